This is an optimization exercise on Yosys and OpenROAD, whose aim is small area, a short achievable clock period and few clock cycles per item, not a production implementation.
At most, simulation tests tie the RTL to the original design; equivalence was not proved.
Order is by start time. A run may have started before the one above it ended, and the first run may already hold edits.
The series may have gaps, and a smaller design here may also do less where the tests do not look.
For runs 2 to 8, 10 and 19, only the layout was checked, not whether the RTL still works.
No activity file was given, so power comes from the tool's default toggle rates.

### flow/design.v
`default_nettype none
module bias_relu #(
  parameter int ROWS    = 4,
  parameter int COLS    = 4,
  parameter int RELU_EN = 1
) (
  input  logic                              clk,
  input  logic                              rst,
  input  logic                              enable,
  input  logic [ROWS-1:0][COLS-1:0][31:0]   matrix_in,
  input  logic [ROWS-1:0][31:0]             bias,
  output logic [ROWS-1:0][COLS-1:0][31:0]   result,
  output logic                              busy,
  output logic                              done
);
  logic done_q;
  always_ff @(posedge clk) begin
    if (rst) done_q <= 1'b0;
    else     done_q <= enable;
  end
  assign busy = 1'b0;
  assign done = done_q;
  for (genvar i = 0; i < ROWS * COLS; i++) begin : g_elem
    logic [31:0] e, b;
    logic [32:0] sum;
    logic [30:0] res_q;
    assign e   = matrix_in[(i / COLS)][(i % COLS)];
    assign b   = bias[(i / COLS)];
    assign sum = {e[31], e} + {b[31], b};
    always_ff @(posedge clk) begin
      if (!done_q) begin
        if (sum[32])      res_q <= '0;             
        else if (sum[31]) res_q <= {31{1'b1}};     
        else              res_q <= sum[30:0];
      end
    end
    assign result[(i / COLS)][(i % COLS)] = {1'b0, res_q};
  end
endmodule
`default_nettype wire
### flow/run.sh
#!/bin/bash
# synth_recipe.tcl (not shown) runs the flow's synth.tcl, then flattens the netlist and writes it again
# the make line also repeats each setting of config.mk as NAME=value (left out here)
make -C /OpenROAD-flow-scripts/flow DESIGN_CONFIG=/design/flow/config.mk WORK_HOME=/design/flow/orfs CLKGATE_MAP_FILE= SYNTH_SCRIPT=/design/flow/synth_recipe.tcl finish
### flow/config.mk
export PLATFORM = sky130hd
export DESIGN_NAME = bias_relu
export DESIGN_NICKNAME = bias_relu
export VERILOG_FILES = /design/flow/design.v
export SDC_FILE = /design/flow/constraint.sdc
export NUM_CORES = 4
export LEC_CHECK = 0
export CAP_MARGIN = 20
export CORE_MARGIN = 2
export CORE_UTILIZATION = 35
export SLEW_MARGIN = 20
### flow/constraint.sdc
create_clock -name core_clock -period 6.5 [get_ports {clk}]
set_input_delay 1.3000 -clock core_clock [delete_from_list [all_inputs] [get_ports {clk}]]
set_output_delay 1.3000 -clock core_clock [all_outputs]
set_load 0.01 [all_outputs]
==> results.py, run 1 <==
metrics = {
    "status": {
        "status": "complete, no violations",
    },
    "final_layout": {
        "seq_area_mm2": 0.0149,
        "instances_no_fill": 7249,
        "final_area_mm2": 0.0580,
        "drive_gt1_frac": 0.0401,
        "final_nets": 6724,
        "multiInputGateArea_mm2": 0.0265,
        "nFillCells": 11400,
        "area_growth_pct": 36.6,
    },
    "clock_network": {
        "post_cts_buffers": 0,
        "clock_latency_ns": 0.64,
        "hold_buffers": 0,
        "cts.sinks": 497,
        "cts_max_level": 3,
        "cts-buffers-inserted": 68,
        "path_clk_slew_ns": 0.05,
        "clock_path_buffers": 3,
        "cts_tree": "built",
        "root_buffer": "clkbuf_16",
        "cts_resized": 0,
    },
    "logic_synthesis": {
        "yosys_most_used_dff": "edfxtp_1",
        "synth.most_common_cell": "a21oi_1",
        "synthXorXnorAreaFrac": 0.0949,
        "synth_area_per_cell_um2": 9.53,
        "yosys_register_bits": 497,
        "synth_comb_area_leader": "compound AO/OA/AOI/OAI gates",
        "async_reset_ff_frac": 0,
        "synth-edff-count": 496,
        "synth_compound_area_frac": 0.270,
        "synth_area_mm2": 0.0425,
        "synth_simple_gate_area_share": 0.0933,
        "synth.cells.most_frequent": "a21oi_1 (877), ha_1 (512), edfxtp_1 (496)",
        "synthTopCellsByArea": "edfxtp_1 (35%), ha_1 (15%), a21oi_1 (10%)",
        "synthCells": 4453,
        "ys_seq_area_frac": 0.351,
        "synth_largest_area_cell": "edfxtp_1",
        "yosysWarnings": 1,
        "netlist-cell-type-count": 93,
        "synthAdderAreaFrac": 0.158,
        "yosys.area.top_type_share": 0.351,
        "synthMuxAreaShare": 0.00141,
    },
    "worst_setup_path": {
        "worstPathCellList": "clkdlybuf4s50_1 -> fa_1 -> a21o_1 -> a21oi_1 -> o21ai_1 -> a2111oi_2 -> o31ai_1 -> a31o_2 -> a21oi_1 -> o21ai_1 -> a221oi_4 -> buf_4 -> a21oi_1",
        "critPathSlowestCell": "clkdlybuf4s50_1",
        "crit_arrival_ns": 5.42,
        "cp_common_cell": "a21oi_1",
        "cp.required_ns": 6.86,
        "crit_type": "primary input to flop",
        "crit_path_end_kind": "flop",
        "critPathMaxFanout": 28,
        "cp-start-kind": "primary input",
        "critPathMaxStageDelay_ns": 0.73,
    },
    "die": {
        "io_pins": 1157,
        "dieArea_mm2": 0.124,
        "rows": 127,
        "start_util": 0.353,
        "fp.dieW_um": 352,
        "core_area_mm2": 0.120,
        "die_h_um": 352,
    },
    "grt": {
        "grt_pass1_vias": 39700,
        "grt_pass1_wl_um": 273000,
        "grtUsageTotal": 0.298,
        "antenna_found_initial": 58,
        "overflow": 0,
        "grt_max_degree": 159,
    },
    "place": {
        "post-dp-hpwl_um": 160000,
        "dp_cells": 7095,
        "dpl_cell_area_mm2": 0.0557,
        "numPortBuffers": 1139,
        "place.gp.congestion": 0.992,
    },
    "timing": {
        "min_period_ns": 5.06,
        "worstMarginPinSlew_ns": 1.15,
        "clock_skew_ns": 0.0109,
        "fmax_mhz": 197,
        "rsz0062_at_grt": "false",
        "max_slew_margin": 0.233,
        "hold_viol_final": 0,
        "finalCritPeriodShare": 0.779,
        "finalMaxSlewViolations": 0,
        "setup_viol": 0,
    },
    "flow_run": {
        "max_cap_viol_count": 0,
    },
    "power_and_ir_drop": {
        "leakage_nw": 23.5,
        "powerDensity_mw_per_mm2": 254,
        "p_comb_frac": 0.420,
        "clock_power_share": 0.256,
        "intPower_mw": 9.50,
        "seq_power_share": 0.324,
        "p_switching_mw": 5.25,
        "vdd_drop_max_mv": 0.178,
        "swShare": 0.356,
    },
    "drt": {
        "first_iter_violations": 3028,
        "detail-route-antenna-nets": 0,
        "dr_total_vias": 40700,
        "drt_wl_total_um": 193000,
        "drc": 0,
        "drtPass1Iterations": 6,
        "via_per_inst": 5.62,
        "route.detailed.wl_per_inst_um": 26.6,
    },
    "min_path": {
        "hold_path_class": "flop to flop",
    },
}
-- cells in the final DEF, fill, tap and decap left out, types with 22 or more instances in the layout --
cell	netlist	final
edfxtp_1	496	496
o21ai_0	214	214
nand2b_1	52	52
o21a_1	85	85
inv_1	132	131
a211oi_1	41	41
a21o_1	267	267
nor3_1	47	47
clkdlybuf4s50_1	0	1139
a21oi_1	877	877
nor2b_1	43	43
and2_1	22	22
ha_1	512	512
nand3_1	97	97
and3_1	41	41
nand2_1	205	205
clkbuf_16	0	71
o211ai_1	32	32
nor2_1	173	172
buf_4	32	38
diode_2	0	31
nand4_1	52	52
xor2_1	245	236
o21bai_1	52	52
a31oi_1	64	64
xnor2_1	213	209
-- critical path: cells and delay by family --
kind / cells / cell delay (ns)
fa+ha+maj: 1 / 0.59
compound gates: 10 / 2.42
buf+inv: 2 / 1.09
-- cell families after synthesis --
group | count (synthesis)
multiplexers | 6
buffers and inverters | 300
AO/OA/AOI/OAI | 1860
other | 1
flip-flops | 497
adder cells (fa/ha/maj) | 528
XOR/XNOR | 459
AND/OR/NAND/NOR | 802
-- through the flow --
step | setup slack (ns) | power [mW] | util | setup TNS (ns) | hold slack [ns]
detailed placement | 0.838 | 11.0 | 0.464 | 0 | 0.697
floorplan | -1.69 | 7.92 | - | -837.28 | 1.36
finish | 1.44 | 14.7 | 0.483 | 0 | 0.705
global placement | 0.911 | 11.0 | 0.464 | 0 | 0.700
global route | 1.14 | 15.4 | 0.482 | 0 | 0.752
CTS | 1.48 | 14.8 | 0.482 | 0 | 0.716
-- final timing paths --
path	from	endpoint	slack, ns	cells after the start
hold / removal	done_q	g_elem[1].res_q[12]	0.71	1
setup reg to reg	done_q	g_elem[13].res_q[0]	4.19	3
setup / recovery	bias[65]	g_elem[9].res_q[18]	1.44	13
hold reg to reg	done_q	g_elem[1].res_q[12]	0.71	1
-- final cells by class --
| cell class | count | area share |
|---|---|---|
| antenna | 31 | 0.00134 |
| clock buffer | 90 | 0.0322 |
| clock inverter | 33 | 0.00514 |
| inverter | 132 | 0.00861 |
| multi-input combinational | 3672 | 0.457 |
| sequential | 497 | 0.257 |
| tap | 1612 | 0.0348 |
| timing repair buffer | 1182 | 0.203 |
-- power groups by stage --
stage / Sequential (mW) / Clock (mW) / Combinational, mW
final: 4.77 / 3.77 / 6.20
after global routing: 4.83 / 3.95 / 6.62
after CTS: 4.78 / 3.86 / 6.18
after detailed placement: 4.83 / 0 / 6.13
after global placement: 4.83 / 0 / 6.13
after floorplan: 5.11 / 0 / 2.81
-- layer usage --
| layer | routed length [um] | part of all wire | GRT usage | up-vias |
|---|---|---|---|---|
| li1 | - | - | - | 19200 |
| met1 | 76000 | 0.39 | 0.352 | 19400 |
| met2 | 92000 | 0.48 | 0.502 | 1660 |
| met3 | 14500 | 0.075 | 0.0687 | 391 |
| met4 | 10400 | 0.054 | 0.155 | 36 |
| met5 | 246 | 0.0013 | 0 | - |
-- flip-flops by register name, indices dropped and copies added, names as in the netlist --
signal	count
g_elem.res_q	496
done_q	1
Testbench counts, summed over its fixed seeds: cycles 3,192, items 1,600.
==> inputs of run 2 (changes only) <==
==> flow/design.v (replaced) <==
`default_nettype none
module bias_relu #(
  parameter int ROWS    = 4,
  parameter int COLS    = 4,
  parameter int RELU_EN = 1
) (
  input  logic                              clk,
  input  logic                              rst,
  input  logic                              enable,
  input  logic [ROWS-1:0][COLS-1:0][31:0]   matrix_in,
  input  logic [ROWS-1:0][31:0]             bias,
  output logic [ROWS-1:0][COLS-1:0][31:0]   result,
  output logic                              busy,
  output logic                              done
);
  logic done_q;
  always_ff @(posedge clk) begin
    if (rst) done_q <= 1'b0;
    else     done_q <= enable;
  end
  assign busy = 1'b0;
  assign done = done_q;
  for (genvar i = 0; i < ROWS * COLS; i++) begin : g_elem
    logic [31:0] e, b;
    logic [32:0] sum;
    assign e = matrix_in[(i / COLS)][(i % COLS)];
    assign b = bias[(i / COLS)];
    logic [31:0] p, g;
    assign p = e ^ b;
    assign g = e & b;
    logic G0_1; logic P0_1;
    logic G0_3; logic P0_3;
    logic G0_5; logic P0_5;
    logic G0_7; logic P0_7;
    logic G0_9; logic P0_9;
    logic G0_11; logic P0_11;
    logic G0_13; logic P0_13;
    logic G0_15; logic P0_15;
    logic G0_17; logic P0_17;
    logic G0_19; logic P0_19;
    logic G0_21; logic P0_21;
    logic G0_23; logic P0_23;
    logic G0_25; logic P0_25;
    logic G0_27; logic P0_27;
    logic G0_29; logic P0_29;
    logic G0_31; logic P0_31;
    logic G1_2; logic P1_2;
    logic G1_3; logic P1_3;
    logic G1_6; logic P1_6;
    logic G1_7; logic P1_7;
    logic G1_10; logic P1_10;
    logic G1_11; logic P1_11;
    logic G1_14; logic P1_14;
    logic G1_15; logic P1_15;
    logic G1_18; logic P1_18;
    logic G1_19; logic P1_19;
    logic G1_22; logic P1_22;
    logic G1_23; logic P1_23;
    logic G1_26; logic P1_26;
    logic G1_27; logic P1_27;
    logic G1_30; logic P1_30;
    logic G1_31; logic P1_31;
    logic G2_4; logic P2_4;
    logic G2_5; logic P2_5;
    logic G2_6; logic P2_6;
    logic G2_7; logic P2_7;
    logic G2_12; logic P2_12;
    logic G2_13; logic P2_13;
    logic G2_14; logic P2_14;
    logic G2_15; logic P2_15;
    logic G2_20; logic P2_20;
    logic G2_21; logic P2_21;
    logic G2_22; logic P2_22;
    logic G2_23; logic P2_23;
    logic G2_28; logic P2_28;
    logic G2_29; logic P2_29;
    logic G2_30; logic P2_30;
    logic G2_31; logic P2_31;
    logic G3_8; logic P3_8;
    logic G3_9; logic P3_9;
    logic G3_10; logic P3_10;
    logic G3_11; logic P3_11;
    logic G3_12; logic P3_12;
    logic G3_13; logic P3_13;
    logic G3_14; logic P3_14;
    logic G3_15; logic P3_15;
    logic G3_24; logic P3_24;
    logic G3_25; logic P3_25;
    logic G3_26; logic P3_26;
    logic G3_27; logic P3_27;
    logic G3_28; logic P3_28;
    logic G3_29; logic P3_29;
    logic G3_30; logic P3_30;
    logic G3_31; logic P3_31;
    logic G4_16; logic P4_16;
    logic G4_17; logic P4_17;
    logic G4_18; logic P4_18;
    logic G4_19; logic P4_19;
    logic G4_20; logic P4_20;
    logic G4_21; logic P4_21;
    logic G4_22; logic P4_22;
    logic G4_23; logic P4_23;
    logic G4_24; logic P4_24;
    logic G4_25; logic P4_25;
    logic G4_26; logic P4_26;
    logic G4_27; logic P4_27;
    logic G4_28; logic P4_28;
    logic G4_29; logic P4_29;
    logic G4_30; logic P4_30;
    logic G4_31; logic P4_31;
    assign G0_1 = g[1] | (p[1] & g[0]);
    assign P0_1 = p[1] & p[0];
    assign G0_3 = g[3] | (p[3] & g[2]);
    assign P0_3 = p[3] & p[2];
    assign G0_5 = g[5] | (p[5] & g[4]);
    assign P0_5 = p[5] & p[4];
    assign G0_7 = g[7] | (p[7] & g[6]);
    assign P0_7 = p[7] & p[6];
    assign G0_9 = g[9] | (p[9] & g[8]);
    assign P0_9 = p[9] & p[8];
    assign G0_11 = g[11] | (p[11] & g[10]);
    assign P0_11 = p[11] & p[10];
    assign G0_13 = g[13] | (p[13] & g[12]);
    assign P0_13 = p[13] & p[12];
    assign G0_15 = g[15] | (p[15] & g[14]);
    assign P0_15 = p[15] & p[14];
    assign G0_17 = g[17] | (p[17] & g[16]);
    assign P0_17 = p[17] & p[16];
    assign G0_19 = g[19] | (p[19] & g[18]);
    assign P0_19 = p[19] & p[18];
    assign G0_21 = g[21] | (p[21] & g[20]);
    assign P0_21 = p[21] & p[20];
    assign G0_23 = g[23] | (p[23] & g[22]);
    assign P0_23 = p[23] & p[22];
    assign G0_25 = g[25] | (p[25] & g[24]);
    assign P0_25 = p[25] & p[24];
    assign G0_27 = g[27] | (p[27] & g[26]);
    assign P0_27 = p[27] & p[26];
    assign G0_29 = g[29] | (p[29] & g[28]);
    assign P0_29 = p[29] & p[28];
    assign G0_31 = g[31] | (p[31] & g[30]);
    assign P0_31 = p[31] & p[30];
    assign G1_2 = g[2] | (p[2] & G0_1);
    assign P1_2 = p[2] & P0_1;
    assign G1_3 = G0_3 | (P0_3 & G0_1);
    assign P1_3 = P0_3 & P0_1;
    assign G1_6 = g[6] | (p[6] & G0_5);
    assign P1_6 = p[6] & P0_5;
    assign G1_7 = G0_7 | (P0_7 & G0_5);
    assign P1_7 = P0_7 & P0_5;
    assign G1_10 = g[10] | (p[10] & G0_9);
    assign P1_10 = p[10] & P0_9;
    assign G1_11 = G0_11 | (P0_11 & G0_9);
    assign P1_11 = P0_11 & P0_9;
    assign G1_14 = g[14] | (p[14] & G0_13);
    assign P1_14 = p[14] & P0_13;
    assign G1_15 = G0_15 | (P0_15 & G0_13);
    assign P1_15 = P0_15 & P0_13;
    assign G1_18 = g[18] | (p[18] & G0_17);
    assign P1_18 = p[18] & P0_17;
    assign G1_19 = G0_19 | (P0_19 & G0_17);
    assign P1_19 = P0_19 & P0_17;
    assign G1_22 = g[22] | (p[22] & G0_21);
    assign P1_22 = p[22] & P0_21;
    assign G1_23 = G0_23 | (P0_23 & G0_21);
    assign P1_23 = P0_23 & P0_21;
    assign G1_26 = g[26] | (p[26] & G0_25);
    assign P1_26 = p[26] & P0_25;
    assign G1_27 = G0_27 | (P0_27 & G0_25);
    assign P1_27 = P0_27 & P0_25;
    assign G1_30 = g[30] | (p[30] & G0_29);
    assign P1_30 = p[30] & P0_29;
    assign G1_31 = G0_31 | (P0_31 & G0_29);
    assign P1_31 = P0_31 & P0_29;
    assign G2_4 = g[4] | (p[4] & G1_3);
    assign P2_4 = p[4] & P1_3;
    assign G2_5 = G0_5 | (P0_5 & G1_3);
    assign P2_5 = P0_5 & P1_3;
    assign G2_6 = G1_6 | (P1_6 & G1_3);
    assign P2_6 = P1_6 & P1_3;
    assign G2_7 = G1_7 | (P1_7 & G1_3);
    assign P2_7 = P1_7 & P1_3;
    assign G2_12 = g[12] | (p[12] & G1_11);
    assign P2_12 = p[12] & P1_11;
    assign G2_13 = G0_13 | (P0_13 & G1_11);
    assign P2_13 = P0_13 & P1_11;
    assign G2_14 = G1_14 | (P1_14 & G1_11);
    assign P2_14 = P1_14 & P1_11;
    assign G2_15 = G1_15 | (P1_15 & G1_11);
    assign P2_15 = P1_15 & P1_11;
    assign G2_20 = g[20] | (p[20] & G1_19);
    assign P2_20 = p[20] & P1_19;
    assign G2_21 = G0_21 | (P0_21 & G1_19);
    assign P2_21 = P0_21 & P1_19;
    assign G2_22 = G1_22 | (P1_22 & G1_19);
    assign P2_22 = P1_22 & P1_19;
    assign G2_23 = G1_23 | (P1_23 & G1_19);
    assign P2_23 = P1_23 & P1_19;
    assign G2_28 = g[28] | (p[28] & G1_27);
    assign P2_28 = p[28] & P1_27;
    assign G2_29 = G0_29 | (P0_29 & G1_27);
    assign P2_29 = P0_29 & P1_27;
    assign G2_30 = G1_30 | (P1_30 & G1_27);
    assign P2_30 = P1_30 & P1_27;
    assign G2_31 = G1_31 | (P1_31 & G1_27);
    assign P2_31 = P1_31 & P1_27;
    assign G3_8 = g[8] | (p[8] & G2_7);
    assign P3_8 = p[8] & P2_7;
    assign G3_9 = G0_9 | (P0_9 & G2_7);
    assign P3_9 = P0_9 & P2_7;
    assign G3_10 = G1_10 | (P1_10 & G2_7);
    assign P3_10 = P1_10 & P2_7;
    assign G3_11 = G1_11 | (P1_11 & G2_7);
    assign P3_11 = P1_11 & P2_7;
    assign G3_12 = G2_12 | (P2_12 & G2_7);
    assign P3_12 = P2_12 & P2_7;
    assign G3_13 = G2_13 | (P2_13 & G2_7);
    assign P3_13 = P2_13 & P2_7;
    assign G3_14 = G2_14 | (P2_14 & G2_7);
    assign P3_14 = P2_14 & P2_7;
    assign G3_15 = G2_15 | (P2_15 & G2_7);
    assign P3_15 = P2_15 & P2_7;
    assign G3_24 = g[24] | (p[24] & G2_23);
    assign P3_24 = p[24] & P2_23;
    assign G3_25 = G0_25 | (P0_25 & G2_23);
    assign P3_25 = P0_25 & P2_23;
    assign G3_26 = G1_26 | (P1_26 & G2_23);
    assign P3_26 = P1_26 & P2_23;
    assign G3_27 = G1_27 | (P1_27 & G2_23);
    assign P3_27 = P1_27 & P2_23;
    assign G3_28 = G2_28 | (P2_28 & G2_23);
    assign P3_28 = P2_28 & P2_23;
    assign G3_29 = G2_29 | (P2_29 & G2_23);
    assign P3_29 = P2_29 & P2_23;
    assign G3_30 = G2_30 | (P2_30 & G2_23);
    assign P3_30 = P2_30 & P2_23;
    assign G3_31 = G2_31 | (P2_31 & G2_23);
    assign P3_31 = P2_31 & P2_23;
    assign G4_16 = g[16] | (p[16] & G3_15);
    assign P4_16 = p[16] & P3_15;
    assign G4_17 = G0_17 | (P0_17 & G3_15);
    assign P4_17 = P0_17 & P3_15;
    assign G4_18 = G1_18 | (P1_18 & G3_15);
    assign P4_18 = P1_18 & P3_15;
    assign G4_19 = G1_19 | (P1_19 & G3_15);
    assign P4_19 = P1_19 & P3_15;
    assign G4_20 = G2_20 | (P2_20 & G3_15);
    assign P4_20 = P2_20 & P3_15;
    assign G4_21 = G2_21 | (P2_21 & G3_15);
    assign P4_21 = P2_21 & P3_15;
    assign G4_22 = G2_22 | (P2_22 & G3_15);
    assign P4_22 = P2_22 & P3_15;
    assign G4_23 = G2_23 | (P2_23 & G3_15);
    assign P4_23 = P2_23 & P3_15;
    assign G4_24 = G3_24 | (P3_24 & G3_15);
    assign P4_24 = P3_24 & P3_15;
    assign G4_25 = G3_25 | (P3_25 & G3_15);
    assign P4_25 = P3_25 & P3_15;
    assign G4_26 = G3_26 | (P3_26 & G3_15);
    assign P4_26 = P3_26 & P3_15;
    assign G4_27 = G3_27 | (P3_27 & G3_15);
    assign P4_27 = P3_27 & P3_15;
    assign G4_28 = G3_28 | (P3_28 & G3_15);
    assign P4_28 = P3_28 & P3_15;
    assign G4_29 = G3_29 | (P3_29 & G3_15);
    assign P4_29 = P3_29 & P3_15;
    assign G4_30 = G3_30 | (P3_30 & G3_15);
    assign P4_30 = P3_30 & P3_15;
    assign G4_31 = G3_31 | (P3_31 & G3_15);
    assign P4_31 = P3_31 & P3_15;
    logic [32:0] c;
    assign c[0] = 1'b0;
    assign c[1] = g[0];
    assign c[2] = G0_1;
    assign c[3] = G1_2;
    assign c[4] = G1_3;
    assign c[5] = G2_4;
    assign c[6] = G2_5;
    assign c[7] = G2_6;
    assign c[8] = G2_7;
    assign c[9] = G3_8;
    assign c[10] = G3_9;
    assign c[11] = G3_10;
    assign c[12] = G3_11;
    assign c[13] = G3_12;
    assign c[14] = G3_13;
    assign c[15] = G3_14;
    assign c[16] = G3_15;
    assign c[17] = G4_16;
    assign c[18] = G4_17;
    assign c[19] = G4_18;
    assign c[20] = G4_19;
    assign c[21] = G4_20;
    assign c[22] = G4_21;
    assign c[23] = G4_22;
    assign c[24] = G4_23;
    assign c[25] = G4_24;
    assign c[26] = G4_25;
    assign c[27] = G4_26;
    assign c[28] = G4_27;
    assign c[29] = G4_28;
    assign c[30] = G4_29;
    assign c[31] = G4_30;
    assign c[32] = G4_31;
    assign sum[31:0] = p ^ c[31:0];
    assign sum[32] = p[31] ^ c[32];
    logic [30:0] sum_q;
    logic        neg_q, ovf_q;
    always_ff @(posedge clk) begin
      if (!done_q) begin
        sum_q <= sum[30:0];
        neg_q <= sum[32];
        ovf_q <= sum[31];
      end
    end
    assign result[(i / COLS)][(i % COLS)] = {1'b0, (sum_q | {31{ovf_q}}) & {31{!neg_q}}};
  end
endmodule
`default_nettype wire
==> flow/flow/run.sh (new file) <==
#!/bin/bash
# Own layout flow: the standard layout, with the port buffers made of
# sky130_fd_sc_hd__buf_1 instead of the cell buffer_ports picks by default.
set -euo pipefail
export BUFFER_PORTS_ARGS="-buffer_cell sky130_fd_sc_hd__buf_1"
bash standard.sh finish > standard_make.log 2>&1
==> flow/standard.sh (new file) <==
#!/bin/bash
# synth_recipe.tcl (not shown) runs the flow's synth.tcl, then flattens the netlist and writes it again
# the make line also repeats each setting of config.mk as NAME=value (left out here)
make -C /OpenROAD-flow-scripts/flow DESIGN_CONFIG=/design/flow/config.mk WORK_HOME=/design/flow/orfs CLKGATE_MAP_FILE= SYNTH_SCRIPT=/design/flow/synth_recipe.tcl "${@:-finish}"
removed: flow/run.sh
==> run 2 against run 1 <==
Compared with the run above: power shrank 9.7%; synthesized cell count shrank 9.5%; first-iteration DRC count shrank 27%; via count shrank 14%; worst setup slack gained 0.67 ns; combinational power shrank 29%; die area shrank 6.7%; worst hold slack gained 0.11 ns; non-clock buffer count shrank 3; flip-flop and latch count grew 32; clock-buffer cell count shrank 9; highest routed layer unchanged.
==> results.py, run 2 <==
metrics = {
    "drt": {
        "first_iter_violations": 2213,
        "dr_total_vias": 35000,
        "drt_wl_total_um": 154000,
        "detail-route-antenna-nets": 0,
        "drc": 0,
        "route.detailed.wl_per_inst_um": 22.8,
        "drtPass1Iterations": 8,
        "via_per_inst": 5.17,
    },
    "worst_setup_path": {
        "crit_path_end_kind": "flop",
        "cp_common_cell": "o21ai_1",
        "r2r_slack_ns": 3.66,
        "r2r_cells": 4,
        "critPathMaxStageDelay_ns": 0.77,
        "cp-start-kind": "primary input",
        "r2r_end": "g_elem[4].sum_q[23]",
        "worstReg2RegStart": "done_q",
        "cp.required_ns": 6.88,
        "crit_type": "primary input to flop",
        "worstPathCellList": "buf_1 -> ha_1 -> fa_1 -> a211oi_1 -> o21bai_1 -> o22ai_1 -> o21ai_1 -> a211o_1 -> a31oi_1 -> o21ai_1 -> o31ai_2 -> xnor2_1",
        "critPathMaxFanout": 4,
        "crit_arrival_ns": 4.77,
        "critPathSlowestCell": "a31oi_1",
    },
    "timing": {
        "hold_viol_final": 0,
        "whs_ns": 0.813,
        "clock_skew_ns": 0.0161,
        "finalMaxSlewViolations": 0,
        "fmax_mhz": 228,
        "max_slew_margin": 0.218,
        "worstMarginPinSlew_ns": 1.17,
        "setup_tns_ns": 0,
        "finalCritPeriodShare": 0.676,
        "rsz0062_at_grt": "false",
        "setup_viol": 0,
        "min_period_ns": 4.39,
    },
    "clock_network": {
        "hold_buffers": 0,
        "path_clk_slew_ns": 0.05,
        "clock_latency_ns": 0.63,
        "cts-buffers-inserted": 68,
        "cts.sinks": 529,
        "post_cts_buffers": 0,
        "root_buffer": "clkbuf_16",
        "cts_resized": 0,
        "clock_path_buffers": 3,
        "cts_tree": "built",
        "cts_max_level": 3,
    },
    "logic_synthesis": {
        "ys_seq_area_frac": 0.401,
        "synth.cells.most_frequent": "nor2_1 (1,156), edfxtp_1 (528), ha_1 (496)",
        "yosys_register_bits": 529,
        "netlist-cell-type-count": 83,
        "synthTopCellsByArea": "edfxtp_1 (40%), ha_1 (16%), nor2_1 (11%)",
        "yosys.area.top_type_share": 0.401,
        "async_reset_ff_frac": 0,
        "synth_area_per_cell_um2": 9.82,
        "synth_area_mm2": 0.0396,
        "yosysWarnings": 1,
        "synth.most_common_cell": "nor2_1",
        "synth_largest_area_cell": "edfxtp_1",
        "yosys_most_used_dff": "edfxtp_1",
        "synth-edff-count": 528,
        "synthCells": 4030,
    },
    "die": {
        "die_h_um": 340,
        "fp.dieW_um": 340,
        "rows": 123,
        "io_pins": 1157,
        "dieArea_mm2": 0.116,
        "start_util": 0.352,
        "core_area_mm2": 0.112,
    },
    "final_layout": {
        "drive_gt1_frac": 0.0401,
        "final_nets": 6401,
        "largest_reg_flops": 496,
        "layout_common_cells": "nor2_1 (1,156), buf_1 (1,139), edfxtp_1 (528)",
        "top_regs": "g_elem.sum_q (496), g_elem.neg_q (16), g_elem.ovf_q (16)",
        "layout_commonest_cell": "nor2_1",
        "largest_register": "g_elem.sum_q",
        "area_growth_pct": 21.5,
        "final_area_mm2": 0.0481,
    },
    "grt": {
        "grtUsageTotal": 0.257,
        "grt_max_degree": 163,
        "grt_pass1_vias": 34100,
        "overflow": 0,
        "antenna_found_initial": 48,
        "grt_pass1_wl_um": 220000,
    },
    "place": {
        "numPortBuffers": 1139,
        "place.gp.congestion": 0.981,
        "dpl_cell_area_mm2": 0.0456,
        "post-dp-hpwl_um": 127000,
    },
    "min_path": {
        "holdPathStages": 2,
        "hold_path_class": "primary input to flop",
        "min_from": "rst",
        "min_delay_worst_endpoint": "done_q",
    },
    "power_and_ir_drop": {
        "leakage_nw": 20.1,
        "vdd_drop_max_mv": 0.165,
        "finalPower_mw": 13.3,
        "powerDensity_mw_per_mm2": 277,
    },
    "status": {
        "status": "complete, no violations",
    },
    "flow_run": {
        "max_cap_viol_count": 0,
    },
}
## run 2: layout make-up
class	instances	area, um2
Sequential cell	529	15900
Inverter	166	627
Multi-Input combinational cell	3238	22600
Fill cell	11300	64300
Antenna cell	26	65.1
Tap cell	1500	1880
Timing Repair Buffer	1179	4640
Clock inverter	42	515
Clock buffer	81	1830
## run 2: power breakdown
part	total (mW)	switching (mW)	internal (mW)
combinational	4.42	2.87	1.55
sequential	4.82	0.234	4.58
clock	4.08	1.62	2.46
## run 2: cell families after synthesis
group / share of synthesized area
adders and majority gates: 0.197
other: 0.0000948
AOI/OAI and AO/OA: 0.125
xor gates and xnor gates: 0.0832
DFF: 0.401
muxes: 0.000285
buffers and inverters: 0.0281
and+or+nand+nor: 0.165
## run 2: worst max-delay path: cells and delay by family
family / cells / cell delay [ns]
buffers and inverters: 1 / 0.16
adder cells (fa/ha/maj): 2 / 0.67
XOR/XNOR: 1 / 0.10
AO/OA/AOI/OAI: 8 / 2.51
## run 2: layer usage
layer | up-vias | global-route usage | share of wire | wire (um)
li1 | 16500 | - | - | -
met1 | 16800 | 0.304 | 0.39 | 60300
met2 | 1322 | 0.430 | 0.48 | 73900
met3 | 351 | 0.0621 | 0.077 | 11900
met4 | 32 | 0.140 | 0.053 | 8250
met5 | - | 0 | 0.0013 | 199
## run 2: worst max path at each step
stage / slack (ns) / cells past startpoint / endpoint / from
2_1_floorplan: -2.17 / 1 / g_elem[0].neg_q / done_q
3_3_place_gp: 1.70 / 11 / g_elem[6].ovf_q / bias[32]
3_5_place_dp: 1.61 / 11 / g_elem[6].ovf_q / bias[32]
4_1_cts: 2.31 / 11 / g_elem[6].ovf_q / bias[32]
5_1_grt: 2.13 / 12 / g_elem[10].ovf_q / bias[64]
6_report: 2.11 / 12 / g_elem[10].ovf_q / bias[64]
## run 2: per-stage QoR
stage	setup WS, ns	util	instances
floorplan	-2.17	-	4046
global placement	1.70	0.406	6610
detailed placement	1.61	0.406	6611
CTS	2.31	0.427	6734
global route	2.13	0.428	6753
finish	2.11	0.428	6761
==> inputs of run 3 (changes only) <==
--- a/flow/config.mk
+++ b/flow/config.mk
@@ -8,4 +8,5 @@
 export CAP_MARGIN = 20
 export CORE_MARGIN = 2
 export CORE_UTILIZATION = 35
+export SETUP_SLACK_MARGIN = 3.5
 export SLEW_MARGIN = 20
==> run 3 against run 2 <==
Compared with the run above: utilization is 12 points higher; flip-flop and latch count stayed put; clock power is 4% lower; worst hold slack worse by 0.0083 ns; largest cell class unchanged; final cell count is 5.0% higher; power is 21% higher.
==> results.py, run 3 <==
metrics = {
    "worst_setup_path": {
        "path_delay_family": "compound AO/OA/AOI/OAI gates",
        "r2r_cells": 2,
        "worstPathCellList": "buf_12 -> buf_12 -> ha_4 -> fa_2 -> a21o_1 -> a31o_1 -> nand4_1 -> and2_4 -> o31a_1 -> buf_6 -> o31a_4 -> o211ai_1 -> a31oi_2 -> a21o_1",
        "cp.required_ns": 6.88,
        "critPathSlowestCell": "o31a_4",
        "critPathMaxStageDelay_ns": 0.38,
        "crit_path_end_kind": "flop",
        "critPathMaxFanout": 4,
        "cp-start-kind": "primary input",
        "crit_type": "primary input to flop",
        "crit_buf_inv": 3,
        "worstReg2RegStart": "done_q",
        "r2r_end": "g_elem[12].sum_q[25]",
        "r2r_slack_ns": 4.10,
        "crit_arrival_ns": 3.82,
    },
    "power_and_ir_drop": {
        "p_comb_frac": 0.446,
        "intPower_mw": 10.1,
        "powerDensity_mw_per_mm2": 263,
        "clock_power_share": 0.243,
        "vdd_drop_max_mv": 0.173,
        "seq_power_share": 0.311,
        "p_switching_mw": 6.02,
        "finalPower_mw": 16.1,
        "leakage_nw": 25.2,
        "swShare": 0.375,
    },
    "min_path": {
        "hold_path_class": "primary input to flop",
        "min_from": "rst",
        "min_delay_worst_endpoint": "done_q",
        "holdPathStages": 2,
    },
    "final_layout": {
        "fin_util": 0.545,
        "final_nets": 6755,
        "top_regs": "g_elem.sum_q (496), g_elem.neg_q (16), g_elem.ovf_q (16)",
        "layout_commonest_cell": "buf_1",
        "nFillCells": 9792,
        "layout_common_cells": "buf_1 (632), nor2_1 (570), edfxtp_1 (528)",
        "drive_gt1_frac": 0.373,
        "area_growth_pct": 54.7,
        "largest_reg_flops": 496,
        "final_area_mm2": 0.0612,
        "largest_register": "g_elem.sum_q",
    },
    "logic_synthesis": {
        "synthTopCellsByArea": "edfxtp_1 (40%), ha_1 (16%), nor2_1 (11%)",
        "ys_seq_area_frac": 0.401,
        "async_reset_ff_frac": 0,
        "synthCells": 4030,
        "yosysWarnings": 1,
        "synth-edff-count": 528,
        "yosys_most_used_dff": "edfxtp_1",
        "synth.most_common_cell": "nor2_1",
        "yosys_register_bits": 529,
        "synth_area_per_cell_um2": 9.82,
        "synth.cells.most_frequent": "nor2_1 (1,156), edfxtp_1 (528), ha_1 (496)",
        "yosys.area.top_type_share": 0.401,
        "netlist-cell-type-count": 83,
        "synth_largest_area_cell": "edfxtp_1",
        "synth_area_mm2": 0.0396,
    },
    "place": {
        "numPortBuffers": 1139,
        "dp_slack_ns": 1.64,
        "dpl_cell_area_mm2": 0.0460,
        "place.gp.congestion": 0.966,
        "post-dp-hpwl_um": 136000,
    },
    "clock_network": {
        "clock_path_buffers": 3,
        "cts_max_level": 3,
        "cts_tree": "built",
        "path_clk_slew_ns": 0.05,
        "clock_latency_ns": 0.64,
        "cts.sinks": 529,
        "hold_buffers": 0,
        "cts-buffers-inserted": 71,
        "root_buffer": "clkbuf_16",
    },
    "timing": {
        "whs_ns": 0.805,
        "setup_viol": 0,
        "clock_skew_ns": 0.0301,
        "hold_viol_final": 0,
        "max_slew_margin": 0.299,
        "min_period_ns": 3.44,
        "finalCritPeriodShare": 0.529,
        "finalMaxSlewViolations": 0,
        "fmax_mhz": 291,
        "fin_ws_ns": 3.06,
        "rsz0062_at_grt": "true",
        "worstMarginPinSlew_ns": 1.05,
    },
    "die": {
        "dieArea_mm2": 0.116,
        "die_h_um": 340,
        "rows": 123,
        "start_util": 0.352,
        "fp.dieW_um": 340,
        "io_pins": 1157,
        "core_area_mm2": 0.112,
    },
    "grt": {
        "overflow": 0,
        "grt_pass1_vias": 37200,
        "grt_pass1_wl_um": 249000,
        "grt_max_degree": 152,
        "antenna_found_initial": 29,
        "grtUsageTotal": 0.297,
    },
    "status": {
        "status": "complete, no violations",
    },
    "drt": {
        "route.detailed.wl_per_inst_um": 25.9,
        "drt_wl_total_um": 184000,
        "dr_total_vias": 37600,
        "drtPass1Iterations": 5,
        "via_per_inst": 5.30,
        "first_iter_violations": 2164,
        "detail-route-antenna-nets": 0,
        "drc": 0,
    },
    "flow_run": {
        "max_cap_viol_count": 0,
    },
}
run 3: cell types whose count changed in the layout (fill, tap and decap cells not counted), sizes merged:
cell / previous run / this run
buf: 1179 / 1489
clkinv: 27 / 20
inv: 167 / 168
clkbuf: 81 / 131
bufinv: 11 / 5
diode: 26 / 17
run 3: cells by family (layout without fill, tap and decap cells):
group / count (synthesis) / count (layout) / share of synthesized area
AOI/OAI and AO/OA: 731 / 731 / 0.125
adders and majority gates: 576 / 576 / 0.197
buffers and inverters: 279 / 1816 / 0.0281
muxes: 1 / 1 / 0.000285
xor gates and xnor gates: 376 / 376 / 0.0832
and+or+nand+nor: 1537 / 1537 / 0.165
other: 1 / 34 / 0.0000948
DFF: 529 / 529 / 0.401
run 3: through the flow:
step | std cells | setup TNS [ns]
after CTS | 6961 | 0
after global placement | 6612 | 0
after global routing | 7095 | 0
after detailed placement | 6615 | 0
after floorplan | 4046 | -1146.25
final | 7100 | 0
run 3: layout make-up:
type,instances,area (um2),share of cell area
Tap cell,1500,1880,0.0307
Clock inverter,30,288,0.00470
Multi-Input combinational cell,3238,29600,0.484
Sequential cell,529,15900,0.259
Timing Repair Buffer,1530,10900,0.179
Clock buffer,90,1910,0.0312
Antenna cell,17,42.5,0.000695
Inverter,166,632,0.0103
run 3: worst max path at each step:
stage,to,start,slack [ns],cells past startpoint
2_1_floorplan,g_elem[0].neg_q,done_q,-2.17,1
3_3_place_gp,g_elem[6].neg_q,bias[32],1.60,12
3_5_place_dp,g_elem[6].ovf_q,bias[32],1.64,11
4_1_cts,g_elem[1].ovf_q,bias[0],3.13,12
5_1_grt,g_elem[0].neg_q,bias[0],2.97,14
6_report,g_elem[0].neg_q,bias[0],3.06,14
run 3: power groups by stage:
stage | clock (mW) | sequential (mW) | combinational (mW)
after floorplan | 0 | 4.83 | 2.75
after global placement | 0 | 4.85 | 4.53
after detailed placement | 0 | 4.85 | 4.58
after global routing | 4.09 | 5.05 | 7.59
after CTS | 3.98 | 4.91 | 6.26
final | 3.91 | 4.99 | 7.17
run 3: what timing repair did:
| action | CTS | global route |
|---|---|---|
| gates cloned | 30 | 9 |
| endpoints found under the setup margin | 781 | 650 |
| setup buffers | 196 | 113 |
| pin swaps | 469 | 404 |
| gates resized for setup | 1751 | 937 |
run 3: layer usage:
metal / wire (um) / vias up / part of all wire / global-route usage
met5: 164 / - / 0.00089 / 0
met4: 13700 / 24 / 0.074 / 0.191
met3: 14100 / 484 / 0.077 / 0.0737
met2: 89100 / 1499 / 0.48 / 0.508
met1: 67100 / 18400 / 0.36 / 0.329
li1: - / 17200 / - / -
==> inputs of run 4 (changes only) <==
--- a/flow/config.mk
+++ b/flow/config.mk
@@ -8,5 +8,5 @@
 export CAP_MARGIN = 20
 export CORE_MARGIN = 2
 export CORE_UTILIZATION = 35
-export SETUP_SLACK_MARGIN = 3.5
+export SETUP_SLACK_MARGIN = 2.8
 export SLEW_MARGIN = 20
==> run 4 against run 3 <==
Compared with the run above: still clean; critical path depth fell by 2; combinational power fell by 36%; synthesized cell count did not move; wire length fell by 12%; largest cell class unchanged; highest routed layer unchanged.
==> results.py, run 4 <==
metrics = {
    "min_path": {
        "hold_path_class": "flop to flop",
    },
    "worst_setup_path": {
        "crit_arrival_ns": 3.99,
        "crit_buf_inv": 1,
        "critPathSlowestCell": "a221o_1",
        "cp-start-kind": "primary input",
        "path_delay_family": "compound AO/OA/AOI/OAI gates",
        "critPathMaxFanout": 6,
        "crit_path_end_kind": "flop",
        "cp.required_ns": 6.89,
        "crit_type": "primary input to flop",
        "worstPathCellList": "buf_1 -> ha_1 -> fa_1 -> a21o_1 -> a21oi_1 -> o21ai_2 -> a31oi_2 -> o21ai_2 -> a221o_1 -> a31o_2 -> a21oi_1 -> xnor2_1",
        "critPathMaxStageDelay_ns": 0.39,
    },
    "drt": {
        "detail-route-antenna-nets": 0,
        "via_per_inst": 5.19,
        "dr_total_vias": 35200,
        "route.detailed.wl_per_inst_um": 23.8,
        "drt_wl_total_um": 162000,
        "first_iter_violations": 2307,
        "drc": 0,
        "drtPass1Iterations": 5,
    },
    "logic_synthesis": {
        "synth_area_per_cell_um2": 9.82,
        "yosys_register_bits": 529,
        "yosys.area.top_type_share": 0.401,
        "yosys_most_used_dff": "edfxtp_1",
        "synth_largest_area_cell": "edfxtp_1",
        "ys_seq_area_frac": 0.401,
        "synth.most_common_cell": "nor2_1",
        "netlist-cell-type-count": 83,
        "synthCells": 4030,
        "async_reset_ff_frac": 0,
        "synth.cells.most_frequent": "nor2_1 (1,156), edfxtp_1 (528), ha_1 (496)",
        "synth_area_mm2": 0.0396,
        "yosysWarnings": 1,
        "synthTopCellsByArea": "edfxtp_1 (40%), ha_1 (16%), nor2_1 (11%)",
        "synth-edff-count": 528,
    },
    "final_layout": {
        "largest_register": "g_elem.sum_q",
        "layout_commonest_cell": "nor2_1",
        "largest_reg_flops": 496,
        "seq_area_mm2": 0.0159,
        "drive_gt1_frac": 0.0513,
        "fin_util": 0.431,
        "nFillCells": 11300,
        "multiInputGateArea_mm2": 0.0229,
        "top_regs": "g_elem.sum_q (496), g_elem.neg_q (16), g_elem.ovf_q (16)",
        "final_nets": 6428,
        "area_growth_pct": 22.4,
        "instances_no_fill": 6790,
        "layout_common_cells": "nor2_1 (1,154), buf_1 (1,130), edfxtp_1 (528)",
        "final_area_mm2": 0.0484,
    },
    "timing": {
        "setup_viol": 0,
        "hold_viol_final": 0,
        "finalCritPeriodShare": 0.554,
        "rsz0062_at_grt": "false",
        "max_slew_margin": 0.247,
        "finalMaxSlewViolations": 0,
        "fin_ws_ns": 2.90,
        "fmax_mhz": 278,
        "worstMarginPinSlew_ns": 1.13,
        "whs_ns": 0.820,
        "clock_skew_ns": 0.0160,
        "min_period_ns": 3.60,
    },
    "die": {
        "core_area_mm2": 0.112,
        "fp.dieW_um": 340,
        "io_pins": 1157,
        "dieArea_mm2": 0.116,
        "start_util": 0.352,
        "die_h_um": 340,
        "rows": 123,
    },
    "flow_run": {
        "max_cap_viol_count": 0,
    },
    "status": {
        "status": "complete, no violations",
    },
    "grt": {
        "grt_pass1_wl_um": 229000,
        "grtUsageTotal": 0.270,
        "antenna_found_initial": 56,
        "grt_pass1_vias": 34200,
        "grt_max_degree": 160,
        "overflow": 0,
    },
    "power_and_ir_drop": {
        "powerDensity_mw_per_mm2": 273,
        "vdd_drop_max_mv": 0.164,
        "leakage_nw": 20.2,
    },
    "clock_network": {
        "cts_max_level": 3,
        "cts_tree": "built",
        "path_clk_slew_ns": 0.06,
        "root_buffer": "clkbuf_16",
        "clock_latency_ns": 0.62,
        "clock_path_buffers": 3,
        "hold_buffers": 0,
        "cts.sinks": 529,
        "cts-buffers-inserted": 71,
    },
    "place": {
        "numPortBuffers": 1139,
        "post-dp-hpwl_um": 134000,
        "dpl_cell_area_mm2": 0.0457,
        "dp_cells": 6614,
        "place.gp.congestion": 0.969,
        "dp_slack_ns": 1.75,
    },
}
[run 4: final timing paths]
kind / from / to / slack, ns / depth (start not counted)
worst min-delay path: done_q / g_elem[2].sum_q[3] / 0.82 / 1
worst max-delay path: bias[96] / g_elem[12].sum_q[26] / 2.90 / 12
worst min register to register: done_q / g_elem[2].sum_q[3] / 0.82 / 1
worst max register to register: done_q / g_elem[4].sum_q[23] / 4.16 / 3
[run 4: stage by stage]
stage               TNS (ns)  power, mW
CTS                        0       13.3
global placement           0       9.34
floorplan           -1146.25       7.56
detailed placement         0       9.38
finish                     0       13.2
global route               0       13.9
[run 4: final cells by class]
type                       count  area share
antenna                       28     0.00145
clock buffer                  86      0.0392
clock inverter                40     0.00617
inverter                     166      0.0129
multi-input combinational   3238       0.473
sequential                   529       0.328
tap                         1500      0.0388
timing repair buffer        1203       0.101
[run 4: cell families after synthesis]
logic type	Yosys count	share of synthesized area
xor gates and xnor gates	376	0.0832
buffers and inverters	279	0.0281
muxes	1	0.000285
adders and majority gates	576	0.197
other	1	0.0000948
DFF	529	0.401
and+or+nand+nor	1537	0.165
AOI/OAI and AO/OA	731	0.125
[run 4: metal layers]
layer | vias up | global-route usage | share of wire
met3 | 374 | 0.0669 | 0.074
met2 | 1360 | 0.454 | 0.48
li1 | 16600 | - | -
met1 | 16900 | 0.317 | 0.39
met4 | 28 | 0.147 | 0.059
met5 | - | 0 | 0.0011
[run 4: power breakdown]
part           total [mW]  internal (mW)  switching, mW  leakage [nW]
Clock                3.81           2.20           1.62          1.07
Sequential           4.80           4.58          0.215          5.39
Combinational        4.61           1.60           3.01          13.7
Total                13.2           8.39           4.84          20.2
[run 4: repair_timing]
item / 4_1_cts / 5_1_grt
hold endpoints to repair: 0 / 0
setup endpoints to repair: 35 / 54
setup buffers: 11 / 9
gates resized for setup: 9 / 32
pin swaps: 3 / 6
==> inputs of run 5 (changes only) <==
--- a/flow/design.v
+++ b/flow/design.v
@@ -304,16 +304,16 @@
     assign c[32] = G4_31;
     assign sum[31:0] = p ^ c[31:0];
     assign sum[32] = p[31] ^ c[32];
-    logic [30:0] sum_q;
-    logic        neg_q, ovf_q;
+    logic [30:0] nsum_q;
+    logic        nbig_q, neg_q;
     always_ff @(posedge clk) begin
       if (!done_q) begin
-        sum_q <= sum[30:0];
-        neg_q <= sum[32];
-        ovf_q <= sum[31];
+        nsum_q <= ~sum[30:0];
+        nbig_q <= ~sum[31];
+        neg_q  <= sum[32];
       end
     end
-    assign result[(i / COLS)][(i % COLS)] = {1'b0, (sum_q | {31{ovf_q}}) & {31{!neg_q}}};
+    assign result[(i / COLS)][(i % COLS)] = {1'b0, ~((nsum_q & {31{nbig_q}}) | {31{neg_q}})};
   end
 endmodule
 `default_nettype wire
--- a/flow/config.mk
+++ b/flow/config.mk
@@ -7,6 +7,6 @@
 export LEC_CHECK = 0
 export CAP_MARGIN = 20
 export CORE_MARGIN = 2
-export CORE_UTILIZATION = 35
-export SETUP_SLACK_MARGIN = 2.8
+export CORE_UTILIZATION = 65
+export SETUP_SLACK_MARGIN = 3.0
 export SLEW_MARGIN = 20
==> run 5 against run 4 <==
Compared with the run above: the flow now stops in I/O pin placement (3_2_place_iop); synthesized cell count is 11% lower; area after synthesis is 3.4% lower.
==> results.py, run 5 <==
metrics = {
    "logic_synthesis": {
        "ys_seq_area_frac": 0.415,
        "synth_area_mm2": 0.0382,
        "yosys.area.top_type_share": 0.415,
        "synth.most_common_cell": "a21oi_1",
        "synth_area_per_cell_um2": 10.7,
        "synth-edff-count": 528,
        "yosys_most_used_dff": "edfxtp_1",
        "synth_largest_area_cell": "edfxtp_1",
        "synth.cells.most_frequent": "a21oi_1 (702), edfxtp_1 (528), ha_1 (496)",
        "synthTopCellsByArea": "edfxtp_1 (41%), ha_1 (16%), a21oi_1 (9.2%)",
        "synthCells": 3570,
        "netlist-cell-type-count": 68,
        "async_reset_ff_frac": 0,
        "yosys_register_bits": 529,
        "yosysWarnings": 1,
    },
    "status": {
        "status": "stopped before the end",
        "error": "[ERROR PPL-0024] Number of IO pins (1157) exceeds maximum number of available positions (886). Increase the die perimeter from 986.04um to 1573.52um.",
        "lastStage": "I/O pin placement (3_2_place_iop)",
    },
    "die": {
        "start_util": 0.660,
        "rows": 88,
        "fp.dieW_um": 247,
        "die_h_um": 247,
    },
}
[run 5: changes by cell type after synthesis, moves of 51 or more]
| cell | before | now |
|---|---|---|
| clkbuf_1 | 29 | 80 |
| xnor2_1 | 231 | 161 |
| xor2_1 | 145 | 203 |
| a21oi_1 | 215 | 702 |
| nor2_1 | 1156 | 132 |
| a21o_1 | 194 | 137 |
| buf_1 | 67 | 16 |
[run 5: cells by family after synthesis]
group / count (synthesis) / synth area share
AO/OA/AOI/OAI: 1178 / 0.181
AND/OR/NAND/NOR: 613 / 0.0836
adder cells (fa/ha/maj): 576 / 0.204
flip-flops: 529 / 0.415
XOR/XNOR: 364 / 0.0834
buffers and inverters: 305 / 0.0316
multiplexers: 4 / 0.00115
other: 1 / 0.0000981
==> inputs of run 6 (changes only) <==
--- a/flow/design.v
+++ b/flow/design.v
@@ -304,16 +304,15 @@
     assign c[32] = G4_31;
     assign sum[31:0] = p ^ c[31:0];
     assign sum[32] = p[31] ^ c[32];
-    logic [30:0] nsum_q;
-    logic        nbig_q, neg_q;
+    logic [30:0] res_q;
     always_ff @(posedge clk) begin
       if (!done_q) begin
-        nsum_q <= ~sum[30:0];
-        nbig_q <= ~sum[31];
-        neg_q  <= sum[32];
+        if (sum[32])      res_q <= '0;             
+        else if (sum[31]) res_q <= {31{1'b1}};     
+        else              res_q <= sum[30:0];
       end
     end
-    assign result[(i / COLS)][(i % COLS)] = {1'b0, ~((nsum_q & {31{nbig_q}}) | {31{neg_q}})};
+    assign result[(i / COLS)][(i % COLS)] = {1'b0, res_q};
   end
 endmodule
 `default_nettype wire
==> run 6 against run 5 <==
Compared with the run above: the flow again stops in I/O pin placement (3_2_place_iop); area after synthesis increased by 3.6%; synthesized cell count increased by 8.9%.
==> results.py, run 6 <==
metrics = {
    "die": {
        "die_h_um": 251,
        "rows": 90,
        "start_util": 0.657,
        "fp.dieW_um": 251,
    },
    "logic_synthesis": {
        "yosys_register_bits": 497,
        "ys_seq_area_frac": 0.377,
        "synthCells": 3887,
        "synth-edff-count": 496,
        "yosysWarnings": 1,
        "yosys_most_used_dff": "edfxtp_1",
        "synth_area_mm2": 0.0396,
        "synth_area_per_cell_um2": 10.2,
        "yosys.area.top_type_share": 0.376,
        "synth.most_common_cell": "a21oi_1",
        "synthTopCellsByArea": "edfxtp_1 (38%), ha_1 (16%), a21oi_1 (7.7%)",
        "synth.cells.most_frequent": "a21oi_1 (612), edfxtp_1 (496), ha_1 (496)",
        "async_reset_ff_frac": 0,
        "netlist-cell-type-count": 82,
        "synth_largest_area_cell": "edfxtp_1",
    },
    "status": {
        "lastStage": "I/O pin placement (3_2_place_iop)",
        "status": "stopped before the end",
        "error": "[ERROR PPL-0024] Number of IO pins (1157) exceeds maximum number of available positions (904). Increase the die perimeter from 1003.20um to 1573.52um.",
    },
}
==> run 6: kinds of logic after synthesis <==
logic type / synth area share
AOI/OAI and AO/OA: 0.208
and+or+nand+nor: 0.100
adders and majority gates: 0.197
DFF: 0.377
xor gates and xnor gates: 0.0785
buffers and inverters: 0.0318
muxes: 0.00714
other: 0.0000947
==> inputs of run 7 (changes only) <==
--- a/flow/design.v
+++ b/flow/design.v
@@ -304,15 +304,16 @@
     assign c[32] = G4_31;
     assign sum[31:0] = p ^ c[31:0];
     assign sum[32] = p[31] ^ c[32];
-    logic [30:0] res_q;
+    logic [30:0] nsum_q;
+    logic        nbig_q, neg_q;
     always_ff @(posedge clk) begin
       if (!done_q) begin
-        if (sum[32])      res_q <= '0;             
-        else if (sum[31]) res_q <= {31{1'b1}};     
-        else              res_q <= sum[30:0];
+        nsum_q <= ~sum[30:0];
+        nbig_q <= ~sum[31];
+        neg_q  <= sum[32];
       end
     end
-    assign result[(i / COLS)][(i % COLS)] = {1'b0, res_q};
+    assign result[(i / COLS)][(i % COLS)] = {1'b0, ~((nsum_q & {31{nbig_q}}) | {31{neg_q}})};
   end
 endmodule
 `default_nettype wire
--- a/flow/config.mk
+++ b/flow/config.mk
@@ -7,6 +7,6 @@
 export LEC_CHECK = 0
 export CAP_MARGIN = 20
 export CORE_MARGIN = 2
-export CORE_UTILIZATION = 65
+export CORE_UTILIZATION = 35
 export SETUP_SLACK_MARGIN = 3.0
 export SLEW_MARGIN = 20
==> run 7 against run 6 <==
Compared with the run above: the run now finishes clean; synthesized cell count down 8.2%; area after synthesis down 3.4%.
==> results.py, run 7 <==
metrics = {
    "clock_network": {
        "clock_path_buffers": 3,
        "root_buffer": "clkbuf_16",
        "cts_tree": "built",
        "hold_buffers": 0,
        "cts-buffers-inserted": 69,
        "clock_latency_ns": 0.62,
        "path_clk_slew_ns": 0.06,
        "cts_max_level": 3,
        "cts.sinks": 529,
    },
    "final_layout": {
        "final_area_mm2": 0.0485,
        "largest_register": "g_elem.nsum_q",
        "layout_common_cells": "buf_1 (1,087), a21oi_1 (669), edfxtp_1 (528)",
        "top_regs": "g_elem.nsum_q (496), g_elem.nbig_q (16), g_elem.neg_q (16)",
        "area_growth_pct": 27.0,
        "largest_reg_flops": 496,
        "seq_area_mm2": 0.0159,
        "multiInputGateArea_mm2": 0.0224,
        "fin_util": 0.447,
        "drive_gt1_frac": 0.105,
        "nFillCells": 10600,
        "final_nets": 6016,
        "layout_commonest_cell": "buf_1",
    },
    "place": {
        "place.gp.congestion": 0.985,
        "dpl_cell_area_mm2": 0.0445,
        "numPortBuffers": 1139,
        "dp_slack_ns": 1.52,
        "post-dp-hpwl_um": 118000,
    },
    "die": {
        "rows": 121,
        "dieArea_mm2": 0.112,
        "io_pins": 1157,
        "die_h_um": 334,
        "start_util": 0.352,
        "fp.dieW_um": 334,
        "core_area_mm2": 0.109,
    },
    "grt": {
        "antenna_found_initial": 56,
        "overflow": 0,
        "grtUsageTotal": 0.252,
        "grt_pass1_vias": 32600,
        "grt_max_degree": 137,
        "grt_pass1_wl_um": 209000,
    },
    "worst_setup_path": {
        "critPathSlowestCell": "a311o_1",
        "crit_type": "primary input to flop",
        "path_delay_family": "compound AO/OA/AOI/OAI gates",
        "critPathMaxStageDelay_ns": 0.42,
        "critPathMaxFanout": 4,
        "r2r_slack_ns": 3.87,
        "crit_arrival_ns": 4.13,
        "crit_path_end_kind": "flop",
        "worstPathCellList": "clkbuf_2 -> inv_4 -> fa_2 -> nand2b_4 -> a21o_1 -> a311o_1 -> a311o_1 -> o31a_1 -> o22ai_2 -> o21a_1 -> o31a_1 -> nor3_1 -> mux2_2",
        "cp-start-kind": "primary input",
        "crit_buf_inv": 2,
        "cp.required_ns": 6.86,
    },
    "logic_synthesis": {
        "synth-edff-count": 528,
        "synth_area_mm2": 0.0382,
        "yosys_register_bits": 529,
        "synth.most_common_cell": "a21oi_1",
        "synth_area_per_cell_um2": 10.7,
        "async_reset_ff_frac": 0,
        "synthTopCellsByArea": "edfxtp_1 (41%), ha_1 (16%), a21oi_1 (9.2%)",
        "yosysWarnings": 1,
        "synthCells": 3570,
        "yosys_most_used_dff": "edfxtp_1",
        "ys_seq_area_frac": 0.415,
        "yosys.area.top_type_share": 0.415,
        "synth.cells.most_frequent": "a21oi_1 (702), edfxtp_1 (528), ha_1 (496)",
        "netlist-cell-type-count": 68,
        "synth_largest_area_cell": "edfxtp_1",
    },
    "power_and_ir_drop": {
        "finalPower_mw": 13.1,
        "leakage_nw": 19.6,
        "powerDensity_mw_per_mm2": 269,
        "vdd_drop_max_mv": 0.170,
    },
    "timing": {
        "finalMaxSlewViolations": 0,
        "finalCritPeriodShare": 0.579,
        "min_period_ns": 3.76,
        "fin_ws_ns": 2.74,
        "fmax_mhz": 266,
        "max_slew_margin": 0.385,
        "worstMarginPinSlew_ns": 0.922,
        "hold_viol_final": 0,
        "setup_tns_ns": 0,
        "rsz0062_at_grt": "true",
        "clock_skew_ns": 0.0228,
        "setup_viol": 0,
    },
    "min_path": {
        "hold_path_class": "primary input to flop",
    },
    "status": {
        "status": "complete, no violations",
    },
    "drt": {
        "drc": 0,
        "first_iter_violations": 1926,
        "via_per_inst": 5.34,
        "drtPass1Iterations": 6,
        "route.detailed.wl_per_inst_um": 23.5,
        "dr_total_vias": 33700,
        "drt_wl_total_um": 148000,
        "detail-route-antenna-nets": 0,
    },
    "flow_run": {
        "max_cap_viol_count": 0,
    },
}
run 7: changes by cell type after synthesis, sizes merged, moves of 32 or more:
cell	previous run	this run
nor2	246	132
a21oi	622	703
nand2	144	97
xor2	157	203
a211oi	52	10
nand2b	30	70
xnor2	197	161
o22ai	38	5
edfxtp	496	528
nor3	82	50
run 7: layer usage:
| metal | up-vias | share of wire | track usage |
|---|---|---|---|
| met5 | - | 0.00097 | 0 |
| met4 | 24 | 0.061 | 0.151 |
| met1 | 16200 | 0.38 | 0.290 |
| li1 | 15700 | - | - |
| met2 | 1324 | 0.48 | 0.422 |
| met3 | 379 | 0.079 | 0.0620 |
run 7: cells by family after synthesis:
family	synth area share
AO/OA/AOI/OAI	0.181
AND/OR/NAND/NOR	0.0836
adder cells (fa/ha/maj)	0.204
flip-flops	0.415
XOR/XNOR	0.0834
buffers and inverters	0.0316
multiplexers	0.00115
other	0.0000981
run 7: per-stage QoR:
| stage | hold WS (ns) | std cells |
|---|---|---|
| final | 0.824 | 6307 |
| after global routing | 0.814 | 6302 |
| after CTS | 0.761 | 6220 |
| after detailed placement | 1.16 | 6062 |
| after global placement | 1.18 | 6062 |
| after floorplan | 1.36 | 3586 |
run 7: what timing repair did:
| item | 4_1_cts | 5_1_grt |
|---|---|---|
| resized for setup | 138 | 152 |
| setup buffers | 35 | 40 |
| pin swaps | 57 | 101 |
| endpoints found under the setup margin | 170 | 117 |
run 7: cell type report:
cell class                 instances  share of cell area
clock inverter                    43             0.00910
sequential                       529               0.327
timing repair buffer            1253               0.111
inverter                         192              0.0151
antenna                           44             0.00227
multi-input combinational       2752               0.462
clock buffer                      80              0.0373
tap                             1414              0.0364
run 7: power breakdown:
| group | internal, mW | switching, mW |
|---|---|---|
| clock | 2.32 | 1.62 |
| sequential | 4.58 | 0.231 |
| combinational | 1.57 | 2.75 |
run 7: path summary, 6_finish.rpt:
| path | to | from | cells past startpoint |
|---|---|---|---|
| max | g_elem[13].neg_q | bias[97] | 13 |
| min reg2reg | g_elem[6].nsum_q[22] | done_q | 1 |
| max reg2reg | g_elem[2].nsum_q[21] | done_q | 3 |
| min | done_q | rst | 2 |
run 7: worst reg2reg max path: stages, from the launching register on:
cell	delay, ns
dfxtp_2	0.33
clkinvlp_4	0.53
buf_4	0.59
buf_12	0.53
==> inputs of run 8 (changes only) <==
--- a/flow/design.v
+++ b/flow/design.v
@@ -304,16 +304,15 @@
     assign c[32] = G4_31;
     assign sum[31:0] = p ^ c[31:0];
     assign sum[32] = p[31] ^ c[32];
-    logic [30:0] nsum_q;
-    logic        nbig_q, neg_q;
+    logic [30:0] res_q;
     always_ff @(posedge clk) begin
       if (!done_q) begin
-        nsum_q <= ~sum[30:0];
-        nbig_q <= ~sum[31];
-        neg_q  <= sum[32];
+        if (sum[32])      res_q <= '0;             
+        else if (sum[31]) res_q <= {31{1'b1}};     
+        else              res_q <= sum[30:0];
       end
     end
-    assign result[(i / COLS)][(i % COLS)] = {1'b0, ~((nsum_q & {31{nbig_q}}) | {31{neg_q}})};
+    assign result[(i / COLS)][(i % COLS)] = {1'b0, res_q};
   end
 endmodule
 `default_nettype wire
==> run 8 against run 7 <==
Compared with the run above: still clean on timing, DRC and antenna; largest power group is now combinational logic; clock-buffer cell count up 4; via count increased by 18%; utilization increased by 7.1 points; power increased by 19%; worst setup slack got worse by 0.081 ns; non-clock buffer count is 258 higher; worst hold slack lost 0.012 ns; flip-flop and latch count decreased by 32; largest cell class unchanged; first-iteration DRC count is 69% higher; combinational power increased by 58%.
==> results.py, run 8 <==
metrics = {
    "status": {
        "status": "complete, no violations",
    },
    "timing": {
        "fin_ws_ns": 2.66,
        "setup_viol": 0,
        "finalMaxSlewViolations": 0,
        "min_period_ns": 3.84,
        "rsz0062_at_grt": "true",
        "setup_tns_ns": 0,
        "clock_skew_ns": 0.0273,
        "hold_viol_final": 0,
        "fmax_mhz": 260,
        "whs_ns": 0.812,
        "finalCritPeriodShare": 0.591,
        "worstMarginPinSlew_ns": 1.20,
        "max_slew_margin": 0.195,
    },
    "logic_synthesis": {
        "ys_seq_area_frac": 0.377,
        "synthTopCellsByArea": "edfxtp_1 (38%), ha_1 (16%), a21oi_1 (7.7%)",
        "netlist-cell-type-count": 82,
        "synth.most_common_cell": "a21oi_1",
        "async_reset_ff_frac": 0,
        "synthCells": 3887,
        "synth-edff-count": 496,
        "yosys_register_bits": 497,
        "yosysWarnings": 1,
        "yosys.area.top_type_share": 0.376,
        "synth_largest_area_cell": "edfxtp_1",
        "yosys_most_used_dff": "edfxtp_1",
        "synth_area_mm2": 0.0396,
        "synth.cells.most_frequent": "a21oi_1 (612), edfxtp_1 (496), ha_1 (496)",
        "synth_area_per_cell_um2": 10.2,
    },
    "worst_setup_path": {
        "r2r_end": "g_elem[9].res_q[29]",
        "cp.required_ns": 6.88,
        "endpoint": "g_elem[9].res_q[18]",
        "crit_type": "primary input to flop",
        "r2r_slack_ns": 4.22,
        "crit_path_end_kind": "flop",
        "critPathMaxFanout": 6,
        "crit_arrival_ns": 4.23,
        "cp-start-kind": "primary input",
        "worstReg2RegStart": "done_q",
        "r2r_cells": 3,
        "worstSetupStartpoint": "bias[64]",
    },
    "die": {
        "rows": 123,
        "core_area_mm2": 0.112,
        "io_pins": 1157,
        "dieArea_mm2": 0.116,
        "die_h_um": 340,
        "start_util": 0.352,
        "fp.dieW_um": 340,
    },
    "final_layout": {
        "largest_register": "g_elem.res_q",
        "fin_util": 0.518,
        "final_nets": 6591,
        "drive_gt1_frac": 0.260,
        "layout_common_cells": "buf_1 (1,036), edfxtp_1 (496), ha_1 (409)",
        "top_regs": "g_elem.res_q (496), done_q (1)",
        "area_growth_pct": 47.0,
        "largest_reg_flops": 496,
        "layout_commonest_cell": "buf_1",
    },
    "clock_network": {
        "cts-buffers-inserted": 67,
        "clock_latency_ns": 0.65,
        "path_clk_slew_ns": 0.06,
        "clock_path_buffers": 3,
        "root_buffer": "clkbuf_16",
        "cts_tree": "built",
        "cts_max_level": 3,
        "cts.sinks": 497,
        "hold_buffers": 0,
    },
    "place": {
        "place.gp.congestion": 1.03,
        "post-dp-hpwl_um": 137000,
        "dp_slack_ns": 1.09,
        "numPortBuffers": 1139,
    },
    "grt": {
        "grt_pass1_wl_um": 257000,
        "grt_max_degree": 151,
        "overflow": 0,
        "grtUsageTotal": 0.302,
        "antenna_found_initial": 52,
        "grt_pass1_vias": 37900,
    },
    "power_and_ir_drop": {
        "finalPower_mw": 15.5,
        "leakage_nw": 22.9,
        "vdd_drop_max_mv": 0.171,
        "powerDensity_mw_per_mm2": 267,
    },
    "drt": {
        "drtPass1Iterations": 6,
        "drc": 0,
        "drt_wl_total_um": 189000,
        "detail-route-antenna-nets": 0,
        "dr_total_vias": 39800,
        "first_iter_violations": 3249,
        "route.detailed.wl_per_inst_um": 27.1,
        "via_per_inst": 5.71,
    },
    "flow_run": {
        "max_cap_viol_count": 0,
    },
    "min_path": {
        "hold_path_class": "primary input to flop",
    },
}
-- run 8: changes by cell type after synthesis, moves of 22 or more --
cell | previous run | this run
xnor2_1 | 161 | 196
nand2b_1 | 70 | 30
nor2_1 | 132 | 246
a21oi_1 | 702 | 612
o22ai_1 | 5 | 38
nor3_1 | 50 | 82
edfxtp_1 | 528 | 496
o21bai_1 | 23 | 49
nand2_1 | 97 | 144
a211oi_1 | 10 | 51
xor2_1 | 203 | 157
nor2b_1 | 64 | 42
a21o_1 | 137 | 161
-- run 8: how the worst min path moves through the flow --
stage / start / end / slack (ns) / depth (start not counted)
floorplan: rst / done_q / 1.36 / 1
global placement: done_q / g_elem[0].res_q[29] / 1.09 / 1
detailed placement: done_q / g_elem[0].res_q[29] / 1.09 / 1
CTS: rst / done_q / 0.77 / 2
global route: rst / done_q / 0.79 / 2
finish: rst / done_q / 0.81 / 2
-- run 8: cell type report --
type	count	area, um2
Antenna cell	35	87.6
Clock buffer	84	1780
Clock inverter	39	505
Fill cell	9960	54200
Inverter	192	724
Multi-Input combinational cell	3103	28700
Sequential cell	497	14900
Tap cell	1500	1880
Timing Repair Buffer	1511	9600
-- run 8: cells by family after synthesis --
group / synth area share
compound gates: 0.208
buf+inv: 0.0318
mux: 0.00714
flops: 0.377
other cells: 0.0000947
simple gates: 0.100
xor+xnor: 0.0785
fa+ha+maj: 0.197
-- run 8: repair_timing --
action                     4_1_cts  5_1_grt
setup endpoints to repair      496      494
hold endpoints to repair         0        0
pin swaps                      211      204
gates cloned                    55       10
resized for setup              809      522
setup buffers                  199       71
-- run 8: per-layer routing --
layer  wire length (um)  global-route usage
met1              70200               0.356
met2              85900               0.483
met3              18600              0.0928
met4              13600               0.180
met5                209                   0
-- run 8: worst max-delay path: stages --
cell and delay (ns):
buf_12 0.11, ha_4 0.15, fa_2 0.41, a21oi_4 0.20
o211ai_1 0.22, o211a_1 0.32, o2111ai_2 0.24, a21boi_2 0.09
o211ai_1 0.24, buf_4 0.16, buf_6 0.09, a211oi_4 0.06
o22ai_4 0.18, buf_12 0.16, buf_12 0.11, buf_16 0.13
a21oi_1 0.05
-- run 8: power breakdown --
part | internal [mW] | total, mW | switching, mW | leakage, nW
logic | 2.84 | 6.81 | 3.96 | 16.7
clock network | 2.39 | 4.01 | 1.62 | 1.11
registers | 4.41 | 4.69 | 0.286 | 5.14
total | 9.64 | 15.5 | 5.87 | 22.9
-- run 8: per-stage QoR --
stage	instance area (um2)	cells
after global routing	58200	6958
after global placement	46100	6467
after floorplan	40000	3903
final	58200	6961
after CTS	54700	6844
after detailed placement	46100	6467
==> inputs of run 9 (changes only) <==
==> flow/design.v (replaced) <==
`default_nettype none
module bias_relu #(
  parameter int ROWS    = 4,
  parameter int COLS    = 4,
  parameter int RELU_EN = 1
) (
  input  logic                              clk,
  input  logic                              rst,
  input  logic                              enable,
  input  logic [ROWS-1:0][COLS-1:0][31:0]   matrix_in,
  input  logic [ROWS-1:0][31:0]             bias,
  output logic [ROWS-1:0][COLS-1:0][31:0]   result,
  output logic                              busy,
  output logic                              done
);
  logic done_q;
  always_ff @(posedge clk) begin
    if (rst) done_q <= 1'b0;
    else     done_q <= enable;
  end
  assign busy = 1'b0;
  assign done = done_q;
  for (genvar i = 0; i < ROWS * COLS; i++) begin : g_elem
    logic [31:0] e, b;
    logic [32:0] sum;
    assign e = matrix_in[(i / COLS)][(i % COLS)];
    assign b = bias[(i / COLS)];
    logic [31:0] p, g;
    assign p = e ^ b;
    assign g = e & b;
    logic G0_1; logic P0_1;
    logic G0_3; logic P0_3;
    logic G0_5; logic P0_5;
    logic G0_7; logic P0_7;
    logic G0_9; logic P0_9;
    logic G0_11; logic P0_11;
    logic G0_13; logic P0_13;
    logic G0_15; logic P0_15;
    logic G0_17; logic P0_17;
    logic G0_19; logic P0_19;
    logic G0_21; logic P0_21;
    logic G0_23; logic P0_23;
    logic G0_25; logic P0_25;
    logic G0_27; logic P0_27;
    logic G0_29; logic P0_29;
    logic G0_31; logic P0_31;
    logic G1_3; logic P1_3;
    logic G1_5; logic P1_5;
    logic G1_7; logic P1_7;
    logic G1_9; logic P1_9;
    logic G1_11; logic P1_11;
    logic G1_13; logic P1_13;
    logic G1_15; logic P1_15;
    logic G1_17; logic P1_17;
    logic G1_19; logic P1_19;
    logic G1_21; logic P1_21;
    logic G1_23; logic P1_23;
    logic G1_25; logic P1_25;
    logic G1_27; logic P1_27;
    logic G1_29; logic P1_29;
    logic G1_31; logic P1_31;
    logic G2_5; logic P2_5;
    logic G2_7; logic P2_7;
    logic G2_9; logic P2_9;
    logic G2_11; logic P2_11;
    logic G2_13; logic P2_13;
    logic G2_15; logic P2_15;
    logic G2_17; logic P2_17;
    logic G2_19; logic P2_19;
    logic G2_21; logic P2_21;
    logic G2_23; logic P2_23;
    logic G2_25; logic P2_25;
    logic G2_27; logic P2_27;
    logic G2_29; logic P2_29;
    logic G2_31; logic P2_31;
    logic G3_9; logic P3_9;
    logic G3_11; logic P3_11;
    logic G3_13; logic P3_13;
    logic G3_15; logic P3_15;
    logic G3_17; logic P3_17;
    logic G3_19; logic P3_19;
    logic G3_21; logic P3_21;
    logic G3_23; logic P3_23;
    logic G3_25; logic P3_25;
    logic G3_27; logic P3_27;
    logic G3_29; logic P3_29;
    logic G3_31; logic P3_31;
    logic G4_17; logic P4_17;
    logic G4_19; logic P4_19;
    logic G4_21; logic P4_21;
    logic G4_23; logic P4_23;
    logic G4_25; logic P4_25;
    logic G4_27; logic P4_27;
    logic G4_29; logic P4_29;
    logic G4_31; logic P4_31;
    logic G5_2; logic P5_2;
    logic G5_4; logic P5_4;
    logic G5_6; logic P5_6;
    logic G5_8; logic P5_8;
    logic G5_10; logic P5_10;
    logic G5_12; logic P5_12;
    logic G5_14; logic P5_14;
    logic G5_16; logic P5_16;
    logic G5_18; logic P5_18;
    logic G5_20; logic P5_20;
    logic G5_22; logic P5_22;
    logic G5_24; logic P5_24;
    logic G5_26; logic P5_26;
    logic G5_28; logic P5_28;
    logic G5_30; logic P5_30;
    assign G0_1 = g[1] | (p[1] & g[0]);
    assign P0_1 = p[1] & p[0];
    assign G0_3 = g[3] | (p[3] & g[2]);
    assign P0_3 = p[3] & p[2];
    assign G0_5 = g[5] | (p[5] & g[4]);
    assign P0_5 = p[5] & p[4];
    assign G0_7 = g[7] | (p[7] & g[6]);
    assign P0_7 = p[7] & p[6];
    assign G0_9 = g[9] | (p[9] & g[8]);
    assign P0_9 = p[9] & p[8];
    assign G0_11 = g[11] | (p[11] & g[10]);
    assign P0_11 = p[11] & p[10];
    assign G0_13 = g[13] | (p[13] & g[12]);
    assign P0_13 = p[13] & p[12];
    assign G0_15 = g[15] | (p[15] & g[14]);
    assign P0_15 = p[15] & p[14];
    assign G0_17 = g[17] | (p[17] & g[16]);
    assign P0_17 = p[17] & p[16];
    assign G0_19 = g[19] | (p[19] & g[18]);
    assign P0_19 = p[19] & p[18];
    assign G0_21 = g[21] | (p[21] & g[20]);
    assign P0_21 = p[21] & p[20];
    assign G0_23 = g[23] | (p[23] & g[22]);
    assign P0_23 = p[23] & p[22];
    assign G0_25 = g[25] | (p[25] & g[24]);
    assign P0_25 = p[25] & p[24];
    assign G0_27 = g[27] | (p[27] & g[26]);
    assign P0_27 = p[27] & p[26];
    assign G0_29 = g[29] | (p[29] & g[28]);
    assign P0_29 = p[29] & p[28];
    assign G0_31 = g[31] | (p[31] & g[30]);
    assign P0_31 = p[31] & p[30];
    assign G1_3 = G0_3 | (P0_3 & G0_1);
    assign P1_3 = P0_3 & P0_1;
    assign G1_5 = G0_5 | (P0_5 & G0_3);
    assign P1_5 = P0_5 & P0_3;
    assign G1_7 = G0_7 | (P0_7 & G0_5);
    assign P1_7 = P0_7 & P0_5;
    assign G1_9 = G0_9 | (P0_9 & G0_7);
    assign P1_9 = P0_9 & P0_7;
    assign G1_11 = G0_11 | (P0_11 & G0_9);
    assign P1_11 = P0_11 & P0_9;
    assign G1_13 = G0_13 | (P0_13 & G0_11);
    assign P1_13 = P0_13 & P0_11;
    assign G1_15 = G0_15 | (P0_15 & G0_13);
    assign P1_15 = P0_15 & P0_13;
    assign G1_17 = G0_17 | (P0_17 & G0_15);
    assign P1_17 = P0_17 & P0_15;
    assign G1_19 = G0_19 | (P0_19 & G0_17);
    assign P1_19 = P0_19 & P0_17;
    assign G1_21 = G0_21 | (P0_21 & G0_19);
    assign P1_21 = P0_21 & P0_19;
    assign G1_23 = G0_23 | (P0_23 & G0_21);
    assign P1_23 = P0_23 & P0_21;
    assign G1_25 = G0_25 | (P0_25 & G0_23);
    assign P1_25 = P0_25 & P0_23;
    assign G1_27 = G0_27 | (P0_27 & G0_25);
    assign P1_27 = P0_27 & P0_25;
    assign G1_29 = G0_29 | (P0_29 & G0_27);
    assign P1_29 = P0_29 & P0_27;
    assign G1_31 = G0_31 | (P0_31 & G0_29);
    assign P1_31 = P0_31 & P0_29;
    assign G2_5 = G1_5 | (P1_5 & G0_1);
    assign P2_5 = P1_5 & P0_1;
    assign G2_7 = G1_7 | (P1_7 & G1_3);
    assign P2_7 = P1_7 & P1_3;
    assign G2_9 = G1_9 | (P1_9 & G1_5);
    assign P2_9 = P1_9 & P1_5;
    assign G2_11 = G1_11 | (P1_11 & G1_7);
    assign P2_11 = P1_11 & P1_7;
    assign G2_13 = G1_13 | (P1_13 & G1_9);
    assign P2_13 = P1_13 & P1_9;
    assign G2_15 = G1_15 | (P1_15 & G1_11);
    assign P2_15 = P1_15 & P1_11;
    assign G2_17 = G1_17 | (P1_17 & G1_13);
    assign P2_17 = P1_17 & P1_13;
    assign G2_19 = G1_19 | (P1_19 & G1_15);
    assign P2_19 = P1_19 & P1_15;
    assign G2_21 = G1_21 | (P1_21 & G1_17);
    assign P2_21 = P1_21 & P1_17;
    assign G2_23 = G1_23 | (P1_23 & G1_19);
    assign P2_23 = P1_23 & P1_19;
    assign G2_25 = G1_25 | (P1_25 & G1_21);
    assign P2_25 = P1_25 & P1_21;
    assign G2_27 = G1_27 | (P1_27 & G1_23);
    assign P2_27 = P1_27 & P1_23;
    assign G2_29 = G1_29 | (P1_29 & G1_25);
    assign P2_29 = P1_29 & P1_25;
    assign G2_31 = G1_31 | (P1_31 & G1_27);
    assign P2_31 = P1_31 & P1_27;
    assign G3_9 = G2_9 | (P2_9 & G0_1);
    assign P3_9 = P2_9 & P0_1;
    assign G3_11 = G2_11 | (P2_11 & G1_3);
    assign P3_11 = P2_11 & P1_3;
    assign G3_13 = G2_13 | (P2_13 & G2_5);
    assign P3_13 = P2_13 & P2_5;
    assign G3_15 = G2_15 | (P2_15 & G2_7);
    assign P3_15 = P2_15 & P2_7;
    assign G3_17 = G2_17 | (P2_17 & G2_9);
    assign P3_17 = P2_17 & P2_9;
    assign G3_19 = G2_19 | (P2_19 & G2_11);
    assign P3_19 = P2_19 & P2_11;
    assign G3_21 = G2_21 | (P2_21 & G2_13);
    assign P3_21 = P2_21 & P2_13;
    assign G3_23 = G2_23 | (P2_23 & G2_15);
    assign P3_23 = P2_23 & P2_15;
    assign G3_25 = G2_25 | (P2_25 & G2_17);
    assign P3_25 = P2_25 & P2_17;
    assign G3_27 = G2_27 | (P2_27 & G2_19);
    assign P3_27 = P2_27 & P2_19;
    assign G3_29 = G2_29 | (P2_29 & G2_21);
    assign P3_29 = P2_29 & P2_21;
    assign G3_31 = G2_31 | (P2_31 & G2_23);
    assign P3_31 = P2_31 & P2_23;
    assign G4_17 = G3_17 | (P3_17 & G0_1);
    assign P4_17 = P3_17 & P0_1;
    assign G4_19 = G3_19 | (P3_19 & G1_3);
    assign P4_19 = P3_19 & P1_3;
    assign G4_21 = G3_21 | (P3_21 & G2_5);
    assign P4_21 = P3_21 & P2_5;
    assign G4_23 = G3_23 | (P3_23 & G2_7);
    assign P4_23 = P3_23 & P2_7;
    assign G4_25 = G3_25 | (P3_25 & G3_9);
    assign P4_25 = P3_25 & P3_9;
    assign G4_27 = G3_27 | (P3_27 & G3_11);
    assign P4_27 = P3_27 & P3_11;
    assign G4_29 = G3_29 | (P3_29 & G3_13);
    assign P4_29 = P3_29 & P3_13;
    assign G4_31 = G3_31 | (P3_31 & G3_15);
    assign P4_31 = P3_31 & P3_15;
    assign G5_2 = g[2] | (p[2] & G0_1);
    assign P5_2 = p[2] & P0_1;
    assign G5_4 = g[4] | (p[4] & G1_3);
    assign P5_4 = p[4] & P1_3;
    assign G5_6 = g[6] | (p[6] & G2_5);
    assign P5_6 = p[6] & P2_5;
    assign G5_8 = g[8] | (p[8] & G2_7);
    assign P5_8 = p[8] & P2_7;
    assign G5_10 = g[10] | (p[10] & G3_9);
    assign P5_10 = p[10] & P3_9;
    assign G5_12 = g[12] | (p[12] & G3_11);
    assign P5_12 = p[12] & P3_11;
    assign G5_14 = g[14] | (p[14] & G3_13);
    assign P5_14 = p[14] & P3_13;
    assign G5_16 = g[16] | (p[16] & G3_15);
    assign P5_16 = p[16] & P3_15;
    assign G5_18 = g[18] | (p[18] & G4_17);
    assign P5_18 = p[18] & P4_17;
    assign G5_20 = g[20] | (p[20] & G4_19);
    assign P5_20 = p[20] & P4_19;
    assign G5_22 = g[22] | (p[22] & G4_21);
    assign P5_22 = p[22] & P4_21;
    assign G5_24 = g[24] | (p[24] & G4_23);
    assign P5_24 = p[24] & P4_23;
    assign G5_26 = g[26] | (p[26] & G4_25);
    assign P5_26 = p[26] & P4_25;
    assign G5_28 = g[28] | (p[28] & G4_27);
    assign P5_28 = p[28] & P4_27;
    assign G5_30 = g[30] | (p[30] & G4_29);
    assign P5_30 = p[30] & P4_29;
    logic [32:0] c;
    assign c[0] = 1'b0;
    assign c[1] = g[0];
    assign c[2] = G0_1;
    assign c[3] = G5_2;
    assign c[4] = G1_3;
    assign c[5] = G5_4;
    assign c[6] = G2_5;
    assign c[7] = G5_6;
    assign c[8] = G2_7;
    assign c[9] = G5_8;
    assign c[10] = G3_9;
    assign c[11] = G5_10;
    assign c[12] = G3_11;
    assign c[13] = G5_12;
    assign c[14] = G3_13;
    assign c[15] = G5_14;
    assign c[16] = G3_15;
    assign c[17] = G5_16;
    assign c[18] = G4_17;
    assign c[19] = G5_18;
    assign c[20] = G4_19;
    assign c[21] = G5_20;
    assign c[22] = G4_21;
    assign c[23] = G5_22;
    assign c[24] = G4_23;
    assign c[25] = G5_24;
    assign c[26] = G4_25;
    assign c[27] = G5_26;
    assign c[28] = G4_27;
    assign c[29] = G5_28;
    assign c[30] = G4_29;
    assign c[31] = G5_30;
    assign c[32] = G4_31;
    assign sum[31:0] = p ^ c[31:0];
    assign sum[32] = p[31] ^ c[32];
    logic [30:0] nsum_q;
    logic        nbig_q, neg_q;
    always_ff @(posedge clk) begin
      if (!done_q) begin
        nsum_q <= ~sum[30:0];
        nbig_q <= ~sum[31];
        neg_q  <= sum[32];
      end
    end
    assign result[(i / COLS)][(i % COLS)] = {1'b0, ~((nsum_q & {31{nbig_q}}) | {31{neg_q}})};
  end
endmodule
`default_nettype wire
==> flow/flow/run.sh (replaced) <==
#!/bin/bash
# Own layout flow: the standard layout (standard.sh), with
#  - synthesis through flow/synth.tcl: the standard flow's synthesis script with ABC on
#    flow/abc.script (structural mapping, no restructuring) and without the
#    full/half-adder extraction, so the RTL's adder structure is kept;
#  - the port buffers made of sky130_fd_sc_hd__buf_1 instead of the cell
#    buffer_ports picks by default.
# make's output goes to standard_make.log; ORFS keeps each step's log in
# orfs/logs/.
set -euo pipefail
export OWN_WORK=$PWD
export OWN_ABC_SCRIPT=$PWD/flow/abc.script
export BUFFER_PORTS_ARGS="-buffer_cell sky130_fd_sc_hd__buf_1"
bash standard.sh SYNTH_SCRIPT=$PWD/flow/synth.tcl ADDER_MAP_FILE= finish > standard_make.log 2>&1
==> flow/flow/abc.script (new file) <==
&get -n
&st
&dch
&nf
&put
buffer -c
topo
stime -c
upsize -c
dnsize -c
==> flow/flow/synth.tcl (new file) <==
proc abc {args} {
  set i [lsearch -exact $args -script]
  if {$i >= 0} { lset args [expr {$i + 1}] $::env(OWN_ABC_SCRIPT) }
  yosys abc {*}$args
}
source $::env(OWN_WORK)/synth_recipe.tcl
==> run 9 against run 8 <==
Compared with the run above: still clean on timing, DRC and antenna; worst setup slack gained 0.36 ns; final cell count grew 4.8%; non-clock buffer count shrank 297; fmax grew 10%; final area shrank 14%; critical path type is now flop to output pin; critical endpoint is now result[345].
==> results.py, run 9 <==
metrics = {
    "grt": {
        "grt_pass1_vias": 38400,
        "grt_pass1_wl_um": 254000,
        "antenna_found_initial": 62,
        "overflow": 0,
        "grtUsageTotal": 0.283,
        "grt_max_degree": 180,
    },
    "clock_network": {
        "cts.sinks": 529,
        "cts-buffers-inserted": 72,
        "cts_tree": "built",
        "root_buffer": "clkbuf_16",
        "cts_max_level": 3,
        "clock_path_buffers": 3,
        "clock_latency_ns": 0.66,
        "path_clk_slew_ns": 0.06,
    },
    "power_and_ir_drop": {
        "vdd_drop_max_mv": 0.215,
        "seq_power_share": 0.359,
        "powerDensity_mw_per_mm2": 274,
        "clock_power_share": 0.316,
        "intPower_mw": 8.65,
        "leakage_nw": 16.3,
        "p_comb_frac": 0.325,
        "finalPower_mw": 13.7,
        "swShare": 0.368,
        "p_switching_mw": 5.04,
    },
    "flow_run": {
        "max_cap_viol_count": 0,
    },
    "final_layout": {
        "final_nets": 6317,
        "fin_util": 0.424,
        "top_regs": "g_elem.nsum_q (496), g_elem.nbig_q (16), g_elem.neg_q (16)",
        "final_area_mm2": 0.0500,
        "layout_common_cells": "buf_1 (1,129), a21oi_1 (731), xnor2_1 (672)",
        "nFillCells": 11900,
        "drive_gt1_frac": 0.0707,
        "seq_area_mm2": 0.0159,
        "layout_commonest_cell": "buf_1",
        "multiInputGateArea_mm2": 0.0247,
        "largest_register": "g_elem.nsum_q",
        "area_growth_pct": 20.0,
        "largest_reg_flops": 496,
    },
    "worst_setup_path": {
        "cp.required_ns": 5.20,
        "critPathMaxFanout": 31,
        "critPathMaxStageDelay_ns": 0.69,
        "r2r_slack_ns": 3.47,
        "worstReg2RegStart": "done_q",
        "crit_arrival_ns": 2.18,
        "r2r_end": "g_elem[9].nsum_q[30]",
        "crit_path_end_kind": "output pin",
        "cp-start-kind": "flop",
        "critPathSlowestCell": "a21oi_1",
        "crit_type": "flop to output pin",
        "r2r_cells": 4,
        "worstPathCellList": "buf_4 -> a21oi_1 -> buf_1",
    },
    "drt": {
        "drt_wl_total_um": 182000,
        "dr_total_vias": 40300,
        "via_per_inst": 5.52,
        "drtPass1Iterations": 6,
        "route.detailed.wl_per_inst_um": 24.9,
        "drc": 0,
        "first_iter_violations": 3424,
        "detail-route-antenna-nets": 0,
    },
    "logic_synthesis": {
        "yosys_most_used_dff": "edfxtp_1",
        "synth.cells.most_frequent": "a21oi_1 (737), xnor2_1 (673), nand2_1 (640)",
        "netlist-cell-type-count": 45,
        "yosys.area.top_type_share": 0.380,
        "ys_seq_area_frac": 0.381,
        "yosysWarnings": 1,
        "synth.most_common_cell": "a21oi_1",
        "async_reset_ff_frac": 0,
        "synth_area_per_cell_um2": 9.04,
        "synthCells": 4611,
        "yosys_register_bits": 529,
        "synth_area_mm2": 0.0417,
        "synth_largest_area_cell": "edfxtp_1",
        "synth-edff-count": 528,
        "synthTopCellsByArea": "edfxtp_1 (38%), xnor2_1 (14%), a21oi_1 (8.8%)",
    },
    "min_path": {
        "min_from": "rst",
        "min_delay_worst_endpoint": "done_q",
        "holdPathStages": 2,
        "hold_path_class": "primary input to flop",
    },
    "timing": {
        "worstMarginPinSlew_ns": 1.04,
        "finalMaxSlewViolations": 0,
        "clock_skew_ns": 0.0337,
        "finalCritPeriodShare": 0.536,
        "fmax_mhz": 287,
        "setup_viol": 0,
        "max_slew_margin": 0.306,
        "hold_viol_final": 0,
        "setup_tns_ns": 0,
        "rsz0062_at_grt": "true",
        "whs_ns": 0.846,
        "min_period_ns": 3.48,
    },
    "die": {
        "io_pins": 1157,
        "start_util": 0.353,
        "core_area_mm2": 0.118,
        "dieArea_mm2": 0.122,
        "fp.dieW_um": 349,
        "die_h_um": 349,
        "rows": 126,
    },
    "place": {
        "post-dp-hpwl_um": 150000,
        "place.gp.congestion": 0.996,
        "numPortBuffers": 1139,
        "dpl_cell_area_mm2": 0.0472,
    },
    "status": {
        "status": "complete, no violations",
    },
}
[run 9: cell types whose count changed in the layout (fill, tap and decap cells not counted), sizes merged, moves of 73 or more]
cell / delta
xnor2: +519
buf: -275
inv: -188
xor2: +163
a21o: -161
nor4: +73
ha: -496
a21oi: +116
o21ai: +356
fa: -80
nand2: +496
nor2: +234
[run 9: cells by family after synthesis]
kind of cell / Yosys count / synth area share
buffers and inverters: 242 / 0.0305
flip-flops: 529 / 0.381
adder cells (fa/ha/maj): 66 / 0.0159
other: 1 / 0.0000900
AND/OR/NAND/NOR: 1267 / 0.126
AO/OA/AOI/OAI: 1470 / 0.216
XOR/XNOR: 1036 / 0.231
[run 9: metal layers]
metal  up-vias  routed length [um]  track usage
met2      1744               86600        0.476
met4        48                8320        0.129
met5         -                 312            0
met1     19500               70700        0.340
met3       395               16000       0.0689
li1      18700                   -            -
[run 9: worst max path at each step]
stage                 startpoint                     to  slack, ns  depth (start not counted)
2_1_floorplan             done_q       g_elem[0].nbig_q      -2.17                          1
3_3_place_gp            bias[99]  g_elem[13].nsum_q[25]       2.16                          8
3_5_place_dp             bias[3]   g_elem[1].nsum_q[29]       2.13                          8
4_1_cts         g_elem[2].nbig_q             result[91]       3.01                          3
5_1_grt        g_elem[12].nbig_q            result[400]       2.92                          3
6_report       g_elem[10].nbig_q            result[345]       3.02                          3
[run 9: worst max-delay path, delay by kind of cell, from the launching register on]
kind,cells,cell delay (ns)
compound gates,1,0.69
buf+inv,2,0.49
flops,1,0.35
[run 9: cell type report]
cell class	count	share of cell area
Multi-Input combinational cell	3856	0.494
Sequential cell	529	0.317
Timing Repair Buffer	1214	0.0986
Tap cell	1536	0.0384
Clock buffer	80	0.0370
Clock inverter	51	0.0130
Antenna cell	30	0.00150
Inverter	1	0.000150
[run 9: repair_timing]
action	4_1_cts	5_1_grt
pin swaps	0	0
setup endpoints to repair	49	57
setup buffers	2	2
resized for setup	13	21
endpoints found under the hold margin	0	0
cloned	0	0
hold buffers	0	0
[run 9: metrics by stage]
| step | std cells | worst slack (ns) |
|---|---|---|
| after floorplan | 4627 | -2.17 |
| after global placement | 7130 | 2.16 |
| after detailed placement | 7131 | 2.13 |
| after CTS | 7264 | 3.01 |
| after global routing | 7290 | 2.92 |
| final | 7297 | 3.02 |
[run 9: power groups by stage]
stage          registers, mW  logic [mW]  clock network (mW)
6_report                4.91        4.45                4.33
5_1_grt                 4.97        4.77                4.51
4_1_cts                 4.91        4.38                4.40
3_5_place_dp            4.98        4.33                   0
3_3_place_gp            4.98        4.30                   0
2_1_floorplan           4.85        2.79                   0
Testbench counts for the RTL of run 9, summed over its fixed seeds: cycles 3,192, items 1,600.
==> inputs of run 10 (changes only) <==
--- a/flow/design.v
+++ b/flow/design.v
@@ -304,16 +304,15 @@
     assign c[32] = G4_31;
     assign sum[31:0] = p ^ c[31:0];
     assign sum[32] = p[31] ^ c[32];
-    logic [30:0] nsum_q;
-    logic        nbig_q, neg_q;
+    logic [30:0] res_q;
     always_ff @(posedge clk) begin
       if (!done_q) begin
-        nsum_q <= ~sum[30:0];
-        nbig_q <= ~sum[31];
-        neg_q  <= sum[32];
+        if (sum[32])      res_q <= '0;             
+        else if (sum[31]) res_q <= {31{1'b1}};     
+        else              res_q <= sum[30:0];
       end
     end
-    assign result[(i / COLS)][(i % COLS)] = {1'b0, ~((nsum_q & {31{nbig_q}}) | {31{neg_q}})};
+    assign result[(i / COLS)][(i % COLS)] = {1'b0, res_q};
   end
 endmodule
 `default_nettype wire
==> run 10 against run 9 <==
Compared with the run above: clock power down 7.6%; via count increased by 2.1%; largest power group is now combinational logic; combinational power grew 12%; clock skew shrank 0.011 ns; wire length up 6.4%; first-iteration DRC count decreased by 2.3%; final area rose by 4.2%; critical endpoint is now g_elem[13].res_q[5].
==> results.py, run 10 <==
metrics = {
    "timing": {
        "fin_ws_ns": 3.00,
        "finalMaxSlewViolations": 0,
        "fmax_mhz": 286,
        "rsz0062_at_grt": "true",
        "min_period_ns": 3.50,
        "worstMarginPinSlew_ns": 1.10,
        "finalCritPeriodShare": 0.538,
        "hold_viol_final": 0,
        "setup_viol": 0,
        "setup_tns_ns": 0,
        "clock_skew_ns": 0.0224,
        "max_slew_margin": 0.265,
    },
    "clock_network": {
        "root_buffer": "clkbuf_16",
        "cts.sinks": 497,
        "cts-buffers-inserted": 68,
        "clock_path_buffers": 3,
        "cts_tree": "built",
        "clock_latency_ns": 0.66,
        "path_clk_slew_ns": 0.06,
        "cts_max_level": 3,
    },
    "grt": {
        "met2_usage": 0.481,
        "overflow": 0,
        "grt_use_met3": 0.0934,
        "antenna_found_initial": 81,
        "top_usage_layer": "met2",
        "grtUsageTotal": 0.296,
        "grt_max_degree": 163,
        "grt_use_met1": 0.335,
        "grt_pass1_vias": 38600,
        "grt_pass1_wl_um": 264000,
    },
    "worst_setup_path": {
        "critPathMaxFanout": 16,
        "r2r_cells": 3,
        "crit_arrival_ns": 3.86,
        "cp-start-kind": "primary input",
        "crit_type": "primary input to flop",
        "crit_path_end_kind": "flop",
        "worstSetupStartpoint": "bias[105]",
        "worstReg2RegStart": "done_q",
        "cp.required_ns": 6.86,
    },
    "drt": {
        "drt_wl_total_um": 194000,
        "drc": 0,
        "drtPass1Iterations": 6,
        "via_per_inst": 5.55,
        "detail-route-antenna-nets": 0,
        "route.detailed.wl_per_inst_um": 26.1,
        "dr_total_vias": 41200,
        "first_iter_violations": 3346,
    },
    "logic_synthesis": {
        "synth-edff-count": 496,
        "ys_seq_area_frac": 0.352,
        "synthCells": 4581,
        "yosys.area.top_type_share": 0.352,
        "yosysWarnings": 1,
        "netlist-cell-type-count": 47,
        "async_reset_ff_frac": 0,
        "synth_area_per_cell_um2": 9.24,
        "yosys_most_used_dff": "edfxtp_1",
        "synth_largest_area_cell": "edfxtp_1",
        "synth_area_mm2": 0.0423,
        "yosys_register_bits": 497,
        "synth.cells.most_frequent": "xnor2_1 (615), nand2_1 (608), edfxtp_1 (496)",
        "synth.most_common_cell": "xnor2_1",
        "synthTopCellsByArea": "edfxtp_1 (35%), xnor2_1 (13%), xor2_1 (6.9%)",
    },
    "place": {
        "dp_slack_ns": 1.46,
        "place.gp.congestion": 1.01,
        "dp_cells": 7160,
        "numPortBuffers": 1139,
        "post-dp-hpwl_um": 155000,
    },
    "status": {
        "status": "complete, no violations",
    },
    "final_layout": {
        "area_growth_pct": 23.2,
        "drive_gt1_frac": 0.146,
        "top_regs": "g_elem.res_q (496), done_q (1)",
        "layout_common_cells": "buf_1 (1,038), nand2_1 (608), xnor2_1 (589)",
        "layout_commonest_cell": "buf_1",
        "largest_register": "g_elem.res_q",
        "nFillCells": 12000,
        "final_nets": 6354,
        "fin_util": 0.435,
        "largest_reg_flops": 496,
        "instances_no_fill": 7422,
    },
    "die": {
        "dieArea_mm2": 0.124,
        "rows": 127,
        "die_h_um": 352,
        "core_area_mm2": 0.120,
        "fp.dieW_um": 352,
        "io_pins": 1157,
        "start_util": 0.353,
    },
    "min_path": {
        "holdPathStages": 2,
        "min_from": "rst",
        "hold_path_class": "primary input to flop",
    },
    "power_and_ir_drop": {
        "vdd_drop_max_mv": 0.163,
        "leakage_nw": 17.5,
        "powerDensity_mw_per_mm2": 259,
    },
    "flow_run": {
        "max_cap_viol_count": 0,
    },
}
run 10: critical path, stage by stage:
cell and delay (ns):
buf_2 0.31, xnor2_1 0.18, nor2_1 0.52, nand4_1 0.19, o221ai_2 0.37, a211oi_2 0.18, o21ai_4 0.24, buf_12 0.17
xnor2_4 0.13, buf_12 0.17, a21oi_1 0.08
run 10: stage by stage:
stage                     area (um2)  power [mW]  hold WS [ns]
after floorplan                42600        7.57          1.36
after global placement         47600        9.06         0.845
after detailed placement       47600        9.07         0.842
after CTS                      51300        13.4         0.756
after global routing           52100        14.0         0.790
final                          52100        13.5         0.809
run 10: path summary, 6_finish.rpt:
path | end | slack (ns)
hold reg to reg | g_elem[8].res_q[12] | 0.85
setup reg to reg | g_elem[2].res_q[13] | 3.82
hold / removal | done_q | 0.81
setup / recovery | g_elem[13].res_q[5] | 3.00
run 10: kinds of logic (layout without fill, tap and decap cells):
| group | count (synthesis) | in the layout | synth area share |
|---|---|---|---|
| fa+ha+maj | 97 | 98 | 0.0230 |
| simple gates | 1280 | 1280 | 0.126 |
| other cells | 1 | 64 | 0.0000886 |
| buf+inv | 258 | 1411 | 0.0423 |
| flops | 497 | 497 | 0.352 |
| compound gates | 1439 | 1443 | 0.232 |
| xor+xnor | 1009 | 1017 | 0.224 |
run 10: report_power, final:
| group | switching [mW] | internal (mW) | leakage (nW) | total [mW] |
|---|---|---|---|---|
| Clock | 1.61 | 2.39 | 1.10 | 4.00 |
| Sequential | 0.318 | 4.18 | 5.41 | 4.50 |
| Combinational | 3.27 | 1.73 | 11.0 | 4.99 |
run 10: cell type report:
type | count | area (um2) | share of cell area
Inverter | 17 | 67.6 | 0.00130
Clock inverter | 44 | 547 | 0.0105
Sequential cell | 497 | 14900 | 0.286
Clock buffer | 78 | 1760 | 0.0338
Tap cell | 1612 | 2020 | 0.0387
Antenna cell | 47 | 118 | 0.00226
Timing Repair Buffer | 1272 | 5880 | 0.113
Multi-Input combinational cell | 3855 | 26800 | 0.515
run 10: per-layer routing:
| metal | routed length, um | vias to the layer above |
|---|---|---|
| li1 | - | 18700 |
| met1 | 70500 | 19900 |
| met2 | 89500 | 1935 |
| met3 | 19100 | 531 |
| met4 | 14100 | 68 |
| met5 | 459 | - |
run 10: timing repair:
item,4_1_cts,5_1_grt
hold buffers,0,0
resized for setup,172,145
cloned,12,2
setup endpoints to repair,496,489
pin swaps,37,20
setup buffers,58,21
==> inputs of run 11 (changes only) <==
--- a/flow/design.v
+++ b/flow/design.v
@@ -304,15 +304,16 @@
     assign c[32] = G4_31;
     assign sum[31:0] = p ^ c[31:0];
     assign sum[32] = p[31] ^ c[32];
-    logic [30:0] res_q;
+    logic [30:0] nsum_q;
+    logic        nbig_q, neg_q;
     always_ff @(posedge clk) begin
       if (!done_q) begin
-        if (sum[32])      res_q <= '0;             
-        else if (sum[31]) res_q <= {31{1'b1}};     
-        else              res_q <= sum[30:0];
+        nsum_q <= ~sum[30:0];
+        nbig_q <= ~sum[31];
+        neg_q  <= sum[32];
       end
     end
-    assign result[(i / COLS)][(i % COLS)] = {1'b0, res_q};
+    assign result[(i / COLS)][(i % COLS)] = {1'b0, ~((nsum_q & {31{nbig_q}}) | {31{neg_q}})};
   end
 endmodule
 `default_nettype wire
--- a/flow/config.mk
+++ b/flow/config.mk
@@ -8,5 +8,5 @@
 export CAP_MARGIN = 20
 export CORE_MARGIN = 2
 export CORE_UTILIZATION = 35
-export SETUP_SLACK_MARGIN = 3.0
+export SETUP_SLACK_MARGIN = 4.0
 export SLEW_MARGIN = 20
==> run 11 against run 10 <==
Compared with the run above: sequential power increased by 13%; non-clock buffer count increased by 440; area after synthesis decreased by 1.5%; clock-buffer cell count increased by 19; power rose by 27%; final cell count increased by 5.5%; utilization increased by 16 points; worst setup slack better by 0.35 ns; synthesized cell count up 0.65%; highest routed layer unchanged.
==> results.py, run 11 <==
metrics = {
    "worst_setup_path": {
        "crit_buf_inv": 4,
        "critPathSlowestCell": "edfxtp_1",
        "cp-start-kind": "flop",
        "path_delay_family": "buffers and inverters",
        "critPathMaxStageDelay_ns": 0.43,
        "crit_arrival_ns": 1.85,
        "cp_num_cells": 5,
        "crit_path_end_kind": "output pin",
        "worstPathCellList": "buf_12 -> buf_12 -> buf_16 -> a21oi_2 -> buf_2",
        "crit_type": "flop to output pin",
        "cp_common_cell": "buf_12",
        "cp.required_ns": 5.20,
        "worstSetupStartpoint": "g_elem[15].neg_q",
        "worstReg2RegStart": "done_q",
        "r2r_cells": 3,
        "critPathMaxFanout": 7,
    },
    "die": {
        "start_util": 0.353,
        "io_pins": 1157,
        "core_area_mm2": 0.118,
        "die_h_um": 349,
        "rows": 126,
        "fp.dieW_um": 349,
        "dieArea_mm2": 0.122,
    },
    "grt": {
        "grt_pass1_wl_um": 289000,
        "grtUsageTotal": 0.322,
        "antenna_found_initial": 92,
        "overflow": 0,
        "grt_pass1_vias": 43300,
        "grt_max_degree": 136,
    },
    "timing": {
        "worstMarginPinSlew_ns": 0.928,
        "clock_skew_ns": 0.0207,
        "setup_viol": 0,
        "fmax_mhz": 318,
        "max_slew_margin": 0.382,
        "min_period_ns": 3.15,
        "rsz0062_at_grt": "true",
        "hold_viol_final": 0,
        "finalCritPeriodShare": 0.484,
        "finalMaxSlewViolations": 0,
    },
    "clock_network": {
        "path_clk_slew_ns": 0.06,
        "cts.sinks": 529,
        "clock_path_buffers": 3,
        "cts_tree": "built",
        "clock_latency_ns": 0.66,
        "cts-buffers-inserted": 72,
        "cts_max_level": 3,
        "root_buffer": "clkbuf_16",
    },
    "place": {
        "place.gp.congestion": 1.01,
        "dpl_cell_area_mm2": 0.0477,
        "numPortBuffers": 1139,
        "post-dp-hpwl_um": 154000,
    },
    "power_and_ir_drop": {
        "leakage_nw": 25.5,
        "powerDensity_mw_per_mm2": 242,
        "vdd_drop_max_mv": 0.183,
    },
    "final_layout": {
        "seq_area_mm2": 0.0159,
        "nFillCells": 9378,
        "top_regs": "g_elem.nsum_q (496), g_elem.nbig_q (16), g_elem.neg_q (16)",
        "fin_util": 0.599,
        "multiInputGateArea_mm2": 0.0368,
        "largest_register": "g_elem.nsum_q",
        "largest_reg_flops": 496,
        "final_area_mm2": 0.0707,
        "final_nets": 6815,
        "area_growth_pct": 69.6,
        "layout_commonest_cell": "nand2_1",
        "layout_common_cells": "nand2_1 (605), edfxtp_1 (528), buf_1 (444)",
        "drive_gt1_frac": 0.480,
    },
    "logic_synthesis": {
        "yosys_register_bits": 529,
        "synth.most_common_cell": "a21oi_1",
        "ys_seq_area_frac": 0.381,
        "async_reset_ff_frac": 0,
        "yosys_most_used_dff": "edfxtp_1",
        "netlist-cell-type-count": 45,
        "synth_largest_area_cell": "edfxtp_1",
        "synth.cells.most_frequent": "a21oi_1 (737), xnor2_1 (673), nand2_1 (640)",
        "yosysWarnings": 1,
        "yosys.area.top_type_share": 0.380,
        "synth_area_per_cell_um2": 9.04,
        "synthTopCellsByArea": "edfxtp_1 (38%), xnor2_1 (14%), a21oi_1 (8.8%)",
        "synth_area_mm2": 0.0417,
        "synthCells": 4611,
        "synth-edff-count": 528,
    },
    "drt": {
        "first_iter_violations": 3741,
        "drt_wl_total_um": 216000,
        "route.detailed.wl_per_inst_um": 27.6,
        "drc": 0,
        "detail-route-antenna-nets": 0,
        "drtPass1Iterations": 6,
        "dr_total_vias": 45000,
        "via_per_inst": 5.75,
    },
    "min_path": {
        "min_from": "rst",
        "holdPathStages": 2,
        "hold_path_class": "primary input to flop",
    },
    "flow_run": {
        "max_cap_viol_count": 0,
    },
    "status": {
        "status": "complete, no violations",
    },
}
[run 11: worst reg2reg max path, delay by kind of cell, from the launching register on]
kind / cells / cell delay (ns)
buffers and inverters: 3 / 1.38
DFF: 1 / 0.35
[run 11: kinds of logic after synthesis]
logic type / after synthesis / synth area share
AOI/OAI and AO/OA: 1470 / 0.216
xor gates and xnor gates: 1036 / 0.231
adders and majority gates: 66 / 0.0159
buffers and inverters: 242 / 0.0305
DFF: 529 / 0.381
other: 1 / 0.0000900
and+or+nand+nor: 1267 / 0.126
[run 11: where the power goes]
group	switching, mW	internal, mW	total (mW)
logic	4.41	3.41	7.81
clock network	1.71	2.48	4.19
registers	0.445	4.64	5.08
total	6.56	10.5	17.1
[run 11: worst paths after layout]
kind,to,slack [ns]
setup / recovery,result[488],3.35
hold / removal,done_q,0.81
setup reg to reg,g_elem[8].nbig_q,4.08
hold reg to reg,g_elem[15].nsum_q[5],1.14
[run 11: what timing repair did]
action | in CTS | in global routing
setup buffers | 331 | 162
hold buffers | 0 | 0
gates resized for setup | 2414 | 1202
endpoints found under the setup margin | 943 | 841
gates cloned | 29 | 10
pin swaps | 315 | 311
[run 11: area by class of cell]
cell class / count / area share
Antenna cell: 62 / 0.00219
Clock buffer: 97 / 0.0289
Inverter: 1 / 0.000106
Sequential cell: 529 / 0.225
Timing Repair Buffer: 1712 / 0.191
Multi-Input combinational cell: 3856 / 0.521
Clock inverter: 35 / 0.00490
Tap cell: 1536 / 0.0272
[run 11: through the flow]
stage	TNS, ns	setup WS, ns	hold slack (ns)	std cells	power [mW]
final	0	3.35	0.806	7828	17.1
after floorplan	-1146.25	-2.17	1.36	4627	7.71
after detailed placement	0	2.13	1.13	7102	9.43
after CTS	0	3.33	0.772	7594	15.8
after global routing	0	3.32	0.775	7819	17.6
after global placement	0	2.22	1.11	7102	9.39
[run 11: layer usage]
| layer | track usage | up-vias | part of all wire |
|---|---|---|---|
| met4 | 0.216 | 58 | 0.083 |
| met1 | 0.354 | 22000 | 0.34 |
| met3 | 0.101 | 744 | 0.10 |
| met5 | 0 | - | 0.0018 |
| li1 | - | 19800 | - |
| met2 | 0.534 | 2353 | 0.47 |
Testbench counts for the RTL of run 11, summed over its fixed seeds: cycles 3,192, items 1,600.
==> inputs of run 12 (changes only) <==
--- a/flow/design.v
+++ b/flow/design.v
@@ -304,16 +304,18 @@
     assign c[32] = G4_31;
     assign sum[31:0] = p ^ c[31:0];
     assign sum[32] = p[31] ^ c[32];
-    logic [30:0] nsum_q;
-    logic        nbig_q, neg_q;
+    logic pos, mixed, big, nonneg, ld_one, ld_keep;
+    assign pos     = !e[31] && !b[31];
+    assign mixed   = e[31] ^ b[31];
+    assign big     = pos && c[31];
+    assign nonneg  = pos || (mixed && c[31]);
+    assign ld_one  = !done_q && big;
+    assign ld_keep = !done_q && nonneg;
+    logic [30:0] res_q;
     always_ff @(posedge clk) begin
-      if (!done_q) begin
-        nsum_q <= ~sum[30:0];
-        nbig_q <= ~sum[31];
-        neg_q  <= sum[32];
-      end
+      res_q <= ({31{done_q}} & res_q) | {31{ld_one}} | ({31{ld_keep}} & sum[30:0]);
     end
-    assign result[(i / COLS)][(i % COLS)] = {1'b0, ~((nsum_q & {31{nbig_q}}) | {31{neg_q}})};
+    assign result[(i / COLS)][(i % COLS)] = {1'b0, res_q};
   end
 endmodule
 `default_nettype wire
--- a/flow/config.mk
+++ b/flow/config.mk
@@ -8,5 +8,5 @@
 export CAP_MARGIN = 20
 export CORE_MARGIN = 2
 export CORE_UTILIZATION = 35
-export SETUP_SLACK_MARGIN = 4.0
+export SETUP_SLACK_MARGIN = 3.0
 export SLEW_MARGIN = 20
==> run 12 against run 11 <==
Compared with the run above: sequential power down about 20%; clock-buffer cell count decreased by 20; synthesized cell count grew 4.7%; final cell count fell by 5.0%; combinational power down 36%; flip-flop and latch count shrank 32; critical path depth is 5 higher; wire length decreased by 10%; worst setup slack worse by 0.37 ns; power fell by 24%; register-to-register slack worse by 0.08 ns; worst hold slack got worse by 0.34 ns; critical endpoint is now g_elem[5].res_q[25].
==> results.py, run 12 <==
metrics = {
    "drt": {
        "route.detailed.wl_per_inst_um": 26.1,
        "drc": 0,
        "dr_total_vias": 42700,
        "first_iter_violations": 3287,
        "detail-route-antenna-nets": 0,
        "via_per_inst": 5.74,
        "drtPass1Iterations": 5,
        "drt_wl_total_um": 194000,
    },
    "place": {
        "place.gp.congestion": 1.01,
        "numPortBuffers": 1139,
        "post-dp-hpwl_um": 160000,
    },
    "worst_setup_path": {
        "r2r_cells": 5,
        "worstReg2RegStart": "done_q",
        "crit_path_end_kind": "flop",
        "critPathSlowestCell": "a211oi_1",
        "cp-start-kind": "primary input",
        "crit_type": "primary input to flop",
        "worstSetupStartpoint": "bias[35]",
        "cp_common_cell": "o21ai_1",
        "worstPathCellList": "buf_1 -> buf_4 -> xnor2_4 -> o21ai_1 -> a21oi_1 -> o21ai_1 -> a211oi_1 -> o21ai_0 -> xnor2_1 -> a221o_1",
        "critPathMaxFanout": 9,
        "r2r_slack_ns": 4.00,
        "critPathMaxStageDelay_ns": 0.67,
        "endpoint": "g_elem[5].res_q[25]",
        "cp_num_cells": 10,
        "cp.required_ns": 7.03,
        "r2r_end": "g_elem[8].res_q[13]",
        "path_delay_family": "compound AO/OA/AOI/OAI gates",
        "crit_arrival_ns": 4.05,
        "crit_buf_inv": 2,
    },
    "die": {
        "dieArea_mm2": 0.115,
        "core_area_mm2": 0.111,
        "fp.dieW_um": 339,
        "start_util": 0.354,
        "die_h_um": 339,
        "io_pins": 1157,
        "rows": 122,
    },
    "logic_synthesis": {
        "synth_compound_area_frac": 0.284,
        "yosysWarnings": 1,
        "synthTopCellsByArea": "dfxtp_1 (25%), xnor2_1 (16%), a221o_1 (12%)",
        "synth_largest_area_cell": "dfxtp_1",
        "synthAdderAreaFrac": 0.0206,
        "synth.cells.most_frequent": "xnor2_1 (707), nand2_1 (610), nor2_1 (547)",
        "yosys.area.top_type_share": 0.253,
        "synthXorXnorAreaFrac": 0.220,
        "ys_seq_area_frac": 0.253,
        "yosys_most_used_dff": "dfxtp_1",
        "netlist-cell-type-count": 54,
        "synthMuxAreaShare": 0,
        "synth.most_common_cell": "xnor2_1",
        "synthCells": 4829,
        "synth_simple_gate_area_share": 0.175,
        "synth_area_per_cell_um2": 8.13,
        "yosys_register_bits": 497,
        "synth_area_mm2": 0.0393,
        "synth-edff-count": 0,
        "synth_comb_area_leader": "compound AO/OA/AOI/OAI gates",
        "async_reset_ff_frac": 0,
    },
    "grt": {
        "grt_use_met3": 0.0963,
        "grt_max_degree": 167,
        "antenna_found_initial": 80,
        "grt_pass1_wl_um": 272000,
        "grt_pass1_vias": 39400,
        "top_usage_layer": "met2",
        "met2_usage": 0.509,
        "overflow": 0,
        "grt_use_met1": 0.366,
        "grtUsageTotal": 0.317,
    },
    "final_layout": {
        "largest_register": "g_elem.res_q",
        "top_regs": "g_elem.res_q (496), done_q (1)",
        "layout_common_cells": "buf_1 (1,051), xnor2_1 (678), nand2_1 (610)",
        "area_growth_pct": 21.9,
        "layout_commonest_cell": "buf_1",
        "final_nets": 6498,
        "largest_reg_flops": 496,
        "drive_gt1_frac": 0.0867,
    },
    "clock_network": {
        "clock_latency_ns": 0.68,
        "cts-buffers-inserted": 61,
        "hold_buffers": 0,
        "root_buffer": "clkbuf_16",
        "cts_tree": "built",
        "cts.sinks": 497,
        "clock_path_buffers": 3,
        "cts_max_level": 2,
        "path_clk_slew_ns": 0.05,
    },
    "timing": {
        "fmax_mhz": 284,
        "worstMarginPinSlew_ns": 1.25,
        "max_slew_margin": 0.168,
        "min_period_ns": 3.52,
        "hold_viol_final": 0,
        "finalMaxSlewViolations": 0,
        "clock_skew_ns": 0.0395,
        "rsz0062_at_grt": "true",
        "setup_viol": 0,
        "finalCritPeriodShare": 0.541,
        "setup_tns_ns": 0,
    },
    "power_and_ir_drop": {
        "leakage_nw": 16.5,
        "finalPower_mw": 13.0,
        "powerDensity_mw_per_mm2": 272,
        "vdd_drop_max_mv": 0.223,
    },
    "status": {
        "status": "complete, no violations",
    },
    "min_path": {
        "hold_path_class": "flop to flop",
        "holdPathStages": 1,
    },
    "flow_run": {
        "max_cap_viol_count": 0,
    },
}
[run 12: cell types whose count changed in the layout (fill, tap and decap cells not counted), moves of 139 or more]
cell / delta
dfxtp_1: +496
xnor2_4: -139
xnor2_1: +360
a21oi_4: -257
buf_4: -282
xnor2_2: -188
o21ai_0: +182
buf_1: +607
edfxtp_1: -528
a21oi_2: -303
a221o_1: +455
buf_2: -270
nor2_1: +190
buf_6: -369
[run 12: area by class of cell]
type / instances / area, um2
clock inverter: 35 / 584
antenna: 44 / 110
clock buffer: 77 / 1710
inverter: 24 / 90.1
fill: 11500 / 63100
sequential: 497 / 9950
multi-input combinational: 4032 / 28300
timing repair buffer: 1239 / 5300
tap: 1488 / 1860
[run 12: repair_timing]
action | in CTS | in global routing
setup buffers | 17 | 19
setup endpoints to repair | 493 | 458
gates resized for setup | 102 | 98
cloned | 7 | 0
pin swaps | 12 | 14
[run 12: stage by stage]
stage	utilization	hold WS (ns)	setup slack, ns	std cells	instance area (um2)
detailed placement	0.400	0.455	1.47	7237	44300
CTS	0.425	0.470	3.00	7373	47200
global placement	0.400	0.450	1.54	7237	44300
finish	0.431	0.467	2.98	7436	47900
floorplan	-	0.508	2.99	4845	39400
global route	0.431	0.477	2.93	7425	47800
[run 12: logic make-up (layout without fill, tap and decap cells)]
group                    count (synthesis)  count (layout)
buffers and inverters                  323            1375
XOR/XNOR                               937             937
flip-flops                             497             497
adder cells (fa/ha/maj)                 81              81
other                                    1              61
AND/OR/NAND/NOR                       1530            1537
AO/OA/AOI/OAI                         1460            1460
[run 12: routing by layer]
metal  up-vias  share of wire
li1      19800              -
met1     20400           0.38
met2      1913           0.45
met3       501          0.094
met4        64          0.071
met5         -         0.0022
[run 12: worst register-to-register path: cells and delay by family, from the launching register on]
| kind | cells | cell delay (ns) |
|---|---|---|
| compound gates | 1 | 0.29 |
| buf+inv | 3 | 1.38 |
| flops | 1 | 0.57 |
| simple gates | 1 | 0.12 |
[run 12: worst min-delay path by stage]
stage / startpoint / endpoint
final: g_elem[5].res_q[24] / g_elem[5].res_q[24]
after global routing: g_elem[12].res_q[24] / g_elem[12].res_q[24]
after CTS: g_elem[12].res_q[24] / g_elem[12].res_q[24]
after detailed placement: g_elem[2].res_q[24] / g_elem[2].res_q[24]
after global placement: g_elem[2].res_q[24] / g_elem[2].res_q[24]
after floorplan: g_elem[10].res_q[24] / g_elem[10].res_q[24]
[run 12: report_power, final]
part	switching, mW	internal, mW	leakage, nW
Clock	1.54	2.44	1.11
Combinational	3.14	1.82	11.2
Sequential	0.400	3.68	4.16
Total	5.08	7.94	16.5
Testbench counts for the RTL of run 12, summed over its fixed seeds: cycles 3,192, items 1,600.
==> inputs of run 13 (changes only) <==
--- a/flow/design.v
+++ b/flow/design.v
@@ -304,18 +304,16 @@
     assign c[32] = G4_31;
     assign sum[31:0] = p ^ c[31:0];
     assign sum[32] = p[31] ^ c[32];
-    logic pos, mixed, big, nonneg, ld_one, ld_keep;
-    assign pos     = !e[31] && !b[31];
-    assign mixed   = e[31] ^ b[31];
-    assign big     = pos && c[31];
-    assign nonneg  = pos || (mixed && c[31]);
-    assign ld_one  = !done_q && big;
-    assign ld_keep = !done_q && nonneg;
-    logic [30:0] res_q;
+    logic [30:0] nsum_q;
+    logic        nbig_q, neg_q;
     always_ff @(posedge clk) begin
-      res_q <= ({31{done_q}} & res_q) | {31{ld_one}} | ({31{ld_keep}} & sum[30:0]);
+      if (!done_q) begin
+        nsum_q <= ~sum[30:0];
+        nbig_q <= ~sum[31];
+        neg_q  <= sum[32];
+      end
     end
-    assign result[(i / COLS)][(i % COLS)] = {1'b0, res_q};
+    assign result[(i / COLS)][(i % COLS)] = {1'b0, ~((nsum_q & {31{nbig_q}}) | {31{neg_q}})};
   end
 endmodule
 `default_nettype wire
--- a/flow/config.mk
+++ b/flow/config.mk
@@ -8,5 +8,5 @@
 export CAP_MARGIN = 20
 export CORE_MARGIN = 2
 export CORE_UTILIZATION = 35
-export SETUP_SLACK_MARGIN = 3.0
+export SETUP_SLACK_MARGIN = 3.5
 export SLEW_MARGIN = 20
==> run 13 against run 12 <==
Compared with the run above: synthesized cell count is 4.5% lower; critical path type is now flop to output pin; non-clock buffer count rose by 66; highest routed layer unchanged; critical path depth is 6 lower; final cell count is 0.38% lower; via count decreased by 3.3%; still clean on timing, DRC and antenna; first-iteration DRC count increased by 2.3%; utilization rose by 4.6 points; largest power group unchanged.
==> results.py, run 13 <==
metrics = {
    "logic_synthesis": {
        "async_reset_ff_frac": 0,
        "yosysWarnings": 1,
        "synthCells": 4611,
        "synth_area_per_cell_um2": 9.04,
        "synthTopCellsByArea": "edfxtp_1 (38%), xnor2_1 (14%), a21oi_1 (8.8%)",
        "synth.cells.most_frequent": "a21oi_1 (737), xnor2_1 (673), nand2_1 (640)",
        "yosys_register_bits": 529,
        "ys_seq_area_frac": 0.381,
        "synth_area_mm2": 0.0417,
        "yosys.area.top_type_share": 0.380,
        "synth.most_common_cell": "a21oi_1",
        "netlist-cell-type-count": 45,
        "yosys_most_used_dff": "edfxtp_1",
        "synth-edff-count": 528,
        "synth_largest_area_cell": "edfxtp_1",
    },
    "final_layout": {
        "largest_reg_flops": 496,
        "area_growth_pct": 35.1,
        "final_area_mm2": 0.0563,
        "fin_util": 0.477,
        "layout_commonest_cell": "buf_1",
        "top_regs": "g_elem.nsum_q (496), g_elem.nbig_q (16), g_elem.neg_q (16)",
        "final_nets": 6407,
        "instances_no_fill": 7408,
        "drive_gt1_frac": 0.233,
        "layout_common_cells": "buf_1 (717), nand2_1 (640), xnor2_1 (619)",
        "largest_register": "g_elem.nsum_q",
    },
    "grt": {
        "antenna_found_initial": 78,
        "grt_max_degree": 167,
        "grt_pass1_vias": 39200,
        "overflow": 0,
        "grtUsageTotal": 0.290,
        "grt_pass1_wl_um": 259000,
    },
    "die": {
        "core_area_mm2": 0.118,
        "io_pins": 1157,
        "fp.dieW_um": 349,
        "die_h_um": 349,
        "rows": 126,
        "dieArea_mm2": 0.122,
        "start_util": 0.353,
    },
    "clock_network": {
        "cts.sinks": 529,
        "root_buffer": "clkbuf_16",
        "cts-buffers-inserted": 71,
        "cts_tree": "built",
        "path_clk_slew_ns": 0.06,
        "clock_latency_ns": 0.64,
        "cts_max_level": 3,
        "clock_path_buffers": 3,
        "hold_buffers": 0,
    },
    "worst_setup_path": {
        "crit_buf_inv": 3,
        "path_delay_family": "buffers and inverters",
        "cp_common_cell": "buf_6",
        "worstPathCellList": "buf_6 -> buf_12 -> a21oi_4 -> buf_6",
        "cp.required_ns": 5.20,
        "crit_type": "flop to output pin",
        "crit_path_end_kind": "output pin",
        "cp-start-kind": "flop",
        "critPathMaxStageDelay_ns": 0.43,
        "crit_arrival_ns": 1.82,
        "critPathSlowestCell": "edfxtp_1",
        "critPathMaxFanout": 6,
    },
    "place": {
        "post-dp-hpwl_um": 149000,
        "numPortBuffers": 1139,
        "place.gp.congestion": 0.980,
        "dp_cells": 7097,
        "dp_slack_ns": 2.24,
        "dpl_cell_area_mm2": 0.0477,
    },
    "drt": {
        "detail-route-antenna-nets": 0,
        "route.detailed.wl_per_inst_um": 25.7,
        "first_iter_violations": 3363,
        "drc": 0,
        "dr_total_vias": 41300,
        "via_per_inst": 5.58,
        "drt_wl_total_um": 190000,
        "drtPass1Iterations": 6,
    },
    "timing": {
        "clock_skew_ns": 0.0248,
        "hold_viol_final": 0,
        "fin_ws_ns": 3.38,
        "finalCritPeriodShare": 0.480,
        "setup_tns_ns": 0,
        "setup_viol": 0,
        "max_slew_margin": 0.224,
        "rsz0062_at_grt": "true",
        "worstMarginPinSlew_ns": 1.16,
        "fmax_mhz": 321,
        "min_period_ns": 3.12,
        "finalMaxSlewViolations": 0,
    },
    "power_and_ir_drop": {
        "leakage_nw": 19.1,
        "vdd_drop_max_mv": 0.182,
        "powerDensity_mw_per_mm2": 260,
    },
    "flow_run": {
        "max_cap_viol_count": 0,
    },
    "min_path": {
        "hold_path_class": "primary input to flop",
    },
    "status": {
        "status": "complete, no violations",
    },
}
[run 13: path summary, 6_finish.rpt]
check                         from  cells past startpoint               endpoint  slack [ns]
setup / recovery  g_elem[3].nbig_q                      4            result[111]        3.38
hold / removal              enable                      2                 done_q        0.89
setup reg to reg            done_q                      3   g_elem[7].nsum_q[15]        4.13
hold reg to reg             done_q                      2  g_elem[10].nsum_q[24]        1.05
[run 13: layout make-up]
type                       instances  area [um2]
fill                           11300       61800
multi-input combinational       3856       28400
sequential                       529       15900
timing repair buffer            1305        7770
tap                             1536        1920
clock buffer                      87        1880
clock inverter                    38         373
antenna                           56         140
inverter                           1        7.51
[run 13: worst reg2reg max path, stage by stage (launching register included)]
cell and delay [ns]:
dfxtp_2 0.33, clkinvlp_4 0.11, buf_12 0.53, buf_4 0.99
[run 13: cell families (layout without fill, tap and decap cells)]
kind of cell | after synthesis | in the layout | synth area share
other | 1 | 73 | 0.0000900
xor gates and xnor gates | 1036 | 1036 | 0.231
and+or+nand+nor | 1267 | 1267 | 0.126
adders and majority gates | 66 | 66 | 0.0159
buffers and inverters | 242 | 1431 | 0.0305
DFF | 529 | 529 | 0.381
AOI/OAI and AO/OA | 1470 | 1470 | 0.216
[run 13: power by group]
group	internal [mW]	leakage, nW	switching, mW
clock network	2.30	1.09	1.67
registers	4.63	5.38	0.392
logic	2.20	12.6	3.47
[run 13: per-layer routing]
layer  GRT usage  part of all wire  up-vias  wire (um)
met3      0.0650             0.078      434      14900
met5           0            0.0012        -        233
met2       0.497              0.49     1782      93300
met1       0.334              0.37    20200      70900
met4       0.158             0.057       40      10800
li1            -                 -    18900          -
[run 13: through the flow]
step / hold slack [ns] / power [mW]
after global routing: 0.871 / 15.2
final: 0.894 / 14.7
after global placement: 1.05 / 9.28
after CTS: 0.824 / 14.1
after floorplan: 1.36 / 7.71
after detailed placement: 1.06 / 9.32
[run 13: timing repair]
item                       in CTS  in global routing
setup buffers                  89                 14
resized for setup             719                642
pin swaps                      10                 32
cloned                          8                 19
setup endpoints to repair     760                487
Testbench counts for the RTL of run 13, summed over its fixed seeds: cycles 3,192, items 1,600.
==> inputs of run 14 (changes only) <==
--- a/flow/design.v
+++ b/flow/design.v
@@ -304,16 +304,18 @@
     assign c[32] = G4_31;
     assign sum[31:0] = p ^ c[31:0];
     assign sum[32] = p[31] ^ c[32];
-    logic [30:0] nsum_q;
-    logic        nbig_q, neg_q;
+    logic pos, mixed, big, nonneg, ld_one, ld_keep;
+    assign pos     = !e[31] && !b[31];
+    assign mixed   = e[31] ^ b[31];
+    assign big     = pos && c[31];
+    assign nonneg  = pos || (mixed && c[31]);
+    assign ld_one  = !done_q && big;
+    assign ld_keep = !done_q && nonneg;
+    logic [30:0] res_q;
     always_ff @(posedge clk) begin
-      if (!done_q) begin
-        nsum_q <= ~sum[30:0];
-        nbig_q <= ~sum[31];
-        neg_q  <= sum[32];
-      end
+      res_q <= ({31{done_q}} & res_q) | {31{ld_one}} | ({31{ld_keep}} & sum[30:0]);
     end
-    assign result[(i / COLS)][(i % COLS)] = {1'b0, ~((nsum_q & {31{nbig_q}}) | {31{neg_q}})};
+    assign result[(i / COLS)][(i % COLS)] = {1'b0, res_q};
   end
 endmodule
 `default_nettype wire
==> run 14 against run 13 <==
Compared with the run above: critical path depth rose by 9; global-route usage rose by 6.0 points; via count grew 11%; largest cell class unchanged; clock-buffer cell count increased by 3; sequential share of layout area shrank 10 points; die area fell by 5.7%; critical endpoint is now g_elem[10].res_q[14].
==> results.py, run 14 <==
metrics = {
    "grt": {
        "grt_pass1_vias": 42200,
        "antenna_found_initial": 96,
        "grt_max_degree": 155,
        "grt_pass1_wl_um": 297000,
        "grtUsageTotal": 0.350,
        "overflow": 0,
    },
    "worst_setup_path": {
        "critPathMaxStageDelay_ns": 0.39,
        "cp_common_cell": "buf_12",
        "crit_path_end_kind": "flop",
        "crit_type": "primary input to flop",
        "critPathMaxFanout": 8,
        "cp-start-kind": "primary input",
        "crit_arrival_ns": 3.77,
        "critPathSlowestCell": "a311oi_4",
        "cp.required_ns": 7.02,
        "worstPathCellList": "buf_12 -> buf_8 -> buf_12 -> xnor2_4 -> nor2_4 -> a221oi_4 -> o221ai_4 -> a311oi_4 -> o21ai_2 -> nor4b_4 -> buf_6 -> clkbuf_16 -> a221o_1",
    },
    "timing": {
        "finalCritPeriodShare": 0.499,
        "fmax_mhz": 308,
        "finalMaxSlewViolations": 0,
        "hold_viol_final": 0,
        "clock_skew_ns": 0.0220,
        "fin_ws_ns": 3.26,
        "min_period_ns": 3.24,
        "worstMarginPinSlew_ns": 1.25,
        "rsz0062_at_grt": "true",
        "setup_viol": 0,
        "max_slew_margin": 0.164,
        "setup_tns_ns": 0,
    },
    "drt": {
        "detail-route-antenna-nets": 0,
        "first_iter_violations": 4304,
        "dr_total_vias": 45900,
        "via_per_inst": 5.88,
        "drtPass1Iterations": 7,
        "drc": 0,
        "drt_wl_total_um": 217000,
        "route.detailed.wl_per_inst_um": 27.9,
    },
    "final_layout": {
        "layout_commonest_cell": "buf_1",
        "area_growth_pct": 42.0,
        "nFillCells": 10800,
        "final_nets": 6834,
        "instances_no_fill": 7805,
        "top_regs": "g_elem.res_q (496), done_q (1)",
        "drive_gt1_frac": 0.205,
        "layout_common_cells": "buf_1 (1,033), nand2_1 (606), xnor2_1 (518)",
        "largest_register": "g_elem.res_q",
        "largest_reg_flops": 496,
    },
    "clock_network": {
        "clock_latency_ns": 0.63,
        "hold_buffers": 0,
        "cts_max_level": 3,
        "cts.sinks": 497,
        "path_clk_slew_ns": 0.06,
        "cts-buffers-inserted": 66,
        "root_buffer": "clkbuf_16",
        "cts_tree": "built",
        "clock_path_buffers": 3,
    },
    "min_path": {
        "hold_path_class": "flop to flop",
    },
    "logic_synthesis": {
        "synth-edff-count": 0,
        "ys_seq_area_frac": 0.253,
        "synthTopCellsByArea": "dfxtp_1 (25%), xnor2_1 (16%), a221o_1 (12%)",
        "synth.most_common_cell": "xnor2_1",
        "async_reset_ff_frac": 0,
        "synth_area_mm2": 0.0393,
        "synth_area_per_cell_um2": 8.13,
        "yosys.area.top_type_share": 0.253,
        "yosys_register_bits": 497,
        "synth.cells.most_frequent": "xnor2_1 (707), nand2_1 (610), nor2_1 (547)",
        "synthCells": 4829,
        "netlist-cell-type-count": 54,
        "synth_largest_area_cell": "dfxtp_1",
        "yosys_most_used_dff": "dfxtp_1",
        "yosysWarnings": 1,
    },
    "place": {
        "post-dp-hpwl_um": 166000,
        "numPortBuffers": 1139,
        "place.gp.congestion": 1.02,
        "dp_cells": 7260,
        "dp_slack_ns": 1.62,
    },
    "die": {
        "core_area_mm2": 0.111,
        "dieArea_mm2": 0.115,
        "io_pins": 1157,
        "rows": 122,
        "start_util": 0.354,
        "die_h_um": 339,
        "fp.dieW_um": 339,
    },
    "power_and_ir_drop": {
        "vdd_drop_max_mv": 0.198,
        "finalPower_mw": 14.0,
        "powerDensity_mw_per_mm2": 252,
        "leakage_nw": 20.0,
    },
    "status": {
        "status": "complete, no violations",
    },
    "flow_run": {
        "max_cap_viol_count": 0,
    },
}
==> run 14: cell types whose count changed in the layout (fill, tap and decap cells not counted), moves of 101 or more <==
cell and change:
edfxtp_1 -528, dfxtp_1 +496, a221o_1 +455, buf_1 +316, buf_4 +200, a21oi_1 -194, buf_2 -152, a21oi_4 -148
xor2_1 -137, a21oi_2 -130, xnor2_1 -101
==> run 14: cells by family (layout without fill, tap and decap cells) <==
logic type	after synthesis	in the layout	synth area share
xor gates and xnor gates	937	937	0.220
adders and majority gates	81	81	0.0206
buffers and inverters	323	1713	0.0477
other	1	93	0.0000955
DFF	497	497	0.253
and+or+nand+nor	1530	1536	0.175
AOI/OAI and AO/OA	1460	1460	0.284
==> run 14: area by class of cell <==
| cell class | instances | area, um2 | area share |
|---|---|---|---|
| multi-input cells | 4031 | 31800 | 0.570 |
| clock buffers | 90 | 1930 | 0.0345 |
| flip-flops and latches | 497 | 9950 | 0.178 |
| inverters | 24 | 90.1 | 0.00161 |
| diodes | 76 | 190 | 0.00341 |
| repair buffers | 1571 | 9570 | 0.172 |
| well taps | 1488 | 1860 | 0.0334 |
| clock inverters | 28 | 399 | 0.00716 |
==> run 14: per-stage QoR <==
step	cell area [um2]	util	hold slack, ns
5_1_grt	55700	0.502	0.484
6_report	55800	0.503	0.464
4_1_cts	53300	0.480	0.468
2_1_floorplan	40400	-	0.508
3_3_place_gp	45300	0.408	0.448
3_5_place_dp	45300	0.408	0.455
==> run 14: power breakdown <==
part | internal [mW] | switching [mW] | total [mW] | leakage, nW
clock | 2.44 | 1.60 | 4.03 | 1.13
combinational | 2.40 | 3.50 | 5.90 | 14.7
sequential | 3.68 | 0.428 | 4.11 | 4.16
==> run 14: repair_timing <==
action	CTS	global route
setup buffers	210	86
pin swaps	160	107
resized for setup	766	268
gates cloned	32	23
setup endpoints to repair	497	496
==> run 14: critical path, delay by kind of cell <==
| kind | cells | cell delay [ns] |
|---|---|---|
| AO/OA/AOI/OAI | 5 | 1.31 |
| buffers and inverters | 5 | 0.72 |
| XOR/XNOR | 1 | 0.23 |
| AND/OR/NAND/NOR | 2 | 0.20 |
==> run 14: worst paths after layout <==
kind | start | to | slack [ns] | cells past startpoint
setup / recovery | bias[69] | g_elem[10].res_q[14] | 3.26 | 13
hold / removal | g_elem[2].res_q[24] | g_elem[2].res_q[24] | 0.46 | 1
setup reg to reg | done_q | g_elem[14].res_q[19] | 3.92 | 6
hold reg to reg | g_elem[2].res_q[24] | g_elem[2].res_q[24] | 0.46 | 1
==> run 14: layer usage <==
layer,routed length [um],part of all wire,global-route usage,vias up
met4,18000,0.083,0.250,54
met2,95600,0.44,0.547,2461
li1,-,-,-,20600
met3,22200,0.10,0.111,771
met5,375,0.0017,0,-
met1,81200,0.37,0.404,21900
Testbench counts for the RTL of run 14, summed over its fixed seeds: cycles 3,192, items 1,600.
==> inputs of run 15 (changes only) <==
==> flow/design.v (replaced) <==
`default_nettype none
module bias_relu #(
  parameter int ROWS    = 4,
  parameter int COLS    = 4,
  parameter int RELU_EN = 1
) (
  input  logic                              clk,
  input  logic                              rst,
  input  logic                              enable,
  input  logic [ROWS-1:0][COLS-1:0][31:0]   matrix_in,
  input  logic [ROWS-1:0][31:0]             bias,
  output logic [ROWS-1:0][COLS-1:0][31:0]   result,
  output logic                              busy,
  output logic                              done
);
  logic done_q;
  always_ff @(posedge clk) begin
    if (rst) done_q <= 1'b0;
    else     done_q <= enable;
  end
  assign busy = 1'b0;
  assign done = done_q;
  for (genvar i = 0; i < ROWS * COLS; i++) begin : g_elem
    logic [31:0] e, b;
    logic [32:0] sum;
    assign e = matrix_in[(i / COLS)][(i % COLS)];
    assign b = bias[(i / COLS)];
    logic [31:0] p, g;
    assign p = e ^ b;
    assign g = e & b;
    logic G0_1; logic P0_1;
    logic G0_3; logic P0_3;
    logic G0_5; logic P0_5;
    logic G0_7; logic P0_7;
    logic G0_9; logic P0_9;
    logic G0_11; logic P0_11;
    logic G0_13; logic P0_13;
    logic G0_15; logic P0_15;
    logic G0_17; logic P0_17;
    logic G0_19; logic P0_19;
    logic G0_21; logic P0_21;
    logic G0_23; logic P0_23;
    logic G0_25; logic P0_25;
    logic G0_27; logic P0_27;
    logic G0_29; logic P0_29;
    logic G0_31; logic P0_31;
    logic G1_2; logic P1_2;
    logic G1_3; logic P1_3;
    logic G1_6; logic P1_6;
    logic G1_7; logic P1_7;
    logic G1_10; logic P1_10;
    logic G1_11; logic P1_11;
    logic G1_14; logic P1_14;
    logic G1_15; logic P1_15;
    logic G1_18; logic P1_18;
    logic G1_19; logic P1_19;
    logic G1_22; logic P1_22;
    logic G1_23; logic P1_23;
    logic G1_26; logic P1_26;
    logic G1_27; logic P1_27;
    logic G1_30; logic P1_30;
    logic G1_31; logic P1_31;
    logic G2_4; logic P2_4;
    logic G2_5; logic P2_5;
    logic G2_6; logic P2_6;
    logic G2_7; logic P2_7;
    logic G2_12; logic P2_12;
    logic G2_13; logic P2_13;
    logic G2_14; logic P2_14;
    logic G2_15; logic P2_15;
    logic G2_20; logic P2_20;
    logic G2_21; logic P2_21;
    logic G2_22; logic P2_22;
    logic G2_23; logic P2_23;
    logic G2_28; logic P2_28;
    logic G2_29; logic P2_29;
    logic G2_30; logic P2_30;
    logic G2_31; logic P2_31;
    logic G3_8; logic P3_8;
    logic G3_9; logic P3_9;
    logic G3_10; logic P3_10;
    logic G3_11; logic P3_11;
    logic G3_12; logic P3_12;
    logic G3_13; logic P3_13;
    logic G3_14; logic P3_14;
    logic G3_15; logic P3_15;
    logic G3_24; logic P3_24;
    logic G3_25; logic P3_25;
    logic G3_26; logic P3_26;
    logic G3_27; logic P3_27;
    logic G3_28; logic P3_28;
    logic G3_29; logic P3_29;
    logic G3_30; logic P3_30;
    logic G3_31; logic P3_31;
    logic G4_16; logic P4_16;
    logic G4_17; logic P4_17;
    logic G4_18; logic P4_18;
    logic G4_19; logic P4_19;
    logic G4_20; logic P4_20;
    logic G4_21; logic P4_21;
    logic G4_22; logic P4_22;
    logic G4_23; logic P4_23;
    logic G4_24; logic P4_24;
    logic G4_25; logic P4_25;
    logic G4_26; logic P4_26;
    logic G4_27; logic P4_27;
    logic G4_28; logic P4_28;
    logic G4_29; logic P4_29;
    logic G4_30; logic P4_30;
    logic G4_31; logic P4_31;
    assign G0_1 = g[1] | (p[1] & g[0]);
    assign P0_1 = p[1] & p[0];
    assign G0_3 = g[3] | (p[3] & g[2]);
    assign P0_3 = p[3] & p[2];
    assign G0_5 = g[5] | (p[5] & g[4]);
    assign P0_5 = p[5] & p[4];
    assign G0_7 = g[7] | (p[7] & g[6]);
    assign P0_7 = p[7] & p[6];
    assign G0_9 = g[9] | (p[9] & g[8]);
    assign P0_9 = p[9] & p[8];
    assign G0_11 = g[11] | (p[11] & g[10]);
    assign P0_11 = p[11] & p[10];
    assign G0_13 = g[13] | (p[13] & g[12]);
    assign P0_13 = p[13] & p[12];
    assign G0_15 = g[15] | (p[15] & g[14]);
    assign P0_15 = p[15] & p[14];
    assign G0_17 = g[17] | (p[17] & g[16]);
    assign P0_17 = p[17] & p[16];
    assign G0_19 = g[19] | (p[19] & g[18]);
    assign P0_19 = p[19] & p[18];
    assign G0_21 = g[21] | (p[21] & g[20]);
    assign P0_21 = p[21] & p[20];
    assign G0_23 = g[23] | (p[23] & g[22]);
    assign P0_23 = p[23] & p[22];
    assign G0_25 = g[25] | (p[25] & g[24]);
    assign P0_25 = p[25] & p[24];
    assign G0_27 = g[27] | (p[27] & g[26]);
    assign P0_27 = p[27] & p[26];
    assign G0_29 = g[29] | (p[29] & g[28]);
    assign P0_29 = p[29] & p[28];
    assign G0_31 = g[31] | (p[31] & g[30]);
    assign P0_31 = p[31] & p[30];
    assign G1_2 = g[2] | (p[2] & G0_1);
    assign P1_2 = p[2] & P0_1;
    assign G1_3 = G0_3 | (P0_3 & G0_1);
    assign P1_3 = P0_3 & P0_1;
    assign G1_6 = g[6] | (p[6] & G0_5);
    assign P1_6 = p[6] & P0_5;
    assign G1_7 = G0_7 | (P0_7 & G0_5);
    assign P1_7 = P0_7 & P0_5;
    assign G1_10 = g[10] | (p[10] & G0_9);
    assign P1_10 = p[10] & P0_9;
    assign G1_11 = G0_11 | (P0_11 & G0_9);
    assign P1_11 = P0_11 & P0_9;
    assign G1_14 = g[14] | (p[14] & G0_13);
    assign P1_14 = p[14] & P0_13;
    assign G1_15 = G0_15 | (P0_15 & G0_13);
    assign P1_15 = P0_15 & P0_13;
    assign G1_18 = g[18] | (p[18] & G0_17);
    assign P1_18 = p[18] & P0_17;
    assign G1_19 = G0_19 | (P0_19 & G0_17);
    assign P1_19 = P0_19 & P0_17;
    assign G1_22 = g[22] | (p[22] & G0_21);
    assign P1_22 = p[22] & P0_21;
    assign G1_23 = G0_23 | (P0_23 & G0_21);
    assign P1_23 = P0_23 & P0_21;
    assign G1_26 = g[26] | (p[26] & G0_25);
    assign P1_26 = p[26] & P0_25;
    assign G1_27 = G0_27 | (P0_27 & G0_25);
    assign P1_27 = P0_27 & P0_25;
    assign G1_30 = g[30] | (p[30] & G0_29);
    assign P1_30 = p[30] & P0_29;
    assign G1_31 = G0_31 | (P0_31 & G0_29);
    assign P1_31 = P0_31 & P0_29;
    assign G2_4 = g[4] | (p[4] & G1_3);
    assign P2_4 = p[4] & P1_3;
    assign G2_5 = G0_5 | (P0_5 & G1_3);
    assign P2_5 = P0_5 & P1_3;
    assign G2_6 = G1_6 | (P1_6 & G1_3);
    assign P2_6 = P1_6 & P1_3;
    assign G2_7 = G1_7 | (P1_7 & G1_3);
    assign P2_7 = P1_7 & P1_3;
    assign G2_12 = g[12] | (p[12] & G1_11);
    assign P2_12 = p[12] & P1_11;
    assign G2_13 = G0_13 | (P0_13 & G1_11);
    assign P2_13 = P0_13 & P1_11;
    assign G2_14 = G1_14 | (P1_14 & G1_11);
    assign P2_14 = P1_14 & P1_11;
    assign G2_15 = G1_15 | (P1_15 & G1_11);
    assign P2_15 = P1_15 & P1_11;
    assign G2_20 = g[20] | (p[20] & G1_19);
    assign P2_20 = p[20] & P1_19;
    assign G2_21 = G0_21 | (P0_21 & G1_19);
    assign P2_21 = P0_21 & P1_19;
    assign G2_22 = G1_22 | (P1_22 & G1_19);
    assign P2_22 = P1_22 & P1_19;
    assign G2_23 = G1_23 | (P1_23 & G1_19);
    assign P2_23 = P1_23 & P1_19;
    assign G2_28 = g[28] | (p[28] & G1_27);
    assign P2_28 = p[28] & P1_27;
    assign G2_29 = G0_29 | (P0_29 & G1_27);
    assign P2_29 = P0_29 & P1_27;
    assign G2_30 = G1_30 | (P1_30 & G1_27);
    assign P2_30 = P1_30 & P1_27;
    assign G2_31 = G1_31 | (P1_31 & G1_27);
    assign P2_31 = P1_31 & P1_27;
    assign G3_8 = g[8] | (p[8] & G2_7);
    assign P3_8 = p[8] & P2_7;
    assign G3_9 = G0_9 | (P0_9 & G2_7);
    assign P3_9 = P0_9 & P2_7;
    assign G3_10 = G1_10 | (P1_10 & G2_7);
    assign P3_10 = P1_10 & P2_7;
    assign G3_11 = G1_11 | (P1_11 & G2_7);
    assign P3_11 = P1_11 & P2_7;
    assign G3_12 = G2_12 | (P2_12 & G2_7);
    assign P3_12 = P2_12 & P2_7;
    assign G3_13 = G2_13 | (P2_13 & G2_7);
    assign P3_13 = P2_13 & P2_7;
    assign G3_14 = G2_14 | (P2_14 & G2_7);
    assign P3_14 = P2_14 & P2_7;
    assign G3_15 = G2_15 | (P2_15 & G2_7);
    assign P3_15 = P2_15 & P2_7;
    assign G3_24 = g[24] | (p[24] & G2_23);
    assign P3_24 = p[24] & P2_23;
    assign G3_25 = G0_25 | (P0_25 & G2_23);
    assign P3_25 = P0_25 & P2_23;
    assign G3_26 = G1_26 | (P1_26 & G2_23);
    assign P3_26 = P1_26 & P2_23;
    assign G3_27 = G1_27 | (P1_27 & G2_23);
    assign P3_27 = P1_27 & P2_23;
    assign G3_28 = G2_28 | (P2_28 & G2_23);
    assign P3_28 = P2_28 & P2_23;
    assign G3_29 = G2_29 | (P2_29 & G2_23);
    assign P3_29 = P2_29 & P2_23;
    assign G3_30 = G2_30 | (P2_30 & G2_23);
    assign P3_30 = P2_30 & P2_23;
    assign G3_31 = G2_31 | (P2_31 & G2_23);
    assign P3_31 = P2_31 & P2_23;
    assign G4_16 = g[16] | (p[16] & G3_15);
    assign P4_16 = p[16] & P3_15;
    assign G4_17 = G0_17 | (P0_17 & G3_15);
    assign P4_17 = P0_17 & P3_15;
    assign G4_18 = G1_18 | (P1_18 & G3_15);
    assign P4_18 = P1_18 & P3_15;
    assign G4_19 = G1_19 | (P1_19 & G3_15);
    assign P4_19 = P1_19 & P3_15;
    assign G4_20 = G2_20 | (P2_20 & G3_15);
    assign P4_20 = P2_20 & P3_15;
    assign G4_21 = G2_21 | (P2_21 & G3_15);
    assign P4_21 = P2_21 & P3_15;
    assign G4_22 = G2_22 | (P2_22 & G3_15);
    assign P4_22 = P2_22 & P3_15;
    assign G4_23 = G2_23 | (P2_23 & G3_15);
    assign P4_23 = P2_23 & P3_15;
    assign G4_24 = G3_24 | (P3_24 & G3_15);
    assign P4_24 = P3_24 & P3_15;
    assign G4_25 = G3_25 | (P3_25 & G3_15);
    assign P4_25 = P3_25 & P3_15;
    assign G4_26 = G3_26 | (P3_26 & G3_15);
    assign P4_26 = P3_26 & P3_15;
    assign G4_27 = G3_27 | (P3_27 & G3_15);
    assign P4_27 = P3_27 & P3_15;
    assign G4_28 = G3_28 | (P3_28 & G3_15);
    assign P4_28 = P3_28 & P3_15;
    assign G4_29 = G3_29 | (P3_29 & G3_15);
    assign P4_29 = P3_29 & P3_15;
    assign G4_30 = G3_30 | (P3_30 & G3_15);
    assign P4_30 = P3_30 & P3_15;
    assign G4_31 = G3_31 | (P3_31 & G3_15);
    assign P4_31 = P3_31 & P3_15;
    logic [32:0] c;
    assign c[0] = 1'b0;
    assign c[1] = g[0];
    assign c[2] = G0_1;
    assign c[3] = G1_2;
    assign c[4] = G1_3;
    assign c[5] = G2_4;
    assign c[6] = G2_5;
    assign c[7] = G2_6;
    assign c[8] = G2_7;
    assign c[9] = G3_8;
    assign c[10] = G3_9;
    assign c[11] = G3_10;
    assign c[12] = G3_11;
    assign c[13] = G3_12;
    assign c[14] = G3_13;
    assign c[15] = G3_14;
    assign c[16] = G3_15;
    assign c[17] = G4_16;
    assign c[18] = G4_17;
    assign c[19] = G4_18;
    assign c[20] = G4_19;
    assign c[21] = G4_20;
    assign c[22] = G4_21;
    assign c[23] = G4_22;
    assign c[24] = G4_23;
    assign c[25] = G4_24;
    assign c[26] = G4_25;
    assign c[27] = G4_26;
    assign c[28] = G4_27;
    assign c[29] = G4_28;
    assign c[30] = G4_29;
    assign c[31] = G4_30;
    assign c[32] = G4_31;
    assign sum[31:0] = p ^ c[31:0];
    assign sum[32] = p[31] ^ c[32];
    logic pos, mixed, big, nonneg, ld_one, ld_keep;
    assign pos     = !e[31] && !b[31];
    assign mixed   = e[31] ^ b[31];
    assign big     = pos && c[31];
    assign nonneg  = pos || (mixed && c[31]);
    assign ld_one  = !done_q && big;
    assign ld_keep = !done_q && nonneg;
    logic [30:0] res_q;
    always_ff @(posedge clk) begin
      res_q <= ({31{done_q}} & res_q) | {31{ld_one}} | ({31{ld_keep}} & sum[30:0]);
    end
    assign result[(i / COLS)][(i % COLS)] = {1'b0, res_q};
  end
endmodule
`default_nettype wire
--- a/flow/config.mk
+++ b/flow/config.mk
@@ -8,5 +8,5 @@
 export CAP_MARGIN = 20
 export CORE_MARGIN = 2
 export CORE_UTILIZATION = 35
-export SETUP_SLACK_MARGIN = 3.5
+export SETUP_SLACK_MARGIN = 3.0
 export SLEW_MARGIN = 20
==> run 15 against run 14 <==
Compared with the run above: still clean on timing, DRC and antenna; area after synthesis decreased by 3.5%; final area decreased by 15%; die area decreased by 3.4%; first-iteration DRC count decreased by 19%; clock-buffer cell count decreased by 2; flip-flop and latch count unchanged; utilization decreased by 5.9 points; clock power decreased by 3%; non-clock buffer count decreased by 334; fmax decreased by 8.5%; via count decreased by 11%; register-to-register slack improved by 0.19 ns; largest cell class unchanged; highest routed layer unchanged.
==> results.py, run 15 <==
metrics = {
    "status": {
        "status": "complete, no violations",
    },
    "clock_network": {
        "cts.sinks": 497,
        "clock_path_buffers": 3,
        "hold_buffers": 0,
        "cts_tree": "built",
        "cts_max_level": 3,
        "cts-buffers-inserted": 67,
        "path_clk_slew_ns": 0.05,
        "root_buffer": "clkbuf_16",
        "clock_latency_ns": 0.63,
    },
    "grt": {
        "grt_pass1_wl_um": 253000,
        "grt_max_degree": 170,
        "overflow": 0,
        "grtUsageTotal": 0.303,
        "antenna_found_initial": 68,
        "grt_pass1_vias": 37800,
    },
    "timing": {
        "setup_tns_ns": 0,
        "max_slew_margin": 0.364,
        "fmax_mhz": 282,
        "clock_skew_ns": 0.0224,
        "fin_ws_ns": 2.95,
        "finalMaxSlewViolations": 0,
        "finalCritPeriodShare": 0.546,
        "hold_viol_final": 0,
        "rsz0062_at_grt": "true",
        "setup_viol": 0,
        "worstMarginPinSlew_ns": 0.947,
        "min_period_ns": 3.55,
    },
    "final_layout": {
        "final_nets": 6200,
        "area_growth_pct": 25.4,
        "layout_commonest_cell": "buf_1",
        "layout_common_cells": "buf_1 (1,041), dfxtp_1 (496), a221o_1 (485)",
        "instances_no_fill": 7056,
        "top_regs": "g_elem.res_q (496), done_q (1)",
        "largest_reg_flops": 496,
        "drive_gt1_frac": 0.103,
        "largest_register": "g_elem.res_q",
        "final_area_mm2": 0.0475,
    },
    "place": {
        "numPortBuffers": 1139,
        "dp_slack_ns": 1.54,
        "place.gp.congestion": 1.01,
        "dpl_cell_area_mm2": 0.0439,
        "post-dp-hpwl_um": 143000,
        "dp_cells": 6843,
    },
    "worst_setup_path": {
        "cp.required_ns": 6.99,
        "endpoint": "g_elem[8].res_q[10]",
        "r2r_end": "g_elem[4].res_q[28]",
        "worstSetupStartpoint": "bias[74]",
        "crit_arrival_ns": 4.04,
        "r2r_cells": 4,
        "r2r_slack_ns": 4.11,
        "critPathMaxFanout": 18,
        "worstReg2RegStart": "done_q",
        "crit_type": "primary input to flop",
        "crit_path_end_kind": "flop",
        "cp-start-kind": "primary input",
    },
    "die": {
        "fp.dieW_um": 333,
        "io_pins": 1157,
        "die_h_um": 333,
        "core_area_mm2": 0.107,
        "rows": 120,
        "start_util": 0.354,
        "dieArea_mm2": 0.111,
    },
    "min_path": {
        "hold_path_class": "flop to flop",
    },
    "drt": {
        "first_iter_violations": 3477,
        "drtPass1Iterations": 6,
        "dr_total_vias": 40700,
        "drc": 0,
        "via_per_inst": 5.77,
        "route.detailed.wl_per_inst_um": 25.3,
        "drt_wl_total_um": 179000,
        "detail-route-antenna-nets": 0,
    },
    "logic_synthesis": {
        "synth.cells.most_frequent": "dfxtp_1 (497), a221o_1 (490), xor2_1 (488)",
        "synthTopCellsByArea": "dfxtp_1 (26%), a221o_1 (13%), xor2_1 (11%)",
        "synth_area_per_cell_um2": 8.31,
        "synth.most_common_cell": "dfxtp_1",
        "netlist-cell-type-count": 84,
        "synth-edff-count": 0,
        "yosys_register_bits": 497,
        "synthCells": 4565,
        "yosysWarnings": 1,
        "async_reset_ff_frac": 0,
        "yosys_most_used_dff": "dfxtp_1",
        "synth_largest_area_cell": "dfxtp_1",
        "yosys.area.top_type_share": 0.262,
        "synth_area_mm2": 0.0379,
        "ys_seq_area_frac": 0.262,
    },
    "power_and_ir_drop": {
        "powerDensity_mw_per_mm2": 269,
        "vdd_drop_max_mv": 0.218,
        "leakage_nw": 17.6,
    },
    "flow_run": {
        "max_cap_viol_count": 0,
    },
}
run 15: area by class of cell:
| type | count | area, um2 |
|---|---|---|
| Inverter | 54 | 203 |
| Antenna cell | 50 | 125 |
| Tap cell | 1403 | 1760 |
| Timing Repair Buffer | 1237 | 5280 |
| Fill cell | 11000 | 59700 |
| Clock buffer | 88 | 1930 |
| Multi-Input combinational cell | 3700 | 28000 |
| Clock inverter | 27 | 332 |
| Sequential cell | 497 | 9950 |
run 15: what timing repair did:
action	4_1_cts	5_1_grt
endpoints found under the hold margin	0	0
setup buffers	9	34
gates resized for setup	160	115
gates cloned	1	4
pin swaps	12	28
endpoints found under the setup margin	495	472
run 15: cell families after synthesis:
family / share of synthesized area
flip-flops: 0.262
buffers and inverters: 0.0461
AO/OA/AOI/OAI: 0.294
other: 0.0000989
XOR/XNOR: 0.222
AND/OR/NAND/NOR: 0.149
adder cells (fa/ha/maj): 0.0275
run 15: critical path, cell delays in order:
cell	delay, ns
buf_2	0.21
xnor2_2	0.38
nor2b_1	0.09
a21oi_1	0.35
o221ai_1	0.31
a21oi_2	0.32
o211ai_1	0.16
o21a_2	0.33
buf_4	0.26
a221o_1	0.31
run 15: metal layers:
layer / GRT usage / part of all wire / up-vias
li1: - / - / 18900
met1: 0.339 / 0.37 / 19600
met2: 0.495 / 0.46 / 1781
met3: 0.0863 / 0.089 / 459
met4: 0.215 / 0.078 / 32
met5: 0 / 0.0012 / -
run 15: worst min-delay path by stage:
stage	cells after the start	start	slack (ns)	endpoint
after CTS	1	g_elem[5].res_q[14]	0.49	g_elem[5].res_q[14]
after global placement	1	g_elem[9].res_q[10]	0.47	g_elem[9].res_q[10]
final	1	g_elem[5].res_q[6]	0.48	g_elem[5].res_q[6]
after global routing	1	g_elem[6].res_q[7]	0.50	g_elem[6].res_q[7]
after detailed placement	1	g_elem[14].res_q[16]	0.47	g_elem[14].res_q[16]
after floorplan	2	g_elem[13].res_q[11]	0.52	g_elem[13].res_q[11]
run 15: power breakdown:
group | leakage [nW] | switching [mW] | internal, mW
Clock | 1.13 | 1.56 | 2.36
Combinational | 12.3 | 2.99 | 1.82
Sequential | 4.16 | 0.388 | 3.66
Total | 17.6 | 4.94 | 7.84
run 15: stage by stage:
step	power, mW	util	hold WS (ns)
6_report	12.8	0.443	0.484
5_1_grt	13.3	0.443	0.498
4_1_cts	12.7	0.435	0.489
3_5_place_dp	8.67	0.409	0.474
3_3_place_gp	8.64	0.409	0.470
2_1_floorplan	6.96	-	0.515
Testbench counts for the RTL of run 15, summed over its fixed seeds: cycles 3,192, items 1,600.
==> inputs of run 16 (changes only) <==
==> flow/design.v: back to that of run 12 <==
--- a/flow/flow/run.sh
+++ b/flow/flow/run.sh
@@ -11,4 +11,5 @@
 export OWN_WORK=$PWD
 export OWN_ABC_SCRIPT=$PWD/flow/abc.script
 export BUFFER_PORTS_ARGS="-buffer_cell sky130_fd_sc_hd__buf_1"
+export PLACE_PINS_ARGS="-min_distance 1 -min_distance_in_tracks"
 bash standard.sh SYNTH_SCRIPT=$PWD/flow/synth.tcl ADDER_MAP_FILE= finish > standard_make.log 2>&1
--- a/flow/config.mk
+++ b/flow/config.mk
@@ -7,6 +7,6 @@
 export LEC_CHECK = 0
 export CAP_MARGIN = 20
 export CORE_MARGIN = 2
-export CORE_UTILIZATION = 35
+export CORE_UTILIZATION = 60
 export SETUP_SLACK_MARGIN = 3.0
 export SLEW_MARGIN = 20
==> run 16 against run 15 <==
Compared with the run above: wire length is 8.4% lower; utilization is 28 points higher; first-iteration DRC count is 41% higher; register-to-register slack worse by 0.16 ns; global-route usage is 15 points higher; area after synthesis is 3.6% higher; critical path type unchanged; worst hold slack worse by 0.019 ns; still clean; via count is 7.7% higher; largest cell class unchanged.
==> results.py, run 16 <==
metrics = {
    "power_and_ir_drop": {
        "clock_power_share": 0.294,
        "seq_power_share": 0.325,
        "vdd_drop_max_mv": 0.229,
        "finalPower_mw": 12.6,
        "intPower_mw": 7.74,
        "p_comb_frac": 0.381,
        "swShare": 0.385,
        "p_switching_mw": 4.84,
        "powerDensity_mw_per_mm2": 268,
        "leakage_nw": 16.4,
    },
    "worst_setup_path": {
        "crit_type": "primary input to flop",
        "critPathMaxFanout": 30,
        "critPathSlowestCell": "a311oi_4",
        "crit_arrival_ns": 4.07,
        "critPathMaxStageDelay_ns": 0.45,
        "cp-start-kind": "primary input",
        "crit_path_end_kind": "flop",
        "worstPathCellList": "clkbuf_4 -> xnor2_2 -> nor2_1 -> a221oi_4 -> o221ai_4 -> a311oi_4 -> o221a_2 -> nor2_2 -> buf_4 -> a221o_1",
        "cp.required_ns": 7.01,
    },
    "die": {
        "die_h_um": 260,
        "start_util": 0.608,
        "io_pins": 1157,
        "rows": 93,
        "core_area_mm2": 0.0646,
        "fp.dieW_um": 260,
        "dieArea_mm2": 0.0675,
    },
    "final_layout": {
        "nFillCells": 5320,
        "top_regs": "g_elem.res_q (496), done_q (1)",
        "layout_commonest_cell": "buf_1",
        "area_growth_pct": 19.5,
        "largest_register": "g_elem.res_q",
        "layout_common_cells": "buf_1 (1,044), xnor2_1 (677), nand2_1 (610)",
        "final_nets": 6480,
        "largest_reg_flops": 496,
        "seq_area_mm2": 0.00995,
        "drive_gt1_frac": 0.0867,
        "multiInputGateArea_mm2": 0.0284,
        "instances_no_fill": 6808,
    },
    "flow_run": {
        "max_cap_viol_count": 0,
    },
    "drt": {
        "via_per_inst": 6.44,
        "drc": 0,
        "dr_total_vias": 43900,
        "drtPass1Iterations": 8,
        "first_iter_violations": 4912,
        "route.detailed.wl_per_inst_um": 24.1,
        "detail-route-antenna-nets": 0,
        "drt_wl_total_um": 164000,
    },
    "logic_synthesis": {
        "synthTopCellsByArea": "dfxtp_1 (25%), xnor2_1 (16%), a221o_1 (12%)",
        "synth.cells.most_frequent": "xnor2_1 (707), nand2_1 (610), nor2_1 (547)",
        "synth.most_common_cell": "xnor2_1",
        "synth_largest_area_cell": "dfxtp_1",
        "synthAdderAreaFrac": 0.0206,
        "synth_area_mm2": 0.0393,
        "synthCells": 4829,
        "netlist-cell-type-count": 54,
        "async_reset_ff_frac": 0,
        "synth_simple_gate_area_share": 0.175,
        "yosysWarnings": 1,
        "ys_seq_area_frac": 0.253,
        "yosys.area.top_type_share": 0.253,
        "synth-edff-count": 0,
        "synth_area_per_cell_um2": 8.13,
        "synth_compound_area_frac": 0.284,
        "yosys_most_used_dff": "dfxtp_1",
        "synth_comb_area_leader": "compound AO/OA/AOI/OAI gates",
        "synthMuxAreaShare": 0,
        "yosys_register_bits": 497,
        "synthXorXnorAreaFrac": 0.220,
    },
    "min_path": {
        "hold_path_class": "flop to flop",
    },
    "timing": {
        "whs_ns": 0.464,
        "finalMaxSlewViolations": 0,
        "min_period_ns": 3.55,
        "worstMarginPinSlew_ns": 1.15,
        "rsz0062_at_grt": "true",
        "max_slew_margin": 0.236,
        "hold_viol_final": 0,
        "setup_tns_ns": 0,
        "fmax_mhz": 281,
        "setup_viol": 0,
        "clock_skew_ns": 0.0139,
        "finalCritPeriodShare": 0.547,
    },
    "grt": {
        "grt_max_degree": 159,
        "grtUsageTotal": 0.453,
        "grt_pass1_wl_um": 234000,
        "antenna_found_initial": 111,
        "grt_pass1_vias": 39500,
        "overflow": 0,
    },
    "place": {
        "post-dp-hpwl_um": 123000,
        "place.gp.congestion": 1.04,
        "dp_cells": 6588,
        "numPortBuffers": 1139,
    },
    "clock_network": {
        "clock_path_buffers": 3,
        "cts_max_level": 2,
        "cts.sinks": 497,
        "root_buffer": "clkbuf_16",
        "clock_latency_ns": 0.65,
        "path_clk_slew_ns": 0.06,
        "cts-buffers-inserted": 57,
        "cts_tree": "built",
    },
    "status": {
        "status": "complete, no violations",
    },
}
[run 16: cell types whose count changed in the layout (fill, tap and decap cells not counted), sizes merged, moves of 62 or more]
cell and change:
a21oi +110, a31oi -112, nand2 +173, nor2 +211, nor4 +62, o21ai +206
xnor2 +282, xor2 -301
[run 16: worst paths after layout]
kind	start	end	slack [ns]	cells past startpoint
max	bias[5]	g_elem[0].res_q[3]	2.95	10
max reg2reg	done_q	g_elem[9].res_q[27]	3.95	4
min	g_elem[5].res_q[24]	g_elem[5].res_q[24]	0.46	1
min reg2reg	g_elem[5].res_q[24]	g_elem[5].res_q[24]	0.46	1
[run 16: power by group through the flow]
stage                     clock network [mW]  logic, mW  registers, mW
after floorplan                            0       2.73           4.33
after global placement                     0       4.37           4.09
after detailed placement                   0       4.44           4.10
after CTS                               3.70       4.53           4.05
after global routing                    3.82       5.08           4.13
final                                   3.70       4.79           4.08
[run 16: layout make-up]
| class | count | share of cell area |
|---|---|---|
| diodes | 69 | 0.00368 |
| clock buffers | 77 | 0.0356 |
| clock inverters | 29 | 0.00973 |
| inverters | 24 | 0.00192 |
| multi-input cells | 4031 | 0.604 |
| flip-flops and latches | 497 | 0.212 |
| well taps | 855 | 0.0228 |
| repair buffers | 1226 | 0.110 |
[run 16: kinds of logic after synthesis]
group	Yosys count
buf+inv	323
simple gates	1530
compound gates	1460
other cells	1
fa+ha+maj	81
xor+xnor	937
flops	497
[run 16: worst max-delay path, delay by kind of cell]
family / cells / cell delay, ns
AND/OR/NAND/NOR: 2 / 0.21
AO/OA/AOI/OAI: 5 / 1.77
XOR/XNOR: 1 / 0.29
buffers and inverters: 2 / 0.45
[run 16: per-stage QoR]
stage          worst slack, ns  utilization  cell area (um2)
2_1_floorplan             2.99            -            39400
3_3_place_gp              1.40        0.672            43400
3_5_place_dp              1.54        0.672            43400
4_1_cts                   2.92        0.713            46000
5_1_grt                   2.92        0.726            46900
6_report                  2.95        0.727            47000
[run 16: metal layers]
layer | GRT usage | up-vias | share of wire
li1 | - | 19800 | -
met1 | 0.512 | 20500 | 0.36
met2 | 0.659 | 2733 | 0.41
met3 | 0.222 | 763 | 0.14
met4 | 0.325 | 88 | 0.084
met5 | 0.0157 | - | 0.0036
[run 16: what timing repair did]
item | CTS | global route
endpoints found under the setup margin | 494 | 471
setup buffers | 12 | 27
resized for setup | 120 | 124
pin swaps | 12 | 27
cloned | 6 | 0
hold buffers | 0 | 0
Testbench counts for the RTL of run 16, summed over its fixed seeds: cycles 3,192, items 1,600.
==> inputs of run 17 (changes only) <==
--- a/flow/flow/run.sh
+++ b/flow/flow/run.sh
@@ -11,5 +11,4 @@
 export OWN_WORK=$PWD
 export OWN_ABC_SCRIPT=$PWD/flow/abc.script
 export BUFFER_PORTS_ARGS="-buffer_cell sky130_fd_sc_hd__buf_1"
-export PLACE_PINS_ARGS="-min_distance 1 -min_distance_in_tracks"
 bash standard.sh SYNTH_SCRIPT=$PWD/flow/synth.tcl ADDER_MAP_FILE= finish > standard_make.log 2>&1
--- a/flow/config.mk
+++ b/flow/config.mk
@@ -7,6 +7,7 @@
 export LEC_CHECK = 0
 export CAP_MARGIN = 20
 export CORE_MARGIN = 2
-export CORE_UTILIZATION = 60
+export CORE_UTILIZATION = 35
+export PLACE_DENSITY = 0.85
 export SETUP_SLACK_MARGIN = 3.0
 export SLEW_MARGIN = 20
==> run 17 against run 16 <==
Compared with the run above: still clean on timing, DRC and antenna; clock-buffer cell count up 2; power rose by 1.6%; final area up 1.6%; sequential power up 2%; via count is 0.64% higher.
==> results.py, run 17 <==
metrics = {
    "place": {
        "place.gp.congestion": 1.14,
        "post-dp-hpwl_um": 168000,
        "dp_cells": 7230,
        "numPortBuffers": 1139,
        "dp_slack_ns": 1.50,
    },
    "timing": {
        "worstMarginPinSlew_ns": 1.14,
        "max_slew_margin": 0.241,
        "finalMaxSlewViolations": 0,
        "clock_skew_ns": 0.0306,
        "rsz0062_at_grt": "true",
        "setup_tns_ns": 0,
        "setup_viol": 0,
        "fin_ws_ns": 3.01,
        "finalCritPeriodShare": 0.537,
        "min_period_ns": 3.49,
        "hold_viol_final": 0,
        "fmax_mhz": 286,
    },
    "drt": {
        "drt_wl_total_um": 202000,
        "via_per_inst": 5.94,
        "route.detailed.wl_per_inst_um": 27.2,
        "dr_total_vias": 44100,
        "detail-route-antenna-nets": 0,
        "drtPass1Iterations": 6,
        "drc": 0,
        "first_iter_violations": 4123,
    },
    "grt": {
        "grt_max_degree": 130,
        "grtUsageTotal": 0.331,
        "grt_pass1_wl_um": 282000,
        "grt_pass1_vias": 41400,
        "antenna_found_initial": 81,
        "overflow": 0,
    },
    "logic_synthesis": {
        "synth.most_common_cell": "xnor2_1",
        "synthTopCellsByArea": "dfxtp_1 (25%), xnor2_1 (16%), a221o_1 (12%)",
        "yosysWarnings": 1,
        "yosys_most_used_dff": "dfxtp_1",
        "yosys.area.top_type_share": 0.253,
        "synth.cells.most_frequent": "xnor2_1 (707), nand2_1 (610), nor2_1 (547)",
        "synthCells": 4829,
        "synth_area_mm2": 0.0393,
        "yosys_register_bits": 497,
        "synth-edff-count": 0,
        "async_reset_ff_frac": 0,
        "netlist-cell-type-count": 54,
        "synth_area_per_cell_um2": 8.13,
        "ys_seq_area_frac": 0.253,
        "synth_largest_area_cell": "dfxtp_1",
    },
    "die": {
        "start_util": 0.354,
        "io_pins": 1157,
        "core_area_mm2": 0.111,
        "die_h_um": 339,
        "fp.dieW_um": 339,
        "rows": 122,
        "dieArea_mm2": 0.115,
    },
    "final_layout": {
        "final_nets": 6483,
        "layout_common_cells": "buf_1 (1,037), xnor2_1 (678), nand2_1 (610)",
        "area_growth_pct": 21.4,
        "instances_no_fill": 7431,
        "largest_register": "g_elem.res_q",
        "fin_util": 0.430,
        "drive_gt1_frac": 0.0881,
        "layout_commonest_cell": "buf_1",
        "largest_reg_flops": 496,
        "top_regs": "g_elem.res_q (496), done_q (1)",
    },
    "power_and_ir_drop": {
        "finalPower_mw": 12.8,
        "vdd_drop_max_mv": 0.217,
        "seq_power_share": 0.326,
        "clock_power_share": 0.286,
        "p_switching_mw": 5.19,
        "powerDensity_mw_per_mm2": 268,
        "p_comb_frac": 0.389,
        "intPower_mw": 7.58,
        "swShare": 0.406,
        "leakage_nw": 16.4,
    },
    "clock_network": {
        "clock_path_buffers": 3,
        "cts.sinks": 497,
        "cts_tree": "built",
        "clock_latency_ns": 0.68,
        "cts_max_level": 2,
        "cts-buffers-inserted": 61,
        "path_clk_slew_ns": 0.06,
        "hold_buffers": 0,
        "root_buffer": "clkbuf_16",
    },
    "status": {
        "status": "complete, no violations",
    },
    "flow_run": {
        "max_cap_viol_count": 0,
    },
    "worst_setup_path": {
        "critPathMaxFanout": 26,
        "worstSetupStartpoint": "bias[43]",
        "crit_path_end_kind": "flop",
        "crit_type": "primary input to flop",
        "cp-start-kind": "primary input",
        "worstReg2RegStart": "done_q",
        "crit_arrival_ns": 4.03,
        "cp.required_ns": 7.04,
    },
    "min_path": {
        "hold_path_class": "flop to flop",
        "min_from": "g_elem[2].res_q[24]",
    },
}
run 17: cell counts after synthesis:
No cell type changed its count.
run 17: worst paths after layout:
path | to | slack (ns) | cells past startpoint
max reg2reg | g_elem[3].res_q[29] | 3.62 | 6
min | g_elem[2].res_q[24] | 0.47 | 1
max | g_elem[6].res_q[16] | 3.01 | 10
min reg2reg | g_elem[2].res_q[24] | 0.47 | 1
run 17: power by group through the flow:
stage / clock [mW] / combinational (mW) / sequential, mW
after detailed placement: 0 / 4.73 / 4.18
final: 3.65 / 4.96 / 4.16
after CTS: 3.70 / 4.82 / 4.13
after global routing: 3.80 / 5.24 / 4.19
after global placement: 0 / 4.66 / 4.18
after floorplan: 0 / 2.73 / 4.33
run 17: layout make-up:
class / instances / area, um2
Fill cell: 11200 / 63300
Multi-Input combinational cell: 4030 / 28300
Sequential cell: 497 / 9950
Timing Repair Buffer: 1226 / 5280
Tap cell: 1488 / 1860
Clock buffer: 79 / 1680
Clock inverter: 36 / 424
Antenna cell: 51 / 128
Inverter: 24 / 90.1
run 17: per-stage QoR:
step | hold slack [ns] | instance area (um2)
after global routing | 0.484 | 47600
after global placement | 0.449 | 44300
after floorplan | 0.508 | 39400
after CTS | 0.471 | 47000
final | 0.468 | 47700
after detailed placement | 0.455 | 44300
run 17: routing by layer:
layer	wire, um	global-route usage
met4	19100	0.263
met5	462	0
met2	88000	0.516
met3	22000	0.113
met1	72700	0.368
run 17: critical path, cell delays in order:
cell      delay [ns]
buf_2           0.22
xnor2_1         0.37
o21ai_0         0.26
a21oi_1         0.38
o221ai_4        0.24
a311oi_4        0.37
o221a_2         0.28
nor2_2          0.07
buf_6           0.18
a221o_1         0.33
run 17: kinds of logic after synthesis:
| family | after synthesis | synth area share |
|---|---|---|
| compound gates | 1460 | 0.284 |
| xor+xnor | 937 | 0.220 |
| fa+ha+maj | 81 | 0.0206 |
| buf+inv | 323 | 0.0477 |
| flops | 497 | 0.253 |
| other cells | 1 | 0.0000955 |
| simple gates | 1530 | 0.175 |
run 17: timing repair:
| action | 4_1_cts | 5_1_grt |
|---|---|---|
| cloned | 5 | 0 |
| pin swaps | 19 | 14 |
| endpoints found under the setup margin | 488 | 431 |
| gates resized for setup | 170 | 93 |
| setup buffers | 15 | 15 |
==> inputs of run 18 (changes only) <==
--- a/flow/flow/run.sh
+++ b/flow/flow/run.sh
@@ -11,4 +11,5 @@
 export OWN_WORK=$PWD
 export OWN_ABC_SCRIPT=$PWD/flow/abc.script
 export BUFFER_PORTS_ARGS="-buffer_cell sky130_fd_sc_hd__buf_1"
+export PLACE_PINS_ARGS="-min_distance 1 -min_distance_in_tracks"
 bash standard.sh SYNTH_SCRIPT=$PWD/flow/synth.tcl ADDER_MAP_FILE= finish > standard_make.log 2>&1
--- a/flow/config.mk
+++ b/flow/config.mk
@@ -7,7 +7,7 @@
 export LEC_CHECK = 0
 export CAP_MARGIN = 20
 export CORE_MARGIN = 2
-export CORE_UTILIZATION = 35
-export PLACE_DENSITY = 0.85
+export CORE_UTILIZATION = 60
+export PLACE_DENSITY = 0.9
 export SETUP_SLACK_MARGIN = 3.0
 export SLEW_MARGIN = 20
==> run 18 against run 17 <==
Compared with the run above: global-route usage is 12 points higher; combinational power is 4.6% lower; final area is 2.2% lower; sequential power is 1% lower; clock skew is 0.0029 ns higher; power is 2.4% lower; critical endpoint is now g_elem[3].res_q[7]; highest routed layer unchanged.
==> results.py, run 18 <==
metrics = {
    "logic_synthesis": {
        "yosys_most_used_dff": "dfxtp_1",
        "synth.most_common_cell": "xnor2_1",
        "async_reset_ff_frac": 0,
        "synth_area_per_cell_um2": 8.13,
        "yosys_register_bits": 497,
        "synth_area_mm2": 0.0393,
        "ys_seq_area_frac": 0.253,
        "synth-edff-count": 0,
        "synth_largest_area_cell": "dfxtp_1",
        "netlist-cell-type-count": 54,
        "yosys.area.top_type_share": 0.253,
        "synth.cells.most_frequent": "xnor2_1 (707), nand2_1 (610), nor2_1 (547)",
        "synthCells": 4829,
        "synthTopCellsByArea": "dfxtp_1 (25%), xnor2_1 (16%), a221o_1 (12%)",
        "yosysWarnings": 1,
    },
    "power_and_ir_drop": {
        "intPower_mw": 7.64,
        "vdd_drop_max_mv": 0.249,
        "p_comb_frac": 0.379,
        "finalPower_mw": 12.5,
        "swShare": 0.387,
        "seq_power_share": 0.329,
        "clock_power_share": 0.291,
        "powerDensity_mw_per_mm2": 267,
        "p_switching_mw": 4.83,
        "leakage_nw": 16.2,
    },
    "drt": {
        "via_per_inst": 6.48,
        "drt_wl_total_um": 162000,
        "route.detailed.wl_per_inst_um": 23.8,
        "drc": 0,
        "drtPass1Iterations": 9,
        "detail-route-antenna-nets": 0,
        "first_iter_violations": 5042,
        "dr_total_vias": 44100,
    },
    "timing": {
        "min_period_ns": 3.48,
        "whs_ns": 0.472,
        "setup_tns_ns": 0,
        "max_slew_margin": 0.341,
        "hold_viol_final": 0,
        "finalCritPeriodShare": 0.536,
        "finalMaxSlewViolations": 0,
        "fmax_mhz": 287,
        "worstMarginPinSlew_ns": 0.989,
        "clock_skew_ns": 0.0335,
        "fin_ws_ns": 3.02,
        "setup_viol": 0,
        "rsz0062_at_grt": "true",
    },
    "final_layout": {
        "largest_register": "g_elem.res_q",
        "layout_commonest_cell": "buf_1",
        "fin_util": 0.722,
        "final_nets": 6476,
        "top_regs": "g_elem.res_q (496), done_q (1)",
        "largest_reg_flops": 496,
        "drive_gt1_frac": 0.0808,
        "layout_common_cells": "buf_1 (1,054), xnor2_1 (680), nand2_1 (610)",
        "area_growth_pct": 18.8,
    },
    "place": {
        "place.gp.congestion": 1.03,
        "dp_slack_ns": 1.35,
        "post-dp-hpwl_um": 124000,
        "numPortBuffers": 1139,
    },
    "min_path": {
        "hold_path_class": "flop to flop",
    },
    "grt": {
        "overflow": 0,
        "grt_max_degree": 165,
        "grt_pass1_wl_um": 235000,
        "grt_pass1_vias": 39900,
        "antenna_found_initial": 98,
        "grtUsageTotal": 0.449,
    },
    "die": {
        "dieArea_mm2": 0.0675,
        "io_pins": 1157,
        "die_h_um": 260,
        "rows": 93,
        "start_util": 0.608,
        "fp.dieW_um": 260,
        "core_area_mm2": 0.0646,
    },
    "clock_network": {
        "path_clk_slew_ns": 0.06,
        "root_buffer": "clkbuf_16",
        "clock_latency_ns": 0.66,
        "cts_max_level": 2,
        "cts-buffers-inserted": 58,
        "hold_buffers": 0,
        "clock_path_buffers": 3,
        "cts_tree": "built",
        "cts.sinks": 497,
    },
    "worst_setup_path": {
        "r2r_slack_ns": 3.95,
        "critPathMaxFanout": 26,
        "critPathMaxStageDelay_ns": 0.39,
        "cp.required_ns": 7.05,
        "crit_path_end_kind": "flop",
        "crit_type": "primary input to flop",
        "crit_arrival_ns": 4.03,
        "critPathSlowestCell": "xnor2_1",
        "cp-start-kind": "primary input",
        "worstPathCellList": "clkbuf_2 -> xnor2_1 -> o21ai_0 -> a21oi_1 -> o221ai_4 -> a311oi_4 -> o221a_2 -> nor2_2 -> buf_4 -> a221o_1",
    },
    "status": {
        "status": "complete, no violations",
    },
    "flow_run": {
        "max_cap_viol_count": 0,
    },
}
## run 18: cell counts after synthesis
Identical to the previous run, type by type.
## run 18: layer usage
metal	GRT usage	wire, um	vias to the layer above
met3	0.198	22300	822
met2	0.675	68200	2793
li1	-	-	19800
met4	0.327	14800	70
met1	0.503	56300	20600
met5	0.0164	505	-
## run 18: through the flow
| stage | cell area (um2) | std cells |
|---|---|---|
| floorplan | 39400 | 4845 |
| global placement | 43500 | 6599 |
| detailed placement | 43500 | 6600 |
| CTS | 45900 | 6722 |
| global route | 46600 | 6786 |
| finish | 46700 | 6807 |
## run 18: logic make-up (layout without fill, tap and decap cells)
group                    after synthesis  after routing  share of synthesized area
AND/OR/NAND/NOR                     1530           1537                      0.175
AO/OA/AOI/OAI                       1460           1460                      0.284
XOR/XNOR                             937            937                      0.220
flip-flops                           497            497                      0.253
buffers and inverters                323           1353                     0.0477
adder cells (fa/ha/maj)               81             81                     0.0206
other                                  1             87                  0.0000955
## run 18: layout make-up
cell class	count	area [um2]
tap	855	1070
timing repair buffer	1220	5080
inverter	24	90.1
antenna	70	175
sequential	497	9950
fill	5127	17900
multi-input combinational	4032	28200
clock inverter	31	469
clock buffer	78	1600
## run 18: timing repair
| action | CTS | global route |
|---|---|---|
| setup buffers | 7 | 14 |
| gates resized for setup | 94 | 103 |
| gates cloned | 6 | 1 |
| endpoints found under the setup margin | 486 | 481 |
| pin swaps | 10 | 13 |
## run 18: worst max-delay path, delay by kind of cell
kind	cells	cell delay, ns
compound gates	6	1.82
xor+xnor	1	0.39
buf+inv	2	0.44
simple gates	1	0.07
## run 18: final timing paths
check,cells after the start,startpoint,endpoint
max,10,bias[11],g_elem[3].res_q[7]
min reg2reg,1,g_elem[10].res_q[24],g_elem[10].res_q[24]
max reg2reg,5,done_q,g_elem[13].res_q[6]
min,1,g_elem[10].res_q[24],g_elem[10].res_q[24]
## run 18: power by group through the flow
stage | sequential [mW] | clock [mW] | combinational (mW)
floorplan | 4.33 | 0 | 2.73
global placement | 4.10 | 0 | 4.33
detailed placement | 4.12 | 0 | 4.42
CTS | 4.07 | 3.63 | 4.50
global route | 4.14 | 3.75 | 5.03
finish | 4.10 | 3.63 | 4.73
==> inputs of run 19 (changes only) <==
--- a/flow/design.v
+++ b/flow/design.v
@@ -304,18 +304,19 @@
     assign c[32] = G4_31;
     assign sum[31:0] = p ^ c[31:0];
     assign sum[32] = p[31] ^ c[32];
-    logic pos, mixed, big, nonneg, ld_one, ld_keep;
-    assign pos     = !e[31] && !b[31];
-    assign mixed   = e[31] ^ b[31];
-    assign big     = pos && c[31];
-    assign nonneg  = pos || (mixed && c[31]);
-    assign ld_one  = !done_q && big;
-    assign ld_keep = !done_q && nonneg;
-    logic [30:0] res_q;
+    logic pos, mixed, big, neg;
+    assign pos   = !e[31] && !b[31];
+    assign mixed = e[31] ^ b[31];
+    assign big   = pos && c[31];
+    assign neg   = (e[31] && b[31]) || (mixed && !c[31]);
+    logic [30:0] nsum_q;
+    logic        nbig_q, neg_q;
     always_ff @(posedge clk) begin
-      res_q <= ({31{done_q}} & res_q) | {31{ld_one}} | ({31{ld_keep}} & sum[30:0]);
+      nsum_q <= ({31{done_q}} & nsum_q) | ({31{!done_q}} & ~sum[30:0]);
+      nbig_q <= (done_q & nbig_q) | (!done_q & !big);
+      neg_q  <= (done_q & neg_q) | (!done_q & neg);
     end
-    assign result[(i / COLS)][(i % COLS)] = {1'b0, res_q};
+    assign result[(i / COLS)][(i % COLS)] = {1'b0, ~((nsum_q & {31{nbig_q}}) | {31{neg_q}})};
   end
 endmodule
 `default_nettype wire
--- a/flow/flow/run.sh
+++ b/flow/flow/run.sh
@@ -11,5 +11,5 @@
 export OWN_WORK=$PWD
 export OWN_ABC_SCRIPT=$PWD/flow/abc.script
 export BUFFER_PORTS_ARGS="-buffer_cell sky130_fd_sc_hd__buf_1"
-export PLACE_PINS_ARGS="-min_distance 1 -min_distance_in_tracks"
+export CTS_ARGS="-sink_clustering_enable -repair_clock_nets -buf_list sky130_fd_sc_hd__clkbuf_8 -dont_use_dummy_load"
 bash standard.sh SYNTH_SCRIPT=$PWD/flow/synth.tcl ADDER_MAP_FILE= finish > standard_make.log 2>&1
--- a/flow/config.mk
+++ b/flow/config.mk
@@ -7,7 +7,7 @@
 export LEC_CHECK = 0
 export CAP_MARGIN = 20
 export CORE_MARGIN = 2
-export CORE_UTILIZATION = 60
-export PLACE_DENSITY = 0.9
+export CORE_UTILIZATION = 35
+export PLACE_DENSITY = 0.85
 export SETUP_SLACK_MARGIN = 3.0
 export SLEW_MARGIN = 20
==> run 19 against run 18 <==
Compared with the run above: critical path depth down 1; combinational power down 11%; clock skew up 0.051 ns; non-clock buffer count is 9 lower; still clean on timing, DRC and antenna; worst setup slack lost 0.065 ns; die area is 73% higher; flip-flop and latch count rose by 32; via count fell by 7.4%; clock-buffer cell count up 24; sequential share of layout area up 12 points; power is 4.5% lower; final area up 1.7%.
==> results.py, run 19 <==
metrics = {
    "worst_setup_path": {
        "cp.required_ns": 6.92,
        "cp-start-kind": "primary input",
        "critPathSlowestCell": "buf_1",
        "crit_arrival_ns": 3.97,
        "critPathMaxStageDelay_ns": 0.54,
        "worstPathCellList": "buf_1 -> xnor2_2 -> nor2_1 -> nand4_1 -> o221ai_1 -> nand3_1 -> a41oi_1 -> a21oi_1 -> xnor2_1",
        "critPathMaxFanout": 8,
        "crit_path_end_kind": "flop",
        "crit_type": "primary input to flop",
    },
    "timing": {
        "setup_viol": 0,
        "hold_viol_final": 0,
        "worstMarginPinSlew_ns": 1.22,
        "fin_ws_ns": 2.95,
        "fmax_mhz": 282,
        "setup_tns_ns": 0,
        "rsz0062_at_grt": "true",
        "finalMaxSlewViolations": 0,
        "finalCritPeriodShare": 0.546,
        "max_slew_margin": 0.188,
        "clock_skew_ns": 0.0841,
        "min_period_ns": 3.55,
    },
    "die": {
        "dieArea_mm2": 0.117,
        "start_util": 0.352,
        "die_h_um": 342,
        "io_pins": 1157,
        "fp.dieW_um": 342,
        "rows": 124,
        "core_area_mm2": 0.114,
    },
    "place": {
        "post-dp-hpwl_um": 147000,
        "dp_cells": 6978,
        "dpl_cell_area_mm2": 0.0454,
        "numPortBuffers": 1139,
        "place.gp.congestion": 1.08,
        "dp_slack_ns": 2.22,
    },
    "grt": {
        "grtUsageTotal": 0.294,
        "grt_max_degree": 141,
        "grt_pass1_vias": 37900,
        "overflow": 0,
        "grt_pass1_wl_um": 252000,
        "antenna_found_initial": 41,
    },
    "logic_synthesis": {
        "synth_area_mm2": 0.0400,
        "synth.cells.most_frequent": "a21oi_1 (783), nand2_1 (675), xnor2_1 (630)",
        "synthTopCellsByArea": "edfxtp_1 (40%), xnor2_1 (14%), a21oi_1 (9.8%)",
        "netlist-cell-type-count": 44,
        "yosysWarnings": 1,
        "synth_area_per_cell_um2": 8.87,
        "async_reset_ff_frac": 0,
        "synth.most_common_cell": "a21oi_1",
        "synth_largest_area_cell": "edfxtp_1",
        "synth-edff-count": 528,
        "yosys_register_bits": 529,
        "ys_seq_area_frac": 0.397,
        "yosys.area.top_type_share": 0.396,
        "yosys_most_used_dff": "edfxtp_1",
        "synthCells": 4514,
    },
    "drt": {
        "dr_total_vias": 40800,
        "drc": 0,
        "via_per_inst": 5.70,
        "detail-route-antenna-nets": 0,
        "route.detailed.wl_per_inst_um": 25.6,
        "drtPass1Iterations": 6,
        "first_iter_violations": 4490,
        "drt_wl_total_um": 184000,
    },
    "min_path": {
        "hold_path_class": "flop to flop",
    },
    "clock_network": {
        "hold_buffers": 0,
        "clock_path_buffers": 3,
        "path_clk_slew_ns": 0.06,
        "cts-buffers-inserted": 102,
        "cts_max_level": 3,
        "clock_latency_ns": 0.75,
        "root_buffer": "clkbuf_8",
        "cts_tree": "built",
        "cts.sinks": 529,
    },
    "final_layout": {
        "area_growth_pct": 18.6,
        "layout_common_cells": "buf_1 (1,118), a21oi_1 (772), nand2_1 (675)",
        "drive_gt1_frac": 0.0598,
        "instances_no_fill": 7158,
        "final_nets": 6250,
        "final_area_mm2": 0.0475,
        "layout_commonest_cell": "buf_1",
    },
    "power_and_ir_drop": {
        "vdd_drop_max_mv": 0.184,
        "leakage_nw": 15.7,
        "powerDensity_mw_per_mm2": 251,
    },
    "flow_run": {
        "max_cap_viol_count": 0,
    },
    "status": {
        "status": "complete, no violations",
    },
}
run 19: path summary, 6_finish.rpt:
path                            cells after the start  slack [ns]   end      start
worst max-delay path                                9        2.95  flop  bias[101]
worst min-delay path                                1        0.61  flop     done_q
worst max register to register                      3        4.12  flop     done_q
worst min register to register                      1        0.61  flop     done_q
run 19: kinds of logic (layout without fill, tap and decap cells):
group | after synthesis | after routing | share of synthesized area
AO/OA/AOI/OAI | 1442 | 1442 | 0.203
AND/OR/NAND/NOR | 1228 | 1228 | 0.126
XOR/XNOR | 976 | 976 | 0.221
flip-flops | 529 | 529 | 0.397
buffers and inverters | 245 | 1320 | 0.0295
adder cells (fa/ha/maj) | 93 | 93 | 0.0233
other | 1 | 58 | 0.0000937
run 19: where the power goes:
group          internal, mW  switching, mW
Combinational          1.35           2.86
Sequential             4.60          0.286
Clock                  1.37           1.44
run 19: critical path, delay by kind of cell:
kind	cells	cell delay, ns
buf+inv	1	0.54
compound gates	3	0.80
xor+xnor	2	0.38
simple gates	3	0.93
run 19: what timing repair did:
item                                    in CTS  in global routing
pin swaps                                    0                  0
endpoints found under the setup margin     188                100
setup buffers                               24                 13
resized for setup                           16                 32
run 19: per-stage QoR:
stage,hold slack [ns],utilization,total power [mW]
finish,0.614,0.417,11.9
global placement,0.594,0.399,8.89
CTS,0.616,0.414,11.8
detailed placement,0.604,0.399,8.93
floorplan,1.36,-,7.35
global route,0.646,0.417,12.4
run 19: routing by layer:
| layer | track usage | wire length [um] |
|---|---|---|
| met4 | 0.180 | 12900 |
| met2 | 0.448 | 79500 |
| met5 | 0 | 65 |
| met3 | 0.0823 | 23100 |
| met1 | 0.370 | 68000 |
run 19: final cells by class:
type / instances / area (um2)
Multi-Input combinational cell: 3756 / 23200
Fill cell: 11400 / 66400
Timing Repair Buffer: 1211 / 5010
Sequential cell: 529 / 15900
Inverter: 7 / 30.0
Antenna cell: 41 / 103
Clock buffer: 102 / 1400
Tap cell: 1512 / 1890
==> inputs of run 20 (changes only) <==
--- a/flow/design.v
+++ b/flow/design.v
@@ -304,19 +304,18 @@
     assign c[32] = G4_31;
     assign sum[31:0] = p ^ c[31:0];
     assign sum[32] = p[31] ^ c[32];
-    logic pos, mixed, big, neg;
-    assign pos   = !e[31] && !b[31];
-    assign mixed = e[31] ^ b[31];
-    assign big   = pos && c[31];
-    assign neg   = (e[31] && b[31]) || (mixed && !c[31]);
-    logic [30:0] nsum_q;
-    logic        nbig_q, neg_q;
+    logic pos, mixed, big, nonneg, ld_one, ld_keep;
+    assign pos     = !e[31] && !b[31];
+    assign mixed   = e[31] ^ b[31];
+    assign big     = pos && c[31];
+    assign nonneg  = pos || (mixed && c[31]);
+    assign ld_one  = !done_q && big;
+    assign ld_keep = !done_q && nonneg;
+    logic [30:0] res_q;
     always_ff @(posedge clk) begin
-      nsum_q <= ({31{done_q}} & nsum_q) | ({31{!done_q}} & ~sum[30:0]);
-      nbig_q <= (done_q & nbig_q) | (!done_q & !big);
-      neg_q  <= (done_q & neg_q) | (!done_q & neg);
+      res_q <= ({31{done_q}} & res_q) | {31{ld_one}} | ({31{ld_keep}} & sum[30:0]);
     end
-    assign result[(i / COLS)][(i % COLS)] = {1'b0, ~((nsum_q & {31{nbig_q}}) | {31{neg_q}})};
+    assign result[(i / COLS)][(i % COLS)] = {1'b0, res_q};
   end
 endmodule
 `default_nettype wire
==> run 20 against run 19 <==
Compared with the run above: critical path type unchanged; non-clock buffer count up 11; global-route usage is 3.6 points higher; largest cell class unchanged; wire length up 10%; still clean; highest routed layer unchanged.
==> results.py, run 20 <==
metrics = {
    "worst_setup_path": {
        "cp.required_ns": 7.11,
        "crit_path_end_kind": "flop",
        "crit_type": "primary input to flop",
        "cp_common_cell": "xnor2_1",
        "critPathSlowestCell": "a211oi_1",
        "critPathMaxFanout": 5,
        "cp-start-kind": "primary input",
        "critPathMaxStageDelay_ns": 0.58,
        "worstPathCellList": "clkbuf_4 -> buf_4 -> xnor2_1 -> nor2_1 -> a21oi_1 -> o211ai_1 -> a211oi_1 -> o21ai_0 -> xnor2_1 -> a221o_1",
        "crit_arrival_ns": 4.14,
    },
    "timing": {
        "finalMaxSlewViolations": 0,
        "rsz0062_at_grt": "true",
        "worstMarginPinSlew_ns": 1.17,
        "fmax_mhz": 283,
        "setup_tns_ns": 0,
        "whs_ns": 0.466,
        "hold_viol_final": 0,
        "finalCritPeriodShare": 0.544,
        "setup_viol": 0,
        "clock_skew_ns": 0.0516,
        "max_slew_margin": 0.220,
        "min_period_ns": 3.53,
    },
    "clock_network": {
        "clock_latency_ns": 0.76,
        "cts_tree": "built",
        "root_buffer": "clkbuf_8",
        "cts.sinks": 497,
        "cts_max_level": 3,
        "cts-buffers-inserted": 94,
        "path_clk_slew_ns": 0.06,
        "clock_path_buffers": 3,
    },
    "logic_synthesis": {
        "yosys.area.top_type_share": 0.253,
        "synth-edff-count": 0,
        "synth_area_per_cell_um2": 8.13,
        "synth_area_mm2": 0.0393,
        "netlist-cell-type-count": 54,
        "yosys_register_bits": 497,
        "yosysWarnings": 1,
        "synth.most_common_cell": "xnor2_1",
        "ys_seq_area_frac": 0.253,
        "synthCells": 4829,
        "synthTopCellsByArea": "dfxtp_1 (25%), xnor2_1 (16%), a221o_1 (12%)",
        "async_reset_ff_frac": 0,
        "synth_largest_area_cell": "dfxtp_1",
        "synth.cells.most_frequent": "xnor2_1 (707), nand2_1 (610), nor2_1 (547)",
        "yosys_most_used_dff": "dfxtp_1",
    },
    "drt": {
        "via_per_inst": 5.98,
        "highest_layer": "met5",
        "first_iter_violations": 4004,
        "drc": 0,
        "wl_met3_um": 21800,
        "drt-met1-wl_um": 73300,
        "route.detailed.wl_per_inst_um": 27.4,
        "detail-route-antenna-nets": 0,
        "dr_total_vias": 44200,
        "drtPass1Iterations": 6,
        "drt_wl_total_um": 202000,
        "wl_met2_um": 88100,
    },
    "place": {
        "post-dp-hpwl_um": 168000,
        "dp_cells": 7230,
        "numPortBuffers": 1139,
        "place.gp.congestion": 1.14,
    },
    "power_and_ir_drop": {
        "swShare": 0.424,
        "powerDensity_mw_per_mm2": 251,
        "p_switching_mw": 4.96,
        "vdd_drop_max_mv": 0.158,
        "leakage_nw": 15.9,
        "seq_power_share": 0.356,
        "intPower_mw": 6.74,
        "clock_power_share": 0.223,
        "p_comb_frac": 0.421,
    },
    "final_layout": {
        "seq_area_mm2": 0.00995,
        "top_regs": "g_elem.res_q (496), done_q (1)",
        "area_growth_pct": 18.6,
        "largest_reg_flops": 496,
        "instances_no_fill": 7391,
        "layout_common_cells": "buf_1 (1,042), xnor2_1 (694), nand2_1 (610)",
        "layout_commonest_cell": "buf_1",
        "final_nets": 6512,
        "multiInputGateArea_mm2": 0.0281,
        "nFillCells": 11300,
        "largest_register": "g_elem.res_q",
        "drive_gt1_frac": 0.0801,
    },
    "die": {
        "die_h_um": 339,
        "core_area_mm2": 0.111,
        "start_util": 0.354,
        "io_pins": 1157,
        "dieArea_mm2": 0.115,
        "rows": 122,
        "fp.dieW_um": 339,
    },
    "grt": {
        "grt_max_degree": 130,
        "overflow": 0,
        "grtUsageTotal": 0.330,
        "grt_pass1_wl_um": 281000,
        "grt_pass1_vias": 41300,
        "antenna_found_initial": 74,
    },
    "status": {
        "status": "complete, no violations",
    },
    "min_path": {
        "hold_path_class": "flop to flop",
    },
    "flow_run": {
        "max_cap_viol_count": 0,
    },
}
[run 20: per-stage QoR]
step / worst slack, ns / cell area (um2) / utilization / total power [mW]
6_report: 2.97 / 46600 / 0.420 / 11.7
5_1_grt: 2.96 / 46500 / 0.419 / 12.2
4_1_cts: 2.99 / 46000 / 0.415 / 11.6
3_5_place_dp: 1.50 / 44300 / 0.399 / 8.91
3_3_place_gp: 1.63 / 44300 / 0.399 / 8.83
2_1_floorplan: 2.99 / 39400 / - / 7.06
[run 20: power groups by stage]
stage	registers (mW)	logic (mW)	clock network, mW
2_1_floorplan	4.33	2.73	0
3_3_place_gp	4.18	4.66	0
3_5_place_dp	4.18	4.73	0
4_1_cts	4.13	4.79	2.66
5_1_grt	4.19	5.20	2.77
6_report	4.16	4.93	2.61
[run 20: cell families after synthesis]
group                    after synthesis  synth area share
AND/OR/NAND/NOR                     1530             0.175
AO/OA/AOI/OAI                       1460             0.284
XOR/XNOR                             937             0.220
flip-flops                           497             0.253
buffers and inverters                323            0.0477
adder cells (fa/ha/maj)               81            0.0206
other                                  1         0.0000955
[run 20: final cells by class]
| type | count | area share |
|---|---|---|
| timing repair buffer | 1222 | 0.112 |
| tap | 1488 | 0.0400 |
| multi-input combinational | 4030 | 0.603 |
| antenna | 36 | 0.00193 |
| sequential | 497 | 0.214 |
| clock buffer | 94 | 0.0278 |
| inverter | 24 | 0.00193 |
[run 20: worst paths after layout]
check,from,to,slack [ns],cells past startpoint
max,bias[67],g_elem[8].res_q[29],2.97,10
min,g_elem[2].res_q[24],g_elem[2].res_q[24],0.47,1
max reg2reg,done_q,g_elem[3].res_q[22],3.61,6
min reg2reg,g_elem[2].res_q[24],g_elem[2].res_q[24],0.47,1
[run 20: worst max-delay path: cells and delay by family]
kind / cells / cell delay, ns
buf+inv: 2 / 0.46
compound gates: 5 / 1.77
xor+xnor: 2 / 0.47
simple gates: 1 / 0.10
[run 20: what timing repair did]
action | CTS | global route
resized for setup | 134 | 86
endpoints found under the hold margin | 0 | 0
pin swaps | 5 | 15
gates cloned | 3 | 2
endpoints found under the setup margin | 485 | 463
hold buffers | 0 | 0
setup buffers | 7 | 19
[run 20: per-layer routing]
| metal | up-vias | track usage |
|---|---|---|
| li1 | 19800 | - |
| met1 | 21100 | 0.367 |
| met2 | 2463 | 0.520 |
| met3 | 799 | 0.115 |
| met4 | 70 | 0.248 |
| met5 | - | 0 |
Testbench counts for the RTL of run 20, summed over its fixed seeds: cycles 3,192, items 1,600.
==> inputs of run 21 (changes only) <==
--- a/flow/flow/run.sh
+++ b/flow/flow/run.sh
@@ -12,4 +12,5 @@
 export OWN_ABC_SCRIPT=$PWD/flow/abc.script
 export BUFFER_PORTS_ARGS="-buffer_cell sky130_fd_sc_hd__buf_1"
 export CTS_ARGS="-sink_clustering_enable -repair_clock_nets -buf_list sky130_fd_sc_hd__clkbuf_8 -dont_use_dummy_load"
+export PRE_IO_PLACEMENT_TCL=$PWD/flow/pins.tcl
 bash standard.sh SYNTH_SCRIPT=$PWD/flow/synth.tcl ADDER_MAP_FILE= finish > standard_make.log 2>&1
==> flow/flow/pins.tcl (new file) <==
# Pin order for io placement (run before place_pins as PRE_IO_PLACEMENT_TCL):
# one matrix row per die edge. Along an edge: elements 0 and 1 of the row,
# the row's bias, elements 2 and 3. Inside an element its input and output
# bits alternate from bit 0 up, so each element's adder sits next to its
# own pins. The control pins go in the middle of the bottom edge.
set edges {bottom right top left}
for {set r 0} {$r < 4} {incr r} {
  set names {}
  for {set c 0} {$c < 4} {incr c} {
    if {$c == 2} {
      for {set k 0} {$k < 32} {incr k} { lappend names "bias\[[expr {$r*32 + $k}]\]" }
      if {$r == 0} { lappend names clk rst enable busy done }
    }
    set base [expr {($r*4 + $c) * 32}]
    for {set k 0} {$k < 32} {incr k} {
      lappend names "matrix_in\[[expr {$base + $k}]\]" "result\[[expr {$base + $k}]\]"
    }
  }
  set_io_pin_constraint -pin_names $names -region [lindex $edges $r]:* -group -order
}
--- a/flow/config.mk
+++ b/flow/config.mk
@@ -6,8 +6,7 @@
 export NUM_CORES = 4
 export LEC_CHECK = 0
 export CAP_MARGIN = 20
-export CORE_MARGIN = 2
-export CORE_UTILIZATION = 35
-export PLACE_DENSITY = 0.85
+export CORE_AREA = 4 4 426 426
+export DIE_AREA = 0 0 430 430
 export SETUP_SLACK_MARGIN = 3.0
 export SLEW_MARGIN = 20
==> run 21 against run 20 <==
Compared with the run above: still clean on timing, DRC and antenna; flip-flop and latch count stayed put; utilization is 15 points lower; critical path depth stayed put; clock-buffer cell count is 3 higher; power is 3.4% lower; synthesized cell count stayed put; wire length is 19% lower; worst hold slack hardly changed; via count is 4.4% lower; combinational power is 7.7% lower; non-clock buffer count is 50 higher.
==> results.py, run 21 <==
metrics = {
    "clock_network": {
        "path_clk_slew_ns": 0.05,
        "cts.sinks": 497,
        "clock_path_buffers": 3,
        "root_buffer": "clkbuf_8",
        "cts_tree": "built",
        "cts-buffers-inserted": 97,
        "cts_max_level": 3,
        "clock_latency_ns": 0.74,
    },
    "drt": {
        "drt_wl_total_um": 164000,
        "via_per_inst": 5.11,
        "drt-met1-wl_um": 64000,
        "first_iter_violations": 3451,
        "dr_total_vias": 42300,
        "wl_met3_um": 13400,
        "drtPass1Iterations": 6,
        "detail-route-antenna-nets": 0,
        "route.detailed.wl_per_inst_um": 19.8,
        "wl_met2_um": 75600,
        "drc": 0,
        "highest_layer": "met5",
    },
    "min_path": {
        "hold_path_class": "flop to flop",
        "holdPathStages": 1,
    },
    "grt": {
        "overflow": 0,
        "grt_pass1_wl_um": 238000,
        "antenna_found_initial": 16,
        "grtUsageTotal": 0.165,
        "grt_max_degree": 68,
        "grt_pass1_vias": 40000,
    },
    "logic_synthesis": {
        "async_reset_ff_frac": 0,
        "synth-edff-count": 0,
        "yosys_register_bits": 497,
        "yosys.area.top_type_share": 0.253,
        "synth_area_per_cell_um2": 8.13,
        "netlist-cell-type-count": 54,
        "synth_largest_area_cell": "dfxtp_1",
        "synthCells": 4829,
        "yosysWarnings": 1,
        "synth_area_mm2": 0.0393,
        "synth.cells.most_frequent": "xnor2_1 (707), nand2_1 (610), nor2_1 (547)",
        "yosys_most_used_dff": "dfxtp_1",
        "synth.most_common_cell": "xnor2_1",
        "ys_seq_area_frac": 0.253,
        "synthTopCellsByArea": "dfxtp_1 (25%), xnor2_1 (16%), a221o_1 (12%)",
    },
    "power_and_ir_drop": {
        "swShare": 0.400,
        "leakage_nw": 16.0,
        "p_switching_mw": 4.52,
        "vdd_drop_max_mv": 0.145,
        "seq_power_share": 0.364,
        "powerDensity_mw_per_mm2": 236,
        "p_comb_frac": 0.403,
        "intPower_mw": 6.78,
        "clock_power_share": 0.234,
    },
    "flow_run": {
        "max_cap_viol_count": 0,
    },
    "die": {
        "rows": 154,
        "dieArea_mm2": 0.185,
        "fp.dieW_um": 430,
        "die_h_um": 430,
        "io_pins": 1157,
        "start_util": 0.222,
        "core_area_mm2": 0.177,
    },
    "worst_setup_path": {
        "crit_path_end_kind": "flop",
        "r2r_slack_ns": 4.01,
        "crit_type": "primary input to flop",
        "cp.required_ns": 7.13,
        "cp-start-kind": "primary input",
        "r2r_cells": 6,
        "critPathMaxFanout": 31,
        "crit_arrival_ns": 4.19,
    },
    "final_layout": {
        "layout_common_cells": "buf_1 (1,068), xnor2_1 (696), nand2_1 (610)",
        "largest_register": "g_elem.res_q",
        "top_regs": "g_elem.res_q (496), done_q (1)",
        "instances_no_fill": 8277,
        "largest_reg_flops": 496,
        "area_growth_pct": 21.8,
        "nFillCells": 19200,
        "final_nets": 6564,
        "layout_commonest_cell": "buf_1",
        "fin_util": 0.271,
        "drive_gt1_frac": 0.0809,
    },
    "place": {
        "numPortBuffers": 1139,
        "post-dp-hpwl_um": 132000,
        "place.gp.congestion": 0.978,
        "dp_cells": 8143,
        "dp_slack_ns": 1.55,
    },
    "timing": {
        "fin_ws_ns": 2.94,
        "hold_viol_final": 0,
        "worstMarginPinSlew_ns": 1.13,
        "min_period_ns": 3.56,
        "finalCritPeriodShare": 0.547,
        "max_slew_margin": 0.249,
        "finalMaxSlewViolations": 0,
        "fmax_mhz": 281,
        "setup_viol": 0,
        "clock_skew_ns": 0.0261,
        "setup_tns_ns": 0,
        "whs_ns": 0.466,
        "rsz0062_at_grt": "false",
    },
    "status": {
        "status": "complete, no violations",
    },
}
## run 21: cell types whose count changed in the layout (fill, tap and decap cells not counted), sizes merged
cell,change
buf,+46
diode,-18
clkdlybuf4s15,+10
clkdlybuf4s18,-4
clkbuf,+1
nor2,-1
## run 21: logic make-up (layout without fill, tap and decap cells)
kind of cell,after synthesis,after routing,share of synthesized area
AND/OR/NAND/NOR,1530,1534,0.175
AO/OA/AOI/OAI,1460,1460,0.284
XOR/XNOR,937,937,0.220
flip-flops,497,497,0.253
buffers and inverters,323,1393,0.0477
adder cells (fa/ha/maj),81,81,0.0206
other,1,35,0.0000955
## run 21: metal layers
metal  vias up  track usage
li1      19800            -
met3       426       0.0360
met4         2        0.105
met1     20000        0.193
met2      2017        0.272
met5         -            0
## run 21: power by group through the flow
stage | Sequential [mW] | Clock [mW] | Combinational (mW)
6_report | 4.11 | 2.64 | 4.55
5_1_grt | 4.15 | 2.86 | 4.92
4_1_cts | 4.09 | 2.75 | 4.47
3_5_place_dp | 4.14 | 0 | 4.43
3_3_place_gp | 4.14 | 0 | 4.36
2_1_floorplan | 4.33 | 0 | 2.73
## run 21: worst max-delay path, cell delays in order
cell	delay, ns
buf_2	0.27
xnor2_1	0.43
nor2_1	0.19
a221oi_4	0.43
o221ai_2	0.24
a311oi_2	0.38
o21ai_0	0.16
nor4b_4	0.15
buf_4	0.27
a311o_1	0.35
## run 21: metrics by stage
stage / instance area [um2] / power (mW)
after global routing: 47900 / 11.9
final: 47900 / 11.3
after CTS: 47500 / 11.3
after detailed placement: 45800 / 8.57
after floorplan: 39400 / 7.06
after global placement: 45800 / 8.50
## run 21: timing repair
action	in CTS	in global routing
hold buffers	0	0
pin swaps	2	7
gates cloned	2	2
setup endpoints to repair	409	400
gates resized for setup	82	69
setup buffers	7	8
## run 21: worst paths after layout
kind,startpoint,end
setup / recovery,bias[5],g_elem[1].res_q[29]
hold / removal,g_elem[0].res_q[24],g_elem[0].res_q[24]
hold reg to reg,g_elem[0].res_q[24],g_elem[0].res_q[24]
setup reg to reg,done_q,g_elem[5].res_q[20]
## run 21: area by class of cell
type / count / area, um2 / share of cell area
inverters: 24 / 90.1 / 0.00188
well taps: 2340 / 2930 / 0.0612
flip-flops and latches: 497 / 9950 / 0.208
multi-input cells: 4029 / 28000 / 0.584
repair buffers: 1272 / 5560 / 0.116
clock buffers: 97 / 1340 / 0.0279
diodes: 18 / 45.0 / 0.000941
==> inputs of run 22 (changes only) <==
--- a/flow/flow/run.sh
+++ b/flow/flow/run.sh
@@ -12,5 +12,4 @@
 export OWN_ABC_SCRIPT=$PWD/flow/abc.script
 export BUFFER_PORTS_ARGS="-buffer_cell sky130_fd_sc_hd__buf_1"
 export CTS_ARGS="-sink_clustering_enable -repair_clock_nets -buf_list sky130_fd_sc_hd__clkbuf_8 -dont_use_dummy_load"
-export PRE_IO_PLACEMENT_TCL=$PWD/flow/pins.tcl
 bash standard.sh SYNTH_SCRIPT=$PWD/flow/synth.tcl ADDER_MAP_FILE= finish > standard_make.log 2>&1
--- a/flow/config.mk
+++ b/flow/config.mk
@@ -6,7 +6,7 @@
 export NUM_CORES = 4
 export LEC_CHECK = 0
 export CAP_MARGIN = 20
-export CORE_AREA = 4 4 426 426
-export DIE_AREA = 0 0 430 430
+export CORE_MARGIN = 2
+export CORE_UTILIZATION = 35
 export SETUP_SLACK_MARGIN = 3.0
 export SLEW_MARGIN = 20
removed: flow/flow/pins.tcl
==> run 22 against run 21 <==
Compared with the run above: still clean on timing, DRC and antenna; power increased by 3.0%; fmax increased by 2.3%; via count increased by 0.53%; global-route usage increased by 15 points; first-iteration DRC count decreased by 6.1%; highest routed layer unchanged.
==> results.py, run 22 <==
metrics = {
    "worst_setup_path": {
        "critPathMaxStageDelay_ns": 0.61,
        "cp.required_ns": 7.10,
        "crit_buf_inv": 1,
        "crit_arrival_ns": 4.08,
        "worstPathCellList": "buf_1 -> xor2_1 -> and2_1 -> nand2_1 -> a211oi_1 -> a311oi_4 -> o221a_2 -> nor2_4 -> a221o_1",
        "crit_type": "primary input to flop",
        "critPathSlowestCell": "buf_1",
        "crit_path_end_kind": "flop",
        "path_delay_family": "compound AO/OA/AOI/OAI gates",
        "cp-start-kind": "primary input",
        "critPathMaxFanout": 15,
    },
    "logic_synthesis": {
        "synth.cells.most_frequent": "xnor2_1 (707), nand2_1 (610), nor2_1 (547)",
        "yosys.area.top_type_share": 0.253,
        "ys_seq_area_frac": 0.253,
        "synthCells": 4829,
        "yosys_register_bits": 497,
        "async_reset_ff_frac": 0,
        "synth_largest_area_cell": "dfxtp_1",
        "synthTopCellsByArea": "dfxtp_1 (25%), xnor2_1 (16%), a221o_1 (12%)",
        "synth.most_common_cell": "xnor2_1",
        "synth-edff-count": 0,
        "netlist-cell-type-count": 54,
        "yosysWarnings": 1,
        "yosys_most_used_dff": "dfxtp_1",
        "synth_area_per_cell_um2": 8.13,
        "synth_area_mm2": 0.0393,
    },
    "place": {
        "numPortBuffers": 1139,
        "post-dp-hpwl_um": 160000,
        "place.gp.congestion": 1.01,
    },
    "grt": {
        "grtUsageTotal": 0.318,
        "antenna_found_initial": 82,
        "overflow": 0,
        "grt_pass1_vias": 39500,
        "grt_max_degree": 167,
        "grt_pass1_wl_um": 272000,
    },
    "final_layout": {
        "largest_register": "g_elem.res_q",
        "area_growth_pct": 18.6,
        "fin_util": 0.420,
        "layout_common_cells": "buf_1 (1,058), xnor2_1 (693), nand2_1 (610)",
        "drive_gt1_frac": 0.0783,
        "final_nets": 6521,
        "top_regs": "g_elem.res_q (496), done_q (1)",
        "nFillCells": 11700,
        "layout_commonest_cell": "buf_1",
        "largest_reg_flops": 496,
    },
    "clock_network": {
        "clock_path_buffers": 3,
        "cts_max_level": 3,
        "path_clk_slew_ns": 0.05,
        "cts_tree": "built",
        "cts.sinks": 497,
        "clock_latency_ns": 0.72,
        "cts-buffers-inserted": 97,
        "root_buffer": "clkbuf_8",
    },
    "die": {
        "rows": 122,
        "die_h_um": 339,
        "core_area_mm2": 0.111,
        "io_pins": 1157,
        "fp.dieW_um": 339,
        "start_util": 0.354,
        "dieArea_mm2": 0.115,
    },
    "timing": {
        "setup_viol": 0,
        "rsz0062_at_grt": "true",
        "setup_tns_ns": 0,
        "clock_skew_ns": 0.0575,
        "min_period_ns": 3.48,
        "worstMarginPinSlew_ns": 1.26,
        "max_slew_margin": 0.163,
        "finalMaxSlewViolations": 0,
        "hold_viol_final": 0,
        "finalCritPeriodShare": 0.535,
        "fmax_mhz": 288,
    },
    "power_and_ir_drop": {
        "leakage_nw": 15.9,
        "intPower_mw": 6.78,
        "finalPower_mw": 11.6,
        "p_switching_mw": 4.87,
        "swShare": 0.418,
        "p_comb_frac": 0.423,
        "clock_power_share": 0.227,
        "powerDensity_mw_per_mm2": 250,
        "vdd_drop_max_mv": 0.188,
        "seq_power_share": 0.350,
    },
    "status": {
        "status": "complete, no violations",
    },
    "drt": {
        "dr_total_vias": 42500,
        "drc": 0,
        "drt_wl_total_um": 194000,
        "route.detailed.wl_per_inst_um": 26.2,
        "via_per_inst": 5.73,
        "first_iter_violations": 3241,
        "drtPass1Iterations": 6,
        "detail-route-antenna-nets": 0,
    },
    "min_path": {
        "hold_path_class": "flop to flop",
    },
    "flow_run": {
        "max_cap_viol_count": 0,
    },
}
run 22: cell counts after synthesis:
Identical to the previous run, type by type.
run 22: cells by family (layout without fill, tap and decap cells):
kind of cell / Yosys count / count (layout) / share of synthesized area
DFF: 497 / 497 / 0.253
other: 1 / 63 / 0.0000955
xor gates and xnor gates: 937 / 937 / 0.220
buffers and inverters: 323 / 1347 / 0.0477
and+or+nand+nor: 1530 / 1537 / 0.175
AOI/OAI and AO/OA: 1460 / 1460 / 0.284
adders and majority gates: 81 / 81 / 0.0206
run 22: worst paths after layout:
| check | startpoint | to | slack, ns | depth (start not counted) |
|---|---|---|---|---|
| max | bias[90] | g_elem[10].res_q[13] | 3.02 | 9 |
| min | g_elem[12].res_q[24] | g_elem[12].res_q[24] | 0.47 | 1 |
| max reg2reg | done_q | g_elem[8].res_q[12] | 4.00 | 5 |
| min reg2reg | g_elem[12].res_q[24] | g_elem[12].res_q[24] | 0.47 | 1 |
run 22: per-layer routing:
layer | vias up | track usage | share of wire
met1 | 20300 | 0.367 | 0.39
met4 | 68 | 0.195 | 0.069
li1 | 19800 | - | -
met3 | 495 | 0.0991 | 0.091
met2 | 1829 | 0.513 | 0.45
met5 | - | 0 | 0.0023
run 22: through the flow:
step	cell area (um2)	std cells	worst slack (ns)	hold slack, ns
after CTS	46000	7351	3.00	0.467
after global placement	44300	7237	1.54	0.450
after global routing	46500	7401	2.96	0.473
final	46600	7410	3.02	0.465
after detailed placement	44300	7237	1.47	0.455
after floorplan	39400	4845	2.99	0.508
run 22: power by group through the flow:
stage                     logic, mW  registers [mW]  clock network, mW
after floorplan                2.73            4.33                  0
after global placement         4.74            4.11                  0
after detailed placement       4.76            4.12                  0
after CTS                      4.84            4.07               2.70
after global routing           5.24            4.14               2.82
final                          4.92            4.08               2.64
run 22: final cells by class:
class | instances | area (um2) | share of cell area
Antenna cell | 46 | 115 | 0.00247
Clock buffer | 97 | 1340 | 0.0287
Inverter | 24 | 90.1 | 0.00193
Multi-Input combinational cell | 4032 | 28100 | 0.603
Sequential cell | 497 | 9950 | 0.214
Tap cell | 1488 | 1860 | 0.0400
Timing Repair Buffer | 1226 | 5130 | 0.110
run 22: timing repair:
action	4_1_cts	5_1_grt
endpoints found under the setup margin	462	458
pin swaps	9	6
hold buffers	0	0
resized for setup	74	85
gates cloned	7	0
setup buffers	10	13
==> inputs of run 23 (changes only) <==
--- a/flow/flow/run.sh
+++ b/flow/flow/run.sh
@@ -12,4 +12,5 @@
 export OWN_ABC_SCRIPT=$PWD/flow/abc.script
 export BUFFER_PORTS_ARGS="-buffer_cell sky130_fd_sc_hd__buf_1"
 export CTS_ARGS="-sink_clustering_enable -repair_clock_nets -buf_list sky130_fd_sc_hd__clkbuf_8 -dont_use_dummy_load"
+export PRE_IO_PLACEMENT_TCL=$PWD/flow/pins.tcl
 bash standard.sh SYNTH_SCRIPT=$PWD/flow/synth.tcl ADDER_MAP_FILE= finish > standard_make.log 2>&1
==> flow/flow/pins.tcl (new file) <==
# Pin order for io placement (run before place_pins as PRE_IO_PLACEMENT_TCL):
# one matrix row per die edge. Along an edge: elements 0 and 1 of the row,
# the row's bias, elements 2 and 3. Inside an element its input and output
# bits alternate from bit 0 up, so each element's adder sits next to its
# own pins. The control pins go in the middle of the bottom edge.
set edges {bottom right top left}
for {set r 0} {$r < 4} {incr r} {
  set names {}
  for {set c 0} {$c < 4} {incr c} {
    if {$c == 2} {
      for {set k 0} {$k < 32} {incr k} { lappend names "bias\[[expr {$r*32 + $k}]\]" }
      if {$r == 0} { lappend names clk rst enable busy done }
    }
    set base [expr {($r*4 + $c) * 32}]
    for {set k 0} {$k < 32} {incr k} {
      lappend names "matrix_in\[[expr {$base + $k}]\]" "result\[[expr {$base + $k}]\]"
    }
  }
  set_io_pin_constraint -pin_names $names -region [lindex $edges $r]:* -group -order
}
--- a/flow/config.mk
+++ b/flow/config.mk
@@ -6,7 +6,7 @@
 export NUM_CORES = 4
 export LEC_CHECK = 0
 export CAP_MARGIN = 20
-export CORE_MARGIN = 2
-export CORE_UTILIZATION = 35
-export SETUP_SLACK_MARGIN = 3.0
+export CORE_AREA = 4 4 426 426
+export DIE_AREA = 0 0 430 430
+export SETUP_SLACK_MARGIN = 3.4
 export SLEW_MARGIN = 20
==> run 23 against run 22 <==
Compared with the run above: combinational power down 2%; clock power increased by 2%; sequential power rose by 1%; utilization shrank 13 points; wire length shrank 14%; clock-buffer cell count rose by 2; final cell count rose by 13%; largest power group unchanged.
==> results.py, run 23 <==
metrics = {
    "die": {
        "core_area_mm2": 0.177,
        "rows": 154,
        "dieArea_mm2": 0.185,
        "die_h_um": 430,
        "start_util": 0.222,
        "io_pins": 1157,
        "fp.dieW_um": 430,
    },
    "drt": {
        "via_per_inst": 5.15,
        "drtPass1Iterations": 6,
        "route.detailed.wl_per_inst_um": 20.1,
        "drt_wl_total_um": 168000,
        "dr_total_vias": 43000,
        "detail-route-antenna-nets": 0,
        "drc": 0,
        "first_iter_violations": 3476,
    },
    "logic_synthesis": {
        "synth_simple_gate_area_share": 0.175,
        "yosysWarnings": 1,
        "synth.cells.most_frequent": "xnor2_1 (707), nand2_1 (610), nor2_1 (547)",
        "synthTopCellsByArea": "dfxtp_1 (25%), xnor2_1 (16%), a221o_1 (12%)",
        "synth_compound_area_frac": 0.284,
        "synthXorXnorAreaFrac": 0.220,
        "synth_largest_area_cell": "dfxtp_1",
        "netlist-cell-type-count": 54,
        "synth.most_common_cell": "xnor2_1",
        "synthAdderAreaFrac": 0.0206,
        "synth_area_mm2": 0.0393,
        "yosys_register_bits": 497,
        "async_reset_ff_frac": 0,
        "synthMuxAreaShare": 0,
        "synthCells": 4829,
        "yosys.area.top_type_share": 0.253,
        "synth_area_per_cell_um2": 8.13,
        "synth-edff-count": 0,
        "yosys_most_used_dff": "dfxtp_1",
        "ys_seq_area_frac": 0.253,
        "synth_comb_area_leader": "compound AO/OA/AOI/OAI gates",
    },
    "final_layout": {
        "final_area_mm2": 0.0503,
        "fin_util": 0.285,
        "layout_commonest_cell": "buf_1",
        "area_growth_pct": 28.2,
        "largest_reg_flops": 496,
        "final_nets": 6631,
        "top_regs": "g_elem.res_q (496), done_q (1)",
        "drive_gt1_frac": 0.132,
        "layout_common_cells": "buf_1 (1,049), nand2_1 (608), xnor2_1 (590)",
        "largest_register": "g_elem.res_q",
    },
    "clock_network": {
        "root_buffer": "clkbuf_8",
        "clock_path_buffers": 3,
        "clock_latency_ns": 0.80,
        "cts_tree": "built",
        "cts.sinks": 497,
        "path_clk_slew_ns": 0.05,
        "cts_max_level": 3,
        "cts-buffers-inserted": 99,
    },
    "timing": {
        "whs_ns": 0.468,
        "setup_tns_ns": 0,
        "finalCritPeriodShare": 0.491,
        "min_period_ns": 3.19,
        "clock_skew_ns": 0.0277,
        "finalMaxSlewViolations": 0,
        "hold_viol_final": 0,
        "fmax_mhz": 313,
        "rsz0062_at_grt": "true",
        "max_slew_margin": 0.226,
        "worstMarginPinSlew_ns": 1.16,
        "setup_viol": 0,
    },
    "power_and_ir_drop": {
        "vdd_drop_max_mv": 0.154,
        "powerDensity_mw_per_mm2": 232,
        "finalPower_mw": 11.7,
        "leakage_nw": 17.2,
    },
    "place": {
        "place.gp.congestion": 0.979,
        "dpl_cell_area_mm2": 0.0465,
        "post-dp-hpwl_um": 133000,
        "numPortBuffers": 1139,
    },
    "flow_run": {
        "max_cap_viol_count": 0,
    },
    "worst_setup_path": {
        "critPathMaxFanout": 7,
        "crit_type": "primary input to flop",
        "crit_path_end_kind": "flop",
        "worstSetupStartpoint": "bias[40]",
        "cp-start-kind": "primary input",
        "worstReg2RegStart": "done_q",
        "crit_arrival_ns": 3.83,
        "cp.required_ns": 7.14,
    },
    "min_path": {
        "min_from": "g_elem[2].res_q[24]",
        "hold_path_class": "flop to flop",
    },
    "grt": {
        "grtUsageTotal": 0.167,
        "grt_max_degree": 97,
        "antenna_found_initial": 11,
        "grt_pass1_wl_um": 242000,
        "overflow": 0,
        "grt_pass1_vias": 41200,
    },
    "status": {
        "status": "complete, no violations",
    },
}
## run 23: cell counts after synthesis
No cell type changed its count.
## run 23: final cells by class
type / count / area (um2)
multi-input combinational: 4030 / 29700
tap: 2340 / 2930
clock buffer: 99 / 1360
sequential: 497 / 9950
inverter: 24 / 90.1
timing repair buffer: 1336 / 6260
fill: 19100 / 126000
antenna: 14 / 35.0
## run 23: logic make-up (layout without fill, tap and decap cells)
family / Yosys count / after routing
other: 1 / 31
xor gates and xnor gates: 937 / 937
buffers and inverters: 323 / 1459
adders and majority gates: 81 / 81
DFF: 497 / 497
and+or+nand+nor: 1530 / 1535
AOI/OAI and AO/OA: 1460 / 1460
## run 23: worst paths after layout
check                          to  slack [ns]  depth (start not counted)
min reg2reg   g_elem[2].res_q[24]        0.47                          1
max           g_elem[6].res_q[29]        3.31                         11
max reg2reg  g_elem[13].res_q[19]        4.09                          6
min           g_elem[2].res_q[24]        0.47                          1
## run 23: report_power, final
group | internal (mW) | total, mW | switching, mW
Combinational | 1.97 | 4.83 | 2.86
Sequential | 3.68 | 4.13 | 0.446
Clock | 1.32 | 2.70 | 1.38
Total | 6.98 | 11.7 | 4.68
## run 23: worst max-delay path: stages
cell	delay [ns]
buf_2	0.18
buf_4	0.21
xnor2_1	0.29
nor2_2	0.12
a21oi_1	0.30
o221ai_4	0.21
a311oi_4	0.39
o221a_4	0.29
nor2_4	0.05
buf_4	0.16
a311o_1	0.30
## run 23: timing repair
action | 4_1_cts | 5_1_grt
cloned | 5 | 0
setup endpoints to repair | 497 | 485
pin swaps | 20 | 59
hold buffers | 0 | 0
gates resized for setup | 199 | 239
setup buffers | 27 | 57
## run 23: stage by stage
stage	setup WS [ns]	instances
floorplan	3.05	4845
global placement	1.53	8137
detailed placement	1.64	8138
CTS	3.40	8269
global route	3.36	8340
finish	3.31	8340
## run 23: per-layer routing
metal	track usage	part of all wire	vias up
li1	-	-	20000
met1	0.194	0.39	20300
met2	0.274	0.45	2105
met3	0.0399	0.084	497
met4	0.112	0.073	2
met5	0	0.000066	-
==> inputs of run 24 (changes only) <==
--- a/flow/config.mk
+++ b/flow/config.mk
@@ -8,5 +8,5 @@
 export CAP_MARGIN = 20
 export CORE_AREA = 4 4 426 426
 export DIE_AREA = 0 0 430 430
-export SETUP_SLACK_MARGIN = 3.4
+export SETUP_SLACK_MARGIN = 3.6
 export SLEW_MARGIN = 20
==> run 24 against run 23 <==
Compared with the run above: first-iteration DRC count grew 9.3%; clock skew grew 0.0038 ns; wire length grew 3.3%; largest power group unchanged; highest routed layer unchanged; sequential share of layout area shrank 1.2 points; global-route usage grew 0.16 points; critical path depth grew 1; final cell count grew 1.5%.
==> results.py, run 24 <==
metrics = {
    "power_and_ir_drop": {
        "swShare": 0.401,
        "seq_power_share": 0.343,
        "intPower_mw": 7.22,
        "powerDensity_mw_per_mm2": 225,
        "leakage_nw": 18.7,
        "finalPower_mw": 12.1,
        "p_switching_mw": 4.84,
        "clock_power_share": 0.224,
        "vdd_drop_max_mv": 0.156,
        "p_comb_frac": 0.433,
    },
    "worst_setup_path": {
        "worstPathCellList": "buf_8 -> buf_12 -> buf_12 -> a22oi_1 -> nor2_1 -> a211oi_2 -> o221ai_4 -> a311oi_2 -> o221a_2 -> nor2_4 -> buf_12 -> a221o_1",
        "r2r_cells": 6,
        "critPathSlowestCell": "a311oi_2",
        "crit_arrival_ns": 3.75,
        "path_delay_family": "compound AO/OA/AOI/OAI gates",
        "cp.required_ns": 7.14,
        "endpoint": "g_elem[8].res_q[30]",
        "critPathMaxStageDelay_ns": 0.35,
        "r2r_end": "g_elem[13].res_q[19]",
        "r2r_slack_ns": 4.01,
        "worstReg2RegStart": "done_q",
        "cp_num_cells": 12,
        "critPathMaxFanout": 15,
        "crit_type": "primary input to flop",
        "cp_common_cell": "buf_12",
        "cp-start-kind": "primary input",
        "worstSetupStartpoint": "bias[69]",
        "crit_buf_inv": 4,
        "crit_path_end_kind": "flop",
    },
    "logic_synthesis": {
        "yosysWarnings": 1,
        "synth_area_per_cell_um2": 8.13,
        "yosys.area.top_type_share": 0.253,
        "async_reset_ff_frac": 0,
        "synth-edff-count": 0,
        "synthTopCellsByArea": "dfxtp_1 (25%), xnor2_1 (16%), a221o_1 (12%)",
        "netlist-cell-type-count": 54,
        "yosys_register_bits": 497,
        "synth.most_common_cell": "xnor2_1",
        "synthCells": 4829,
        "ys_seq_area_frac": 0.253,
        "yosys_most_used_dff": "dfxtp_1",
        "synth_largest_area_cell": "dfxtp_1",
        "synth_area_mm2": 0.0393,
        "synth.cells.most_frequent": "xnor2_1 (707), nand2_1 (610), nor2_1 (547)",
    },
    "final_layout": {
        "final_nets": 6754,
        "largest_register": "g_elem.res_q",
        "seq_area_mm2": 0.00995,
        "area_growth_pct": 36.4,
        "top_regs": "g_elem.res_q (496), done_q (1)",
        "nFillCells": 18700,
        "drive_gt1_frac": 0.180,
        "layout_commonest_cell": "buf_1",
        "layout_common_cells": "buf_1 (1,040), nand2_1 (606), xnor2_1 (512)",
        "largest_reg_flops": 496,
        "multiInputGateArea_mm2": 0.0314,
    },
    "timing": {
        "finalCritPeriodShare": 0.478,
        "min_period_ns": 3.11,
        "whs_ns": 0.468,
        "setup_viol": 0,
        "rsz0062_at_grt": "true",
        "setup_tns_ns": 0,
        "max_slew_margin": 0.211,
        "finalMaxSlewViolations": 0,
        "worstMarginPinSlew_ns": 1.18,
        "clock_skew_ns": 0.0315,
        "fmax_mhz": 322,
        "hold_viol_final": 0,
    },
    "die": {
        "start_util": 0.222,
        "dieArea_mm2": 0.185,
        "rows": 154,
        "die_h_um": 430,
        "io_pins": 1157,
        "core_area_mm2": 0.177,
        "fp.dieW_um": 430,
    },
    "clock_network": {
        "hold_buffers": 0,
        "cts.sinks": 497,
        "cts_max_level": 3,
        "clock_latency_ns": 0.79,
        "path_clk_slew_ns": 0.05,
        "cts_tree": "built",
        "cts-buffers-inserted": 99,
        "root_buffer": "clkbuf_8",
        "clock_path_buffers": 3,
    },
    "place": {
        "place.gp.congestion": 0.979,
        "post-dp-hpwl_um": 133000,
        "numPortBuffers": 1139,
    },
    "drt": {
        "drc": 0,
        "drt_wl_total_um": 173000,
        "first_iter_violations": 3800,
        "detail-route-antenna-nets": 0,
        "route.detailed.wl_per_inst_um": 20.4,
        "via_per_inst": 5.19,
        "drtPass1Iterations": 9,
        "dr_total_vias": 44000,
    },
    "grt": {
        "grt_pass1_vias": 41800,
        "overflow": 0,
        "grt_pass1_wl_um": 245000,
        "grtUsageTotal": 0.169,
        "antenna_found_initial": 11,
        "grt_max_degree": 97,
    },
    "flow_run": {
        "max_cap_viol_count": 0,
    },
    "min_path": {
        "hold_path_class": "flop to flop",
        "min_from": "g_elem[2].res_q[24]",
    },
    "status": {
        "status": "complete, no violations",
    },
}
-- run 24: area by class of cell --
cell class,count,area share
multi-input combinational,4031,0.586
sequential,497,0.186
timing repair buffer,1458,0.146
tap,2340,0.0546
clock buffer,99,0.0254
inverter,24,0.00168
antenna,13,0.000607
-- run 24: cell families (layout without fill, tap and decap cells) --
| kind of cell | count (synthesis) | count (layout) | synth area share |
|---|---|---|---|
| and+or+nand+nor | 1530 | 1536 | 0.175 |
| AOI/OAI and AO/OA | 1460 | 1460 | 0.284 |
| xor gates and xnor gates | 937 | 937 | 0.220 |
| DFF | 497 | 497 | 0.253 |
| buffers and inverters | 323 | 1581 | 0.0477 |
| adders and majority gates | 81 | 81 | 0.0206 |
| other | 1 | 30 | 0.0000955 |
-- run 24: repair_timing --
action                     CTS  global route
resized for setup          393           500
gates cloned                 9            17
pin swaps                   77           110
setup endpoints to repair  497           495
setup buffers               88            98
-- run 24: power by group through the flow --
| stage | Clock, mW | Sequential [mW] | Combinational (mW) |
|---|---|---|---|
| floorplan | 0 | 4.33 | 2.81 |
| global placement | 0 | 4.16 | 4.42 |
| detailed placement | 0 | 4.16 | 4.48 |
| CTS | 2.80 | 4.11 | 4.76 |
| global route | 2.92 | 4.17 | 5.59 |
| finish | 2.70 | 4.13 | 5.22 |
-- run 24: metrics by stage --
step                      instances   util  setup WS, ns  area [um2]
after floorplan                4845      -          3.05       40400
after global placement         8137  0.263          1.53       46500
after detailed placement       8138  0.263          1.64       46500
after CTS                      8334  0.283          3.58       50100
after global routing           8462  0.303          3.42       53600
final                          8462  0.303          3.39       53600
-- run 24: worst min-delay path by stage --
stage | end | cells after the start | slack, ns
floorplan | g_elem[10].res_q[24] | 1 | 0.51
global placement | g_elem[2].res_q[24] | 1 | 0.45
detailed placement | g_elem[10].res_q[24] | 1 | 0.45
CTS | g_elem[2].res_q[24] | 1 | 0.47
global route | g_elem[7].res_q[0] | 1 | 0.49
finish | g_elem[2].res_q[24] | 1 | 0.47
-- run 24: layer usage --
| layer | global-route usage | up-vias | part of all wire |
|---|---|---|---|
| li1 | - | 20300 | - |
| met1 | 0.194 | 20900 | 0.38 |
| met2 | 0.278 | 2246 | 0.46 |
| met3 | 0.0408 | 527 | 0.088 |
| met4 | 0.113 | 2 | 0.074 |
| met5 | 0 | - | 0.000069 |
==> inputs of run 25 (changes only) <==
--- a/flow/config.mk
+++ b/flow/config.mk
@@ -8,5 +8,5 @@
 export CAP_MARGIN = 20
 export CORE_AREA = 4 4 426 426
 export DIE_AREA = 0 0 430 430
-export SETUP_SLACK_MARGIN = 3.6
+export SETUP_SLACK_MARGIN = 3.8
 export SLEW_MARGIN = 20
==> run 25 against run 24 <==
Compared with the run above: flip-flop and latch count is the same; final cell count grew 1.6%; highest routed layer unchanged; register-to-register slack lost 0.05 ns; via count grew 3.2%; sequential power grew 4%; global-route usage grew 0.98 points; combinational power grew 16%.
==> results.py, run 25 <==
metrics = {
    "drt": {
        "drtPass1Iterations": 7,
        "detail-route-antenna-nets": 0,
        "drt_wl_total_um": 184000,
        "route.detailed.wl_per_inst_um": 21.4,
        "via_per_inst": 5.27,
        "drc": 0,
        "first_iter_violations": 4150,
        "dr_total_vias": 45300,
    },
    "place": {
        "numPortBuffers": 1139,
        "place.gp.congestion": 0.979,
        "dp_cells": 8138,
        "post-dp-hpwl_um": 133000,
    },
    "die": {
        "dieArea_mm2": 0.185,
        "fp.dieW_um": 430,
        "core_area_mm2": 0.177,
        "start_util": 0.222,
        "rows": 154,
        "die_h_um": 430,
        "io_pins": 1157,
    },
    "timing": {
        "worstMarginPinSlew_ns": 1.15,
        "setup_viol": 0,
        "clock_skew_ns": 0.0474,
        "setup_tns_ns": 0,
        "min_period_ns": 3.10,
        "whs_ns": 0.472,
        "hold_viol_final": 0,
        "max_slew_margin": 0.231,
        "finalCritPeriodShare": 0.477,
        "fmax_mhz": 322,
        "rsz0062_at_grt": "true",
        "finalMaxSlewViolations": 0,
    },
    "grt": {
        "grt_max_degree": 97,
        "overflow": 0,
        "grtUsageTotal": 0.179,
        "grt_pass1_vias": 43800,
        "antenna_found_initial": 12,
        "grt_pass1_wl_um": 259000,
    },
    "logic_synthesis": {
        "synth_area_mm2": 0.0393,
        "ys_seq_area_frac": 0.253,
        "netlist-cell-type-count": 54,
        "synth.cells.most_frequent": "xnor2_1 (707), nand2_1 (610), nor2_1 (547)",
        "yosys_register_bits": 497,
        "async_reset_ff_frac": 0,
        "yosys.area.top_type_share": 0.253,
        "yosysWarnings": 1,
        "synth-edff-count": 0,
        "synth_largest_area_cell": "dfxtp_1",
        "yosys_most_used_dff": "dfxtp_1",
        "synthCells": 4829,
        "synth_area_per_cell_um2": 8.13,
        "synthTopCellsByArea": "dfxtp_1 (25%), xnor2_1 (16%), a221o_1 (12%)",
        "synth.most_common_cell": "xnor2_1",
    },
    "final_layout": {
        "final_nets": 6889,
        "nFillCells": 18000,
        "area_growth_pct": 49.7,
        "layout_commonest_cell": "nand2_1",
        "layout_common_cells": "nand2_1 (604), buf_1 (540), xnor2_1 (504)",
        "largest_register": "g_elem.res_q",
        "seq_area_mm2": 0.0105,
        "multiInputGateArea_mm2": 0.0319,
        "top_regs": "g_elem.res_q (496), done_q (1)",
        "drive_gt1_frac": 0.345,
        "largest_reg_flops": 496,
        "instances_no_fill": 8597,
    },
    "clock_network": {
        "cts_max_level": 3,
        "clock_latency_ns": 0.81,
        "clock_path_buffers": 3,
        "cts-buffers-inserted": 99,
        "path_clk_slew_ns": 0.05,
        "cts_tree": "built",
        "hold_buffers": 0,
        "root_buffer": "clkbuf_8",
        "cts.sinks": 497,
    },
    "worst_setup_path": {
        "critPathMaxFanout": 5,
        "crit_type": "primary input to flop",
        "worstPathCellList": "buf_12 -> buf_12 -> xnor2_4 -> nor2_4 -> a221oi_4 -> o221ai_4 -> a311oi_2 -> buf_4 -> o21ai_2 -> nor4b_4 -> buf_6 -> clkbuf_16 -> a221o_1",
        "critPathSlowestCell": "a221oi_4",
        "path_delay_family": "compound AO/OA/AOI/OAI gates",
        "critPathMaxStageDelay_ns": 0.42,
        "crit_path_end_kind": "flop",
        "cp-start-kind": "primary input",
        "cp_common_cell": "buf_12",
        "crit_arrival_ns": 3.74,
        "cp.required_ns": 7.14,
        "crit_buf_inv": 5,
    },
    "power_and_ir_drop": {
        "leakage_nw": 22.0,
        "vdd_drop_max_mv": 0.167,
        "powerDensity_mw_per_mm2": 222,
        "finalPower_mw": 13.1,
    },
    "status": {
        "status": "complete, no violations",
    },
    "flow_run": {
        "max_cap_viol_count": 0,
    },
    "min_path": {
        "hold_path_class": "flop to flop",
    },
}
run 25: what timing repair did:
item | in CTS | in global routing
gates resized for setup | 1924 | 351
setup endpoints to repair | 991 | 518
pin swaps | 156 | 89
endpoints found under the hold margin | 0 | 0
gates cloned | 37 | 35
setup buffers | 198 | 77
run 25: stage by stage:
stage,util,setup WS [ns],instance area [um2]
after CTS,0.317,3.63,56000
after detailed placement,0.263,1.64,46500
final,0.333,3.40,58800
after global routing,0.333,3.46,58800
after floorplan,-,3.05,40400
after global placement,0.263,1.53,46500
run 25: area by class of cell:
| cell class | count | share of cell area |
|---|---|---|
| Antenna cell | 13 | 0.000553 |
| Clock buffer | 99 | 0.0232 |
| Inverter | 24 | 0.00153 |
| Multi-Input combinational cell | 4031 | 0.543 |
| Sequential cell | 497 | 0.178 |
| Tap cell | 2340 | 0.0498 |
| Timing Repair Buffer | 1593 | 0.204 |
run 25: where the power goes:
part	switching (mW)	leakage, nW	internal, mW
Clock	1.40	0.712	1.33
Sequential	0.492	4.25	3.79
Combinational	3.16	17.0	2.89
run 25: final timing paths:
check,start,to,slack (ns),depth (start not counted)
setup / recovery,bias[69],g_elem[11].res_q[3],3.40,13
hold / removal,g_elem[2].res_q[24],g_elem[2].res_q[24],0.47,1
setup reg to reg,done_q,g_elem[13].res_q[29],3.96,6
hold reg to reg,g_elem[2].res_q[24],g_elem[2].res_q[24],0.47,1
run 25: logic make-up after synthesis:
group                      share of synthesized area
and+or+nand+nor                                0.175
adders and majority gates                     0.0206
other                                      0.0000955
DFF                                            0.253
xor gates and xnor gates                       0.220
AOI/OAI and AO/OA                              0.284
buffers and inverters                         0.0477
run 25: routing by layer:
| layer | global-route usage | share of wire | vias up |
|---|---|---|---|
| li1 | - | - | 20600 |
| met4 | 0.120 | 0.078 | 2 |
| met3 | 0.0443 | 0.092 | 631 |
| met5 | 0 | 0.000071 | - |
| met1 | 0.203 | 0.37 | 21600 |
| met2 | 0.296 | 0.46 | 2548 |
==> inputs of run 26 (changes only) <==
==> flow/flow/run.sh (replaced) <==
#!/bin/bash
# Own layout flow: the standard layout (standard.sh) with these changes:
#  - synthesis through flow/synth.tcl: the standard flow's synthesis script with ABC run
#    on flow/abc.script (structural mapping, no restructuring) and without
#    the full/half-adder extraction, so the RTL's prefix adder is kept;
#    registers are mapped before ABC, as in the standard synthesis;
#  - port buffers of sky130_fd_sc_hd__buf_1 instead of the cell buffer_ports
#    picks by default (repair may still upsize them);
#  - clock tree from sky130_fd_sc_hd__clkbuf_8 without dummy loads;
#  - pins placed by flow/pins.tcl: one matrix row per die edge, each
#    element's pins together, next to its adder.
# make's output goes to standard_make.log; ORFS keeps each step's log in
# orfs/logs/.
set -euo pipefail
export OWN_WORK=$PWD
export OWN_ABC_SCRIPT=$PWD/flow/abc.script
export BUFFER_PORTS_ARGS="-buffer_cell sky130_fd_sc_hd__buf_1"
export CTS_ARGS="-sink_clustering_enable -repair_clock_nets -buf_list sky130_fd_sc_hd__clkbuf_8 -dont_use_dummy_load"
export PRE_IO_PLACEMENT_TCL=$PWD/flow/pins.tcl
bash standard.sh SYNTH_SCRIPT=$PWD/flow/synth.tcl ADDER_MAP_FILE= finish > standard_make.log 2>&1
--- a/flow/config.mk
+++ b/flow/config.mk
@@ -8,5 +8,5 @@
 export CAP_MARGIN = 20
 export CORE_AREA = 4 4 426 426
 export DIE_AREA = 0 0 430 430
-export SETUP_SLACK_MARGIN = 3.8
+export SETUP_SLACK_MARGIN = 3.4
 export SLEW_MARGIN = 20
==> run 26 against run 25 <==
Compared with the run above: flip-flop and latch count stayed put; power is 11% lower; final area is 14% lower; wire length is 8.9% lower; clock skew is 0.020 ns lower; critical path type unchanged.
==> results.py, run 26 <==
metrics = {
    "die": {
        "start_util": 0.222,
        "rows": 154,
        "fp.dieW_um": 430,
        "dieArea_mm2": 0.185,
        "io_pins": 1157,
        "core_area_mm2": 0.177,
        "die_h_um": 430,
    },
    "drt": {
        "detail-route-antenna-nets": 0,
        "drc": 0,
        "drtPass1Iterations": 6,
        "first_iter_violations": 3476,
        "drt_wl_total_um": 168000,
        "via_per_inst": 5.15,
        "dr_total_vias": 43000,
        "route.detailed.wl_per_inst_um": 20.1,
    },
    "final_layout": {
        "nFillCells": 19100,
        "final_nets": 6631,
        "layout_commonest_cell": "buf_1",
        "final_area_mm2": 0.0503,
        "largest_reg_flops": 496,
        "top_regs": "g_elem.res_q (496), done_q (1)",
        "layout_common_cells": "buf_1 (1,049), nand2_1 (608), xnor2_1 (590)",
        "largest_register": "g_elem.res_q",
        "area_growth_pct": 28.2,
        "drive_gt1_frac": 0.132,
        "instances_no_fill": 8340,
    },
    "clock_network": {
        "path_clk_slew_ns": 0.05,
        "clock_path_buffers": 3,
        "cts.sinks": 497,
        "cts-buffers-inserted": 99,
        "root_buffer": "clkbuf_8",
        "clock_latency_ns": 0.80,
        "cts_max_level": 3,
        "cts_tree": "built",
        "hold_buffers": 0,
    },
    "logic_synthesis": {
        "yosys_register_bits": 497,
        "yosys.area.top_type_share": 0.253,
        "synth_largest_area_cell": "dfxtp_1",
        "synthCells": 4829,
        "yosysWarnings": 1,
        "synth_area_mm2": 0.0393,
        "synth.cells.most_frequent": "xnor2_1 (707), nand2_1 (610), nor2_1 (547)",
        "async_reset_ff_frac": 0,
        "synth-edff-count": 0,
        "yosys_most_used_dff": "dfxtp_1",
        "netlist-cell-type-count": 54,
        "synth.most_common_cell": "xnor2_1",
        "ys_seq_area_frac": 0.253,
        "synthTopCellsByArea": "dfxtp_1 (25%), xnor2_1 (16%), a221o_1 (12%)",
        "synth_area_per_cell_um2": 8.13,
    },
    "power_and_ir_drop": {
        "vdd_drop_max_mv": 0.154,
        "powerDensity_mw_per_mm2": 232,
        "leakage_nw": 17.2,
    },
    "grt": {
        "grt_pass1_vias": 41200,
        "grt_pass1_wl_um": 242000,
        "overflow": 0,
        "antenna_found_initial": 11,
        "grtUsageTotal": 0.167,
        "grt_max_degree": 97,
    },
    "min_path": {
        "hold_path_class": "flop to flop",
    },
    "timing": {
        "rsz0062_at_grt": "true",
        "finalCritPeriodShare": 0.491,
        "clock_skew_ns": 0.0277,
        "max_slew_margin": 0.226,
        "hold_viol_final": 0,
        "setup_viol": 0,
        "finalMaxSlewViolations": 0,
        "fmax_mhz": 313,
        "worstMarginPinSlew_ns": 1.16,
        "min_period_ns": 3.19,
        "setup_tns_ns": 0,
    },
    "worst_setup_path": {
        "crit_type": "primary input to flop",
        "worstPathCellList": "buf_2 -> buf_4 -> xnor2_1 -> nor2_2 -> a21oi_1 -> o221ai_4 -> a311oi_4 -> o221a_4 -> nor2_4 -> buf_4 -> a311o_1",
        "cp-start-kind": "primary input",
        "critPathSlowestCell": "a311oi_4",
        "critPathMaxFanout": 7,
        "crit_buf_inv": 3,
        "cp_common_cell": "buf_4",
        "crit_arrival_ns": 3.83,
        "crit_path_end_kind": "flop",
        "critPathMaxStageDelay_ns": 0.39,
        "cp.required_ns": 7.14,
        "path_delay_family": "compound AO/OA/AOI/OAI gates",
    },
    "status": {
        "status": "complete, no violations",
    },
    "place": {
        "post-dp-hpwl_um": 133000,
        "numPortBuffers": 1139,
        "place.gp.congestion": 0.979,
        "dp_cells": 8138,
        "dpl_cell_area_mm2": 0.0465,
    },
    "flow_run": {
        "max_cap_viol_count": 0,
    },
}
## run 26: worst register-to-register path, delay by kind of cell, from the launching register on
kind / cells / cell delay, ns
AND/OR/NAND/NOR: 1 / 0.08
AO/OA/AOI/OAI: 2 / 0.63
buffers and inverters: 3 / 1.25
flip-flops: 1 / 0.34
## run 26: metrics by stage
| step | total power, mW | hold WS (ns) | worst slack (ns) | utilization |
|---|---|---|---|---|
| 2_1_floorplan | 7.14 | 0.508 | 3.05 | - |
| 3_3_place_gp | 8.58 | 0.450 | 1.53 | 0.263 |
| 3_5_place_dp | 8.65 | 0.452 | 1.64 | 0.263 |
| 4_1_cts | 11.5 | 0.470 | 3.40 | 0.276 |
| 5_1_grt | 12.3 | 0.494 | 3.36 | 0.285 |
| 6_report | 11.7 | 0.468 | 3.31 | 0.285 |
## run 26: cell type report
cell class | instances | area [um2] | area share
diodes | 14 | 35.0 | 0.000696
clock buffers | 99 | 1360 | 0.0271
inverters | 24 | 90.1 | 0.00179
multi-input cells | 4030 | 29700 | 0.590
flip-flops and latches | 497 | 9950 | 0.198
well taps | 2340 | 2930 | 0.0582
repair buffers | 1336 | 6260 | 0.124
## run 26: where the power goes
group          switching [mW]  leakage (nW)  internal [mW]  total, mW
clock network            1.38         0.712           1.32       2.70
logic                    2.86          12.3           1.97       4.83
registers               0.446          4.16           3.68       4.13
total                    4.68          17.2           6.98       11.7
## run 26: per-layer routing
metal  global-route usage  wire length [um]
met1                0.194             65000
met2                0.274             76200
met3               0.0399             14100
met4                0.112             12200
met5                    0                11
## run 26: repair_timing
action / CTS / global route
cloned: 5 / 0
setup buffers: 27 / 57
pin swaps: 20 / 59
setup endpoints to repair: 497 / 485
resized for setup: 199 / 239
## run 26: worst paths after layout
check	from	to	slack, ns	cells after the start
min reg2reg	g_elem[2].res_q[24]	g_elem[2].res_q[24]	0.47	1
max reg2reg	done_q	g_elem[13].res_q[19]	4.09	6
min	g_elem[2].res_q[24]	g_elem[2].res_q[24]	0.47	1
max	bias[40]	g_elem[6].res_q[29]	3.31	11
## run 26: cells by family (layout without fill, tap and decap cells)
| kind of cell | after synthesis | after routing | synth area share |
|---|---|---|---|
| compound gates | 1460 | 1460 | 0.284 |
| xor+xnor | 937 | 937 | 0.220 |
| fa+ha+maj | 81 | 81 | 0.0206 |
| buf+inv | 323 | 1459 | 0.0477 |
| flops | 497 | 497 | 0.253 |
| other cells | 1 | 31 | 0.0000955 |
| simple gates | 1530 | 1535 | 0.175 |
==> inputs of run 27 (changes only) <==
==> flow/design.v: back to that of run 15 <==
==> run 27 against run 26 <==
Compared with the run above: first-iteration DRC count down 18%; critical path type unchanged; fmax up 0.65%; non-clock buffer count down 28; still clean on timing, DRC and antenna; utilization down 0.17 points; combinational power down 2%; sequential power down 2%; register-to-register slack better by 0.06 ns; synthesized cell count down 5.5%; highest routed layer unchanged; wire length down 0.96%; sequential share of layout area up 0.12 points; final area down 0.59%.
==> results.py, run 27 <==
metrics = {
    "logic_synthesis": {
        "ys_seq_area_frac": 0.262,
        "synth_comb_area_leader": "compound AO/OA/AOI/OAI gates",
        "yosys_most_used_dff": "dfxtp_1",
        "synthXorXnorAreaFrac": 0.222,
        "yosys.area.top_type_share": 0.262,
        "synth.cells.most_frequent": "dfxtp_1 (497), a221o_1 (490), xor2_1 (488)",
        "synth_compound_area_frac": 0.294,
        "synth_largest_area_cell": "dfxtp_1",
        "netlist-cell-type-count": 84,
        "synth-edff-count": 0,
        "synthTopCellsByArea": "dfxtp_1 (26%), a221o_1 (13%), xor2_1 (11%)",
        "synth_area_per_cell_um2": 8.31,
        "async_reset_ff_frac": 0,
        "yosys_register_bits": 497,
        "synthCells": 4565,
        "synth_area_mm2": 0.0379,
        "synthMuxAreaShare": 0,
        "synth_simple_gate_area_share": 0.149,
        "synth.most_common_cell": "dfxtp_1",
        "yosysWarnings": 1,
        "synthAdderAreaFrac": 0.0275,
    },
    "drt": {
        "drc": 0,
        "detail-route-antenna-nets": 0,
        "drt_wl_total_um": 166000,
        "first_iter_violations": 2865,
        "route.detailed.wl_per_inst_um": 20.6,
        "via_per_inst": 5.14,
        "dr_total_vias": 41400,
        "drtPass1Iterations": 6,
    },
    "timing": {
        "max_slew_margin": 0.291,
        "fin_ws_ns": 3.33,
        "fmax_mhz": 316,
        "min_period_ns": 3.17,
        "whs_ns": 0.484,
        "rsz0062_at_grt": "true",
        "finalMaxSlewViolations": 0,
        "worstMarginPinSlew_ns": 1.06,
        "setup_tns_ns": 0,
        "hold_viol_final": 0,
        "finalCritPeriodShare": 0.488,
        "clock_skew_ns": 0.0554,
        "setup_viol": 0,
    },
    "power_and_ir_drop": {
        "finalPower_mw": 11.5,
        "intPower_mw": 6.95,
        "leakage_nw": 18.0,
        "clock_power_share": 0.237,
        "seq_power_share": 0.351,
        "p_comb_frac": 0.411,
        "swShare": 0.397,
        "powerDensity_mw_per_mm2": 230,
        "p_switching_mw": 4.58,
        "vdd_drop_max_mv": 0.145,
    },
    "final_layout": {
        "instances_no_fill": 8043,
        "final_nets": 6326,
        "layout_commonest_cell": "buf_1",
        "largest_register": "g_elem.res_q",
        "area_growth_pct": 32.0,
        "fin_util": 0.283,
        "top_regs": "g_elem.res_q (496), done_q (1)",
        "final_area_mm2": 0.0500,
        "nFillCells": 18900,
        "layout_common_cells": "buf_1 (1,060), dfxtp_1 (496), a221o_1 (485)",
        "largest_reg_flops": 496,
        "drive_gt1_frac": 0.139,
    },
    "worst_setup_path": {
        "worstPathCellList": "buf_1 -> buf_6 -> xor2_4 -> and2_4 -> a221o_1 -> a221o_2 -> buf_6 -> maj3_1 -> a31oi_1 -> xor2_1 -> a221o_1",
        "crit_arrival_ns": 3.83,
        "cp-start-kind": "primary input",
        "worstReg2RegStart": "done_q",
        "crit_path_end_kind": "flop",
        "r2r_end": "g_elem[6].res_q[30]",
        "r2r_slack_ns": 4.15,
        "path_delay_family": "compound AO/OA/AOI/OAI gates",
        "critPathMaxFanout": 5,
        "r2r_cells": 5,
        "crit_type": "primary input to flop",
        "crit_buf_inv": 3,
        "critPathMaxStageDelay_ns": 0.45,
        "critPathSlowestCell": "a221o_2",
        "cp.required_ns": 7.16,
    },
    "die": {
        "io_pins": 1157,
        "core_area_mm2": 0.177,
        "die_h_um": 430,
        "rows": 154,
        "dieArea_mm2": 0.185,
        "start_util": 0.215,
        "fp.dieW_um": 430,
    },
    "place": {
        "numPortBuffers": 1139,
        "dp_slack_ns": 1.33,
        "dpl_cell_area_mm2": 0.0462,
        "dp_cells": 7817,
        "place.gp.congestion": 0.932,
        "post-dp-hpwl_um": 125000,
    },
    "min_path": {
        "min_delay_worst_endpoint": "g_elem[7].res_q[0]",
        "holdPathStages": 1,
        "min_from": "g_elem[7].res_q[0]",
        "hold_path_class": "flop to flop",
    },
    "clock_network": {
        "cts_max_level": 3,
        "clock_path_buffers": 3,
        "root_buffer": "clkbuf_8",
        "cts_tree": "built",
        "hold_buffers": 0,
        "cts-buffers-inserted": 101,
        "cts.sinks": 497,
        "path_clk_slew_ns": 0.05,
        "clock_latency_ns": 0.80,
    },
    "grt": {
        "grt_max_degree": 130,
        "antenna_found_initial": 22,
        "overflow": 0,
        "grtUsageTotal": 0.161,
        "grt_pass1_wl_um": 232000,
        "grt_pass1_vias": 38500,
    },
    "status": {
        "status": "complete, no violations",
    },
    "flow_run": {
        "max_cap_viol_count": 0,
    },
}
==> run 27: changes by cell type after synthesis, moves of 47 or more <==
cell / delta
xnor2_1: -243
o211ai_1: -48
a21oi_1: -111
a31oi_1: +112
xor2_1: +300
nor2b_1: +47
nand4_1: -55
clkbuf_1: +88
nand2_1: -173
o21ai_0: -165
nor4_1: -55
nor2_1: -191
==> run 27: power groups by stage <==
| stage | logic, mW | registers, mW | clock network, mW |
|---|---|---|---|
| finish | 4.74 | 4.05 | 2.74 |
| global route | 5.09 | 4.10 | 2.95 |
| CTS | 4.51 | 4.04 | 2.86 |
| detailed placement | 4.40 | 4.09 | 0 |
| global placement | 4.33 | 4.09 | 0 |
| floorplan | 2.79 | 4.30 | 0 |
==> run 27: cell families (layout without fill, tap and decap cells) <==
| kind of cell | after synthesis | after routing |
|---|---|---|
| compound gates | 1390 | 1406 |
| xor+xnor | 956 | 956 |
| fa+ha+maj | 104 | 104 |
| buf+inv | 389 | 1463 |
| flops | 497 | 497 |
| other cells | 1 | 39 |
| simple gates | 1228 | 1238 |
==> run 27: what timing repair did <==
action	CTS	global route
gates cloned	3	23
hold endpoints to repair	0	0
pin swaps	21	46
endpoints found under the setup margin	496	488
gates resized for setup	261	242
setup buffers	23	54
==> run 27: worst max path at each step <==
stage                                end  cells past startpoint  startpoint  slack, ns
global placement     g_elem[15].res_q[4]                      9    bias[99]       1.41
finish               g_elem[6].res_q[25]                     11    bias[50]       3.33
detailed placement  g_elem[15].res_q[16]                      9    bias[99]       1.33
CTS                 g_elem[12].res_q[17]                      9   bias[115]       3.37
floorplan            g_elem[1].res_q[10]                     10     bias[3]       2.66
global route         g_elem[7].res_q[19]                     10    bias[51]       3.32
==> run 27: cell type report <==
cell class	instances	area, um2	area share
sequential	497	9950	0.199
inverter	54	203	0.00405
tap	2340	2930	0.0585
timing repair buffer	1308	5920	0.118
multi-input combinational	3721	29600	0.591
antenna	22	55.1	0.00110
clock buffer	101	1390	0.0278
==> run 27: per-layer routing <==
| metal | track usage | routed length (um) |
|---|---|---|
| met1 | 0.186 | 63600 |
| met2 | 0.264 | 75800 |
| met3 | 0.0369 | 14200 |
| met4 | 0.113 | 12400 |
| met5 | 0 | 8 |
Testbench counts for the RTL of run 27, summed over its fixed seeds: cycles 3,192, items 1,600.

## re-timing with driven ports
The results above use ideal ports. As a check the final layouts listed here were re-extracted and re-timed, cells and wires unchanged.
Step 1 (the two cells are an assumption about what drives the block):
set clk [get_ports {clk}]
set_driving_cell -lib_cell sky130_fd_sc_hd__clkbuf_16 $clk
set_driving_cell -lib_cell sky130_fd_sc_hd__buf_2 [delete_from_list [all_inputs] $clk]
Step 2 moves the port delays by t, midway between the first and last clock arrival at a register: inputs arrive t later, outputs are due t later. That takes back most of the time a late clock gives input paths.
a / b / c = ideal / step 1 / step 2; a / b = the first two.
| run | shift t [ns] | slack for setup (ns) | hold slack, ns |
|---|---|---|---|
| run 1 | 0.702 | 1.436 / 1.489 / 0.787 | 0.705 / 0.705 / 0.705 |
| run 2 | 0.706 | 2.108 / 2.138 / 1.432 | 0.813 / 0.763 / 0.980 |
| run 3 | 0.708 | 3.063 / 2.999 / 2.290 | 0.805 / 0.751 / 1.218 |
| run 4 | 0.697 | 2.898 / 2.839 / 2.234 | 0.820 / 0.820 / 0.820 |
| run 7 | 0.693 | 2.737 / 2.748 / 2.055 | 0.824 / 0.777 / 1.142 |
| run 8 | 0.706 | 2.656 / 2.680 / 1.973 | 0.812 / 0.863 / 1.065 |
| run 9 | 0.714 | 3.018 / 2.943 / 2.339 | 0.846 / 0.839 / 0.901 |
| run 10 | 0.707 | 3.002 / 3.046 / 2.340 | 0.809 / 0.770 / 0.848 |
| run 11 | 0.732 | 3.353 / 3.277 / 2.846 | 0.806 / 0.754 / 1.142 |
| run 12 | 0.742 | 2.981 / 3.029 / 2.287 | 0.467 / 0.467 / 0.467 |
| run 13 | 0.718 | 3.381 / 3.298 / 2.826 | 0.894 / 0.841 / 1.045 |
| run 14 | 0.700 | 3.256 / 3.231 / 2.531 | 0.464 / 0.464 / 0.464 |
| run 15 | 0.696 | 2.954 / 3.015 / 2.319 | 0.484 / 0.484 / 0.484 |
| run 16 | 0.710 | 2.945 / 2.985 / 2.274 | 0.464 / 0.464 / 0.464 |
| run 17 | 0.730 | 3.009 / 2.968 / 2.238 | 0.468 / 0.468 / 0.468 |
| run 18 | 0.718 | 3.016 / 2.996 / 2.278 | 0.472 / 0.472 / 0.472 |
| run 19 | 0.799 | 2.951 / 2.897 / 2.098 | 0.614 / 0.614 / 0.614 |
| run 20 | 0.779 | 2.966 / 2.922 / 2.142 | 0.466 / 0.466 / 0.466 |
| run 21 | 0.792 | 2.943 / 2.959 / 2.167 | 0.466 / 0.466 / 0.466 |
| run 22 | 0.775 | 3.024 / 3.042 / 2.267 | 0.465 / 0.465 / 0.465 |
| run 23 | 0.824 | 3.310 / 3.324 / 2.500 | 0.468 / 0.468 / 0.468 |
| run 24 | 0.821 | 3.394 / 3.401 / 2.580 | 0.468 / 0.468 / 0.468 |
| run 25 | 0.831 | 3.398 / 3.380 / 2.550 | 0.472 / 0.472 / 0.472 |
| run 26 | 0.824 | 3.310 / 3.324 / 2.500 | 0.468 / 0.468 / 0.468 |
| run 27 | 0.846 | 3.331 / 3.328 / 2.482 | 0.484 / 0.484 / 0.484 |
After both steps every run listed still meets setup and hold. The setup slack of run 19, which loses most, moves by -0.054 ns with the drivers and by -0.853 ns with both steps.
